From an optimization exercise on the open Yosys and OpenROAD flow, aimed at small area, a short achievable clock period and few clock cycles per item; shortcuts taken in it are not production practice. At most, simulation tests tie the RTL to the original design; equivalence was not proved. The runs stand in the order in which they began. Some may have run side by side, so a run need not build on the results above it, and the first need not be the original design. The series may have gaps, and a smaller design here may also do less where the tests do not look. For runs 2, 3 and 8 to 11, only the layout was checked, not whether the RTL still works. Power is estimated from default activity; no workload was simulated.

### flow/config.mk
export PLATFORM = sky130hd
export DESIGN_NAME = signed_integer_to_custom_radix_digits
export DESIGN_NICKNAME = signed_integer_to_custom_radix_digits
export VERILOG_FILES = /design/flow/design.v
export SDC_FILE = /design/flow/constraint.sdc
export NUM_CORES = 4
export LEC_CHECK = 0
export CAP_MARGIN = 20
export CORE_MARGIN = 2
export CORE_UTILIZATION = 40
export SLEW_MARGIN = 20
### flow/constraint.sdc
create_clock -name core_clock -period 12.0 [get_ports {clk}]
set_input_delay 2.4000 -clock core_clock [delete_from_list [all_inputs] [get_ports {clk}]]
set_output_delay 2.4000 -clock core_clock [all_outputs]
set_load 0.01 [all_outputs]
### flow/design.v
`default_nettype none
package sirc_pkg;
	localparam int VALUE_WIDTH = 32;
	localparam int IN_W        = 32;
	localparam int MAX_RADIX   = 16;
	localparam int NCHARS      = 16;
	localparam int CHAR_W      = 8;
	localparam int CFG_W       = 64;
	localparam int CFG_IDX_W   = 2;
	localparam int RADIX_W     = 5;
	localparam int DIG_W       = $clog2(MAX_RADIX);
	localparam int CHUNK   = 8;
	localparam int NCHUNK  = (VALUE_WIDTH + CHUNK - 1) / CHUNK;
	localparam int MAG_W   = NCHUNK * CHUNK;
	localparam int CIDX_W  = (NCHUNK > 1) ? $clog2(NCHUNK) : 1;
	localparam int NDIG_W  = $clog2(VALUE_WIDTH + 1);
	localparam int STK_W   = VALUE_WIDTH * DIG_W;
	localparam int Q_DEPTH = 2;
	localparam int QPTR_W  = 1;
	localparam int QCNT_W  = 2;
	localparam logic [CHAR_W-1:0] NUL_CHAR   = 8'd0;
	localparam logic [CHAR_W-1:0] PLUS_CHAR  = 8'd43;
	localparam logic [CHAR_W-1:0] MINUS_CHAR = 8'd45;
	localparam logic [CFG_IDX_W-1:0] CFG_CHARS_LOW  = 2'd0;
	localparam logic [CFG_IDX_W-1:0] CFG_CHARS_HIGH = 2'd1;
	localparam logic [CFG_IDX_W-1:0] CFG_RADIX      = 2'd2;
	typedef struct packed {
		logic [NCHARS-1:0][CHAR_W-1:0] chars;
		logic [RADIX_W-1:0]            radix;
	} alpha_t;
	typedef struct packed {
		logic             neg;
		logic [MAG_W-1:0] mag;
	} q_entry_t;
	typedef enum logic [1:0] {
		B_IDLE,
		B_DIV,
		B_SIGN,
		B_EMIT
	} back_state_t;
endpackage
`default_nettype wire
`default_nettype none
import sirc_pkg::*;
module sirc_queue (
	input  wire logic               clk,
	input  wire logic               arst_n,
	input  wire logic               wr,
	input  wire sirc_pkg::q_entry_t din,
	output logic                    full,
	input  wire logic               rd,
	output sirc_pkg::q_entry_t      dout,
	output logic                    empty
);
	logic [MAG_W:0]    mem_q [0:Q_DEPTH-1];
	logic [QPTR_W-1:0] wptr_q;
	logic [QPTR_W-1:0] rptr_q;
	logic [QCNT_W-1:0] cnt_q;
	logic              do_wr;
	logic              do_rd;
	assign full  = (cnt_q == QCNT_W'(Q_DEPTH));
	assign empty = (cnt_q == '0);
	assign do_wr = wr && !full;
	assign do_rd = rd && !empty;
	assign dout  = mem_q[rptr_q];
	always_ff @(posedge clk or negedge arst_n) begin
		if (!arst_n) begin
			wptr_q <= '0;
			rptr_q <= '0;
			cnt_q  <= '0;
		end else begin
			if (do_wr)
				wptr_q <= wptr_q + 1'b1;
			if (do_rd)
				rptr_q <= rptr_q + 1'b1;
			if (do_wr && !do_rd)
				cnt_q <= cnt_q + 1'b1;
			else if (do_rd && !do_wr)
				cnt_q <= cnt_q - 1'b1;
		end
	end
	always_ff @(posedge clk) begin
		if (do_wr)
			mem_q[wptr_q] <= din;
	end
endmodule
`default_nettype wire
`default_nettype none
import sirc_pkg::*;
module sirc_front (
	input  wire logic                   clk,
	input  wire logic                   arst_n,
	input  wire logic                   push,
	input  wire logic [sirc_pkg::IN_W-1:0] value,
	output logic                        full,
	input  wire sirc_pkg::alpha_t       alpha,
	input  wire logic                   q_full,
	output logic                        q_wr,
	output sirc_pkg::q_entry_t          q_din
);
	logic [VALUE_WIDTH-1:0] val_s1;
	logic                   vld_s1;
	logic                   alpha_ok_q;
	logic                   alpha_ok;
	logic                   advance;
	logic                   take;
	logic                   neg;
	logic [VALUE_WIDTH-1:0] mag;
	always_comb begin
		alpha_ok = (alpha.radix >= RADIX_W'(2)) && (alpha.radix <= RADIX_W'(MAX_RADIX));
		for (int i = 0; i < MAX_RADIX; i++) begin
			if (RADIX_W'(i) < alpha.radix) begin
				if (alpha.chars[i] == NUL_CHAR || alpha.chars[i] == PLUS_CHAR ||
				    alpha.chars[i] == MINUS_CHAR)
					alpha_ok = 1'b0;
				for (int j = i + 1; j < MAX_RADIX; j++) begin
					if (RADIX_W'(j) < alpha.radix && alpha.chars[i] == alpha.chars[j])
						alpha_ok = 1'b0;
				end
			end
		end
	end
	assign advance = vld_s1 && (!alpha_ok_q || !q_full);
	assign full    = vld_s1 && !advance;
	assign take    = push && !full;
	assign q_wr    = vld_s1 && alpha_ok_q && !q_full;
	assign neg       = val_s1[VALUE_WIDTH-1];
	assign mag       = neg ? (~val_s1 + 1'b1) : val_s1;
	assign q_din.neg = neg;
	assign q_din.mag = MAG_W'(mag);
	always_ff @(posedge clk or negedge arst_n) begin
		if (!arst_n) begin
			vld_s1     <= 1'b0;
			alpha_ok_q <= 1'b0;
		end else begin
			alpha_ok_q <= alpha_ok;
			if (take)
				vld_s1 <= 1'b1;
			else if (advance)
				vld_s1 <= 1'b0;
		end
	end
	always_ff @(posedge clk) begin
		if (take)
			val_s1 <= value[VALUE_WIDTH-1:0];
	end
endmodule
`default_nettype wire
`default_nettype none
import sirc_pkg::*;
module sirc_back (
	input  wire logic                       clk,
	input  wire logic                       arst_n,
	input  wire sirc_pkg::alpha_t           alpha,
	input  wire logic                       q_empty,
	input  wire sirc_pkg::q_entry_t         q_dout,
	output logic                            q_rd,
	output logic                            empty,
	input  wire logic                       pop,
	output logic [sirc_pkg::CHAR_W-1:0]     character,
	output logic                            last
);
	sirc_pkg::back_state_t state_q;
	sirc_pkg::back_state_t state_nx;
	logic [MAG_W-1:0]    mag_q;
	logic [CIDX_W-1:0]   idx_q;
	logic [DIG_W-1:0]    rem_q;
	logic                neg_q;
	logic [STK_W-1:0]    stack_q;
	logic [NDIG_W-1:0]   ndig_q;
	logic                ovld_q;
	logic [CHAR_W-1:0]   ochar_q;
	logic                olast_q;
	logic [CHUNK-1:0]    cur_chunk;
	logic [CHUNK-1:0]    q_chunk;
	logic [DIG_W-1:0]    rem_new;
	logic [RADIX_W-1:0]  trial;
	logic [MAG_W-1:0]    mag_next;
	logic                mag_zero;
	logic                ld_ok;
	logic                out_ld;
	logic [CHAR_W-1:0]   out_char;
	logic                out_last;
	logic                push_dig;
	logic                pop_dig;
	function automatic logic [CIDX_W-1:0] top_chunk(input logic [MAG_W-1:0] m);
		logic [CIDX_W-1:0] t;
		t = '0;
		for (int c = 0; c < NCHUNK; c++) begin
			if (|m[c*CHUNK +: CHUNK])
				t = CIDX_W'(c);
		end
		top_chunk = t;
	endfunction
	always_comb begin
		cur_chunk = mag_q[idx_q*CHUNK +: CHUNK];
		q_chunk   = '0;
		rem_new   = rem_q;
		trial     = '0;
		for (int k = CHUNK - 1; k >= 0; k--) begin
			trial = RADIX_W'({rem_new, cur_chunk[k]});
			if (trial >= alpha.radix) begin
				q_chunk[k] = 1'b1;
				trial      = trial - alpha.radix;
			end
			rem_new = trial[DIG_W-1:0];
		end
		mag_next = mag_q;
		mag_next[idx_q*CHUNK +: CHUNK] = q_chunk;
	end
	assign mag_zero = (mag_next == '0);
	assign ld_ok    = !ovld_q || pop;
	always_comb begin
		state_nx = state_q;
		unique case (state_q)
			B_IDLE: begin
				if (!q_empty)
					state_nx = B_DIV;
			end
			B_DIV: begin
				if (idx_q == '0 && mag_zero)
					state_nx = neg_q ? B_SIGN : B_EMIT;
			end
			B_SIGN: begin
				if (ld_ok)
					state_nx = B_EMIT;
			end
			B_EMIT: begin
				if (ld_ok && ndig_q == NDIG_W'(1))
					state_nx = B_IDLE;
			end
			default: state_nx = B_IDLE;
		endcase
	end
	always_comb begin
		q_rd     = 1'b0;
		out_ld   = 1'b0;
		out_char = alpha.chars[stack_q[DIG_W-1:0]];
		out_last = 1'b0;
		push_dig = 1'b0;
		pop_dig  = 1'b0;
		unique case (state_q)
			B_IDLE: q_rd = !q_empty;
			B_DIV:  push_dig = (idx_q == '0);
			B_SIGN: begin
				out_ld   = ld_ok;
				out_char = MINUS_CHAR;
			end
			B_EMIT: begin
				out_ld   = ld_ok;
				pop_dig  = ld_ok;
				out_last = (ndig_q == NDIG_W'(1));
			end
			default: q_rd = 1'b0;
		endcase
	end
	always_ff @(posedge clk or negedge arst_n) begin
		if (!arst_n) begin
			state_q <= B_IDLE;
			ovld_q  <= 1'b0;
			ndig_q  <= '0;
		end else begin
			state_q <= state_nx;
			if (out_ld)
				ovld_q <= 1'b1;
			else if (pop)
				ovld_q <= 1'b0;
			if (q_rd)
				ndig_q <= '0;
			else if (push_dig)
				ndig_q <= ndig_q + 1'b1;
			else if (pop_dig)
				ndig_q <= ndig_q - 1'b1;
		end
	end
	always_ff @(posedge clk) begin
		if (q_rd) begin
			mag_q <= q_dout.mag;
			neg_q <= q_dout.neg;
			idx_q <= top_chunk(q_dout.mag);
			rem_q <= '0;
		end else if (state_q == B_DIV) begin
			mag_q <= mag_next;
			if (idx_q != '0) begin
				idx_q <= idx_q - 1'b1;
				rem_q <= rem_new;
			end else begin
				idx_q <= top_chunk(mag_next);
				rem_q <= '0;
			end
		end
		if (push_dig)
			stack_q <= {stack_q[STK_W-DIG_W-1:0], rem_new};
		else if (pop_dig)
			stack_q <= stack_q >> DIG_W;
		if (out_ld) begin
			ochar_q <= out_char;
			olast_q <= out_last;
		end
	end
	assign empty     = !ovld_q;
	assign character = ochar_q;
	assign last      = olast_q;
endmodule
`default_nettype wire
`default_nettype none
import sirc_pkg::*;
module signed_integer_to_custom_radix_digits (
	input  wire logic                             clk,
	input  wire logic                             arst_n,
	input  wire logic                             push,
	output logic                                  full,
	input  wire logic signed [sirc_pkg::IN_W-1:0] value,
	output logic                                  empty,
	input  wire logic                             pop,
	output logic [sirc_pkg::CHAR_W-1:0]           character,
	output logic                                  last,
	input  wire logic                             cfg_we,
	input  wire logic [sirc_pkg::CFG_IDX_W-1:0]   cfg_index,
	input  wire logic [sirc_pkg::CFG_W-1:0]       cfg_data
);
	logic [CFG_W-1:0]   chars_lo_q;
	logic [CFG_W-1:0]   chars_hi_q;
	logic [RADIX_W-1:0] radix_q;
	sirc_pkg::alpha_t alpha;
	logic               q_full;
	logic               q_empty;
	logic               q_wr;
	logic               q_rd;
	sirc_pkg::q_entry_t q_din;
	sirc_pkg::q_entry_t q_dout;
	always_ff @(posedge clk or negedge arst_n) begin
		if (!arst_n) begin
			chars_lo_q <= '0;
			chars_hi_q <= '0;
			radix_q    <= '0;
		end else if (cfg_we) begin
			unique case (cfg_index)
				CFG_CHARS_LOW:  chars_lo_q <= cfg_data;
				CFG_CHARS_HIGH: chars_hi_q <= cfg_data;
				CFG_RADIX:      radix_q    <= cfg_data[RADIX_W-1:0];
				default: ;
			endcase
		end
	end
	assign alpha.chars = {chars_hi_q, chars_lo_q};
	assign alpha.radix = radix_q;
	sirc_front u_front (
		.clk    (clk),
		.arst_n (arst_n),
		.push   (push),
		.value  (value),
		.full   (full),
		.alpha  (alpha),
		.q_full (q_full),
		.q_wr   (q_wr),
		.q_din  (q_din)
	);
	sirc_queue u_queue (
		.clk    (clk),
		.arst_n (arst_n),
		.wr     (q_wr),
		.din    (q_din),
		.full   (q_full),
		.rd     (q_rd),
		.dout   (q_dout),
		.empty  (q_empty)
	);
	sirc_back u_back (
		.clk       (clk),
		.arst_n    (arst_n),
		.alpha     (alpha),
		.q_empty   (q_empty),
		.q_dout    (q_dout),
		.q_rd      (q_rd),
		.empty     (empty),
		.pop       (pop),
		.character (character),
		.last      (last)
	);
endmodule
`default_nettype wire
### flow/run.sh
#!/bin/bash
# synth_recipe.tcl (not shown) runs the flow's synth.tcl, then flattens the netlist and writes it again
# the make line also repeats each setting of config.mk as NAME=value (left out here)
make -C /OpenROAD-flow-scripts/flow DESIGN_CONFIG=/design/flow/config.mk WORK_HOME=/design/flow/orfs CLKGATE_MAP_FILE= SYNTH_SCRIPT=/design/flow/synth_recipe.tcl finish
==> impl_metrics.yaml, run 1 <==
status:
  status: "no timing/DRC/antenna violations"
detailed_routing:
  detailedRoute.firstPassIterationCount: 6
  drtIter0Drc: 2937
  drt-wirelength-per-cell_um: 25.1
  detailroute.via_count: 26500
  drc_errors: 0
  viasPerCell: 5.95
  antenna_left: 0
  wl_final_mm: 112
floorplan:
  placement_rows: 105
  die-width_um: 291
  placeableCoreArea_mm2: 0.0818
  die_extent_in_y_um: 291
  io_pins: 114
  floorplan.initialDensity_pct: 40.3
  design.die.area_mm2: 0.0848
cts:
  clock_tree_buf_depth: 3
  cts_num_sinks: 422
  worst_skew_pair_latency_ns: 0.62
  tritoncts: "done"
  cts.clk_slew.worst_paths_ns: 0.07
  cts.root.buffer_cell: "sky130_fd_sc_hd__clkbuf_16"
  tritoncts.num_buffers: 48
  cts.htree.levels: 2
global_route:
  first_global_vias: 26000
  grt_antenna_before_repair: 4
  global_route.usage.total_pct: 26.0
  grt_pass1_wl_mm: 168
  largest_net_degree_at_the_start_of_global_routing: 108
  grt_overflow: 0
worst_setup_path:
  most_frequent_cell_on_the_critical_path: "sky130_fd_sc_hd__ha_1"
  rr_endpoint: "u_back.idx_q[0]"
  worstPathMaxFanout: 11
  critPathSlowestCell: "sky130_fd_sc_hd__edfxtp_1"
  cp_data_required_time_ns: 12.34
  critical_path_arrival_ns: 11.75
  endpoint: "u_back.idx_q[0]"
  endpoint_kind: "register"
  worst_r2r_src: "u_back.idx_q[1]"
  worst-r2r-setup-slack_ns: 0.60
  critical_path.startpoint_type: "register"
  cpPeakStageDelay_ns: 0.40
  worst-r2r-cell-count: 50
  setup.worst_path.start: "u_back.idx_q[1]"
  worstSetupPathType: "register to register"
place:
  routabilityCongestion: 1.01
  detailed_placement_hpwl_mm: 71.7
  placedInstanceArea_mm2: 0.0354
  pre_cts_slack_ns: -0.158
  port_bufs: 113
  numPlacedInstances: 4362
synthesis:
  async_flop_share_pct: 35.1
  netlist_instances: 3358
  postSynthRegisterBits: 422
  postSynthNetCount: 3525
  yosysUniqueCellTypes: 69
  synth.cell_area_mm2: 0.0330
  yosys_warnings: 4
  syn_avg_cell_area_um2: 9.82
  synth_enable_flop_cells: 270
  dominantRegCellSynth: "sky130_fd_sc_hd__edfxtp_1"
  seq_area_frac_synth_pct: 36.1
timing:
  maxClockFrequency_mhz: 87.7
  period_minus_slack_ns: 11.40
  hold_violations: 0
  finalClockSkew_ns: 0.0281
  finalSetupViolations: 0
  worst_slew_pin_slew_ns: 1.25
  timing.hold.ws_ns: 0.500
  max_slew_margin_pct: 15.8
  postLayoutSetupSlackWorst_ns: 0.596
  layout_worst_path_cycle_share_pct: 95.0
  timing_max_transition_violations_final: 0
final_layout:
  finalInstanceArea_mm2: 0.0371
  finalNetCount: 3511
  area_growth_from_synthesis_to_layout_pct: 12.5
  drive_gt1_share_pct: 14.8
  fin_cells: 4458
  n_fill_cell: 7758
flow_run:
  cap_viol_max_count: 0
hold_path:
  min_path_cells: 0
  min-delay-path-class: "register to register"
## worst max-delay path: cells and delay by family, from the launching register on
kind	cells	cell delay, ns
flip-flops	1	0.40
AND/OR/NAND/NOR	5	0.82
multiplexers	5	1.79
AO/OA/AOI/OAI	27	5.12
buffers and inverters	5	0.70
adder cells (fa/ha/maj)	8	2.29
## per-layer routing
layer  vias up  routed length [um]  global-route usage [%]
met5         -                   8                       0
met1     12800               45400                    34.2
met4         2                7020                    14.5
li1      11700                   -                       -
met3       433               12300                    7.06
met2      1556               47300                    38.7
## cell usage after synthesis, types with 7 or more instances
master                     count  area (um2)
sky130_fd_sc_hd__buf_1       113         424
sky130_fd_sc_hd__nor4_1      128         801
sky130_fd_sc_hd__xnor2_1     611        5350
sky130_fd_sc_hd__a31oi_1      28         175
sky130_fd_sc_hd__mux2i_1      43         430
sky130_fd_sc_hd__xor2_1      417        3650
sky130_fd_sc_hd__ha_1         56         701
sky130_fd_sc_hd__o41ai_1       7        61.3
sky130_fd_sc_hd__edfxtp_1    270        8110
sky130_fd_sc_hd__a41oi_1       8        70.1
sky130_fd_sc_hd__a21oi_1      63         315
sky130_fd_sc_hd__o31ai_1      12        90.1
sky130_fd_sc_hd__nand4_1     159         995
sky130_fd_sc_hd__nor2b_1       8        50.1
sky130_fd_sc_hd__o21ai_0      42         210
sky130_fd_sc_hd__nand2_1     412        1550
sky130_fd_sc_hd__or4_1        21         158
sky130_fd_sc_hd__dfrtp_1     148        3700
sky130_fd_sc_hd__mux2_2      154        1730
sky130_fd_sc_hd__nor3_1       80         400
sky130_fd_sc_hd__mux4_2       44         991
sky130_fd_sc_hd__fa_1          8         160
sky130_fd_sc_hd__nor2_1       58         218
sky130_fd_sc_hd__a221oi_1     31         272
sky130_fd_sc_hd__inv_1        35         131
sky130_fd_sc_hd__a21o_1        9        67.6
sky130_fd_sc_hd__and3_1        9        56.3
sky130_fd_sc_hd__buf_2        83         415
sky130_fd_sc_hd__nand3_1      43         215
sky130_fd_sc_hd__clkbuf_1    150         563
sky130_fd_sc_hd__or2_2         7        43.8
## kinds of logic after synthesis
kind of cell               share of synthesized area, %
xor gates and xnor gates                           27.3
and+or+nand+nor                                    14.4
DFF                                                36.1
buffers and inverters                              4.67
AOI/OAI and AO/OA                                  5.39
muxes                                              9.57
adders and majority gates                          2.61
## cells in the final DEF (no fill, tap or decap), types with 7 or more instances in the layout
| master | n |
|---|---|
| sky130_fd_sc_hd__a21o_1 | 9 |
| sky130_fd_sc_hd__a21oi_1 | 59 |
| sky130_fd_sc_hd__a221oi_1 | 31 |
| sky130_fd_sc_hd__a31oi_1 | 26 |
| sky130_fd_sc_hd__a41oi_1 | 8 |
| sky130_fd_sc_hd__and3_1 | 9 |
| sky130_fd_sc_hd__buf_4 | 167 |
| sky130_fd_sc_hd__clkbuf_1 | 9 |
| sky130_fd_sc_hd__clkbuf_16 | 48 |
| sky130_fd_sc_hd__clkdlybuf4s50_1 | 112 |
| sky130_fd_sc_hd__clkinv_2 | 14 |
| sky130_fd_sc_hd__dfrtp_1 | 144 |
| sky130_fd_sc_hd__edfxtp_1 | 270 |
| sky130_fd_sc_hd__fa_1 | 8 |
| sky130_fd_sc_hd__ha_1 | 56 |
| sky130_fd_sc_hd__inv_1 | 33 |
| sky130_fd_sc_hd__mux2_2 | 154 |
| sky130_fd_sc_hd__mux2i_1 | 39 |
| sky130_fd_sc_hd__mux4_2 | 44 |
| sky130_fd_sc_hd__nand2_1 | 410 |
| sky130_fd_sc_hd__nand3_1 | 43 |
| sky130_fd_sc_hd__nand4_1 | 159 |
| sky130_fd_sc_hd__nor2_1 | 58 |
| sky130_fd_sc_hd__nor2b_1 | 8 |
| sky130_fd_sc_hd__nor3_1 | 78 |
| sky130_fd_sc_hd__nor4_1 | 128 |
| sky130_fd_sc_hd__o21ai_0 | 41 |
| sky130_fd_sc_hd__o31ai_1 | 10 |
| sky130_fd_sc_hd__o41ai_1 | 7 |
| sky130_fd_sc_hd__or2_2 | 7 |
| sky130_fd_sc_hd__or4_1 | 21 |
| sky130_fd_sc_hd__xnor2_1 | 611 |
| sky130_fd_sc_hd__xor2_1 | 417 |
## layout make-up
type | count | area (um2) | share of cell area, %
diodes | 4 | 10.0 | 0.0270
clock buffers | 58 | 1250 | 3.36
clock inverters | 32 | 363 | 0.978
inverters | 37 | 144 | 0.388
multi-input cells | 2553 | 19700 | 53.1
flip-flops and latches | 422 | 11900 | 32.1
well taps | 1070 | 1340 | 3.61
repair buffers | 282 | 2420 | 6.53
## worst min path at each step
stage / from / end / slack [ns]
6_report: u_front.val_s1[0] / u_queue.mem_q[1][0] / 0.50
5_1_grt: u_front.val_s1[0] / u_queue.mem_q[1][0] / 0.51
4_1_cts: u_back.rem_q[3] / u_back.rem_q[3] / 0.50
3_5_place_dp: u_front.val_s1[0] / u_queue.mem_q[0][0] / 0.49
3_3_place_gp: u_back.rem_q[3] / u_back.rem_q[3] / 0.48
2_1_floorplan: u_queue.wptr_q / u_queue.wptr_q / 0.46
## flip-flops by register name, summed over array words and instances, names as in the netlist, 6 cells and up
name            cells
chars_lo_q         64
u_back.stack_q    128
chars_hi_q         64
u_back.ochar_q      8
u_back.ndig_q       6
u_front.val_s1     32
u_back.mag_q       32
u_queue.mem_q      66
## metrics by stage
stage / setup TNS, ns / utilization (%)
floorplan: 0 / -
global placement: -0.0138 / 43.2
detailed placement: -0.428 / 43.2
CTS: 0 / 45.2
global route: -0.0872 / 45.3
finish: 0 / 45.4
## timing repair
item | CTS | global route
endpoints found under the setup margin | 3 | 15
hold buffers | 0 | 0
resized for setup | 2 | 21
pin swaps | 0 | 2
setup buffers | 0 | 2
hold endpoints to repair | 0 | 0
Testbench counts, summed over its fixed seeds: cycles 123,605, items 4,096.
Power of run 1 is not shown: default switching activity piles up to over one toggle a cycle in this logic, so the estimate is an artifact.
==> inputs of run 2 (changes only) <==
==> flow/design.v (replaced) <==
`default_nettype none
package sirc_pkg;
	localparam int CHAR_W  = 8;
	localparam int CFG_W   = 64;
	localparam int IN_W    = 32;
	localparam int K       = 2;
	localparam int NCH     = IN_W / K;
	localparam int CI_W    = $clog2(NCH);
	localparam int ND      = 14;
	localparam int NDI_W   = 4;
	localparam logic [CHAR_W-1:0] NUL_CHAR   = 8'd0;
	localparam logic [CHAR_W-1:0] PLUS_CHAR  = 8'd43;
	localparam logic [CHAR_W-1:0] MINUS_CHAR = 8'd45;
endpackage
`default_nettype wire
`default_nettype none
import sirc_pkg::*;
module sirc_chunksel (
	input  wire logic [sirc_pkg::IN_W-1:0] mag,
	input  wire logic                      first,
	input  wire logic [sirc_pkg::CI_W-1:0] idx,
	output logic [sirc_pkg::K-1:0]         top_chunk,
	output logic [sirc_pkg::K-1:0]         chunk_next,
	output logic [sirc_pkg::CI_W-1:0]      idx_next,
	output logic                           last_step
);
	logic [NCH-1:0]  cnz;
	logic [NCH-1:0]  coh;
	logic [CI_W-1:0] top_c;
	always_comb begin
		for (int c = 0; c < NCH; c++)
			cnz[c] = |mag[c*K +: K];
		for (int c = 0; c < NCH; c++) begin
			coh[c] = cnz[c];
			for (int u = c + 1; u < NCH; u++)
				if (cnz[u])
					coh[c] = 1'b0;
		end
		top_c     = '0;
		top_chunk = '0;
		for (int c = 0; c < NCH; c++) begin
			if (coh[c])
				top_c = top_c | CI_W'(c);
			top_chunk = top_chunk | (coh[c] ? mag[c*K +: K] : '0);
		end
		idx_next   = (first ? top_c : idx) - 1'b1;
		chunk_next = mag[idx_next*K +: K];
		last_step  = first ? (mag[IN_W-1:K] == '0) : (idx == '0);
	end
endmodule
`default_nettype wire
`default_nettype none
import sirc_pkg::*;
module sirc_mag (
	input  wire logic [sirc_pkg::IN_W-1:0] v,
	output logic [sirc_pkg::IN_W-1:0]      m
);
	logic [IN_W-1:0] pfx [6];
	always_comb begin
		pfx[0] = v;
		for (int l = 0; l < 5; l++)
			for (int i = 0; i < IN_W; i++)
				pfx[l+1][i] = (i >= (1 << l)) ? (pfx[l][i] | pfx[l][i - (1 << l)]) : pfx[l][i];
		m = v ^ ({IN_W{v[IN_W-1]}} & {pfx[5][IN_W-2:0], 1'b0});
	end
endmodule
module sirc_cfgdec (
	input  wire logic [4:0] radix,
	output logic [3:0]      tt,
	output logic [3:0]      ttm1,
	output logic            odd,
	output logic            m2,
	output logic            m3,
	output logic            m4
);
	logic [4:0] rp;
	always_comb begin
		case (radix)
			5'd2, 5'd4: rp = 5'd16;
			5'd3:       rp = 5'd9;
			default:    rp = radix;
		endcase
		tt   = rp[4:1] + {3'd0, rp[0]};
		ttm1 = rp[4:1] + {3'd0, rp[0]} - 4'd1;
		odd  = rp[0];
		m2   = (radix == 5'd2);
		m3   = (radix == 5'd3);
		m4   = (radix == 5'd4);
	end
endmodule
`default_nettype wire
`default_nettype none
import sirc_pkg::*;
module sirc_ddrow (
	input  wire logic [4*sirc_pkg::ND-1:0] d,
	input  wire logic                      c0,
	input  wire logic [3:0]                tt,
	input  wire logic [3:0]                ttm1,
	input  wire logic                      odd,
	output logic [4*sirc_pkg::ND-1:0]      dn
);
	logic [3:0] dg [ND];
	logic [2:0] df [ND];
	logic [2:0] q1 [ND];
	logic       g0 [ND];
	logic       p0 [ND];
	logic       gg [5][ND];
	logic       pp [5][ND];
	logic       cy [ND+1];
	for (genvar j = 0; j < ND; j++) begin : g_cell
		assign dg[j] = d[4*j +: 4];
		sirc_ddcell u_cell (
			.d    (dg[j]),
			.tt   (tt),
			.ttm1 (ttm1),
			.odd  (odd),
			.g    (g0[j]),
			.p    (p0[j]),
			.df   (df[j]),
			.q1   (q1[j])
		);
	end
	always_comb begin
		for (int j = 0; j < ND; j++) begin
			gg[0][j] = g0[j];
			pp[0][j] = p0[j];
		end
		for (int l = 0; l < 4; l++) begin
			for (int j = 0; j < ND; j++) begin
				if (j >= (1 << l)) begin
					gg[l+1][j] = gg[l][j] || (pp[l][j] && gg[l][j - (1 << l)]);
					pp[l+1][j] = pp[l][j] && pp[l][j - (1 << l)];
				end else begin
					gg[l+1][j] = gg[l][j];
					pp[l+1][j] = pp[l][j];
				end
			end
		end
		cy[0] = c0;
		for (int j = 0; j < ND; j++)
			cy[j+1] = gg[4][j] || (pp[4][j] && c0);
		for (int j = 0; j < ND; j++) begin
			if (!cy[j+1])
				dn[4*j +: 4] = {dg[j][2:0], cy[j]};
			else if (odd && cy[j])
				dn[4*j +: 4] = {q1[j], 1'b0};
			else
				dn[4*j +: 4] = {df[j], cy[j] ^ odd};
		end
	end
endmodule
module sirc_ddcell (
	input  wire logic [3:0] d,
	input  wire logic [3:0] tt,
	input  wire logic [3:0] ttm1,
	input  wire logic       odd,
	output logic            g,
	output logic            p,
	output logic [2:0]      df,
	output logic [2:0]      q1
);
	assign g  = (d[3] & !tt[3]) | (!(d[3] ^ tt[3]) & ((d[2] & !tt[2]) | (!(d[2] ^ tt[2]) &
	            ((d[1] & !tt[1]) | (!(d[1] ^ tt[1]) & (d[0] | !tt[0]))))));
	assign df = d[2:0] - tt[2:0];
	assign p  = odd && !g && (df == 3'd7);
	assign q1 = df + 3'd1;
endmodule
module sirc_emtop (
	input  wire logic [4*sirc_pkg::ND-1:0] e,
	input  wire logic                      m2,
	input  wire logic                      m3,
	input  wire logic                      m4,
	output logic [sirc_pkg::ND-1:0]        oh,
	output logic [1:0]                     s_start
);
	logic [ND-1:0] nz;
	logic [3:0]    dtop;
	always_comb begin
		for (int j = 0; j < ND; j++)
			nz[j] = |e[4*j +: 4];
		for (int j = 0; j < ND; j++) begin
			oh[j] = (j == 0) || nz[j];
			for (int k = j + 1; k < ND; k++)
				if (nz[k])
					oh[j] = 1'b0;
		end
		dtop = '0;
		for (int j = 0; j < ND; j++)
			dtop = dtop | (oh[j] ? e[4*j +: 4] : 4'd0);
		if (m2)
			s_start = dtop[3] ? 2'd3 : dtop[2] ? 2'd2 : dtop[1] ? 2'd1 : 2'd0;
		else if (m3)
			s_start = {1'b0, dtop[3] | dtop[2] | (dtop[1] & dtop[0])};
		else if (m4)
			s_start = {1'b0, dtop[3] | dtop[2]};
		else
			s_start = 2'd0;
	end
endmodule
module sirc_emsel (
	input  wire logic [4*sirc_pkg::ND-1:0] e,
	input  wire logic [sirc_pkg::ND-1:0]   oh,
	input  wire logic [1:0]                s,
	input  wire logic                      m2,
	input  wire logic                      m3,
	input  wire logic                      m4,
	output logic [3:0]                     sub,
	output logic                           is_last
);
	logic [3:0] dsel;
	logic [1:0] s3;
	always_comb begin
		dsel = '0;
		for (int j = 0; j < ND; j++)
			dsel = dsel | (oh[j] ? e[4*j +: 4] : 4'd0);
		case (dsel)
			4'd0: s3 = 2'd0;
			4'd1: s3 = s[0] ? 2'd0 : 2'd1;
			4'd2: s3 = s[0] ? 2'd0 : 2'd2;
			4'd3: s3 = s[0] ? 2'd1 : 2'd0;
			4'd4: s3 = 2'd1;
			4'd5: s3 = s[0] ? 2'd1 : 2'd2;
			4'd6: s3 = s[0] ? 2'd2 : 2'd0;
			4'd7: s3 = s[0] ? 2'd2 : 2'd1;
			4'd8: s3 = 2'd2;
			default: s3 = 2'd0;
		endcase
		if (m2)
			sub = {3'd0, dsel[s]};
		else if (m4)
			sub = {2'd0, s[0] ? dsel[3:2] : dsel[1:0]};
		else if (m3)
			sub = {2'd0, s3};
		else
			sub = dsel;
		is_last = oh[0] && (s == 2'd0);
	end
endmodule
module sirc_charsel (
	input  wire logic [127:0] chars,
	input  wire logic [3:0]   idx,
	output logic [7:0]        c
);
	assign c = chars[8*idx +: 8];
endmodule
module sirc_check (
	input  wire logic [127:0] chars,
	input  wire logic [7:0]   c,
	input  wire logic [4:0]   i,
	input  wire logic [4:0]   radix,
	output logic              bad
);
	always_comb begin
		bad = (c == NUL_CHAR) || (c == PLUS_CHAR) || (c == MINUS_CHAR);
		for (int j = 1; j < 16; j++)
			if (5'(j) >= i && 5'(j) < radix && c == chars[8*j +: 8])
				bad = 1'b1;
	end
endmodule
`default_nettype wire
`default_nettype none
import sirc_pkg::*;
module signed_integer_to_custom_radix_digits (
	input  wire logic                             clk,
	input  wire logic                             arst_n,
	input  wire logic                             push,
	output logic                                  full,
	input  wire logic signed [sirc_pkg::IN_W-1:0] value,
	output logic                                  empty,
	input  wire logic                             pop,
	output logic [sirc_pkg::CHAR_W-1:0]           character,
	output logic                                  last,
	input  wire logic                             cfg_we,
	input  wire logic [1:0]                       cfg_index,
	input  wire logic [sirc_pkg::CFG_W-1:0]       cfg_data
);
	logic [CFG_W-1:0] lo_q;
	logic [CFG_W-1:0] hi_q;
	logic [4:0]       radix_q;
	logic             wlo_q;     
	logic             whi_q;     
	logic [3:0]       tt_q;
	logic [3:0]       ttm1_q;
	logic             odd_q;
	logic             m2_q;
	logic             m3_q;
	logic             m4_q;
	logic [3:0]       wr_tt;
	logic [3:0]       wr_ttm1;
	logic             wr_odd;
	logic             wr_m2;
	logic             wr_m3;
	logic             wr_m4;
	sirc_cfgdec u_cfgdec (
		.radix (cfg_data[4:0]),
		.tt    (wr_tt),
		.ttm1  (wr_ttm1),
		.odd   (wr_odd),
		.m2    (wr_m2),
		.m3    (wr_m3),
		.m4    (wr_m4)
	);
	always_ff @(posedge clk or negedge arst_n) begin
		if (!arst_n) begin
			radix_q <= '0;
			wlo_q   <= 1'b0;
			whi_q   <= 1'b0;
		end else if (cfg_we) begin
			case (cfg_index)
				2'd0: wlo_q <= 1'b1;
				2'd1: whi_q <= 1'b1;
				2'd2: radix_q <= cfg_data[4:0];
				default: ;
			endcase
		end
	end
	always_ff @(posedge clk) begin
		if (cfg_we && cfg_index == 2'd0)
			lo_q <= cfg_data;
		if (cfg_we && cfg_index == 2'd1)
			hi_q <= cfg_data;
		if (cfg_we && cfg_index == 2'd2) begin
			tt_q   <= wr_tt;
			ttm1_q <= wr_ttm1;
			odd_q  <= wr_odd;
			m2_q   <= wr_m2;
			m3_q   <= wr_m3;
			m4_q   <= wr_m4;
		end
	end
	logic       ck_act_q;
	logic       ck_v_q;
	logic       ck_bad_q;
	logic [4:0] ck_i_q;
	logic       ck_ld;
	logic       ck_pend;
	logic       bad_now;
	logic       cfg_hit;
	logic       ok;
	logic [7:0] ochar_q;
	assign cfg_hit = cfg_we && (cfg_index != 2'd3);
	assign ck_ld   = ck_act_q && (ck_i_q < radix_q) && !ck_i_q[4];
	assign ck_pend = ck_act_q || ck_v_q;
	sirc_check u_check (
		.chars ({hi_q, lo_q}),
		.c     (ochar_q),
		.i     (ck_i_q),
		.radix (radix_q),
		.bad   (bad_now)
	);
	always_ff @(posedge clk or negedge arst_n) begin
		if (!arst_n) begin
			ck_act_q <= 1'b0;
			ck_v_q   <= 1'b0;
			ck_bad_q <= 1'b0;
			ck_i_q   <= '0;
		end else if (cfg_hit) begin
			ck_act_q <= 1'b1;
			ck_v_q   <= 1'b0;
			ck_bad_q <= 1'b0;
			ck_i_q   <= '0;
		end else begin
			if (ck_v_q && bad_now)
				ck_bad_q <= 1'b1;
			ck_v_q <= ck_ld;
			if (ck_ld)
				ck_i_q <= ck_i_q + 5'd1;
			else
				ck_act_q <= 1'b0;
		end
	end
	assign ok = (radix_q >= 5'd2) && (radix_q <= 5'd16) && !ck_bad_q && wlo_q &&
	            (whi_q || radix_q <= 5'd8);
	logic             c_busy_q;
	logic             c_first_q;
	logic             c_neg_q;
	logic [IN_W-1:0]  mag_q;
	logic [IN_W-1:0]  magv;
	logic [CI_W-1:0]  c_idx_q;
	logic [CI_W-1:0]  idx_next;
	logic [4*ND-1:0]  d_q;
	logic [4*ND-1:0]  dd [K+1];
	logic [K-1:0]     chunk;
	logic [K-1:0]     top_chunk;
	logic [K-1:0]     chunk_next;
	logic [K-1:0]     c_chunk_q;
	logic             last_step;
	logic             step;
	logic             take;
	logic             final_go;
	logic             e_v_q;
	sirc_mag u_mag (
		.v (value),
		.m (magv)
	);
	sirc_chunksel u_chunksel (
		.mag        (mag_q),
		.first      (c_first_q),
		.idx        (c_idx_q),
		.top_chunk  (top_chunk),
		.chunk_next (chunk_next),
		.idx_next   (idx_next),
		.last_step  (last_step)
	);
	assign chunk = c_first_q ? top_chunk : c_chunk_q;
	assign dd[0] = d_q;
	for (genvar r = 0; r < K; r++) begin : g_row
		sirc_ddrow u_row (
			.d    (dd[r]),
			.c0   (chunk[K-1-r]),
			.tt   (tt_q),
			.ttm1 (ttm1_q),
			.odd  (odd_q),
			.dn   (dd[r+1])
		);
	end
	assign full     = c_busy_q && !(c_idx_q == '0 && !c_first_q && !ck_pend && !e_v_q);
	assign take     = push && !full;
	assign step     = c_busy_q && !last_step;
	assign final_go = c_busy_q && last_step && !ck_pend && !e_v_q;
	always_ff @(posedge clk or negedge arst_n) begin
		if (!arst_n) begin
			c_busy_q <= 1'b0;
		end else if (cfg_hit) begin
			c_busy_q <= 1'b0;
		end else if (take) begin
			c_busy_q <= 1'b1;
		end else if (final_go) begin
			c_busy_q <= 1'b0;
		end
	end
	always_ff @(posedge clk) begin
		if (take) begin
			mag_q     <= magv;
			c_neg_q   <= value[IN_W-1];
			c_first_q <= 1'b1;
			d_q       <= '0;
		end else if (step) begin
			d_q       <= dd[K];
			c_idx_q   <= idx_next;
			c_chunk_q <= chunk_next;
			c_first_q <= 1'b0;
		end
	end
	logic             e_rdy_q;
	logic             e_sign_q;
	logic [ND-1:0]    e_oh_q;
	logic [1:0]       e_sub_q;
	logic [4*ND-1:0]  e_q;
	logic             ovld_q;
	logic             olast_q;
	logic [ND-1:0]    oh_top;
	logic [1:0]       s_start;
	logic [1:0]       s_full;
	logic [3:0]       sub;
	logic [3:0]       cidx;
	logic [7:0]       cm;
	logic             is_last;
	logic             ld_ok;
	logic             emit_sign;
	logic             emit_dig;
	sirc_emtop u_emtop (
		.e       (e_q),
		.m2      (m2_q),
		.m3      (m3_q),
		.m4      (m4_q),
		.oh      (oh_top),
		.s_start (s_start)
	);
	sirc_emsel u_emsel (
		.e       (e_q),
		.oh      (e_oh_q),
		.s       (e_sub_q),
		.m2      (m2_q),
		.m3      (m3_q),
		.m4      (m4_q),
		.sub     (sub),
		.is_last (is_last)
	);
	sirc_charsel u_charsel (
		.chars ({hi_q, lo_q}),
		.idx   (cidx),
		.c     (cm)
	);
	assign s_full    = m2_q ? 2'd3 : (m3_q || m4_q) ? 2'd1 : 2'd0;
	assign cidx      = ck_act_q ? ck_i_q[3:0] : sub;
	assign ld_ok     = !ovld_q || pop;
	assign emit_sign = e_v_q && e_sign_q && ld_ok && !ck_pend;
	assign emit_dig  = e_v_q && e_rdy_q && !e_sign_q && ld_ok && !ck_pend;
	always_ff @(posedge clk or negedge arst_n) begin
		if (!arst_n) begin
			e_v_q  <= 1'b0;
			ovld_q <= 1'b0;
		end else begin
			if (emit_sign || emit_dig)
				ovld_q <= 1'b1;
			else if (pop)
				ovld_q <= 1'b0;
			if (final_go && ok && !cfg_hit)
				e_v_q <= 1'b1;
			else if (emit_dig && is_last)
				e_v_q <= 1'b0;
		end
	end
	always_ff @(posedge clk) begin
		if (ck_ld)
			ochar_q <= cm;
		if (emit_sign) begin
			ochar_q  <= MINUS_CHAR;
			olast_q  <= 1'b0;
			e_sign_q <= 1'b0;
		end
		if (emit_dig) begin
			ochar_q <= cm;
			olast_q <= is_last;
			if (e_sub_q != 2'd0) begin
				e_sub_q <= e_sub_q - 2'd1;
			end else begin
				e_sub_q <= s_full;
				e_oh_q  <= e_oh_q >> 1;
			end
		end
		if (!e_rdy_q) begin
			e_oh_q  <= oh_top;
			e_sub_q <= s_start;
			e_rdy_q <= 1'b1;
		end
		if (final_go) begin
			e_q      <= dd[K];
			e_sign_q <= c_neg_q;
			e_rdy_q  <= 1'b0;
		end
	end
	assign empty     = !ovld_q;
	assign character = ochar_q;
	assign last      = olast_q;
endmodule
`default_nettype wire
==> flow/flow/run.sh (new file) <==
#!/bin/bash
set -euo pipefail
export SETUP_SLACK_MARGIN=8
bash standard.sh > standard.log 2>&1
==> flow/standard.sh (new file) <==
#!/bin/bash
# synth_recipe.tcl (not shown) runs the flow's synth.tcl, then flattens the netlist and writes it again
# the make line also repeats each setting of config.mk as NAME=value (left out here)
make -C /OpenROAD-flow-scripts/flow DESIGN_CONFIG=/design/flow/config.mk WORK_HOME=/design/flow/orfs CLKGATE_MAP_FILE= SYNTH_SCRIPT=/design/flow/synth_recipe.tcl "${@:-finish}"
--- a/flow/config.mk
+++ b/flow/config.mk
@@ -11 +11,3 @@
 export SLEW_MARGIN = 20
+export SYNTH_HIERARCHICAL = 1
+export SYNTH_MINIMUM_KEEP_SIZE = 0
removed: flow/run.sh
==> run 2 against run 1 <==
Against the previous run: highest routed layer is now met4; setup slack gained 4.6 ns; register-to-register slack gained 4.6 ns; via count shrank 30%; clock skew grew 0.0044 ns; still clean on timing, DRC and antenna; sequential share of layout area shrank 1.1 points; critical endpoint is now d_q[53]; global-route usage shrank 3.2 points.
==> impl_metrics.yaml, run 2 <==
status:
  status: "no timing/DRC/antenna violations"
timing:
  timing_max_transition_violations_final: 0
  period_minus_slack_ns: 6.82
  layout_worst_path_cycle_share_pct: 56.8
  max_slew_margin_pct: 36.7
  hold_violations: 0
  finalSetupViolations: 0
  maxClockFrequency_mhz: 147
  setup_total_negative_slack_ns: 0
  timing.hold.ws_ns: 0.462
  grt_setup_unrepaired: "yes"
  worst_slew_pin_slew_ns: 0.949
  finalClockSkew_ns: 0.0325
final_layout:
  drive_gt1_share_pct: 27.6
  finalNetCount: 2782
  reg.largest.list: "hi_q x64, lo_q x64"
  layout_common_cells: "sky130_fd_sc_hd__edfxtp_1 (257), sky130_fd_sc_hd__nand2_1 (231), sky130_fd_sc_hd__inv_1 (198)"
  layout_commonest_cell: "sky130_fd_sc_hd__edfxtp_1"
  area_growth_from_synthesis_to_layout_pct: 25.9
  n_antenna_cell: 0
floorplan:
  io_pins: 114
  floorplan.initialDensity_pct: 40.5
  placement_rows: 89
  placeableCoreArea_mm2: 0.0590
  design.die.area_mm2: 0.0618
  die_extent_in_y_um: 249
  die-width_um: 249
hold_path:
  min-delay-path-class: "register to register"
cts:
  tritoncts.num_buffers: 40
  clock_tree_buf_depth: 3
  cts.clk_slew.worst_paths_ns: 0.05
  cts.htree.levels: 2
  tritoncts: "done"
  cts.root.buffer_cell: "sky130_fd_sc_hd__clkbuf_16"
  worst_skew_pair_latency_ns: 0.59
  cts_num_sinks: 333
synthesis:
  netlist_instances: 2221
  yosys_warnings: 29
  postSynthNetCount: 2528
  syn_avg_cell_area_um2: 10.8
  synth.cell_area_mm2: 0.0239
worst_setup_path:
  cp_data_required_time_ns: 12.44
  critPathSlowestCell: "sky130_fd_sc_hd__fa_1"
  critical_path.startpoint_type: "register"
  cpPeakStageDelay_ns: 0.52
  worstSetupPathType: "register to register"
  critical_path_arrival_ns: 7.26
  worstPathMaxFanout: 5
  endpoint_kind: "register"
detailed_routing:
  detailroute.via_count: 18700
  drtIter0Drc: 1634
  drc_errors: 0
  drt-wirelength-per-cell_um: 22.3
  detailedRoute.firstPassIterationCount: 7
  antenna_left: 0
  wl_final_mm: 73.0
  viasPerCell: 5.69
power_and_ir_drop:
  leakage_nw: 11.7
  finalPower_w: 0.00700
  power-per-cell-area_mw_per_mm2: 233
  vdd.ir_drop.worst_mv: 0.140
global_route:
  grt_pass1_wl_mm: 111
  global_route.usage.total_pct: 22.8
  grt_antenna_before_repair: 0
  grt_overflow: 0
  largest_net_degree_at_the_start_of_global_routing: 66
  first_global_vias: 18600
place:
  port_bufs: 113
  routabilityCongestion: 0.895
  detailed_placement_hpwl_mm: 49.7
flow_run:
  cap_viol_max_count: 0
[run 2: area by class of cell]
type,count,area (um2)
Fill cell,5167,28900
Multi-Input combinational cell,1595,14700
Sequential cell,333,9330
Timing Repair Buffer,286,2820
Clock buffer,52,1080
Tap cell,773,967
Inverter,219,830
Clock inverter,22,410
[run 2: final timing paths]
kind / slack [ns] / startpoint / cells past startpoint / to
worst min register to register: 0.46 / d_q[15] / 2 / d_q[15]
max in group asynchronous: 9.06 / arst_n / 1 / ck_act_q
worst max-delay path: 5.18 / tt_q[0] / 34 / d_q[53]
min in group asynchronous: 2.32 / arst_n / 1 / whi_q
worst min-delay path: 0.46 / d_q[15] / 2 / d_q[15]
worst max register to register: 5.18 / tt_q[0] / 34 / d_q[53]
[run 2: power breakdown]
| group | switching [W] | total (W) | leakage, nW | internal [W] |
|---|---|---|---|---|
| Clock | 0.000538 | 0.00138 | 0.720 | 0.000839 |
| Sequential | 0.000147 | 0.00161 | 3.07 | 0.00146 |
| Combinational | 0.00218 | 0.00402 | 7.94 | 0.00184 |
| Total | 0.00287 | 0.00700 | 11.7 | 0.00414 |
[run 2: through the flow]
stage          utilization [%]  area, um2  setup slack, ns  std cells
2_1_floorplan                -      24200             4.94       2221
3_3_place_gp              43.9      25900             3.93       3048
6_report                  51.0      30100             5.18       3280
3_5_place_dp              43.9      25900             3.82       3048
5_1_grt                   51.0      30100             5.02       3280
4_1_cts                   49.7      29300             5.33       3232
[run 2: worst max-delay path: cells and delay by family (launching register included)]
family | cells | cell delay, ns
AO/OA/AOI/OAI | 8 | 1.23
flip-flops | 1 | 0.40
buffers and inverters | 7 | 0.73
AND/OR/NAND/NOR | 6 | 0.65
multiplexers | 4 | 1.11
adder cells (fa/ha/maj) | 9 | 2.57
[run 2: what timing repair did]
item	in CTS	in global routing
gates cloned	3	3
hold buffers	0	0
pin swaps	63	36
setup buffers	107	45
gates resized for setup	267	94
setup endpoints to repair	149	137
[run 2: metal layers]
metal | vias to the layer above | share of wire, % | global-route usage, %
met4 | 0 | 2.4 | 5.59
met3 | 126 | 6.4 | 3.36
li1 | 8602 | - | -
met1 | 9277 | 45 | 32.3
met5 | - | 0 | 0
met2 | 673 | 47 | 36.7
==> inputs of run 3 (changes only) <==
--- a/flow/design.v
+++ b/flow/design.v
@@ -5,3 +5,3 @@
 	localparam int IN_W    = 32;
-	localparam int K       = 2;
+	localparam int K       = 1;
 	localparam int NCH     = IN_W / K;
==> run 3 against run 2 <==
Against the previous run: count of clock-buffer cells in the layout grew 2; sequential cell count unchanged; maximum frequency up 66%; utilization shrank 1.7 points; clock power fell by 15%; wire length decreased by 20%; combinational power down 55%; critical path depth down 14; synthesized cell count shrank 18%; global-route usage down 1.5 points; clock skew shrank 0.0010 ns; critical path type unchanged; critical endpoint is now e_q[51]; register-to-register slack gained 2.7 ns.
==> impl_metrics.yaml, run 3 <==
final_layout:
  multi_input_area_mm2: 0.0111
  n_antenna_cell: 0
  drive_gt1_share_pct: 21.1
  layout_common_cells: "sky130_fd_sc_hd__edfxtp_1 (257), sky130_fd_sc_hd__nand2_1 (195), sky130_fd_sc_hd__inv_1 (117)"
  area_growth_from_synthesis_to_layout_pct: 22.6
  register_area_mm2: 0.00933
  reg.largest.list: "hi_q x64, lo_q x64"
  finalNetCount: 2235
  layout_commonest_cell: "sky130_fd_sc_hd__edfxtp_1"
  n_fill_cell: 4584
worst_setup_path:
  cpPeakStageDelay_ns: 0.42
  critical_path.startpoint_type: "register"
  critPathTopFamily: "simple AND/OR/NAND/NOR gates"
  cp_data_required_time_ns: 12.29
  most_frequent_cell_on_the_critical_path: "sky130_fd_sc_hd__buf_6"
  worstPathMaxFanout: 3
  critical_path_arrival_ns: 4.41
  timing.critical_path.cells: "nor4_4 > nand4_1 > or2_4 > buf_6 > or3b_4 > nand4_1 > a311oi_2 > nand2_1 > mux2_4 > a21oi_4 > inv_2 > nand4_4 > nand3_4 > buf_6 > buf_6 > a311o_2 > buf_6 > ha_4 > mux2_4 > mux2_4"
  worstSetupPathType: "register to register"
  critPathSlowestCell: "sky130_fd_sc_hd__edfxtp_1"
  endpoint_kind: "register"
  timing.critical_path.buf_inv: 5
timing:
  maxClockFrequency_mhz: 243
  finalClockSkew_ns: 0.0314
  finalSetupViolations: 0
  hold_violations: 0
  period_minus_slack_ns: 4.11
  worst_slew_pin_slew_ns: 0.962
  layout_worst_path_cycle_share_pct: 34.3
  timing_max_transition_violations_final: 0
  timing.hold.ws_ns: 0.458
  grt_setup_unrepaired: "yes"
  setup_total_negative_slack_ns: 0
  max_slew_margin_pct: 35.9
  postLayoutSetupSlackWorst_ns: 7.89
detailed_routing:
  antenna_left: 0
  drtIter0Drc: 1357
  viasPerCell: 5.74
  drt-wirelength-per-cell_um: 21.4
  wl_final_mm: 58.4
  detailedRoute.firstPassIterationCount: 6
  drc_errors: 0
  detailroute.via_count: 15700
floorplan:
  io_pins: 114
  design.die.area_mm2: 0.0532
  placeableCoreArea_mm2: 0.0511
  floorplan.initialDensity_pct: 40.2
  placement_rows: 83
  die_extent_in_y_um: 231
  die-width_um: 231
cts:
  cts.clk_slew.worst_paths_ns: 0.06
  postCtsHoldBufs: 0
  worst_skew_pair_latency_ns: 0.57
  tritoncts.num_buffers: 38
  cts_num_sinks: 333
  cts.htree.levels: 2
  tritoncts: "done"
  cts.root.buffer_cell: "sky130_fd_sc_hd__clkbuf_16"
  clock_tree_buf_depth: 3
power_and_ir_drop:
  vdd.ir_drop.worst_mv: 0.0853
  leakage_nw: 9.29
  power-per-cell-area_mw_per_mm2: 179
synthesis:
  yosys_warnings: 29
  postSynthNetCount: 2033
  netlist_instances: 1824
  syn_avg_cell_area_um2: 11.3
  synth.cell_area_mm2: 0.0206
place:
  pre_cts_slack_ns: 6.87
  detailed_placement_hpwl_mm: 39.7
  port_bufs: 113
  routabilityCongestion: 0.922
global_route:
  grt_overflow: 0
  grt_antenna_before_repair: 0
  first_global_vias: 15300
  largest_net_degree_at_the_start_of_global_routing: 66
  grt_pass1_wl_mm: 88.7
  global_route.usage.total_pct: 21.4
status:
  status: "no timing/DRC/antenna violations"
hold_path:
  min-delay-path-class: "register to register"
flow_run:
  cap_viol_max_count: 0
## run 3: cell count changes in the layout (fill, tap and decap cells not counted), sizes merged, moves of 7 or more
cell / before / now
a21oi: 157 / 118
mux2i: 60 / 39
nor4: 42 / 49
buf: 172 / 122
o21ai: 72 / 55
ha: 148 / 78
and2: 20 / 10
inv: 221 / 124
fa: 56 / 28
nand2: 253 / 200
mux2: 109 / 54
a21o: 38 / 26
nor2: 109 / 90
## run 3: final timing paths
kind	startpoint	to	slack, ns	depth (start not counted)
max	mag_q[27]	e_q[51]	7.89	20
min	d_q[7]	d_q[7]	0.46	2
max reg2reg	mag_q[27]	e_q[51]	7.89	20
min reg2reg	d_q[7]	d_q[7]	0.46	2
max in group asynchronous	arst_n	ck_act_q	8.98	1
min in group asynchronous	arst_n	radix_q[3]	2.36	1
## run 3: metrics by stage
stage	cells	util (%)	power, W	cell area, um2
after global placement	2551	43.5	0.00300	22200
after floorplan	1824	-	0.00266	20700
final	2735	49.3	0.00450	25200
after global routing	2735	49.3	0.00473	25200
after CTS	2688	47.8	0.00438	24400
after detailed placement	2551	43.5	0.00304	22200
## run 3: layout make-up
| cell class | count | area share [%] |
|---|---|---|
| Clock inverter | 15 | 0.685 |
| Multi-Input combinational cell | 1295 | 44.0 |
| Inverter | 123 | 1.85 |
| Timing Repair Buffer | 235 | 8.91 |
| Clock buffer | 54 | 4.21 |
| Sequential cell | 333 | 37.0 |
| Tap cell | 680 | 3.37 |
## run 3: tightest hold or removal path: stages, from the launching register on
cell                      delay [ns]
sky130_fd_sc_hd__dfxtp_1        0.31
sky130_fd_sc_hd__nand2_1        0.05
sky130_fd_sc_hd__a21oi_1        0.05
## run 3: per-layer routing
metal	vias up	global-route usage, %	share of wire (%)
met1	7838	29.8	45
met4	0	6.01	2.5
met3	121	2.69	5.5
met5	-	0	0
met2	541	34.9	47
li1	7206	-	-
## run 3: repair_timing
| action | in CTS | in global routing |
|---|---|---|
| pin swaps | 28 | 35 |
| setup endpoints to repair | 148 | 113 |
| gates cloned | 2 | 0 |
| gates resized for setup | 77 | 98 |
| setup buffers | 66 | 47 |
## run 3: report_power, final
part | internal (W) | switching, W
Sequential | 0.00140 | 0.000131
Clock | 0.000684 | 0.000487
Combinational | 0.000837 | 0.000966
==> inputs of run 4 (changes only) <==
--- a/flow/design.v
+++ b/flow/design.v
@@ -245,16 +245,2 @@
 endmodule
-module sirc_check (
-	input  wire logic [127:0] chars,
-	input  wire logic [7:0]   c,
-	input  wire logic [4:0]   i,
-	input  wire logic [4:0]   radix,
-	output logic              bad
-);
-	always_comb begin
-		bad = (c == NUL_CHAR) || (c == PLUS_CHAR) || (c == MINUS_CHAR);
-		for (int j = 1; j < 16; j++)
-			if (5'(j) >= i && 5'(j) < radix && c == chars[8*j +: 8])
-				bad = 1'b1;
-	end
-endmodule
 `default_nettype wire
@@ -331,2 +317,3 @@
 	logic       ck_act_q;
+	logic       ck_ph_q;
 	logic       ck_v_q;
@@ -334,3 +321,5 @@
 	logic [4:0] ck_i_q;
-	logic       ck_ld;
+	logic [4:0] ck_j_q;
+	logic       ck_ldi;
+	logic       ck_ldj;
 	logic       ck_pend;
@@ -340,12 +329,10 @@
 	logic [7:0] ochar_q;
+	logic [7:0] cm;
+	logic [7:0] ck_ci;
 	assign cfg_hit = cfg_we && (cfg_index != 2'd3);
-	assign ck_ld   = ck_act_q && (ck_i_q < radix_q) && !ck_i_q[4];
+	assign ck_ldi  = ck_act_q && !ck_ph_q && (ck_i_q < radix_q) && !ck_i_q[4];
+	assign ck_ldj  = ck_act_q && ck_ph_q && (ck_j_q < radix_q) && !ck_j_q[4];
 	assign ck_pend = ck_act_q || ck_v_q;
-	sirc_check u_check (
-		.chars ({hi_q, lo_q}),
-		.c     (ochar_q),
-		.i     (ck_i_q),
-		.radix (radix_q),
-		.bad   (bad_now)
-	);
+	assign bad_now = (ck_ph_q && ((ck_ci == NUL_CHAR) || (ck_ci == PLUS_CHAR) || (ck_ci == MINUS_CHAR))) ||
+	                 (ck_v_q && (ochar_q == ck_ci));
 	always_ff @(posedge clk or negedge arst_n) begin
@@ -353,2 +340,3 @@
 			ck_act_q <= 1'b0;
+			ck_ph_q  <= 1'b0;
 			ck_v_q   <= 1'b0;
@@ -356,4 +344,6 @@
 			ck_i_q   <= '0;
+			ck_j_q   <= '0;
 		end else if (cfg_hit) begin
 			ck_act_q <= 1'b1;
+			ck_ph_q  <= 1'b0;
 			ck_v_q   <= 1'b0;
@@ -362,9 +352,20 @@
 		end else begin
-			if (ck_v_q && bad_now)
+			if (bad_now)
 				ck_bad_q <= 1'b1;
-			ck_v_q <= ck_ld;
-			if (ck_ld)
-				ck_i_q <= ck_i_q + 5'd1;
-			else
-				ck_act_q <= 1'b0;
+			ck_v_q <= ck_ldj;
+			if (ck_act_q && !ck_ph_q) begin
+				if (ck_ldi) begin
+					ck_ph_q <= 1'b1;
+					ck_j_q  <= ck_i_q + 5'd1;
+				end else begin
+					ck_act_q <= 1'b0;
+				end
+			end else if (ck_act_q) begin
+				if ((ck_j_q + 5'd1) >= radix_q || ck_j_q[4] || ck_j_q == 5'd15) begin
+					ck_ph_q <= 1'b0;
+					ck_i_q  <= ck_i_q + 5'd1;
+				end else begin
+					ck_j_q <= ck_j_q + 5'd1;
+				end
+			end
 		end
@@ -404,3 +405,3 @@
 	);
-	assign chunk = c_first_q ? top_chunk : c_chunk_q;
+	assign chunk = (K == 1) ? c_chunk_q : c_first_q ? top_chunk : c_chunk_q;
 	assign dd[0] = d_q;
@@ -436,2 +437,3 @@
 			c_first_q <= 1'b1;
+			c_chunk_q <= K'(|value);
 			d_q       <= '0;
@@ -456,3 +458,2 @@
 	logic [3:0]       cidx;
-	logic [7:0]       cm;
 	logic             is_last;
@@ -484,4 +485,5 @@
 	);
+	assign ck_ci     = e_q[7:0];
 	assign s_full    = m2_q ? 2'd3 : (m3_q || m4_q) ? 2'd1 : 2'd0;
-	assign cidx      = ck_act_q ? ck_i_q[3:0] : sub;
+	assign cidx      = !ck_act_q ? sub : ck_ph_q ? ck_j_q[3:0] : ck_i_q[3:0];
 	assign ld_ok     = !ovld_q || pop;
@@ -505,3 +507,3 @@
 	always_ff @(posedge clk) begin
-		if (ck_ld)
+		if (ck_ldj)
 			ochar_q <= cm;
@@ -527,2 +529,4 @@
 		end
+		if (ck_ldi)
+			e_q[7:0] <= cm;
 		if (final_go) begin
==> run 4 against run 3 <==
Against the previous run: critical path depth fell by 15; die area fell by 5.2%; via count fell by 10%; critical endpoint is now full; highest routed layer unchanged.
==> impl_metrics.yaml, run 4 <==
timing:
  setup_total_negative_slack_ns: 0
  grt_setup_unrepaired: "yes"
  max_slew_margin_pct: 25.6
  layout_worst_path_cycle_share_pct: 34.3
  finalClockSkew_ns: 0.0399
  hold_violations: 0
  worst_slew_pin_slew_ns: 1.11
  timing_max_transition_violations_final: 0
  period_minus_slack_ns: 4.11
  maxClockFrequency_mhz: 243
  finalSetupViolations: 0
  timing.hold.ws_ns: 0.478
detailed_routing:
  viasPerCell: 5.76
  drc_errors: 0
  wl_final_mm: 51.9
  drt-wirelength-per-cell_um: 21.2
  drtIter0Drc: 1317
  detailroute.via_count: 14100
  detailedRoute.firstPassIterationCount: 6
  antenna_left: 0
hold_path:
  timing.hold.worst.start: "wlo_q"
  min_path_cells: 1
  hold_end: "wlo_q"
  min-delay-path-class: "register to register"
final_layout:
  multi_input_area_mm2: 0.0100
  layout_commonest_cell: "sky130_fd_sc_hd__edfxtp_1"
  n_antenna_cell: 0
  finalNetCount: 2023
  drive_gt1_share_pct: 25.5
  finalInstanceArea_mm2: 0.0242
  area_growth_from_synthesis_to_layout_pct: 24.4
  layout_common_cells: "sky130_fd_sc_hd__edfxtp_1 (257), sky130_fd_sc_hd__inv_1 (125), sky130_fd_sc_hd__clkdlybuf4s50_1 (101)"
  n_fill_cell: 4072
  reg.largest.list: "hi_q x64, lo_q x64"
  register_area_mm2: 0.00948
place:
  detailed_placement_hpwl_mm: 35.0
  placedInstanceArea_mm2: 0.0213
  port_bufs: 113
  routabilityCongestion: 0.916
synthesis:
  postSynthNetCount: 1806
  synth.cell_area_mm2: 0.0195
  yosys_warnings: 28
  netlist_instances: 1585
  syn_avg_cell_area_um2: 12.3
floorplan:
  io_pins: 114
  placeableCoreArea_mm2: 0.0479
  design.die.area_mm2: 0.0505
  die-width_um: 225
  floorplan.initialDensity_pct: 40.6
  placement_rows: 80
  die_extent_in_y_um: 225
worst_setup_path:
  cp_data_required_time_ns: 9.60
  worst-r2r-setup-slack_ns: 7.91
  worstSetupPathType: "register to output port"
  critical_path_arrival_ns: 1.71
  worstPathMaxFanout: 3
  most_frequent_cell_on_the_critical_path: "sky130_fd_sc_hd__buf_6"
  endpoint_kind: "output port"
  worst-r2r-cell-count: 18
  rr_endpoint: "d_q[37]"
  critPathSlowestCell: "sky130_fd_sc_hd__dfrtp_1"
  critical_path.startpoint_type: "register"
  cpPeakStageDelay_ns: 0.41
  timing.critical_path.cells: "nor3_4 > buf_6 > nand3_2 > and2_4 > buf_6"
  worst_r2r_src: "tt_q[0]"
cts:
  tritoncts.num_buffers: 40
  cts.htree.levels: 2
  clock_tree_buf_depth: 3
  tritoncts: "done"
  cts.root.buffer_cell: "sky130_fd_sc_hd__clkbuf_16"
  cts.clk_slew.worst_paths_ns: 0.06
  cts_num_sinks: 339
  worst_skew_pair_latency_ns: 0.59
global_route:
  global_route.usage.total_pct: 20.1
  grt_antenna_before_repair: 0
  grt_pass1_wl_mm: 79.6
  largest_net_degree_at_the_start_of_global_routing: 66
  first_global_vias: 13900
  grt_overflow: 0
power_and_ir_drop:
  power-per-cell-area_mw_per_mm2: 214
  leakage_nw: 9.28
  vdd.ir_drop.worst_mv: 0.138
flow_run:
  cap_viol_max_count: 0
status:
  status: "no timing/DRC/antenna violations"
-- run 4: report_power, final --
part           leakage, nW  switching [W]  internal, W  total [W]
combinational         5.48        0.00114      0.00109    0.00223
clock                0.665       0.000512     0.000727    0.00124
sequential            3.14       0.000198      0.00152    0.00172
-- run 4: area by class of cell --
type                    instances  share of cell area [%]
multi-input cells            1068                    41.3
flip-flops and latches        339                    39.1
repair buffers                221                    8.79
clock buffers                  47                    4.36
well taps                     615                    3.17
inverters                     132                    2.04
clock inverters                26                    1.21
-- run 4: worst max-delay path by stage --
stage	start	endpoint	slack (ns)	cells past startpoint
6_report	e_v_q	full	7.89	5
5_1_grt	tt_q[0]	d_q[37]	7.78	19
4_1_cts	c_idx_q[3]	full	7.87	4
3_5_place_dp	tt_q[0]	d_q[43]	6.79	16
3_3_place_gp	tt_q[0]	d_q[29]	6.90	15
2_1_floorplan	cfg_we	lo_q[0]	7.50	1
-- run 4: what timing repair did --
item,4_1_cts,5_1_grt
resized for setup,107,83
setup buffers,55,38
hold buffers,0,0
cloned,2,3
pin swaps,33,47
setup endpoints to repair,134,94
-- run 4: layer usage --
metal  part of all wire, %  track usage (%)  up-vias
met1                    44             27.8     6999
met2                    47             33.0      485
li1                      -                -     6536
met5                     0                0        -
met4                   2.1             5.04        0
met3                   6.4             3.34       91
-- run 4: per-stage QoR --
stage | std cells | setup WS [ns] | total power [W] | util (%)
floorplan | 1585 | 7.50 | 0.00306 | -
global placement | 2277 | 6.90 | 0.00351 | 44.4
detailed placement | 2277 | 6.79 | 0.00356 | 44.4
CTS | 2407 | 7.87 | 0.00497 | 49.0
global route | 2448 | 7.78 | 0.00549 | 50.6
finish | 2448 | 7.89 | 0.00518 | 50.6
-- run 4: critical path: cells and delay by family (launching register included) --
family                 cells  cell delay (ns)
DFF                        1             0.41
buffers and inverters      2             0.27
and+or+nand+nor            3             0.47
Testbench counts for the RTL of run 4, summed over its fixed seeds: cycles 93,825, items 4,096.
==> inputs of run 5 (changes only) <==
--- a/flow/design.v
+++ b/flow/design.v
@@ -5,5 +5,3 @@
 	localparam int IN_W    = 32;
-	localparam int K       = 1;
-	localparam int NCH     = IN_W / K;
-	localparam int CI_W    = $clog2(NCH);
+	localparam int CI_W    = $clog2(IN_W);
 	localparam int ND      = 14;
@@ -21,29 +19,15 @@
 	input  wire logic [sirc_pkg::CI_W-1:0] idx,
-	output logic [sirc_pkg::K-1:0]         top_chunk,
-	output logic [sirc_pkg::K-1:0]         chunk_next,
+	output logic                           bit_next,
 	output logic [sirc_pkg::CI_W-1:0]      idx_next,
-	output logic                           last_step
+	output logic                           hi_zero
 );
-	logic [NCH-1:0]  cnz;
-	logic [NCH-1:0]  coh;
-	logic [CI_W-1:0] top_c;
+	logic [CI_W-1:0] top;
 	always_comb begin
-		for (int c = 0; c < NCH; c++)
-			cnz[c] = |mag[c*K +: K];
-		for (int c = 0; c < NCH; c++) begin
-			coh[c] = cnz[c];
-			for (int u = c + 1; u < NCH; u++)
-				if (cnz[u])
-					coh[c] = 1'b0;
-		end
-		top_c     = '0;
-		top_chunk = '0;
-		for (int c = 0; c < NCH; c++) begin
-			if (coh[c])
-				top_c = top_c | CI_W'(c);
-			top_chunk = top_chunk | (coh[c] ? mag[c*K +: K] : '0);
-		end
-		idx_next   = (first ? top_c : idx) - 1'b1;
-		chunk_next = mag[idx_next*K +: K];
-		last_step  = first ? (mag[IN_W-1:K] == '0) : (idx == '0);
+		top = '0;
+		for (int c = 0; c < IN_W; c++)
+			if (mag[c])
+				top = CI_W'(c);
+		idx_next = (first ? top : idx) - 1'b1;
+		bit_next = mag[idx_next];
+		hi_zero  = (mag[IN_W-1:1] == '0);
 	end
@@ -73,3 +57,5 @@
 	output logic            m3,
-	output logic            m4
+	output logic            m4,
+	output logic            p16,
+	output logic            p8
 );
@@ -88,2 +74,4 @@
 		m4   = (radix == 5'd4);
+		p16  = (rp == 5'd16);
+		p8   = (radix == 5'd8);
 	end
@@ -273,2 +261,4 @@
 	logic             m4_q;
+	logic             p16_q;     
+	logic             p8_q;      
 	logic [3:0]       wr_tt;
@@ -279,2 +269,4 @@
 	logic             wr_m4;
+	logic             wr_p16;
+	logic             wr_p8;
 	sirc_cfgdec u_cfgdec (
@@ -286,3 +278,5 @@
 		.m3    (wr_m3),
-		.m4    (wr_m4)
+		.m4    (wr_m4),
+		.p16   (wr_p16),
+		.p8    (wr_p8)
 	);
@@ -314,2 +308,4 @@
 			m4_q   <= wr_m4;
+			p16_q  <= wr_p16;
+			p8_q   <= wr_p8;
 		end
@@ -377,2 +373,3 @@
 	logic             c_neg_q;
+	logic             c_bit_q;    
 	logic [IN_W-1:0]  mag_q;
@@ -381,8 +378,8 @@
 	logic [CI_W-1:0]  idx_next;
+	logic             bit_next;
+	logic             hi_zero;
+	logic             pw;
 	logic [4*ND-1:0]  d_q;
-	logic [4*ND-1:0]  dd [K+1];
-	logic [K-1:0]     chunk;
-	logic [K-1:0]     top_chunk;
-	logic [K-1:0]     chunk_next;
-	logic [K-1:0]     c_chunk_q;
+	logic [4*ND-1:0]  dd;
+	logic [4*ND-1:0]  lay;
 	logic             last_step;
@@ -391,2 +388,3 @@
 	logic             final_go;
+	logic             e_free;
 	logic             e_v_q;
@@ -397,26 +395,34 @@
 	sirc_chunksel u_chunksel (
-		.mag        (mag_q),
-		.first      (c_first_q),
-		.idx        (c_idx_q),
-		.top_chunk  (top_chunk),
-		.chunk_next (chunk_next),
-		.idx_next   (idx_next),
-		.last_step  (last_step)
+		.mag      (mag_q),
+		.first    (c_first_q),
+		.idx      (c_idx_q),
+		.bit_next (bit_next),
+		.idx_next (idx_next),
+		.hi_zero  (hi_zero)
 	);
-	assign chunk = (K == 1) ? c_chunk_q : c_first_q ? top_chunk : c_chunk_q;
-	assign dd[0] = d_q;
-	for (genvar r = 0; r < K; r++) begin : g_row
-		sirc_ddrow u_row (
-			.d    (dd[r]),
-			.c0   (chunk[K-1-r]),
-			.tt   (tt_q),
-			.ttm1 (ttm1_q),
-			.odd  (odd_q),
-			.dn   (dd[r+1])
-		);
-	end
-	assign full     = c_busy_q && !(c_idx_q == '0 && !c_first_q && !ck_pend && !e_v_q);
-	assign take     = push && !full;
-	assign step     = c_busy_q && !last_step;
-	assign final_go = c_busy_q && last_step && !ck_pend && !e_v_q;
+	sirc_ddrow u_row (
+		.d    (d_q),
+		.c0   (c_bit_q),
+		.tt   (tt_q),
+		.ttm1 (ttm1_q),
+		.odd  (odd_q),
+		.dn   (dd)
+	);
+	always_comb begin
+		lay = '0;
+		for (int j = 0; j < 8; j++)
+			for (int k = 0; k < 4; k++)
+				if (4*j + k + 1 < IN_W)
+					lay[4*j + k] = p16_q && mag_q[4*j + k + 1];
+		for (int j = 0; j < 11; j++)
+			for (int k = 0; k < 3; k++)
+				if (3*j + k + 1 < IN_W)
+					lay[4*j + k] = lay[4*j + k] | (p8_q && mag_q[3*j + k + 1]);
+	end
+	assign pw        = p16_q || p8_q;
+	assign last_step = c_first_q ? (!pw && hi_zero) : (c_idx_q == '0);
+	assign full      = c_busy_q && !(c_idx_q == '0 && !c_first_q && !ck_pend && !e_v_q);
+	assign take      = push && !full;
+	assign step      = c_busy_q && !last_step;
+	assign final_go  = c_busy_q && last_step && !ck_pend && e_free;
 	always_ff @(posedge clk or negedge arst_n) begin
@@ -437,9 +443,14 @@
 			c_first_q <= 1'b1;
-			c_chunk_q <= K'(|value);
+			c_bit_q   <= pw ? value[0] : |value;
 			d_q       <= '0;
 		end else if (step) begin
-			d_q       <= dd[K];
-			c_idx_q   <= idx_next;
-			c_chunk_q <= chunk_next;
 			c_first_q <= 1'b0;
+			if (c_first_q && pw) begin
+				d_q     <= lay;
+				c_idx_q <= '0;
+			end else begin
+				d_q     <= dd;
+				c_idx_q <= idx_next;
+				c_bit_q <= bit_next;
+			end
 		end
@@ -491,2 +502,3 @@
 	assign emit_dig  = e_v_q && e_rdy_q && !e_sign_q && ld_ok && !ck_pend;
+	assign e_free    = !e_v_q || (emit_dig && is_last);
 	always_ff @(posedge clk or negedge arst_n) begin
@@ -532,3 +544,3 @@
 		if (final_go) begin
-			e_q      <= dd[K];
+			e_q      <= dd;
 			e_sign_q <= c_neg_q;
==> run 5 against run 4 <==
Against the previous run: non-clock buffer count down 7; register-to-register slack worse by 0.09 ns; area after synthesis up 3.6%; sequential power down 5%; final cell count up 7.2%; sequential cell count up 2; sequential share of layout area down 1.2 points; clock skew down 0.015 ns; worst hold slack worse by 0.021 ns.
==> impl_metrics.yaml, run 5 <==
floorplan:
  design.die.area_mm2: 0.0523
  placeableCoreArea_mm2: 0.0500
  floorplan.initialDensity_pct: 40.4
  io_pins: 114
  die-width_um: 229
  die_extent_in_y_um: 229
  placement_rows: 82
timing:
  worst_slew_pin_slew_ns: 1.21
  postLayoutSetupSlackWorst_ns: 7.72
  grt_setup_unrepaired: "yes"
  timing_max_transition_violations_final: 0
  layout_worst_path_cycle_share_pct: 35.7
  maxClockFrequency_mhz: 233
  finalClockSkew_ns: 0.0247
  setup_total_negative_slack_ns: 0
  max_slew_margin_pct: 19.3
  finalSetupViolations: 0
  period_minus_slack_ns: 4.28
  timing.hold.ws_ns: 0.457
  hold_violations: 0
cts:
  worst_skew_pair_latency_ns: 0.57
  cts.root.buffer_cell: "sky130_fd_sc_hd__clkbuf_16"
  tritoncts.num_buffers: 40
  cts.htree.levels: 2
  cts.clk_slew.worst_paths_ns: 0.06
  postCtsHoldBufs: 0
  tritoncts: "done"
  clock_tree_buf_depth: 3
  cts_num_sinks: 341
hold_path:
  min-delay-path-class: "register to register"
detailed_routing:
  highest_layer: "met4"
  met1_wl_mm: 24.7
  antenna_left: 0
  detailedRoute.firstPassIterationCount: 5
  met2WireLength_mm: 26.2
  detailroute.via_count: 15100
  wl_final_mm: 55.5
  drc_errors: 0
  drtIter0Drc: 1151
  viasPerCell: 5.76
  drt-wirelength-per-cell_um: 21.2
  met3WireLength_mm: 3.02
global_route:
  grt_antenna_before_repair: 1
  global_route.usage.total_pct: 20.9
  first_global_vias: 14900
  grt_overflow: 0
  largest_net_degree_at_the_start_of_global_routing: 95
  grt_pass1_wl_mm: 86.2
synthesis:
  postSynthNetCount: 1952
  synth.cell_area_mm2: 0.0202
  yosys_warnings: 26
  netlist_instances: 1731
  syn_avg_cell_area_um2: 11.7
final_layout:
  drive_gt1_share_pct: 25.3
  finalNetCount: 2143
  n_antenna_cell: 0
  layout_common_cells: "sky130_fd_sc_hd__edfxtp_1 (259), sky130_fd_sc_hd__inv_1 (115), sky130_fd_sc_hd__nand2_1 (112)"
  area_growth_from_synthesis_to_layout_pct: 24.8
  layout_commonest_cell: "sky130_fd_sc_hd__edfxtp_1"
  reg.largest.list: "hi_q x64, lo_q x64"
  fin_cells: 2624
place:
  routabilityCongestion: 0.891
  port_bufs: 113
  numPlacedInstances: 2458
  pre_cts_slack_ns: 6.56
  detailed_placement_hpwl_mm: 37.1
worst_setup_path:
  endpoint_kind: "output port"
  worstSetupPathType: "register to output port"
  critical_path_arrival_ns: 1.88
  cp_data_required_time_ns: 9.60
  worstPathMaxFanout: 10
  critical_path.startpoint_type: "register"
status:
  status: "no timing/DRC/antenna violations"
flow_run:
  cap_viol_max_count: 0
power_and_ir_drop:
  power-per-cell-area_mw_per_mm2: 194
  vdd.ir_drop.worst_mv: 0.103
  leakage_nw: 9.50
-- run 5: cell types whose count changed in the layout (fill, tap and decap cells not counted), sizes merged, moves of 16 or more --
| cell | before | now |
|---|---|---|
| nand2 | 103 | 126 |
| a221oi | 7 | 26 |
| a22o | 58 | 23 |
| a21oi | 65 | 83 |
| nor2 | 90 | 112 |
| a31oi | 5 | 21 |
| nand3 | 23 | 51 |
-- run 5: final timing paths --
| check | endpoint | slack (ns) | cells past startpoint | start |
|---|---|---|---|---|
| worst min-delay path | d_q[43] | 0.46 | 2 | d_q[43] |
| worst max-delay path | full | 7.72 | 5 | c_first_q |
| min in group asynchronous | ck_j_q[4] | 2.21 | 2 | arst_n |
| max in group asynchronous | ck_act_q | 9.48 | 2 | arst_n |
| worst min register to register | d_q[43] | 0.46 | 2 | d_q[43] |
| worst max register to register | d_q[49] | 7.82 | 19 | tt_q[0] |
-- run 5: power by group --
| group | internal (W) | switching [W] | total (W) |
|---|---|---|---|
| clock network | 0.000697 | 0.000506 | 0.00120 |
| registers | 0.00147 | 0.000160 | 0.00163 |
| logic | 0.000988 | 0.00107 | 0.00205 |
| total | 0.00315 | 0.00173 | 0.00488 |
-- run 5: critical path, cell delays in order (launching register included) --
cell and delay (ns):
sky130_fd_sc_hd__dfxtp_4 0.35, sky130_fd_sc_hd__buf_12 0.14, sky130_fd_sc_hd__nor4_4 0.27, sky130_fd_sc_hd__nand4b_1 0.23, sky130_fd_sc_hd__and2_4 0.21, sky130_fd_sc_hd__buf_6 0.11
-- run 5: layer usage --
layer / GRT usage, % / vias up
met4: 7.11 / 0
met5: 0 / -
met1: 29.1 / 7523
met3: 2.83 / 100
li1: - / 6996
met2: 33.6 / 499
-- run 5: area by class of cell --
class / instances / area, um2
Inverter: 122 / 462
Sequential cell: 341 / 9550
Fill cell: 4346 / 24800
Clock inverter: 24 / 263
Multi-Input combinational cell: 1199 / 10800
Tap cell: 672 / 841
Timing Repair Buffer: 214 / 2200
Clock buffer: 48 / 1040
Timing Repair inverter: 4 / 27.5
-- run 5: metrics by stage --
stage / area [um2] / total power (W) / utilization, %
floorplan: 20300 / 0.00277 / -
global placement: 22000 / 0.00319 / 44.0
detailed placement: 22000 / 0.00324 / 44.0
CTS: 24400 / 0.00474 / 48.9
global route: 25200 / 0.00515 / 50.4
finish: 25200 / 0.00488 / 50.4
-- run 5: repair_timing --
action	in CTS	in global routing
gates cloned	9	4
setup endpoints to repair	189	147
gates resized for setup	149	98
setup buffers	51	30
endpoints found under the hold margin	0	0
pin swaps	44	50
Testbench counts for the RTL of run 5, summed over its fixed seeds: cycles 76,036, items 4,096.
==> inputs of run 6 (changes only) <==
--- a/flow/config.mk
+++ b/flow/config.mk
@@ -9,3 +9,4 @@
 export CORE_MARGIN = 2
-export CORE_UTILIZATION = 40
+export CORE_UTILIZATION = 60
+export CTS_BUF_LIST = sky130_fd_sc_hd__clkbuf_4 sky130_fd_sc_hd__clkbuf_8
 export SLEW_MARGIN = 20
==> run 6 against run 5 <==
Against the previous run: critical path type is now register to register; via count grew 4.0%; worst hold slack gained 0.0055 ns; final cell count fell by 5.7%; largest power group unchanged; sequential cell count did not move; utilization grew 26 points; count of clock-buffer cells in the layout increased by 22; maximum frequency decreased by 8.1%; largest cell class unchanged; critical path depth is 26 higher; wire length up 3.2%; first-iteration DRC count grew 44%; combinational power up 3%; sequential share of layout area down 0.58 points.
==> impl_metrics.yaml, run 6 <==
status:
  status: "no timing/DRC/antenna violations"
power_and_ir_drop:
  power-per-cell-area_mw_per_mm2: 192
  share_clk_of_total_power_pct: 23.6
  sequentialPowerShare_pct: 33.3
  leakage_nw: 9.75
  power.share.switching_pct: 36.0
  comb_power_share_pct: 43.2
  vdd.ir_drop.worst_mv: 0.132
  switching_power_w: 0.00177
  internal_power_w: 0.00314
cts:
  tritoncts.num_buffers: 56
  tritoncts: "done"
  worst_skew_pair_latency_ns: 0.67
  cts.root.buffer_cell: "sky130_fd_sc_hd__clkbuf_8"
  clock_tree_buf_depth: 3
  postCtsHoldBufs: 0
  cts.htree.levels: 2
  cts.clk_slew.worst_paths_ns: 0.06
  cts_num_sinks: 341
final_layout:
  multi_input_area_mm2: 0.0109
  reg.largest.list: "hi_q x64, lo_q x64"
  area_growth_from_synthesis_to_layout_pct: 26.6
  layout_common_cells: "sky130_fd_sc_hd__edfxtp_1 (259), sky130_fd_sc_hd__inv_1 (114), sky130_fd_sc_hd__nand2_1 (110)"
  layout_commonest_cell: "sky130_fd_sc_hd__edfxtp_1"
  register_area_mm2: 0.00954
  n_fill_cell: 2157
  n_antenna_cell: 0
  finalNetCount: 2201
  fin_cells: 2475
  finalInstanceArea_mm2: 0.0255
  drive_gt1_share_pct: 28.3
hold_path:
  min-delay-path-class: "register to register"
  timing.hold.worst.start: "wlo_q"
  min_path_cells: 1
worst_setup_path:
  cpPeakStageDelay_ns: 0.50
  worstSetupPathType: "register to register"
  cp_data_required_time_ns: 12.38
  critical_path.startpoint_type: "register"
  most_frequent_cell_on_the_critical_path: "sky130_fd_sc_hd__buf_6"
  worstPathMaxFanout: 8
  worst_r2r_src: "c_idx_q[1]"
  endpoint: "c_neg_q"
  endpoint_kind: "register"
  critical_path_arrival_ns: 5.04
  setup.worst_path.start: "c_idx_q[1]"
  rr_endpoint: "c_neg_q"
  critPathSlowestCell: "sky130_fd_sc_hd__nor4_4"
  worst-r2r-setup-slack_ns: 7.34
  worst-r2r-cell-count: 31
detailed_routing:
  viasPerCell: 6.35
  drt-wirelength-per-cell_um: 23.2
  detailroute.via_count: 15700
  wl_final_mm: 57.3
  detailedRoute.firstPassIterationCount: 5
  drc_errors: 0
  antenna_left: 0
  drtIter0Drc: 1652
place:
  numPlacedInstances: 2233
  placedInstanceArea_mm2: 0.0217
  routabilityCongestion: 0.925
  detailed_placement_hpwl_mm: 35.6
  port_bufs: 113
  pre_cts_slack_ns: 6.60
global_route:
  grt_overflow: 0
  grt_pass1_wl_mm: 86.0
  first_global_vias: 15300
  grt_antenna_before_repair: 1
  global_route.usage.total_pct: 31.4
  largest_net_degree_at_the_start_of_global_routing: 69
timing:
  grt_setup_unrepaired: "yes"
  maxClockFrequency_mhz: 215
  period_minus_slack_ns: 4.66
  timing.hold.ws_ns: 0.463
  finalSetupViolations: 0
  postLayoutSetupSlackWorst_ns: 7.34
  worst_slew_pin_slew_ns: 1.11
  hold_violations: 0
  setup_total_negative_slack_ns: 0
  timing_max_transition_violations_final: 0
  max_slew_margin_pct: 26.1
  finalClockSkew_ns: 0.0305
  layout_worst_path_cycle_share_pct: 38.8
synthesis:
  postSynthNetCount: 1952
  syn_avg_cell_area_um2: 11.7
  netlist_instances: 1731
  yosys_warnings: 26
  synth.cell_area_mm2: 0.0202
floorplan:
  io_pins: 114
  placeableCoreArea_mm2: 0.0334
  floorplan.initialDensity_pct: 60.5
  die_extent_in_y_um: 187
  die-width_um: 187
  placement_rows: 67
  design.die.area_mm2: 0.0351
flow_run:
  cap_viol_max_count: 0
run 6: changes by cell type in the layout (fill, tap and decap cells not counted), sizes merged, moves of 3 or more:
cell and delta:
clkbuf +24, dlymetal6s2s -7, bufinv +4, buf +45
dlygate4sd2 +7, clkinvlp +3, clkinv +7, inv -4
run 6: metal layers:
layer  part of all wire [%]  GRT usage [%]  routed length [um]
met5                      0              0                   0
met3                    8.4           6.34                4820
met4                    2.8           10.4                1580
met2                     49           51.7               28000
met1                     40           42.2               22900
run 6: power groups by stage:
stage / sequential, W / clock (W) / combinational [W]
2_1_floorplan: 0.00158 / 0 / 0.00119
3_3_place_gp: 0.00165 / 0 / 0.00151
3_5_place_dp: 0.00165 / 0 / 0.00157
4_1_cts: 0.00163 / 0.00117 / 0.00174
5_1_grt: 0.00165 / 0.00123 / 0.00227
6_report: 0.00164 / 0.00116 / 0.00212
run 6: worst max-delay path: cells and delay by family, from the launching register on:
kind                   cells  cell delay (ns)
DFF                        1             0.44
AOI/OAI and AO/OA          1             0.17
buffers and inverters     28             3.04
and+or+nand+nor            2             0.70
run 6: cell type report:
| class | count | area share (%) |
|---|---|---|
| Tap cell | 448 | 2.19 |
| Sequential cell | 341 | 37.3 |
| Clock inverter | 35 | 1.50 |
| Clock buffer | 70 | 3.53 |
| Timing Repair Buffer | 259 | 11.0 |
| Timing Repair inverter | 3 | 0.0882 |
| Inverter | 122 | 1.81 |
| Multi-Input combinational cell | 1197 | 42.6 |
run 6: per-stage QoR:
step           util (%)  power (W)
5_1_grt            76.6    0.00515
2_1_floorplan         -    0.00277
6_report           76.6    0.00492
4_1_cts            73.0    0.00454
3_3_place_gp       65.1    0.00316
3_5_place_dp       65.1    0.00322
run 6: how the worst min path moves through the flow:
stage	to	slack, ns
2_1_floorplan	wlo_q	0.43
3_3_place_gp	d_q[35]	0.44
3_5_place_dp	wlo_q	0.45
4_1_cts	d_q[35]	0.46
5_1_grt	d_q[47]	0.48
6_report	wlo_q	0.46
run 6: what timing repair did:
item	4_1_cts	5_1_grt
gates resized for setup	153	155
hold endpoints to repair	0	0
endpoints found under the setup margin	231	179
pin swaps	25	63
gates cloned	11	4
setup buffers	66	55
==> inputs of run 7 (changes only) <==
==> flow/flow/run.sh (replaced) <==
#!/bin/bash
set -euo pipefail
export SETUP_SLACK_MARGIN=9
bash standard.sh > standard.log 2>&1
--- a/flow/config.mk
+++ b/flow/config.mk
@@ -9,4 +9,3 @@
 export CORE_MARGIN = 2
-export CORE_UTILIZATION = 60
-export CTS_BUF_LIST = sky130_fd_sc_hd__clkbuf_4 sky130_fd_sc_hd__clkbuf_8
+export CORE_UTILIZATION = 40
 export SLEW_MARGIN = 20
==> run 7 against run 6 <==
Against the previous run: final cell count rose by 13%; sequential cell count unchanged; first-iteration DRC count down 20%; register-to-register slack better by 0.44 ns; maximum frequency rose by 7.8%; sequential power about the same; design area up 13%; count of clock-buffer cells in the layout decreased by 19; highest routed layer unchanged; synthesized cell count unchanged; die area increased by 49%; critical path type is now register to output port; still clean on timing, DRC and antenna.
==> impl_metrics.yaml, run 7 <==
power_and_ir_drop:
  switching_power_w: 0.00197
  sequentialPowerShare_pct: 29.7
  comb_power_share_pct: 48.0
  leakage_nw: 11.0
  power-per-cell-area_mw_per_mm2: 192
  share_clk_of_total_power_pct: 22.3
  internal_power_w: 0.00353
  power.share.switching_pct: 35.8
  vdd.ir_drop.worst_mv: 0.109
place:
  numPlacedInstances: 2455
  port_bufs: 113
  routabilityCongestion: 0.911
  detailed_placement_hpwl_mm: 38.0
  pre_cts_slack_ns: 6.37
global_route:
  met3_usage_pct: 3.93
  first_global_vias: 16100
  global_route.usage.total_pct: 23.2
  top_usage_layer: "met2"
  grt_antenna_before_repair: 0
  met1_use_gr_pct: 31.6
  grt_pass1_wl_mm: 94.0
  global_route.usage.met2_pct: 38.1
  largest_net_degree_at_the_start_of_global_routing: 69
  grt_overflow: 0
floorplan:
  die_extent_in_y_um: 229
  placement_rows: 82
  die-width_um: 229
  placeableCoreArea_mm2: 0.0500
  io_pins: 114
  floorplan.initialDensity_pct: 40.4
  design.die.area_mm2: 0.0523
timing:
  hold_violations: 0
  max_slew_margin_pct: 21.9
  timing_max_transition_violations_final: 0
  worst_slew_pin_slew_ns: 1.17
  maxClockFrequency_mhz: 231
  finalSetupViolations: 0
  finalClockSkew_ns: 0.0222
  grt_setup_unrepaired: "yes"
  layout_worst_path_cycle_share_pct: 36.0
  setup_total_negative_slack_ns: 0
  postLayoutSetupSlackWorst_ns: 7.67
  period_minus_slack_ns: 4.33
synthesis:
  netlist_instances: 1731
  synth.cell_area_mm2: 0.0202
  yosys_warnings: 26
  postSynthNetCount: 1952
  syn_avg_cell_area_um2: 11.7
cts:
  tritoncts: "done"
  cts_num_sinks: 341
  cts.htree.levels: 2
  worst_skew_pair_latency_ns: 0.58
  cts.clk_slew.worst_paths_ns: 0.06
  clock_tree_buf_depth: 3
  cts.root.buffer_cell: "sky130_fd_sc_hd__clkbuf_16"
  postCtsHoldBufs: 0
  tritoncts.num_buffers: 38
flow_run:
  cap_viol_max_count: 0
final_layout:
  layout_commonest_cell: "sky130_fd_sc_hd__edfxtp_1"
  layout_common_cells: "sky130_fd_sc_hd__edfxtp_1 (259), sky130_fd_sc_hd__buf_4 (123), sky130_fd_sc_hd__inv_1 (108)"
  n_antenna_cell: 0
  reg.largest.list: "hi_q x64, lo_q x64"
  drive_gt1_share_pct: 41.2
  finalNetCount: 2309
  area_growth_from_synthesis_to_layout_pct: 42.4
  fin_cells: 2789
worst_setup_path:
  critPathTopFamily: "simple AND/OR/NAND/NOR gates"
  worstSetupPathType: "register to output port"
  cpPeakStageDelay_ns: 0.42
  most_frequent_cell_on_the_critical_path: "sky130_fd_sc_hd__buf_6"
  timing.critical_path.cells: "nor4_4 > buf_6 > nand4b_1 > and2_4 > buf_6"
  endpoint_kind: "output port"
  cp_data_required_time_ns: 9.60
  critPathSlowestCell: "sky130_fd_sc_hd__edfxtp_1"
  critical_path_arrival_ns: 1.93
  worstPathMaxFanout: 2
  critical_path.startpoint_type: "register"
  timing.critical_path.buf_inv: 2
detailed_routing:
  viasPerCell: 5.80
  detailroute.via_count: 16200
  detailedRoute.firstPassIterationCount: 7
  antenna_left: 0
  drt-wirelength-per-cell_um: 23.0
  wl_final_mm: 64.3
  drc_errors: 0
  drtIter0Drc: 1319
hold_path:
  min-delay-path-class: "register to register"
status:
  status: "no timing/DRC/antenna violations"
## run 7: changes by cell type in the layout (fill, tap and decap cells not counted), sizes merged, moves of 5 or more
| cell | delta |
|---|---|
| clkdlybuf4s50 | -40 |
| clkdlybuf4s15 | +5 |
| clkbuf | -14 |
| buf | +151 |
| clkinv | -10 |
## run 7: layer usage
metal / vias up / wire [um]
li1: 7331 / -
met2: 565 / 30800
met1: 8147 / 27600
met3: 130 / 4040
met4: 0 / 1770
met5: - / 0
## run 7: power by group through the flow
stage / Combinational (W) / Sequential, W / Clock [W]
after detailed placement: 0.00173 / 0.00166 / 0
after floorplan: 0.00135 / 0.00159 / 0
after CTS: 0.00227 / 0.00163 / 0.00125
after global routing: 0.00280 / 0.00165 / 0.00129
after global placement: 0.00169 / 0.00165 / 0
final: 0.00264 / 0.00163 / 0.00123
## run 7: worst reg2reg max path, stage by stage (launching register included)
cell,delay [ns]
sky130_fd_sc_hd__edfxtp_1,0.45
sky130_fd_sc_hd__buf_6,0.14
sky130_fd_sc_hd__buf_8,0.12
sky130_fd_sc_hd__ha_4,0.13
sky130_fd_sc_hd__inv_1,0.04
sky130_fd_sc_hd__fa_2,0.33
sky130_fd_sc_hd__fa_1,0.53
sky130_fd_sc_hd__ha_2,0.18
sky130_fd_sc_hd__nand2_1,0.07
sky130_fd_sc_hd__nor2_2,0.20
sky130_fd_sc_hd__nand2_2,0.08
sky130_fd_sc_hd__o21ai_4,0.23
sky130_fd_sc_hd__o31a_4,0.23
sky130_fd_sc_hd__buf_6,0.11
sky130_fd_sc_hd__buf_6,0.10
sky130_fd_sc_hd__ha_4,0.16
sky130_fd_sc_hd__mux2_4,0.31
sky130_fd_sc_hd__mux2_4,0.29
sky130_fd_sc_hd__a221oi_4,0.30
sky130_fd_sc_hd__nor3_1,0.10
## run 7: stage by stage
| stage | utilization (%) | hold WS [ns] | area [um2] | power, W |
|---|---|---|---|---|
| 3_5_place_dp | 45.8 | 0.449 | 22900 | 0.00339 |
| 6_report | 57.5 | 0.462 | 28700 | 0.00550 |
| 5_1_grt | 57.5 | 0.485 | 28700 | 0.00574 |
| 3_3_place_gp | 45.8 | 0.445 | 22900 | 0.00334 |
| 2_1_floorplan | - | 0.430 | 21400 | 0.00294 |
| 4_1_cts | 54.7 | 0.463 | 27300 | 0.00515 |
## run 7: cell type report
| type | instances | area [um2] |
|---|---|---|
| Inverter | 122 | 470 |
| Timing Repair Buffer | 382 | 4370 |
| Sequential cell | 341 | 9540 |
| Multi-Input combinational cell | 1198 | 12200 |
| Timing Repair inverter | 5 | 35.0 |
| Clock buffer | 51 | 1090 |
| Clock inverter | 18 | 216 |
| Fill cell | 3908 | 21200 |
| Tap cell | 672 | 841 |
## run 7: final timing paths
check | startpoint | endpoint | slack (ns) | depth (start not counted)
worst max-delay path | c_idx_q[0] | full | 7.67 | 5
worst min-delay path | wlo_q | wlo_q | 0.46 | 1
worst max register to register | tt_q[0] | d_q[25] | 7.78 | 19
worst min register to register | wlo_q | wlo_q | 0.46 | 1
max in group asynchronous | arst_n | ck_act_q | 9.52 | 2
min in group asynchronous | arst_n | ck_j_q[3] | 2.20 | 2
## run 7: what timing repair did
item | 4_1_cts | 5_1_grt
gates cloned | 24 | 4
gates resized for setup | 475 | 194
setup buffers | 175 | 62
setup endpoints to repair | 457 | 321
pin swaps | 128 | 82
==> inputs of run 8 (changes only) <==
--- a/flow/design.v
+++ b/flow/design.v
@@ -333,2 +333,12 @@
 	                 (ck_v_q && (ochar_q == ck_ci));
+	logic       ck_act_nx;
+	logic       ck_v_nx;
+	always_comb begin
+		ck_act_nx = ck_act_q;
+		if (cfg_hit)
+			ck_act_nx = 1'b1;
+		else if (ck_act_q && !ck_ph_q && !ck_ldi)
+			ck_act_nx = 1'b0;
+		ck_v_nx = !cfg_hit && ck_ldj;
+	end
 	always_ff @(posedge clk or negedge arst_n) begin
@@ -341,25 +351,24 @@
 			ck_j_q   <= '0;
-		end else if (cfg_hit) begin
-			ck_act_q <= 1'b1;
-			ck_ph_q  <= 1'b0;
-			ck_v_q   <= 1'b0;
-			ck_bad_q <= 1'b0;
-			ck_i_q   <= '0;
 		end else begin
-			if (bad_now)
-				ck_bad_q <= 1'b1;
-			ck_v_q <= ck_ldj;
-			if (ck_act_q && !ck_ph_q) begin
-				if (ck_ldi) begin
-					ck_ph_q <= 1'b1;
-					ck_j_q  <= ck_i_q + 5'd1;
-				end else begin
-					ck_act_q <= 1'b0;
-				end
-			end else if (ck_act_q) begin
-				if ((ck_j_q + 5'd1) >= radix_q || ck_j_q[4] || ck_j_q == 5'd15) begin
-					ck_ph_q <= 1'b0;
-					ck_i_q  <= ck_i_q + 5'd1;
-				end else begin
-					ck_j_q <= ck_j_q + 5'd1;
+			ck_act_q <= ck_act_nx;
+			ck_v_q   <= ck_v_nx;
+			if (cfg_hit) begin
+				ck_ph_q  <= 1'b0;
+				ck_bad_q <= 1'b0;
+				ck_i_q   <= '0;
+			end else begin
+				if (bad_now)
+					ck_bad_q <= 1'b1;
+				if (ck_act_q && !ck_ph_q) begin
+					if (ck_ldi) begin
+						ck_ph_q <= 1'b1;
+						ck_j_q  <= ck_i_q + 5'd1;
+					end
+				end else if (ck_act_q) begin
+					if ((ck_j_q + 5'd1) >= radix_q || ck_j_q[4] || ck_j_q == 5'd15) begin
+						ck_ph_q <= 1'b0;
+						ck_i_q  <= ck_i_q + 5'd1;
+					end else begin
+						ck_j_q <= ck_j_q + 5'd1;
+					end
 				end
@@ -390,2 +399,10 @@
 	logic             e_v_q;
+	logic             full_q;
+	logic             c_busy_nx;
+	logic             c_first_nx;
+	logic [CI_W-1:0]  c_idx_nx;
+	logic             e_v_nx;
+	logic             full_nx;
+	logic             emit_dig;
+	logic             is_last;
 	sirc_mag u_mag (
@@ -423,6 +440,22 @@
 	assign last_step = c_first_q ? (!pw && hi_zero) : (c_idx_q == '0);
-	assign full      = c_busy_q && !(c_idx_q == '0 && !c_first_q && !ck_pend && !e_v_q);
-	assign take      = push && !full;
+	assign take      = push && !full_q;
 	assign step      = c_busy_q && !last_step;
 	assign final_go  = c_busy_q && last_step && !ck_pend && e_free;
+	always_comb begin
+		c_busy_nx = c_busy_q;
+		if (cfg_hit)
+			c_busy_nx = 1'b0;
+		else if (take)
+			c_busy_nx = 1'b1;
+		else if (final_go)
+			c_busy_nx = 1'b0;
+		c_first_nx = take ? 1'b1 : step ? 1'b0 : c_first_q;
+		c_idx_nx   = (!take && step) ? ((c_first_q && pw) ? '0 : idx_next) : c_idx_q;
+		e_v_nx     = e_v_q;
+		if (final_go && ok && !cfg_hit)
+			e_v_nx = 1'b1;
+		else if (emit_dig && is_last)
+			e_v_nx = 1'b0;
+		full_nx = c_busy_nx && !(c_idx_nx == '0 && !c_first_nx && !ck_act_nx && !ck_v_nx && !e_v_nx);
+	end
 	always_ff @(posedge clk or negedge arst_n) begin
@@ -430,10 +463,11 @@
 			c_busy_q <= 1'b0;
-		end else if (cfg_hit) begin
-			c_busy_q <= 1'b0;
-		end else if (take) begin
-			c_busy_q <= 1'b1;
-		end else if (final_go) begin
-			c_busy_q <= 1'b0;
+			e_v_q    <= 1'b0;
+			full_q   <= 1'b0;
+		end else begin
+			c_busy_q <= c_busy_nx;
+			e_v_q    <= e_v_nx;
+			full_q   <= full_nx;
 		end
 	end
+	assign full = full_q;
 	always_ff @(posedge clk) begin
@@ -469,6 +503,4 @@
 	logic [3:0]       cidx;
-	logic             is_last;
 	logic             ld_ok;
 	logic             emit_sign;
-	logic             emit_dig;
 	sirc_emtop u_emtop (
@@ -505,3 +537,2 @@
 		if (!arst_n) begin
-			e_v_q  <= 1'b0;
 			ovld_q <= 1'b0;
@@ -512,6 +543,2 @@
 				ovld_q <= 1'b0;
-			if (final_go && ok && !cfg_hit)
-				e_v_q <= 1'b1;
-			else if (emit_dig && is_last)
-				e_v_q <= 1'b0;
 		end
==> flow/flow/run.sh (replaced) <==
#!/bin/bash
set -euo pipefail
export SETUP_SLACK_MARGIN=8
bash standard.sh > standard.log 2>&1
==> run 8 against run 7 <==
Against the previous run: still clean on timing, DRC and antenna; utilization fell by 7.1 points; sequential cell count grew 1; clock power is essentially flat; global-route usage decreased by 2.3 points; design area is 12% lower; first-iteration DRC count down 5.8%; register-to-register slack barely moved; critical path type is now register to register; largest cell class unchanged.
==> impl_metrics.yaml, run 8 <==
status:
  status: "no timing/DRC/antenna violations"
power_and_ir_drop:
  sequentialPowerShare_pct: 32.1
  comb_power_share_pct: 44.6
  share_clk_of_total_power_pct: 23.3
  power-per-cell-area_mw_per_mm2: 210
  leakage_nw: 9.59
  power.share.switching_pct: 36.3
  internal_power_w: 0.00339
  switching_power_w: 0.00193
  vdd.ir_drop.worst_mv: 0.104
timing:
  grt_setup_unrepaired: "yes"
  hold_violations: 0
  worst_slew_pin_slew_ns: 1.12
  layout_worst_path_cycle_share_pct: 35.3
  finalSetupViolations: 0
  maxClockFrequency_mhz: 236
  period_minus_slack_ns: 4.23
  timing.hold.ws_ns: 0.464
  setup_total_negative_slack_ns: 0
  max_slew_margin_pct: 25.0
  timing_max_transition_violations_final: 0
  finalClockSkew_ns: 0.0269
detailed_routing:
  drtIter0Drc: 1243
  antenna_left: 0
  drt-wirelength-per-cell_um: 21.3
  drc_errors: 0
  detailedRoute.firstPassIterationCount: 6
  viasPerCell: 5.74
  wl_final_mm: 56.2
  detailroute.via_count: 15100
worst_setup_path:
  endpoint_kind: "register"
  rr_endpoint: "d_q[38]"
  critical_path.startpoint_type: "register"
  endpoint: "d_q[38]"
  cp_data_required_time_ns: 12.42
  worst_r2r_src: "tt_q[1]"
  setup.worst_path.start: "tt_q[1]"
  critPathSlowestCell: "sky130_fd_sc_hd__fa_1"
  worst-r2r-setup-slack_ns: 7.77
  timing.critical_path.cells: "buf_4 > inv_1 > fa_1 > fa_1 > ha_1 > nand2_1 > nor2_4 > nand2_1 > o21ai_4 > o2111ai_4 > buf_6 > a21oi_4 > ha_4 > mux2_4 > mux2_4 > a221oi_2 > nor3_1"
  critical_path_arrival_ns: 4.66
  worst-r2r-cell-count: 17
  worstSetupPathType: "register to register"
  cpPeakStageDelay_ns: 0.52
  worstPathMaxFanout: 4
final_layout:
  drive_gt1_share_pct: 24.9
  layout.core_utilization_pct: 50.4
  n_antenna_cell: 0
  register_area_mm2: 0.00957
  finalNetCount: 2158
  layout_commonest_cell: "sky130_fd_sc_hd__edfxtp_1"
  reg.largest.list: "hi_q x64, lo_q x64"
  n_fill_cell: 4354
  area_growth_from_synthesis_to_layout_pct: 24.4
  finalInstanceArea_mm2: 0.0253
  multi_input_area_mm2: 0.0108
  layout_common_cells: "sky130_fd_sc_hd__edfxtp_1 (259), sky130_fd_sc_hd__inv_1 (121), sky130_fd_sc_hd__nor2_1 (112)"
place:
  placedInstanceArea_mm2: 0.0222
  port_bufs: 113
  detailed_placement_hpwl_mm: 37.6
  routabilityCongestion: 0.924
cts:
  postCtsHoldBufs: 0
  cts.clk_slew.worst_paths_ns: 0.06
  clock_tree_buf_depth: 3
  cts.htree.levels: 2
  cts_num_sinks: 342
  tritoncts.num_buffers: 40
  worst_skew_pair_latency_ns: 0.58
  cts.root.buffer_cell: "sky130_fd_sc_hd__clkbuf_16"
  tritoncts: "done"
floorplan:
  io_pins: 114
  placement_rows: 82
  design.die.area_mm2: 0.0526
  die_extent_in_y_um: 229
  die-width_um: 229
  floorplan.initialDensity_pct: 40.5
  placeableCoreArea_mm2: 0.0502
global_route:
  global_route.usage.total_pct: 20.9
  grt_overflow: 0
  grt_pass1_wl_mm: 86.7
  first_global_vias: 14900
  largest_net_degree_at_the_start_of_global_routing: 66
  grt_antenna_before_repair: 1
flow_run:
  cap_viol_max_count: 0
synthesis:
  syn_avg_cell_area_um2: 11.7
  yosys_warnings: 26
  synth.cell_area_mm2: 0.0203
  netlist_instances: 1734
  postSynthNetCount: 1955
hold_path:
  timing.hold.worst.start: "d_q[39]"
  min-delay-path-class: "register to register"
-- run 8: area by class of cell --
cell class / instances / area share (%)
Timing Repair Buffer: 230 / 8.90
Clock inverter: 16 / 0.974
Tap cell: 672 / 3.32
Clock buffer: 53 / 4.23
Sequential cell: 342 / 37.8
Timing Repair inverter: 3 / 0.0890
Multi-Input combinational cell: 1196 / 42.8
Inverter: 124 / 1.85
-- run 8: metrics by stage --
step,power (W),setup WS [ns],cells
global placement,0.00358,6.78,2462
finish,0.00532,7.77,2636
global route,0.00563,7.65,2636
floorplan,0.00308,7.50,1734
CTS,0.00515,7.79,2599
detailed placement,0.00364,6.64,2462
-- run 8: worst min-delay path by stage --
| stage | end | slack (ns) | cells after the start |
|---|---|---|---|
| 2_1_floorplan | wlo_q | 0.43 | 1 |
| 3_3_place_gp | d_q[39] | 0.44 | 2 |
| 3_5_place_dp | wlo_q | 0.45 | 1 |
| 4_1_cts | d_q[43] | 0.46 | 2 |
| 5_1_grt | wlo_q | 0.48 | 1 |
| 6_report | d_q[39] | 0.46 | 2 |
-- run 8: metal layers --
metal / routed length (um) / part of all wire [%] / global-route usage (%)
met5: 0 / 0 / 0
met4: 1440 / 2.6 / 6.31
met3: 3280 / 5.8 / 3.05
met2: 26100 / 46 / 33.1
met1: 25500 / 45 / 29.7
-- run 8: power groups by stage --
stage          combinational [W]  sequential, W  clock [W]
4_1_cts                  0.00218        0.00170    0.00127
2_1_floorplan            0.00143        0.00165          0
6_report                 0.00237        0.00171    0.00124
3_3_place_gp             0.00185        0.00173          0
3_5_place_dp             0.00191        0.00173          0
5_1_grt                  0.00258        0.00173    0.00131
-- run 8: repair_timing --
item                                    in CTS  in global routing
setup buffers                               63                 34
endpoints found under the setup margin     183                144
pin swaps                                   36                 87
gates resized for setup                    103                127
cloned                                       5                  3
-- run 8: worst max-delay path: cells and delay by family (launching register included) --
family                   cells  cell delay, ns
AO/OA/AOI/OAI                4            0.92
buffers and inverters        3            0.39
adder cells (fa/ha/maj)      4            1.28
flip-flops                   1            0.43
AND/OR/NAND/NOR              4            0.47
multiplexers                 2            0.59
==> inputs of run 9 (changes only) <==
==> flow/flow/run.sh (replaced) <==
#!/bin/bash
set -euo pipefail
export SETUP_SLACK_MARGIN=7.5
bash standard.sh > standard.log 2>&1
==> run 9 against run 8 <==
Against the previous run: total power fell by 8.5%; final cell count fell by 2.8%; clock skew rose by 0.0060 ns; combinational power fell by 16%; count of clock-buffer cells in the layout fell by 6; sequential cell count did not move; critical path type is now input pin to register; highest routed layer unchanged.
==> impl_metrics.yaml, run 9 <==
status:
  status: "no timing/DRC/antenna violations"
hold_path:
  hold_end: "d_q[43]"
  min-delay-path-class: "register to register"
  timing.hold.worst.start: "d_q[43]"
  min_path_cells: 2
timing:
  setup_total_negative_slack_ns: 0
  period_minus_slack_ns: 4.38
  finalSetupViolations: 0
  layout_worst_path_cycle_share_pct: 36.5
  hold_violations: 0
  worst_slew_pin_slew_ns: 1.01
  maxClockFrequency_mhz: 228
  grt_setup_unrepaired: "yes"
  timing_max_transition_violations_final: 0
  finalClockSkew_ns: 0.0329
  max_slew_margin_pct: 32.7
worst_setup_path:
  rr_endpoint: "d_q[45]"
  cpPeakStageDelay_ns: 0.77
  cp_data_required_time_ns: 12.27
  critPathSlowestCell: "sky130_fd_sc_hd__buf_4"
  timing.critical_path.buf_inv: 2
  timing.critical_path.cells: "clkdlybuf4s50_1 > nor2b_4 > buf_4 > nor2_1"
  worstPathMaxFanout: 70
  worst_r2r_src: "tt_q[0]"
  worst-r2r-cell-count: 19
  critical_path.startpoint_type: "input pin"
  worst-r2r-setup-slack_ns: 7.63
  critical_path_arrival_ns: 4.65
  worstSetupPathType: "input pin to register"
  endpoint_kind: "register"
  critPathTopFamily: "buffers and inverters"
power_and_ir_drop:
  power-per-cell-area_mw_per_mm2: 205
  comb_power_share_pct: 41.1
  power.share.switching_pct: 36.6
  internal_power_w: 0.00309
  vdd.ir_drop.worst_mv: 0.0901
  share_clk_of_total_power_pct: 23.9
  finalPower_w: 0.00487
  leakage_nw: 8.90
  sequentialPowerShare_pct: 35.0
  switching_power_w: 0.00178
global_route:
  global_route.usage.total_pct: 19.8
  grt_overflow: 0
  first_global_vias: 14200
  largest_net_degree_at_the_start_of_global_routing: 71
  grt_antenna_before_repair: 0
  grt_pass1_wl_mm: 82.4
place:
  routabilityCongestion: 0.954
  port_bufs: 113
  detailed_placement_hpwl_mm: 37.4
final_layout:
  n_fill_cell: 4501
  reg.largest.list: "hi_q x64, lo_q x64"
  finalNetCount: 2081
  register_area_mm2: 0.00956
  drive_gt1_share_pct: 16.6
  layout_common_cells: "sky130_fd_sc_hd__edfxtp_1 (259), sky130_fd_sc_hd__nor2_1 (124), sky130_fd_sc_hd__inv_1 (123)"
  layout_commonest_cell: "sky130_fd_sc_hd__edfxtp_1"
  n_antenna_cell: 0
  multi_input_area_mm2: 0.0101
  area_growth_from_synthesis_to_layout_pct: 16.7
floorplan:
  design.die.area_mm2: 0.0526
  die-width_um: 229
  placeableCoreArea_mm2: 0.0502
  io_pins: 114
  placement_rows: 82
  floorplan.initialDensity_pct: 40.5
  die_extent_in_y_um: 229
cts:
  tritoncts: "done"
  cts.clk_slew.worst_paths_ns: 0.06
  cts_num_sinks: 342
  tritoncts.num_buffers: 39
  worst_skew_pair_latency_ns: 0.57
  clock_tree_buf_depth: 3
  cts.htree.levels: 2
  postCtsHoldBufs: 0
  cts.root.buffer_cell: "sky130_fd_sc_hd__clkbuf_16"
synthesis:
  postSynthNetCount: 1955
  netlist_instances: 1734
  syn_avg_cell_area_um2: 11.7
  yosys_warnings: 26
  synth.cell_area_mm2: 0.0203
detailed_routing:
  drc_errors: 0
  drt-wirelength-per-cell_um: 20.7
  viasPerCell: 5.74
  detailroute.via_count: 14700
  antenna_left: 0
  wl_final_mm: 52.9
  detailedRoute.firstPassIterationCount: 6
  drtIter0Drc: 1405
flow_run:
  cap_viol_max_count: 0
## run 9: layout make-up
class                   instances  share of cell area, %
clock buffers                  47                   4.37
clock inverters                23                  0.881
inverters                     124                   1.98
multi-input cells            1194                   42.5
flip-flops and latches        342                   40.3
well taps                     672                   3.54
repair buffers                158                   6.39
repair inverters                1                 0.0316
## run 9: worst register-to-register path: stages (launching register included)
cell,delay (ns)
sky130_fd_sc_hd__edfxtp_1,0.40
sky130_fd_sc_hd__buf_4,0.16
sky130_fd_sc_hd__ha_1,0.14
sky130_fd_sc_hd__inv_1,0.05
sky130_fd_sc_hd__fa_1,0.40
sky130_fd_sc_hd__fa_1,0.47
sky130_fd_sc_hd__ha_1,0.20
sky130_fd_sc_hd__nand2_1,0.08
sky130_fd_sc_hd__nor2_2,0.05
sky130_fd_sc_hd__a21oi_4,0.24
sky130_fd_sc_hd__o21ai_4,0.14
sky130_fd_sc_hd__o31a_4,0.39
sky130_fd_sc_hd__buf_4,0.16
sky130_fd_sc_hd__a211oi_4,0.29
sky130_fd_sc_hd__inv_1,0.08
sky130_fd_sc_hd__ha_1,0.23
sky130_fd_sc_hd__mux2_2,0.28
sky130_fd_sc_hd__mux2_2,0.28
sky130_fd_sc_hd__nand3_1,0.07
sky130_fd_sc_hd__a21oi_1,0.08
## run 9: what timing repair did
item	4_1_cts	5_1_grt
setup buffers	10	19
resized for setup	9	32
cloned	1	1
endpoints found under the setup margin	130	66
pin swaps	2	10
## run 9: power groups by stage
stage	Combinational (W)	Clock (W)	Sequential [W]
2_1_floorplan	0.00141	0	0.00165
3_3_place_gp	0.00182	0	0.00172
3_5_place_dp	0.00187	0	0.00173
5_1_grt	0.00220	0.00124	0.00172
6_report	0.00200	0.00117	0.00170
4_1_cts	0.00191	0.00119	0.00170
## run 9: worst max-delay path by stage
| stage | start | slack (ns) | depth (start not counted) | endpoint |
|---|---|---|---|---|
| floorplan | cfg_we | 7.50 | 1 | lo_q[0] |
| global placement | tt_q[0] | 6.63 | 16 | d_q[29] |
| detailed placement | tt_q[0] | 6.50 | 16 | d_q[29] |
| CTS | tt_q[0] | 7.45 | 17 | d_q[29] |
| global route | tt_q[0] | 7.44 | 19 | d_q[46] |
| finish | push | 7.62 | 4 | c_idx_q[1] |
## run 9: metal layers
metal  vias up  wire length [um]  global-route usage [%]
met5         -                 0                       0
met4         0              1320                    6.01
met3        90              2820                    2.56
met2       464             24100                    31.1
met1      7270             24700                    28.6
li1       6881                 -                       -
## run 9: per-stage QoR
stage / utilization, % / hold WS (ns) / setup WS, ns / cells / area (um2)
2_1_floorplan: - / 0.430 / 7.50 / 1734 / 20400
3_3_place_gp: 43.9 / 0.445 / 6.63 / 2460 / 22000
3_5_place_dp: 43.9 / 0.448 / 6.50 / 2460 / 22000
4_1_cts: 46.7 / 0.457 / 7.45 / 2541 / 23400
5_1_grt: 47.3 / 0.484 / 7.44 / 2561 / 23700
6_report: 47.3 / 0.456 / 7.62 / 2561 / 23700
==> inputs of run 10 (changes only) <==
==> flow/flow/run.sh (replaced) <==
#!/bin/bash
set -euo pipefail
export SETUP_SLACK_MARGIN=8
bash standard.sh > standard.log 2>&1
--- a/flow/config.mk
+++ b/flow/config.mk
@@ -13 +13,2 @@
 export SYNTH_MINIMUM_KEEP_SIZE = 0
+export TNS_END_PERCENT = 5
==> run 10 against run 9 <==
Against the previous run: still clean; via count up 1.5%; critical path depth up 15; area after synthesis unchanged; global-route usage up 0.51 points; critical path type is now register to register.
==> impl_metrics.yaml, run 10 <==
timing:
  max_slew_margin_pct: 30.0
  grt_setup_unrepaired: "yes"
  maxClockFrequency_mhz: 239
  finalClockSkew_ns: 0.0270
  finalSetupViolations: 0
  timing.hold.ws_ns: 0.456
  worst_slew_pin_slew_ns: 1.05
  timing_max_transition_violations_final: 0
  setup_total_negative_slack_ns: 0
  period_minus_slack_ns: 4.18
  hold_violations: 0
  layout_worst_path_cycle_share_pct: 34.9
floorplan:
  io_pins: 114
  placeableCoreArea_mm2: 0.0502
  placement_rows: 82
  floorplan.initialDensity_pct: 40.5
  die_extent_in_y_um: 229
  design.die.area_mm2: 0.0526
  die-width_um: 229
worst_setup_path:
  cp_data_required_time_ns: 12.43
  critical_path.startpoint_type: "register"
  critical_path_arrival_ns: 4.61
  timing.critical_path.buf_inv: 4
  cpPeakStageDelay_ns: 0.59
  worstSetupPathType: "register to register"
  critPathTopFamily: "adder cells"
  timing.critical_path.cells: "buf_6 > buf_12 > ha_4 > inv_1 > fa_2 > fa_1 > ha_2 > nand2_2 > nor2_4 > nand2_2 > o21ai_4 > o2111ai_4 > buf_6 > o31ai_4 > ha_4 > mux2_4 > mux2_4 > nand3_2 > a21oi_2"
  critPathSlowestCell: "sky130_fd_sc_hd__fa_1"
  endpoint_kind: "register"
  worstPathMaxFanout: 5
cts:
  postCtsHoldBufs: 0
  clock_tree_buf_depth: 3
  cts.htree.levels: 2
  tritoncts.num_buffers: 40
  cts.root.buffer_cell: "sky130_fd_sc_hd__clkbuf_16"
  tritoncts: "done"
  cts_num_sinks: 342
  cts.clk_slew.worst_paths_ns: 0.06
  worst_skew_pair_latency_ns: 0.59
final_layout:
  finalNetCount: 2102
  layout_commonest_cell: "sky130_fd_sc_hd__edfxtp_1"
  area_growth_from_synthesis_to_layout_pct: 20.3
  layout.core_utilization_pct: 48.8
  n_antenna_cell: 0
  n_fill_cell: 4445
  finalInstanceArea_mm2: 0.0245
  multi_input_area_mm2: 0.0104
  layout_common_cells: "sky130_fd_sc_hd__edfxtp_1 (259), sky130_fd_sc_hd__inv_1 (121), sky130_fd_sc_hd__nor2_1 (118)"
  register_area_mm2: 0.00956
  drive_gt1_share_pct: 19.7
  reg.largest.list: "hi_q x64, lo_q x64"
hold_path:
  min-delay-path-class: "register to register"
synthesis:
  syn_avg_cell_area_um2: 11.7
  synth.cell_area_mm2: 0.0203
  netlist_instances: 1734
  postSynthNetCount: 1955
  yosys_warnings: 26
detailed_routing:
  drc_errors: 0
  antenna_left: 0
  detailedRoute.firstPassIterationCount: 5
  wl_final_mm: 54.1
  drt-wirelength-per-cell_um: 20.9
  viasPerCell: 5.78
  drtIter0Drc: 1288
  detailroute.via_count: 14900
status:
  status: "no timing/DRC/antenna violations"
global_route:
  grt_overflow: 0
  global_route.usage.total_pct: 20.4
  global_route.usage.met2_pct: 32.3
  largest_net_degree_at_the_start_of_global_routing: 66
  grt_pass1_wl_mm: 84.5
  grt_antenna_before_repair: 0
  first_global_vias: 14700
  top_usage_layer: "met2"
  met1_use_gr_pct: 28.7
  met3_usage_pct: 2.85
place:
  routabilityCongestion: 0.935
  placedInstanceArea_mm2: 0.0221
  detailed_placement_hpwl_mm: 37.1
  port_bufs: 113
power_and_ir_drop:
  leakage_nw: 9.15
  power-per-cell-area_mw_per_mm2: 210
  vdd.ir_drop.worst_mv: 0.160
flow_run:
  cap_viol_max_count: 0
[run 10: per-stage QoR]
| stage | instances | total power, W | worst slack, ns |
|---|---|---|---|
| after floorplan | 1734 | 0.00306 | 7.43 |
| after global placement | 2462 | 0.00354 | 6.66 |
| after detailed placement | 2462 | 0.00360 | 6.55 |
| after CTS | 2556 | 0.00506 | 7.79 |
| after global routing | 2584 | 0.00544 | 7.65 |
| final | 2584 | 0.00515 | 7.82 |
[run 10: cell type report]
class                   count  area share [%]
multi-input cells        1194            42.5
flip-flops and latches    342            39.1
repair buffers            179            7.12
clock buffers              53            4.50
well taps                 672            3.44
inverters                 124            1.90
clock inverters            20            1.42
[run 10: per-layer routing]
layer | part of all wire [%] | up-vias
li1 | - | 6934
met1 | 46 | 7384
met2 | 46 | 502
met3 | 5.8 | 106
met4 | 2.7 | 0
met5 | 0 | -
[run 10: final timing paths]
path	from	end	slack [ns]	depth (start not counted)
max	tt_q[0]	d_q[51]	7.82	19
min	d_q[39]	d_q[39]	0.46	2
max reg2reg	tt_q[0]	d_q[51]	7.82	19
min reg2reg	d_q[39]	d_q[39]	0.46	2
max in group asynchronous	arst_n	radix_q[0]	9.57	2
min in group asynchronous	arst_n	ck_i_q[3]	2.17	2
[run 10: tightest hold or removal path, cell delays in order, from the launching register on]
cell and delay (ns):
sky130_fd_sc_hd__dfxtp_1 0.31, sky130_fd_sc_hd__nand2_1 0.05, sky130_fd_sc_hd__a21oi_1 0.05
[run 10: timing repair]
item                       in CTS  in global routing
setup buffers                  20                 28
gates resized for setup        53                 66
pin swaps                      17                 23
gates cloned                    1                  0
setup endpoints to repair     189                180
[run 10: power breakdown]
part / switching [W] / leakage (nW) / internal [W]
Sequential: 0.000200 / 3.17 / 0.00151
Clock: 0.000506 / 0.700 / 0.000824
Combinational: 0.00113 / 5.28 / 0.000977
==> inputs of run 11 (changes only) <==
==> flow/flow/run.sh (replaced) <==
#!/bin/bash
set -euo pipefail
export SETUP_SLACK_MARGIN=7
bash standard.sh > standard.log 2>&1
--- a/flow/config.mk
+++ b/flow/config.mk
@@ -13,2 +13 @@
 export SYNTH_MINIMUM_KEEP_SIZE = 0
-export TNS_END_PERCENT = 5
==> run 11 against run 10 <==
Against the previous run: still clean; die area did not move; via count decreased by 3.5%; maximum frequency decreased by 10%; synthesized cell count unchanged; global-route usage decreased by 0.70 points; critical path depth decreased by 2; total power decreased by 5.8%; sequential share of layout area rose by 1.6 points; clock skew decreased by 0.0066 ns; largest cell class unchanged; largest power group unchanged; highest routed layer unchanged.
==> impl_metrics.yaml, run 11 <==
detailed_routing:
  drc_errors: 0
  highest_layer: "met4"
  met2WireLength_mm: 24.0
  detailroute.via_count: 14400
  wl_final_mm: 52.0
  met1_wl_mm: 24.0
  drt-wirelength-per-cell_um: 20.4
  viasPerCell: 5.66
  drtIter0Drc: 1165
  detailedRoute.firstPassIterationCount: 6
  antenna_left: 0
  met3WireLength_mm: 2.75
power_and_ir_drop:
  vdd.ir_drop.worst_mv: 0.106
  switching_power_w: 0.00174
  sequentialPowerShare_pct: 35.2
  power.share.switching_pct: 35.8
  comb_power_share_pct: 38.9
  share_clk_of_total_power_pct: 25.9
  internal_power_w: 0.00311
  leakage_nw: 8.83
  power-per-cell-area_mw_per_mm2: 206
timing:
  hold_violations: 0
  finalSetupViolations: 0
  layout_worst_path_cycle_share_pct: 38.9
  setup_total_negative_slack_ns: 0
  worst_slew_pin_slew_ns: 1.01
  grt_setup_unrepaired: "no"
  maxClockFrequency_mhz: 214
  max_slew_margin_pct: 32.4
  timing_max_transition_violations_final: 0
  finalClockSkew_ns: 0.0204
  period_minus_slack_ns: 4.67
global_route:
  grt_antenna_before_repair: 0
  grt_pass1_wl_mm: 81.4
  largest_net_degree_at_the_start_of_global_routing: 90
  grt_overflow: 0
  global_route.usage.total_pct: 19.7
  first_global_vias: 14200
worst_setup_path:
  rr_endpoint: "d_q[37]"
  critical_path.startpoint_type: "register"
  cp_data_required_time_ns: 12.41
  worst_r2r_src: "tt_q[0]"
  worstPathMaxFanout: 14
  worst-r2r-setup-slack_ns: 7.33
  critical_path_arrival_ns: 5.08
  worstSetupPathType: "register to register"
  endpoint_kind: "register"
  worst-r2r-cell-count: 17
cts:
  postCtsHoldBufs: 0
  cts_num_sinks: 342
  tritoncts: "done"
  cts.root.buffer_cell: "sky130_fd_sc_hd__clkbuf_16"
  worst_skew_pair_latency_ns: 0.57
  clock_tree_buf_depth: 3
  cts.htree.levels: 2
  cts.clk_slew.worst_paths_ns: 0.06
  tritoncts.num_buffers: 41
place:
  numPlacedInstances: 2461
  port_bufs: 113
  routabilityCongestion: 0.906
  detailed_placement_hpwl_mm: 37.2
synthesis:
  netlist_instances: 1734
  syn_avg_cell_area_um2: 11.7
  yosys_warnings: 26
  postSynthNetCount: 1955
  synth.cell_area_mm2: 0.0203
final_layout:
  drive_gt1_share_pct: 14.3
  n_antenna_cell: 0
  reg.largest.list: "hi_q x64, lo_q x64"
  layout_commonest_cell: "sky130_fd_sc_hd__edfxtp_1"
  finalNetCount: 2061
  area_growth_from_synthesis_to_layout_pct: 15.7
  layout_common_cells: "sky130_fd_sc_hd__edfxtp_1 (259), sky130_fd_sc_hd__nor2_1 (129), sky130_fd_sc_hd__inv_1 (123)"
  n_fill_cell: 4517
  fin_cells: 2545
floorplan:
  placeableCoreArea_mm2: 0.0502
  die_extent_in_y_um: 229
  die-width_um: 229
  placement_rows: 82
  io_pins: 114
  design.die.area_mm2: 0.0526
  floorplan.initialDensity_pct: 40.5
hold_path:
  min-delay-path-class: "register to register"
  hold_end: "d_q[43]"
  timing.hold.worst.start: "d_q[43]"
  min_path_cells: 2
status:
  status: "no timing/DRC/antenna violations"
flow_run:
  cap_viol_max_count: 0
-- run 11: per-layer routing --
metal / vias to the layer above / track usage, %
met5: - / 0
met4: 0 / 5.44
met3: 78 / 3.17
met2: 419 / 31.6
met1: 7051 / 27.5
li1: 6857 / -
-- run 11: how the worst max path moves through the flow --
stage	start	endpoint	slack, ns
final	tt_q[0]	d_q[37]	7.33
after CTS	tt_q[0]	d_q[29]	7.09
after floorplan	pop	e_oh_q[0]	7.40
after global routing	tt_q[0]	d_q[29]	7.03
after detailed placement	tt_q[0]	d_q[29]	6.56
after global placement	tt_q[0]	d_q[29]	6.64
-- run 11: metrics by stage --
stage	power, W	setup WS (ns)	hold WS [ns]	utilization, %	instance area, um2
4_1_cts	0.00487	7.09	0.457	46.8	23500
3_3_place_gp	0.00354	6.64	0.443	44.0	22100
5_1_grt	0.00515	7.03	0.475	46.9	23500
3_5_place_dp	0.00359	6.56	0.450	44.0	22100
6_report	0.00485	7.33	0.457	46.9	23500
2_1_floorplan	0.00306	7.40	0.430	-	20300
-- run 11: timing repair --
action,CTS,global route
endpoints found under the hold margin,0,0
setup buffers,8,0
gates resized for setup,0,3
endpoints found under the setup margin,47,8
-- run 11: worst max-delay path: stages (launching register included) --
cell,delay (ns)
sky130_fd_sc_hd__edfxtp_1,0.45
sky130_fd_sc_hd__buf_4,0.16
sky130_fd_sc_hd__ha_1,0.14
sky130_fd_sc_hd__inv_1,0.06
sky130_fd_sc_hd__fa_1,0.40
sky130_fd_sc_hd__fa_1,0.53
sky130_fd_sc_hd__ha_1,0.16
sky130_fd_sc_hd__nand2_1,0.05
sky130_fd_sc_hd__nor2_1,0.16
sky130_fd_sc_hd__nand2_1,0.11
sky130_fd_sc_hd__o21ai_4,0.34
sky130_fd_sc_hd__o2111ai_2,0.35
sky130_fd_sc_hd__a21oi_2,0.36
sky130_fd_sc_hd__ha_1,0.29
sky130_fd_sc_hd__mux2_2,0.35
sky130_fd_sc_hd__mux2_2,0.27
sky130_fd_sc_hd__a221oi_1,0.27
sky130_fd_sc_hd__nor3_1,0.07
-- run 11: cell type report --
type	count	area [um2]	share of cell area, %
Sequential cell	342	9560	40.7
Clock buffer	58	1160	4.94
Inverter	124	465	1.98
Multi-Input combinational cell	1194	9940	42.3
Clock inverter	18	223	0.947
Timing Repair Buffer	137	1320	5.59
Tap cell	672	841	3.58
-- run 11: power by group through the flow --
stage	logic, W	registers, W	clock network, W
5_1_grt	0.00209	0.00173	0.00133
3_3_place_gp	0.00182	0.00172	0
2_1_floorplan	0.00141	0.00165	0
4_1_cts	0.00188	0.00170	0.00129
6_report	0.00188	0.00170	0.00126
3_5_place_dp	0.00186	0.00173	0
==> inputs of run 12 (changes only) <==
--- a/flow/design.v
+++ b/flow/design.v
@@ -428,3 +428,4 @@
 	always_comb begin
-		lay = '0;
+		lay    = '0;
+		lay[0] = !pw && !hi_zero;
 		for (int j = 0; j < 8; j++)
@@ -432,3 +433,3 @@
 				if (4*j + k + 1 < IN_W)
-					lay[4*j + k] = p16_q && mag_q[4*j + k + 1];
+					lay[4*j + k] = lay[4*j + k] | (p16_q && mag_q[4*j + k + 1]);
 		for (int j = 0; j < 11; j++)
@@ -439,3 +440,3 @@
 	assign pw        = p16_q || p8_q;
-	assign last_step = c_first_q ? (!pw && hi_zero) : (c_idx_q == '0);
+	assign last_step = !c_first_q && (c_idx_q == '0);
 	assign take      = push && !full_q;
@@ -452,3 +453,3 @@
 		c_first_nx = take ? 1'b1 : step ? 1'b0 : c_first_q;
-		c_idx_nx   = (!take && step) ? ((c_first_q && pw) ? '0 : idx_next) : c_idx_q;
+		c_idx_nx   = (!take && step) ? ((c_first_q && (pw || hi_zero)) ? '0 : idx_next) : c_idx_q;
 		e_v_nx     = e_v_q;
@@ -473,13 +474,15 @@
 	always_ff @(posedge clk) begin
+		if (!c_busy_q || (!c_first_q && c_idx_q == '0))
+			mag_q <= magv;
 		if (take) begin
-			mag_q     <= magv;
 			c_neg_q   <= value[IN_W-1];
 			c_first_q <= 1'b1;
-			c_bit_q   <= pw ? value[0] : |value;
-			d_q       <= '0;
+			c_bit_q   <= value[0];
 		end else if (step) begin
 			c_first_q <= 1'b0;
-			if (c_first_q && pw) begin
+			if (c_first_q) begin
 				d_q     <= lay;
-				c_idx_q <= '0;
+				c_idx_q <= (pw || hi_zero) ? '0 : idx_next;
+				if (!pw && !hi_zero)
+					c_bit_q <= bit_next;
 			end else begin
==> flow/flow/run.sh (replaced) <==
#!/bin/bash
set -euo pipefail
export SETUP_SLACK_MARGIN=8
bash standard.sh > standard.log 2>&1
--- a/flow/config.mk
+++ b/flow/config.mk
@@ -13 +13,2 @@
 export SYNTH_MINIMUM_KEEP_SIZE = 0
+export TNS_END_PERCENT = 5
==> run 12 against run 11 <==
Against the previous run: area after synthesis shrank 0.27%; total power shrank 8.0%; setup slack gained 0.35 ns; still clean on timing, DRC and antenna; critical endpoint is now d_q[49]; highest routed layer unchanged; critical path depth grew 1; die area shrank 0.27%; sequential power is essentially flat; wire length grew 1.3%; sequential cell count is the same.
==> impl_metrics.yaml, run 12 <==
floorplan:
  die-width_um: 229
  floorplan.initialDensity_pct: 40.5
  die_extent_in_y_um: 229
  design.die.area_mm2: 0.0525
  io_pins: 114
  placement_rows: 82
  placeableCoreArea_mm2: 0.0501
synthesis:
  syn_avg_cell_area_um2: 12.5
  yosys_warnings: 26
  synth.cell_area_mm2: 0.0203
  postSynthNetCount: 1849
  netlist_instances: 1628
cts:
  cts.root.buffer_cell: "sky130_fd_sc_hd__clkbuf_16"
  clock_tree_buf_depth: 3
  cts.htree.levels: 2
  cts_num_sinks: 342
  cts.clk_slew.worst_paths_ns: 0.06
  tritoncts: "done"
  tritoncts.num_buffers: 39
  worst_skew_pair_latency_ns: 0.55
final_layout:
  layout_commonest_cell: "sky130_fd_sc_hd__edfxtp_1"
  layout.core_utilization_pct: 49.1
  finalNetCount: 2037
  reg.largest.list: "hi_q x64, lo_q x64"
  fin_cells: 2515
  area_growth_from_synthesis_to_layout_pct: 21.1
  n_fill_cell: 4490
  drive_gt1_share_pct: 21.9
  n_antenna_cell: 0
  layout_common_cells: "sky130_fd_sc_hd__edfxtp_1 (315), sky130_fd_sc_hd__inv_1 (126), sky130_fd_sc_hd__clkdlybuf4s50_1 (113)"
flow_run:
  cap_viol_max_count: 0
place:
  numPlacedInstances: 2373
  routabilityCongestion: 0.887
  port_bufs: 113
  detailed_placement_hpwl_mm: 36.6
  pre_cts_slack_ns: 6.63
detailed_routing:
  drc_errors: 0
  wl_final_mm: 52.6
  viasPerCell: 5.65
  detailroute.via_count: 14200
  drt-wirelength-per-cell_um: 20.9
  drtIter0Drc: 1094
  detailedRoute.firstPassIterationCount: 6
  antenna_left: 0
worst_setup_path:
  worstSetupPathType: "register to register"
  critical_path_arrival_ns: 4.58
  endpoint_kind: "register"
  worstPathMaxFanout: 5
  critical_path.startpoint_type: "register"
  setup.worst_path.start: "tt_q[0]"
  worst_r2r_src: "tt_q[0]"
  cp_data_required_time_ns: 12.26
timing:
  hold_violations: 0
  finalClockSkew_ns: 0.0209
  setup_total_negative_slack_ns: 0
  worst_slew_pin_slew_ns: 1.07
  max_slew_margin_pct: 28.5
  postLayoutSetupSlackWorst_ns: 7.68
  finalSetupViolations: 0
  layout_worst_path_cycle_share_pct: 36.0
  period_minus_slack_ns: 4.32
  grt_setup_unrepaired: "yes"
  timing_max_transition_violations_final: 0
  maxClockFrequency_mhz: 232
power_and_ir_drop:
  vdd.ir_drop.worst_mv: 0.126
  power-per-cell-area_mw_per_mm2: 182
  leakage_nw: 9.11
global_route:
  grt_antenna_before_repair: 1
  grt_overflow: 0
  global_route.usage.total_pct: 19.3
  grt_pass1_wl_mm: 79.6
  largest_net_degree_at_the_start_of_global_routing: 74
  first_global_vias: 13800
hold_path:
  min-delay-path-class: "register to register"
  timing.hold.worst.start: "wlo_q"
status:
  status: "no timing/DRC/antenna violations"
## run 12: cell count changes in the layout (fill, tap and decap cells not counted), sizes merged, moves of 20 or more
cell,before,now
a221oi,39,5
a22oi,42,62
buf,24,86
dfxtp,58,2
edfxtp,259,315
nor2,129,108
nor3,60,25
## run 12: repair_timing
| action | 4_1_cts | 5_1_grt |
|---|---|---|
| setup buffers | 34 | 38 |
| endpoints found under the setup margin | 140 | 131 |
| gates cloned | 0 | 2 |
| pin swaps | 26 | 33 |
| hold buffers | 0 | 0 |
| gates resized for setup | 73 | 74 |
## run 12: stage by stage
step	area (um2)	hold slack (ns)	power, W
after floorplan	20300	0.440	0.00269
after global placement	22100	0.456	0.00309
after detailed placement	22100	0.454	0.00313
after CTS	23900	0.469	0.00434
after global routing	24600	0.492	0.00469
final	24600	0.466	0.00446
## run 12: worst max-delay path, stage by stage, from the launching register on
cell and delay, ns:
sky130_fd_sc_hd__edfxtp_1 0.38, sky130_fd_sc_hd__buf_4 0.13, sky130_fd_sc_hd__buf_6 0.09, sky130_fd_sc_hd__buf_4 0.11, sky130_fd_sc_hd__ha_4 0.12, sky130_fd_sc_hd__inv_1 0.05, sky130_fd_sc_hd__fa_2 0.36, sky130_fd_sc_hd__fa_1 0.58
sky130_fd_sc_hd__ha_2 0.18, sky130_fd_sc_hd__nand2_2 0.06, sky130_fd_sc_hd__nor2_4 0.16, sky130_fd_sc_hd__nand2_2 0.08, sky130_fd_sc_hd__o21ai_4 0.22, sky130_fd_sc_hd__o2111ai_4 0.25, sky130_fd_sc_hd__o31ai_4 0.36, sky130_fd_sc_hd__ha_4 0.21
sky130_fd_sc_hd__mux2_4 0.30, sky130_fd_sc_hd__mux2_4 0.26, sky130_fd_sc_hd__nor2b_1 0.13
## run 12: final cells by class
class	count	area, um2	area share, %
clock buffer	44	1000	4.09
clock inverter	24	198	0.805
inverter	132	495	2.02
multi-input combinational	1100	9980	40.6
sequential	342	10100	41.2
tap	672	841	3.42
timing repair buffer	201	1920	7.81
## run 12: final timing paths
kind / end / slack [ns] / cells after the start
min reg2reg: wlo_q / 0.47 / 1
min in group asynchronous: ck_i_q[1] / 2.22 / 2
min: wlo_q / 0.47 / 1
max reg2reg: d_q[49] / 7.68 / 18
max in group asynchronous: radix_q[1] / 9.51 / 2
max: d_q[49] / 7.68 / 18
## run 12: metal layers
layer | wire [um] | track usage [%]
met1 | 23600 | 27.0
met2 | 25000 | 31.6
met3 | 2900 | 2.51
met4 | 1210 | 5.66
met5 | 0 | 0
## run 12: where the power goes
group	internal [W]	total [W]	switching, W	leakage [nW]
sequential	0.00151	0.00167	0.000161	3.25
clock	0.000647	0.00113	0.000480	0.582
combinational	0.000797	0.00166	0.000862	5.29
total	0.00295	0.00446	0.00150	9.11
Testbench counts for the RTL of run 12, summed over its fixed seeds: cycles 76,035, items 4,096.
==> inputs of run 13 (changes only) <==
--- a/flow/design.v
+++ b/flow/design.v
@@ -8,2 +8,3 @@
 	localparam int NDI_W   = 4;
+	localparam int ND_DEC  = 10;
 	localparam logic [CHAR_W-1:0] NUL_CHAR   = 8'd0;
@@ -18,4 +19,6 @@
 	input  wire logic                      first,
+	input  wire logic                      two,
 	input  wire logic [sirc_pkg::CI_W-1:0] idx,
 	output logic                           bit_next,
+	output logic                           bit_next2,
 	output logic [sirc_pkg::CI_W-1:0]      idx_next,
@@ -29,5 +32,6 @@
 				top = CI_W'(c);
-		idx_next = (first ? top : idx) - 1'b1;
-		bit_next = mag[idx_next];
-		hi_zero  = (mag[IN_W-1:1] == '0);
+		idx_next  = (first ? top : idx) - (two ? CI_W'(2) : CI_W'(1));
+		bit_next  = mag[idx_next];
+		bit_next2 = mag[idx_next - 1'b1];
+		hi_zero   = (mag[IN_W-1:1] == '0);
 	end
@@ -59,3 +63,4 @@
 	output logic            p16,
-	output logic            p8
+	output logic            p8,
+	output logic            ev
 );
@@ -76,2 +81,3 @@
 		p8   = (radix == 5'd8);
+		ev   = (radix == 5'd10);
 	end
@@ -155,2 +161,28 @@
 endmodule
+module sirc_decrow (
+	input  wire logic [4*sirc_pkg::ND_DEC-1:0] d,
+	input  wire logic                          c0,
+	output logic [4*sirc_pkg::ND_DEC-1:0]      dn
+);
+	logic [3:0] dg [ND_DEC];
+	logic [2:0] df [ND_DEC];
+	logic       cy [ND_DEC+1];
+	always_comb begin
+		cy[0] = c0;
+		for (int j = 0; j < ND_DEC; j++) begin
+			dg[j]   = d[4*j +: 4];
+			cy[j+1] = dg[j][3] | (dg[j][2] & (dg[j][1] | dg[j][0]));
+			case (dg[j])
+				4'd5:    df[j] = 3'd0;
+				4'd6:    df[j] = 3'd1;
+				4'd7:    df[j] = 3'd2;
+				4'd8:    df[j] = 3'd3;
+				4'd9:    df[j] = 3'd4;
+				default: df[j] = 3'd0;
+			endcase
+		end
+		for (int j = 0; j < ND_DEC; j++)
+			dn[4*j +: 4] = {cy[j+1] ? df[j] : dg[j][2:0], cy[j]};
+	end
+endmodule
 module sirc_emtop (
@@ -263,2 +295,3 @@
 	logic             p8_q;      
+	logic             ev_q;      
 	logic [3:0]       wr_tt;
@@ -271,2 +304,3 @@
 	logic             wr_p8;
+	logic             wr_ev;
 	sirc_cfgdec u_cfgdec (
@@ -280,3 +314,4 @@
 		.p16   (wr_p16),
-		.p8    (wr_p8)
+		.p8    (wr_p8),
+		.ev    (wr_ev)
 	);
@@ -310,2 +345,3 @@
 			p8_q   <= wr_p8;
+			ev_q   <= wr_ev;
 		end
@@ -383,2 +419,8 @@
 	logic             c_bit_q;    
+	logic             c_bit2_q;   
+	logic             bit_next2;
+	logic             two;
+	logic [4*ND_DEC-1:0] de1;
+	logic [4*ND_DEC-1:0] de2;
+	logic [4*ND-1:0]  dstep;
 	logic [IN_W-1:0]  mag_q;
@@ -412,8 +454,10 @@
 	sirc_chunksel u_chunksel (
-		.mag      (mag_q),
-		.first    (c_first_q),
-		.idx      (c_idx_q),
-		.bit_next (bit_next),
-		.idx_next (idx_next),
-		.hi_zero  (hi_zero)
+		.mag       (mag_q),
+		.first     (c_first_q),
+		.two       (two),
+		.idx       (c_idx_q),
+		.bit_next  (bit_next),
+		.bit_next2 (bit_next2),
+		.idx_next  (idx_next),
+		.hi_zero   (hi_zero)
 	);
@@ -427,2 +471,14 @@
 	);
+	sirc_decrow u_dec1 (
+		.d  (d_q[4*ND_DEC-1:0]),
+		.c0 (c_bit_q),
+		.dn (de1)
+	);
+	sirc_decrow u_dec2 (
+		.d  (de1),
+		.c0 (c_bit2_q),
+		.dn (de2)
+	);
+	assign two   = ev_q && !c_first_q && (c_idx_q != '0);
+	assign dstep = two ? {{(4*(ND-ND_DEC)){1'b0}}, de2} : dd;
 	always_comb begin
@@ -440,3 +496,3 @@
 	assign pw        = p16_q || p8_q;
-	assign last_step = !c_first_q && (c_idx_q == '0);
+	assign last_step = !c_first_q && (c_idx_q == '0 || (ev_q && c_idx_q == CI_W'(1)));
 	assign take      = push && !full_q;
@@ -459,3 +515,4 @@
 			e_v_nx = 1'b0;
-		full_nx = c_busy_nx && !(c_idx_nx == '0 && !c_first_nx && !ck_act_nx && !ck_v_nx && !e_v_nx);
+		full_nx = c_busy_nx && !((c_idx_nx == '0 || (ev_q && c_idx_nx == CI_W'(1))) && !c_first_nx &&
+		                         !ck_act_nx && !ck_v_nx && !e_v_nx);
 	end
@@ -474,3 +531,3 @@
 	always_ff @(posedge clk) begin
-		if (!c_busy_q || (!c_first_q && c_idx_q == '0))
+		if (!c_busy_q || last_step)
 			mag_q <= magv;
@@ -485,8 +542,11 @@
 				c_idx_q <= (pw || hi_zero) ? '0 : idx_next;
-				if (!pw && !hi_zero)
-					c_bit_q <= bit_next;
+				if (!pw && !hi_zero) begin
+					c_bit_q  <= bit_next;
+					c_bit2_q <= bit_next2;
+				end
 			end else begin
-				d_q     <= dd;
-				c_idx_q <= idx_next;
-				c_bit_q <= bit_next;
+				d_q      <= dstep;
+				c_idx_q  <= idx_next;
+				c_bit_q  <= bit_next;
+				c_bit2_q <= bit_next2;
 			end
@@ -574,3 +634,3 @@
 		if (final_go) begin
-			e_q      <= dd;
+			e_q      <= dstep;
 			e_sign_q <= c_neg_q;
==> flow/flow/run.sh (replaced) <==
#!/bin/bash
set -euo pipefail
export SETUP_SLACK_MARGIN=8.5
bash standard.sh > standard.log 2>&1
==> run 13 against run 12 <==
Against the previous run: combinational power up 52%; non-clock buffer count up 48; highest routed layer unchanged; sequential power up 4%; critical path depth up 2; die area up 14%; clock skew up 0.0015 ns; count of clock-buffer cells in the layout down 1; still clean on timing, DRC and antenna; clock power up 8%; first-iteration DRC count up 44%.
==> impl_metrics.yaml, run 13 <==
cts:
  cts_num_sinks: 344
  worst_skew_pair_latency_ns: 0.58
  postCtsHoldBufs: 0
  cts.root.buffer_cell: "sky130_fd_sc_hd__clkbuf_16"
  clock_tree_buf_depth: 3
  cts.htree.levels: 2
  cts.clk_slew.worst_paths_ns: 0.06
  tritoncts.num_buffers: 39
  tritoncts: "done"
detailed_routing:
  wl_final_mm: 64.2
  detailedRoute.firstPassIterationCount: 7
  drc_errors: 0
  detailroute.via_count: 17500
  antenna_left: 0
  drt-wirelength-per-cell_um: 21.2
  drtIter0Drc: 1578
  viasPerCell: 5.78
worst_setup_path:
  critical_path_arrival_ns: 4.61
  setup.worst_path.start: "tt_q[0]"
  critical_path.startpoint_type: "register"
  worstSetupPathType: "register to register"
  worst_r2r_src: "tt_q[0]"
  worst-r2r-cell-count: 20
  cp_data_required_time_ns: 12.32
  endpoint_kind: "register"
  worstPathMaxFanout: 6
final_layout:
  finalNetCount: 2461
  layout_common_cells: "sky130_fd_sc_hd__edfxtp_1 (317), sky130_fd_sc_hd__inv_1 (140), sky130_fd_sc_hd__nand2_1 (136)"
  layout_commonest_cell: "sky130_fd_sc_hd__edfxtp_1"
  area_growth_from_synthesis_to_layout_pct: 21.3
  multi_input_area_mm2: 0.0127
  reg.largest.list: "hi_q x64, lo_q x64"
  n_fill_cell: 5128
  fin_cells: 3031
  register_area_mm2: 0.0102
  drive_gt1_share_pct: 25.4
  n_antenna_cell: 0
power_and_ir_drop:
  leakage_nw: 10.4
  finalPower_w: 0.00546
  comb_power_share_pct: 46.1
  internal_power_w: 0.00346
  switching_power_w: 0.00200
  power-per-cell-area_mw_per_mm2: 194
  share_clk_of_total_power_pct: 22.3
  vdd.ir_drop.worst_mv: 0.137
  power.share.switching_pct: 36.7
  sequentialPowerShare_pct: 31.6
synthesis:
  netlist_instances: 2024
  synth.cell_area_mm2: 0.0232
  yosys_warnings: 30
  postSynthNetCount: 2249
  syn_avg_cell_area_um2: 11.5
floorplan:
  placement_rows: 88
  die-width_um: 245
  floorplan.initialDensity_pct: 40.4
  io_pins: 114
  placeableCoreArea_mm2: 0.0575
  die_extent_in_y_um: 245
  design.die.area_mm2: 0.0599
place:
  detailed_placement_hpwl_mm: 44.3
  routabilityCongestion: 0.918
  numPlacedInstances: 2836
  port_bufs: 113
  pre_cts_slack_ns: 6.32
timing:
  timing_max_transition_violations_final: 0
  finalClockSkew_ns: 0.0224
  period_minus_slack_ns: 4.29
  layout_worst_path_cycle_share_pct: 35.8
  postLayoutSetupSlackWorst_ns: 7.71
  worst_slew_pin_slew_ns: 1.16
  grt_setup_unrepaired: "yes"
  finalSetupViolations: 0
  max_slew_margin_pct: 22.5
  maxClockFrequency_mhz: 233
  hold_violations: 0
  setup_total_negative_slack_ns: 0
  timing.hold.ws_ns: 0.464
global_route:
  grt_pass1_wl_mm: 97.7
  grt_overflow: 0
  global_route.usage.total_pct: 20.8
  first_global_vias: 17100
  grt_antenna_before_repair: 0
  largest_net_degree_at_the_start_of_global_routing: 72
hold_path:
  min_path_cells: 1
  timing.hold.worst.start: "wlo_q"
  min-delay-path-class: "register to register"
flow_run:
  cap_viol_max_count: 0
status:
  status: "no timing/DRC/antenna violations"
run 13: metrics by stage:
step	instance area [um2]	utilization, %
2_1_floorplan	23200	-
3_3_place_gp	24900	43.4
3_5_place_dp	24900	43.4
4_1_cts	27200	47.4
5_1_grt	28100	49.0
6_report	28100	49.0
run 13: final timing paths:
check / to / slack [ns]
worst max-delay path: e_q[39] / 7.71
worst min-delay path: wlo_q / 0.46
worst max register to register: e_q[39] / 7.71
worst min register to register: wlo_q / 0.46
max in group asynchronous: full_q / 9.54
min in group asynchronous: ck_ph_q / 2.19
run 13: timing repair:
| item | 4_1_cts | 5_1_grt |
|---|---|---|
| endpoints found under the setup margin | 424 | 446 |
| endpoints found under the hold margin | 0 | 0 |
| pin swaps | 44 | 53 |
| setup buffers | 58 | 60 |
| gates resized for setup | 122 | 91 |
| gates cloned | 4 | 2 |
run 13: area by class of cell:
cell class | count | share of cell area [%]
clock buffers | 43 | 3.52
clock inverters | 28 | 1.13
inverters | 155 | 2.12
multi-input cells | 1444 | 45.1
flip-flops and latches | 344 | 36.2
well taps | 765 | 3.40
repair buffers | 249 | 8.41
repair inverters | 3 | 0.0800
run 13: power groups by stage:
stage | registers, W | clock network [W] | logic [W]
floorplan | 0.00168 | 0 | 0.00154
global placement | 0.00175 | 0 | 0.00197
detailed placement | 0.00176 | 0 | 0.00202
CTS | 0.00173 | 0.00125 | 0.00223
global route | 0.00174 | 0.00129 | 0.00272
finish | 0.00173 | 0.00122 | 0.00252
run 13: critical path: stages (launching register included):
cell and delay [ns]:
sky130_fd_sc_hd__edfxtp_1 0.37, sky130_fd_sc_hd__buf_12 0.14, sky130_fd_sc_hd__buf_4 0.12, sky130_fd_sc_hd__ha_4 0.12
sky130_fd_sc_hd__inv_2 0.04, sky130_fd_sc_hd__fa_2 0.38, sky130_fd_sc_hd__fa_1 0.47, sky130_fd_sc_hd__ha_2 0.20
sky130_fd_sc_hd__nand2_2 0.08, sky130_fd_sc_hd__nor2_4 0.05, sky130_fd_sc_hd__a21oi_4 0.21, sky130_fd_sc_hd__o22ai_4 0.12
sky130_fd_sc_hd__buf_6 0.13, sky130_fd_sc_hd__a211oi_4 0.26, sky130_fd_sc_hd__buf_12 0.17, sky130_fd_sc_hd__inv_8 0.04
sky130_fd_sc_hd__ha_4 0.16, sky130_fd_sc_hd__mux2_4 0.29, sky130_fd_sc_hd__mux2_4 0.26, sky130_fd_sc_hd__mux2_4 0.27
sky130_fd_sc_hd__buf_4 0.15
run 13: per-layer routing:
| metal | wire, um | track usage, % | up-vias |
|---|---|---|---|
| li1 | - | - | 8145 |
| met1 | 27500 | 27.9 | 8701 |
| met2 | 31500 | 35.2 | 548 |
| met3 | 3420 | 2.20 | 112 |
| met4 | 1810 | 6.67 | 0 |
| met5 | 0 | 0 | - |
Testbench counts for the RTL of run 13, summed over its fixed seeds: cycles 63,268, items 4,096.
==> inputs of run 14 (changes only) <==
==> flow/design.v: back to that of run 12 <==
==> run 14 against run 13 <==
Against the previous run: clock power fell by 7%; setup slack improved by 0.12 ns; highest routed layer unchanged; global-route usage fell by 1.2 points; first-iteration DRC count fell by 31%.
==> impl_metrics.yaml, run 14 <==
timing:
  finalClockSkew_ns: 0.0217
  maxClockFrequency_mhz: 240
  layout_worst_path_cycle_share_pct: 34.8
  period_minus_slack_ns: 4.17
  grt_setup_unrepaired: "yes"
  finalSetupViolations: 0
  postLayoutSetupSlackWorst_ns: 7.83
  hold_violations: 0
  max_slew_margin_pct: 35.1
  worst_slew_pin_slew_ns: 0.971
  timing_max_transition_violations_final: 0
  setup_total_negative_slack_ns: 0
  timing.hold.ws_ns: 0.465
floorplan:
  floorplan.initialDensity_pct: 40.5
  io_pins: 114
  placement_rows: 82
  design.die.area_mm2: 0.0525
  die-width_um: 229
  die_extent_in_y_um: 229
  placeableCoreArea_mm2: 0.0501
power_and_ir_drop:
  power.share.switching_pct: 33.7
  power-per-cell-area_mw_per_mm2: 182
  internal_power_w: 0.00293
  leakage_nw: 9.04
  share_clk_of_total_power_pct: 25.5
  sequentialPowerShare_pct: 37.9
  vdd.ir_drop.worst_mv: 0.125
  finalPower_w: 0.00442
  switching_power_w: 0.00149
  comb_power_share_pct: 36.6
cts:
  cts.clk_slew.worst_paths_ns: 0.06
  clock_tree_buf_depth: 3
  cts.root.buffer_cell: "sky130_fd_sc_hd__clkbuf_16"
  cts.htree.levels: 2
  tritoncts.num_buffers: 39
  cts_num_sinks: 342
  tritoncts: "done"
  worst_skew_pair_latency_ns: 0.55
  postCtsHoldBufs: 0
status:
  status: "no timing/DRC/antenna violations"
worst_setup_path:
  worstPathMaxFanout: 5
  worstSetupPathType: "register to register"
  critical_path_arrival_ns: 4.44
  endpoint_kind: "register"
  cp_data_required_time_ns: 12.27
  critical_path.startpoint_type: "register"
hold_path:
  min-delay-path-class: "register to register"
global_route:
  grt_antenna_before_repair: 1
  grt_pass1_wl_mm: 80.2
  global_route.usage.total_pct: 19.5
  grt_overflow: 0
  first_global_vias: 13900
  largest_net_degree_at_the_start_of_global_routing: 74
detailed_routing:
  drc_errors: 0
  detailroute.via_count: 14000
  detailedRoute.firstPassIterationCount: 5
  viasPerCell: 5.62
  wl_final_mm: 52.3
  drtIter0Drc: 1082
  antenna_left: 0
  drt-wirelength-per-cell_um: 20.9
place:
  pre_cts_slack_ns: 6.63
  port_bufs: 113
  routabilityCongestion: 0.887
  numPlacedInstances: 2373
  detailed_placement_hpwl_mm: 36.6
final_layout:
  drive_gt1_share_pct: 20.5
  finalNetCount: 2020
  fin_cells: 2498
  reg.largest.list: "hi_q x64, lo_q x64"
  n_antenna_cell: 0
  area_growth_from_synthesis_to_layout_pct: 20.0
  layout_commonest_cell: "sky130_fd_sc_hd__edfxtp_1"
  layout_common_cells: "sky130_fd_sc_hd__edfxtp_1 (315), sky130_fd_sc_hd__inv_1 (128), sky130_fd_sc_hd__clkdlybuf4s50_1 (113)"
synthesis:
  syn_avg_cell_area_um2: 12.5
  yosys_warnings: 26
  netlist_instances: 1628
  synth.cell_area_mm2: 0.0203
  postSynthNetCount: 1849
flow_run:
  cap_viol_max_count: 0
[run 14: final timing paths]
| kind | from | end | slack [ns] | cells past startpoint |
|---|---|---|---|---|
| worst max-delay path | tt_q[0] | d_q[51] | 7.83 | 18 |
| worst min-delay path | wlo_q | wlo_q | 0.47 | 1 |
| worst max register to register | tt_q[0] | d_q[51] | 7.83 | 18 |
| worst min register to register | wlo_q | wlo_q | 0.47 | 1 |
| max in group asynchronous | arst_n | radix_q[1] | 9.51 | 2 |
| min in group asynchronous | arst_n | ck_i_q[1] | 2.22 | 2 |
[run 14: power groups by stage]
stage	combinational [W]	clock [W]	sequential, W
2_1_floorplan	0.00106	0	0.00163
4_1_cts	0.00156	0.00115	0.00167
3_5_place_dp	0.00143	0	0.00170
6_report	0.00162	0.00113	0.00167
3_3_place_gp	0.00140	0	0.00170
5_1_grt	0.00177	0.00119	0.00169
[run 14: layer usage]
metal	vias up	GRT usage (%)	part of all wire, %
met2	418	31.8	47
met3	87	2.56	4.8
li1	6561	-	-
met1	6977	27.2	46
met5	-	0	0
met4	0	5.84	2.5
[run 14: through the flow]
step	area, um2	util [%]
2_1_floorplan	20300	-
3_3_place_gp	22100	44.1
3_5_place_dp	22100	44.1
4_1_cts	24000	47.9
5_1_grt	24300	48.6
6_report	24300	48.6
[run 14: what timing repair did]
item / CTS / global route
resized for setup: 82 / 52
endpoints found under the setup margin: 429 / 445
setup buffers: 40 / 16
gates cloned: 1 / 0
pin swaps: 26 / 7
endpoints found under the hold margin: 0 / 0
[run 14: final cells by class]
cell class,count,area [um2]
Sequential cell,342,10100
Tap cell,672,841
Fill cell,4503,25700
Clock inverter,24,198
Timing Repair Buffer,184,1740
Multi-Input combinational cell,1100,9930
Clock buffer,44,1000
Inverter,132,495
[run 14: worst max-delay path, cell delays in order (launching register included)]
cell	delay (ns)
sky130_fd_sc_hd__edfxtp_1	0.42
sky130_fd_sc_hd__buf_6	0.14
sky130_fd_sc_hd__buf_6	0.12
sky130_fd_sc_hd__buf_4	0.11
sky130_fd_sc_hd__ha_1	0.13
sky130_fd_sc_hd__inv_1	0.04
sky130_fd_sc_hd__fa_1	0.38
sky130_fd_sc_hd__fa_1	0.48
sky130_fd_sc_hd__ha_2	0.20
sky130_fd_sc_hd__nand2_2	0.08
sky130_fd_sc_hd__nor2_4	0.05
sky130_fd_sc_hd__a21o_1	0.19
sky130_fd_sc_hd__a21o_1	0.19
sky130_fd_sc_hd__a221oi_2	0.33
sky130_fd_sc_hd__o31ai_4	0.15
sky130_fd_sc_hd__ha_4	0.20
sky130_fd_sc_hd__mux2_4	0.29
sky130_fd_sc_hd__mux2_4	0.26
sky130_fd_sc_hd__nor2b_1	0.13
Testbench counts for the RTL of run 14, summed over its fixed seeds: cycles 76,035, items 4,096.
==> inputs of run 15 (changes only) <==
--- a/flow/design.v
+++ b/flow/design.v
@@ -8,2 +8,3 @@
 	localparam int NDI_W   = 4;
+	localparam int ND_DEC  = 10;
 	localparam logic [CHAR_W-1:0] NUL_CHAR   = 8'd0;
@@ -18,4 +19,6 @@
 	input  wire logic                      first,
+	input  wire logic                      two,
 	input  wire logic [sirc_pkg::CI_W-1:0] idx,
 	output logic                           bit_next,
+	output logic                           bit_next2,
 	output logic [sirc_pkg::CI_W-1:0]      idx_next,
@@ -29,5 +32,6 @@
 				top = CI_W'(c);
-		idx_next = (first ? top : idx) - 1'b1;
-		bit_next = mag[idx_next];
-		hi_zero  = (mag[IN_W-1:1] == '0);
+		idx_next  = (first ? top : idx) - (two ? CI_W'(2) : CI_W'(1));
+		bit_next  = mag[idx_next];
+		bit_next2 = mag[idx_next - 1'b1];
+		hi_zero   = (mag[IN_W-1:1] == '0);
 	end
@@ -59,3 +63,4 @@
 	output logic            p16,
-	output logic            p8
+	output logic            p8,
+	output logic            ev
 );
@@ -76,2 +81,3 @@
 		p8   = (radix == 5'd8);
+		ev   = (radix == 5'd10);
 	end
@@ -155,2 +161,24 @@
 endmodule
+module sirc_decrow (
+	input  wire logic [4*sirc_pkg::ND_DEC-1:0] d,
+	input  wire logic                          c0,
+	output logic [4*sirc_pkg::ND_DEC-1:0]      dn
+);
+	logic [3:0] dg [ND_DEC];
+	logic       cy [ND_DEC+1];
+	function automatic logic [2:0] dmod5(input logic [3:0] v);
+		dmod5[2] = (v[2] & !v[1] & !v[0]) | (v[3] & v[0]);
+		dmod5[1] = (!v[2] & v[1]) | (v[2] & v[1] & v[0]) | (v[3] & !v[0]);
+		dmod5[0] = (!v[3] & !v[2] & v[0]) | (v[2] & v[1] & !v[0]) | (v[3] & !v[0]);
+	endfunction
+	always_comb begin
+		cy[0] = c0;
+		for (int j = 0; j < ND_DEC; j++) begin
+			dg[j]   = d[4*j +: 4];
+			cy[j+1] = dg[j][3] | (dg[j][2] & (dg[j][1] | dg[j][0]));
+		end
+		for (int j = 0; j < ND_DEC; j++)
+			dn[4*j +: 4] = {dmod5(dg[j]), cy[j]};
+	end
+endmodule
 module sirc_emtop (
@@ -263,2 +291,3 @@
 	logic             p8_q;      
+	logic             ev_q;      
 	logic [3:0]       wr_tt;
@@ -271,2 +300,3 @@
 	logic             wr_p8;
+	logic             wr_ev;
 	sirc_cfgdec u_cfgdec (
@@ -280,3 +310,4 @@
 		.p16   (wr_p16),
-		.p8    (wr_p8)
+		.p8    (wr_p8),
+		.ev    (wr_ev)
 	);
@@ -310,2 +341,3 @@
 			p8_q   <= wr_p8;
+			ev_q   <= wr_ev;
 		end
@@ -383,2 +415,8 @@
 	logic             c_bit_q;    
+	logic             c_bit2_q;   
+	logic             bit_next2;
+	logic             two;
+	logic [4*ND_DEC-1:0] de1;
+	logic [4*ND_DEC-1:0] de2;
+	logic [4*ND-1:0]  dstep;
 	logic [IN_W-1:0]  mag_q;
@@ -412,8 +450,10 @@
 	sirc_chunksel u_chunksel (
-		.mag      (mag_q),
-		.first    (c_first_q),
-		.idx      (c_idx_q),
-		.bit_next (bit_next),
-		.idx_next (idx_next),
-		.hi_zero  (hi_zero)
+		.mag       (mag_q),
+		.first     (c_first_q),
+		.two       (two),
+		.idx       (c_idx_q),
+		.bit_next  (bit_next),
+		.bit_next2 (bit_next2),
+		.idx_next  (idx_next),
+		.hi_zero   (hi_zero)
 	);
@@ -427,2 +467,14 @@
 	);
+	sirc_decrow u_dec1 (
+		.d  (d_q[4*ND_DEC-1:0]),
+		.c0 (c_bit_q),
+		.dn (de1)
+	);
+	sirc_decrow u_dec2 (
+		.d  (de1),
+		.c0 (c_bit2_q),
+		.dn (de2)
+	);
+	assign two   = ev_q && !c_first_q && (c_idx_q != '0);
+	assign dstep = two ? {{(4*(ND-ND_DEC)){1'b0}}, de2} : dd;
 	always_comb begin
@@ -440,3 +492,3 @@
 	assign pw        = p16_q || p8_q;
-	assign last_step = !c_first_q && (c_idx_q == '0);
+	assign last_step = !c_first_q && (c_idx_q == '0 || (ev_q && c_idx_q == CI_W'(1)));
 	assign take      = push && !full_q;
@@ -459,3 +511,4 @@
 			e_v_nx = 1'b0;
-		full_nx = c_busy_nx && !(c_idx_nx == '0 && !c_first_nx && !ck_act_nx && !ck_v_nx && !e_v_nx);
+		full_nx = c_busy_nx && !((c_idx_nx == '0 || (ev_q && c_idx_nx == CI_W'(1))) && !c_first_nx &&
+		                         !ck_act_nx && !ck_v_nx && !e_v_nx);
 	end
@@ -474,3 +527,3 @@
 	always_ff @(posedge clk) begin
-		if (!c_busy_q || (!c_first_q && c_idx_q == '0))
+		if (!c_busy_q || last_step)
 			mag_q <= magv;
@@ -485,8 +538,11 @@
 				c_idx_q <= (pw || hi_zero) ? '0 : idx_next;
-				if (!pw && !hi_zero)
-					c_bit_q <= bit_next;
+				if (!pw && !hi_zero) begin
+					c_bit_q  <= bit_next;
+					c_bit2_q <= bit_next2;
+				end
 			end else begin
-				d_q     <= dd;
-				c_idx_q <= idx_next;
-				c_bit_q <= bit_next;
+				d_q      <= dstep;
+				c_idx_q  <= idx_next;
+				c_bit_q  <= bit_next;
+				c_bit2_q <= bit_next2;
 			end
@@ -574,3 +630,3 @@
 		if (final_go) begin
-			e_q      <= dd;
+			e_q      <= dstep;
 			e_sign_q <= c_neg_q;
==> run 15 against run 14 <==
Against the previous run: still clean on timing, DRC and antenna; sequential cell count up 2; register-to-register slack worse by 0.22 ns; clock power up 5%; wire length up 17%; count of clock-buffer cells in the layout up 4.
==> impl_metrics.yaml, run 15 <==
status:
  status: "no timing/DRC/antenna violations"
detailed_routing:
  drt-wirelength-per-cell_um: 20.6
  detailedRoute.firstPassIterationCount: 5
  drc_errors: 0
  detailroute.via_count: 16900
  wl_final_mm: 61.3
  viasPerCell: 5.67
  antenna_left: 0
  drtIter0Drc: 1184
global_route:
  first_global_vias: 16500
  largest_net_degree_at_the_start_of_global_routing: 72
  global_route.usage.total_pct: 20.3
  grt_overflow: 0
  grt_pass1_wl_mm: 94.6
  grt_antenna_before_repair: 0
final_layout:
  n_fill_cell: 5071
  finalInstanceArea_mm2: 0.0273
  layout_commonest_cell: "sky130_fd_sc_hd__edfxtp_1"
  drive_gt1_share_pct: 22.4
  fin_cells: 2976
  n_antenna_cell: 0
  finalNetCount: 2417
  reg.largest.list: "hi_q x64, lo_q x64"
  layout_common_cells: "sky130_fd_sc_hd__edfxtp_1 (317), sky130_fd_sc_hd__nand2_1 (145), sky130_fd_sc_hd__inv_1 (129)"
  area_growth_from_synthesis_to_layout_pct: 19.8
place:
  detailed_placement_hpwl_mm: 43.3
  placedInstanceArea_mm2: 0.0245
  port_bufs: 113
  routabilityCongestion: 0.918
  numPlacedInstances: 2809
worst_setup_path:
  timing.critical_path.cells: "buf_12 > buf_6 > ha_4 > inv_2 > fa_2 > fa_1 > ha_2 > nand2_2 > nor2_4 > nand3_2 > o22ai_4 > nor2_4 > inv_2 > a21oi_2 > buf_4 > a221o_2 > inv_2 > ha_4 > mux2_4 > mux2_4 > and3_4"
  critPathSlowestCell: "sky130_fd_sc_hd__fa_1"
  most_frequent_cell_on_the_critical_path: "sky130_fd_sc_hd__inv_2"
  critical_path_arrival_ns: 4.72
  worstPathMaxFanout: 5
  cpPeakStageDelay_ns: 0.58
  endpoint_kind: "register"
  cp_data_required_time_ns: 12.33
  critical_path.startpoint_type: "register"
  worstSetupPathType: "register to register"
floorplan:
  io_pins: 114
  placeableCoreArea_mm2: 0.0564
  placement_rows: 87
  die_extent_in_y_um: 243
  floorplan.initialDensity_pct: 40.4
  die-width_um: 243
  design.die.area_mm2: 0.0589
timing:
  grt_setup_unrepaired: "yes"
  finalSetupViolations: 0
  period_minus_slack_ns: 4.40
  layout_worst_path_cycle_share_pct: 36.6
  worst_slew_pin_slew_ns: 1.25
  setup_total_negative_slack_ns: 0
  max_slew_margin_pct: 15.7
  timing_max_transition_violations_final: 0
  maxClockFrequency_mhz: 228
  finalClockSkew_ns: 0.0278
  hold_violations: 0
cts:
  tritoncts.num_buffers: 38
  postCtsHoldBufs: 0
  cts.htree.levels: 2
  worst_skew_pair_latency_ns: 0.58
  tritoncts: "done"
  cts.clk_slew.worst_paths_ns: 0.06
  cts.root.buffer_cell: "sky130_fd_sc_hd__clkbuf_16"
  clock_tree_buf_depth: 3
  cts_num_sinks: 344
synthesis:
  syn_avg_cell_area_um2: 11.4
  netlist_instances: 2004
  synth.cell_area_mm2: 0.0228
  yosys_warnings: 29
  postSynthNetCount: 2229
power_and_ir_drop:
  sequentialPowerShare_pct: 32.6
  share_clk_of_total_power_pct: 22.6
  power.share.switching_pct: 36.2
  comb_power_share_pct: 44.8
  leakage_nw: 10.2
  internal_power_w: 0.00337
  finalPower_w: 0.00528
  power-per-cell-area_mw_per_mm2: 193
  vdd.ir_drop.worst_mv: 0.137
  switching_power_w: 0.00191
flow_run:
  cap_viol_max_count: 0
hold_path:
  min-delay-path-class: "register to register"
-- run 15: area by class of cell --
type                            count  area, um2  area share [%]
Multi-Input combinational cell   1421      12100            44.2
Sequential cell                   344      10200            37.3
Timing Repair Buffer              225       2180            7.99
Clock buffer                       48       1010            3.69
Tap cell                          756        946            3.47
Inverter                          159        611            2.24
Clock inverter                     20        269           0.985
Timing Repair inverter              3       22.5          0.0825
-- run 15: routing by layer --
layer | vias up | global-route usage [%] | wire (um)
met3 | 106 | 3.02 | 3100
li1 | 7938 | - | -
met2 | 448 | 34.4 | 29800
met5 | - | 0 | 0
met4 | 0 | 5.81 | 1590
met1 | 8386 | 26.9 | 26800
-- run 15: power by group through the flow --
stage / Clock [W] / Sequential, W / Combinational (W)
finish: 0.00119 / 0.00172 / 0.00236
global route: 0.00126 / 0.00174 / 0.00258
CTS: 0.00122 / 0.00172 / 0.00219
detailed placement: 0 / 0.00176 / 0.00203
global placement: 0 / 0.00175 / 0.00198
floorplan: 0 / 0.00168 / 0.00155
-- run 15: metrics by stage --
| stage | hold WS [ns] | util, % | worst slack (ns) |
|---|---|---|---|
| 2_1_floorplan | 0.430 | - | 7.50 |
| 3_3_place_gp | 0.462 | 43.5 | 6.48 |
| 3_5_place_dp | 0.473 | 43.5 | 6.35 |
| 4_1_cts | 0.487 | 47.3 | 7.66 |
| 5_1_grt | 0.504 | 48.4 | 7.49 |
| 6_report | 0.492 | 48.4 | 7.60 |
-- run 15: repair_timing --
item,4_1_cts,5_1_grt
cloned,3,4
resized for setup,101,59
hold endpoints to repair,0,0
setup buffers,51,41
pin swaps,29,23
endpoints found under the setup margin,419,453
-- run 15: path summary, 6_finish.rpt --
check	cells after the start	startpoint	slack (ns)	to
min reg2reg	1	wlo_q	0.49	wlo_q
max in group asynchronous	2	arst_n	9.52	c_busy_q
max reg2reg	21	tt_q[0]	7.60	d_q[50]
max	21	tt_q[0]	7.60	d_q[50]
min in group asynchronous	2	arst_n	2.20	e_v_q
min	1	wlo_q	0.49	wlo_q
-- run 15: worst max-delay path: cells and delay by family (launching register included) --
kind            cells  cell delay (ns)
compound gates      3             0.62
fa+ha+maj           5             1.41
buf+inv             6             0.55
flops               1             0.37
mux                 2             0.57
simple gates        5             0.59
Testbench counts for the RTL of run 15, summed over its fixed seeds: cycles 63,268, items 4,096.
==> inputs of run 16 (changes only) <==
==> flow/flow/run.sh (replaced) <==
#!/bin/bash
set -euo pipefail
export SETUP_SLACK_MARGIN=9
bash standard.sh > standard.log 2>&1
==> run 16 against run 15 <==
Against the previous run: critical path type unchanged; largest cell class unchanged; total power up 0.96%; final cell count up 0.24%; global-route usage unchanged; clock skew up 0.00095 ns; combinational power up 2%; utilization up 0.14 points; setup slack worse by 0.0027 ns; first-iteration DRC count down 3.7%.
==> impl_metrics.yaml, run 16 <==
timing:
  finalClockSkew_ns: 0.0288
  setup_total_negative_slack_ns: 0
  period_minus_slack_ns: 4.40
  maxClockFrequency_mhz: 227
  worst_slew_pin_slew_ns: 1.25
  max_slew_margin_pct: 15.6
  hold_violations: 0
  finalSetupViolations: 0
  layout_worst_path_cycle_share_pct: 36.7
  grt_setup_unrepaired: "yes"
  postLayoutSetupSlackWorst_ns: 7.60
  timing_max_transition_violations_final: 0
floorplan:
  design.die.area_mm2: 0.0589
  die_extent_in_y_um: 243
  placement_rows: 87
  io_pins: 114
  floorplan.initialDensity_pct: 40.4
  placeableCoreArea_mm2: 0.0564
  die-width_um: 243
final_layout:
  n_antenna_cell: 0
  layout.core_utilization_pct: 48.6
  finalNetCount: 2424
  layout_commonest_cell: "sky130_fd_sc_hd__edfxtp_1"
  drive_gt1_share_pct: 22.8
  layout_common_cells: "sky130_fd_sc_hd__edfxtp_1 (317), sky130_fd_sc_hd__nand2_1 (144), sky130_fd_sc_hd__inv_1 (129)"
  n_fill_cell: 5059
  area_growth_from_synthesis_to_layout_pct: 20.2
  reg.largest.list: "hi_q x64, lo_q x64"
worst_setup_path:
  critPathTopFamily: "adder cells"
  worst-r2r-setup-slack_ns: 7.60
  cp_data_required_time_ns: 12.33
  timing.critical_path.buf_inv: 6
  endpoint_kind: "register"
  worstPathMaxFanout: 5
  most_frequent_cell_on_the_critical_path: "sky130_fd_sc_hd__inv_2"
  cpPeakStageDelay_ns: 0.59
  critical_path_arrival_ns: 4.73
  critPathSlowestCell: "sky130_fd_sc_hd__fa_1"
  timing.critical_path.cells: "buf_12 > buf_6 > ha_4 > inv_2 > fa_2 > fa_1 > ha_2 > nand2_2 > nor2_4 > nand3_2 > o22ai_4 > nor2_4 > inv_2 > a21oi_2 > buf_4 > a221o_2 > inv_2 > ha_4 > mux2_4 > mux2_4 > and3_4"
  critical_path.startpoint_type: "register"
  worstSetupPathType: "register to register"
hold_path:
  min-delay-path-class: "register to register"
power_and_ir_drop:
  share_clk_of_total_power_pct: 22.4
  power.share.switching_pct: 36.2
  vdd.ir_drop.worst_mv: 0.137
  internal_power_w: 0.00340
  switching_power_w: 0.00193
  comb_power_share_pct: 45.3
  power-per-cell-area_mw_per_mm2: 195
  leakage_nw: 10.2
  sequentialPowerShare_pct: 32.3
global_route:
  global_route.usage.total_pct: 20.3
  grt_pass1_wl_mm: 94.6
  met1_use_gr_pct: 27.0
  largest_net_degree_at_the_start_of_global_routing: 72
  first_global_vias: 16500
  grt_overflow: 0
  met3_usage_pct: 3.02
  grt_antenna_before_repair: 0
  top_usage_layer: "met2"
  global_route.usage.met2_pct: 34.4
synthesis:
  yosys_warnings: 29
  synth.cell_area_mm2: 0.0228
  netlist_instances: 2004
  postSynthNetCount: 2229
  syn_avg_cell_area_um2: 11.4
detailed_routing:
  detailedRoute.firstPassIterationCount: 5
  drtIter0Drc: 1140
  drc_errors: 0
  viasPerCell: 5.67
  detailroute.via_count: 16900
  wl_final_mm: 61.6
  antenna_left: 0
  drt-wirelength-per-cell_um: 20.6
cts:
  cts.htree.levels: 2
  tritoncts: "done"
  postCtsHoldBufs: 0
  worst_skew_pair_latency_ns: 0.59
  tritoncts.num_buffers: 38
  cts.root.buffer_cell: "sky130_fd_sc_hd__clkbuf_16"
  clock_tree_buf_depth: 3
  cts_num_sinks: 344
  cts.clk_slew.worst_paths_ns: 0.06
place:
  routabilityCongestion: 0.918
  pre_cts_slack_ns: 6.35
  detailed_placement_hpwl_mm: 43.3
  port_bufs: 113
status:
  status: "no timing/DRC/antenna violations"
flow_run:
  cap_viol_max_count: 0
run 16: worst paths after layout:
kind / to / cells past startpoint / from
min reg2reg: wlo_q / 1 / wlo_q
max: d_q[50] / 21 / tt_q[0]
max in group asynchronous: c_busy_q / 2 / arst_n
min: wlo_q / 1 / wlo_q
max reg2reg: d_q[50] / 21 / tt_q[0]
min in group asynchronous: e_v_q / 2 / arst_n
run 16: cell type report:
| cell class | count | area [um2] | area share [%] |
|---|---|---|---|
| repair inverters | 3 | 22.5 | 0.0823 |
| inverters | 159 | 611 | 2.23 |
| flip-flops and latches | 344 | 10200 | 37.2 |
| repair buffers | 232 | 2260 | 8.24 |
| well taps | 756 | 946 | 3.46 |
| clock inverters | 20 | 269 | 0.983 |
| multi-input cells | 1421 | 12100 | 44.1 |
| clock buffers | 48 | 1010 | 3.68 |
run 16: per-stage QoR:
| step | cell area, um2 | hold WS [ns] | total power [W] | instances |
|---|---|---|---|---|
| detailed placement | 24500 | 0.473 | 0.00379 | 2809 |
| CTS | 26700 | 0.487 | 0.00514 | 2931 |
| floorplan | 22800 | 0.430 | 0.00323 | 2004 |
| finish | 27400 | 0.492 | 0.00533 | 2983 |
| global placement | 24500 | 0.462 | 0.00373 | 2808 |
| global route | 27400 | 0.504 | 0.00563 | 2983 |
run 16: worst register-to-register path, stage by stage (launching register included):
cell and delay (ns):
sky130_fd_sc_hd__edfxtp_1 0.37, sky130_fd_sc_hd__buf_12 0.13, sky130_fd_sc_hd__buf_6 0.10, sky130_fd_sc_hd__ha_4 0.11
sky130_fd_sc_hd__inv_2 0.03, sky130_fd_sc_hd__fa_2 0.38, sky130_fd_sc_hd__fa_1 0.59, sky130_fd_sc_hd__ha_2 0.19
sky130_fd_sc_hd__nand2_2 0.06, sky130_fd_sc_hd__nor2_4 0.17, sky130_fd_sc_hd__nand3_2 0.12, sky130_fd_sc_hd__o22ai_4 0.20
sky130_fd_sc_hd__nor2_4 0.07, sky130_fd_sc_hd__inv_2 0.07, sky130_fd_sc_hd__a21oi_2 0.05, sky130_fd_sc_hd__buf_4 0.14
sky130_fd_sc_hd__a221o_2 0.38, sky130_fd_sc_hd__inv_2 0.08, sky130_fd_sc_hd__ha_4 0.15, sky130_fd_sc_hd__mux2_4 0.30
sky130_fd_sc_hd__mux2_4 0.27, sky130_fd_sc_hd__and3_4 0.17
run 16: timing repair:
action	in CTS	in global routing
gates cloned	3	5
pin swaps	29	21
gates resized for setup	104	58
setup buffers	51	47
setup endpoints to repair	482	491
run 16: layer usage:
layer	wire, um	part of all wire (%)
met3	3310	5.4
met4	1590	2.6
met5	0	0
met1	26800	43
met2	29900	49
run 16: power groups by stage:
stage	registers (W)	logic (W)	clock network [W]
finish	0.00172	0.00241	0.00119
global route	0.00174	0.00263	0.00126
CTS	0.00172	0.00220	0.00122
detailed placement	0.00176	0.00203	0
global placement	0.00175	0.00198	0
floorplan	0.00168	0.00155	0
==> inputs of run 17 (changes only) <==
==> flow/flow/run.sh (replaced) <==
#!/bin/bash
set -euo pipefail
export SETUP_SLACK_MARGIN=8
bash standard.sh > standard.log 2>&1
==> run 17 against run 16 <==
Against the previous run: still clean; combinational power is 2% higher; critical path depth is 3 lower; maximum frequency is 1.2% lower; utilization is 0.20 points lower; sequential cell count stayed put; via count is 0.34% higher; non-clock buffer count is 18 lower; die area stayed put; final cell count is 0.40% lower; total power is 1.9% higher; critical path type unchanged; critical endpoint is now d_q[42]; highest routed layer unchanged.
==> impl_metrics.yaml, run 17 <==
synthesis:
  yosys_warnings: 29
  synth.cell_area_mm2: 0.0228
  netlist_instances: 2004
  syn_avg_cell_area_um2: 11.4
  postSynthNetCount: 2229
floorplan:
  floorplan.initialDensity_pct: 40.4
  die-width_um: 243
  die_extent_in_y_um: 243
  placeableCoreArea_mm2: 0.0564
  placement_rows: 87
  design.die.area_mm2: 0.0589
  io_pins: 114
cts:
  tritoncts: "done"
  cts_num_sinks: 344
  postCtsHoldBufs: 0
  cts.root.buffer_cell: "sky130_fd_sc_hd__clkbuf_16"
  cts.clk_slew.worst_paths_ns: 0.06
  clock_tree_buf_depth: 3
  cts.htree.levels: 2
  worst_skew_pair_latency_ns: 0.59
  tritoncts.num_buffers: 40
hold_path:
  min_path_cells: 1
  min-delay-path-class: "register to register"
final_layout:
  area_growth_from_synthesis_to_layout_pct: 19.7
  layout_commonest_cell: "sky130_fd_sc_hd__edfxtp_1"
  finalNetCount: 2408
  layout.core_utilization_pct: 48.3
  layout_common_cells: "sky130_fd_sc_hd__edfxtp_1 (317), sky130_fd_sc_hd__nand2_1 (145), sky130_fd_sc_hd__inv_1 (131)"
  reg.largest.list: "hi_q x64, lo_q x64"
  fin_cells: 2971
  drive_gt1_share_pct: 22.7
power_and_ir_drop:
  vdd.ir_drop.worst_mv: 0.163
  finalPower_w: 0.00543
  leakage_nw: 10.1
  power-per-cell-area_mw_per_mm2: 199
global_route:
  grt_antenna_before_repair: 1
  largest_net_degree_at_the_start_of_global_routing: 72
  first_global_vias: 16500
  grt_pass1_wl_mm: 95.2
  global_route.usage.total_pct: 20.6
  grt_overflow: 0
timing:
  worst_slew_pin_slew_ns: 1.06
  hold_violations: 0
  maxClockFrequency_mhz: 225
  finalClockSkew_ns: 0.0411
  layout_worst_path_cycle_share_pct: 37.1
  setup_total_negative_slack_ns: 0
  grt_setup_unrepaired: "yes"
  timing_max_transition_violations_final: 0
  finalSetupViolations: 0
  timing.hold.ws_ns: 0.474
  max_slew_margin_pct: 29.2
  period_minus_slack_ns: 4.45
place:
  detailed_placement_hpwl_mm: 44.1
  numPlacedInstances: 2809
  routabilityCongestion: 0.915
  port_bufs: 113
detailed_routing:
  detailroute.via_count: 17000
  detailedRoute.firstPassIterationCount: 5
  wl_final_mm: 63.0
  drt-wirelength-per-cell_um: 21.2
  drtIter0Drc: 1324
  viasPerCell: 5.71
  drc_errors: 0
  antenna_left: 0
worst_setup_path:
  worstPathMaxFanout: 10
  worst-r2r-cell-count: 18
  cp_data_required_time_ns: 12.34
  critical_path_arrival_ns: 4.79
  critical_path.startpoint_type: "register"
  endpoint_kind: "register"
  worstSetupPathType: "register to register"
flow_run:
  cap_viol_max_count: 0
status:
  status: "no timing/DRC/antenna violations"
-- run 17: final timing paths --
kind | startpoint | endpoint | slack [ns]
min in group asynchronous | arst_n | ck_j_q[4] | 2.18
worst min-delay path | wlo_q | wlo_q | 0.47
worst max-delay path | tt_q[0] | d_q[42] | 7.55
max in group asynchronous | arst_n | radix_q[3] | 9.54
worst min register to register | wlo_q | wlo_q | 0.47
worst max register to register | tt_q[0] | d_q[42] | 7.55
-- run 17: final cells by class --
cell class	instances	area [um2]
Inverter	159	608
Tap cell	756	946
Timing Repair inverter	3	22.5
Clock inverter	25	328
Sequential cell	344	10200
Clock buffer	48	1040
Antenna cell	1	2.50
Multi-Input combinational cell	1421	12100
Fill cell	5110	29100
Timing Repair Buffer	214	2080
-- run 17: timing repair --
item	CTS	global route
pin swaps	19	41
resized for setup	69	98
gates cloned	5	2
setup endpoints to repair	257	238
setup buffers	37	44
-- run 17: stage by stage --
step | instance area, um2 | setup slack, ns
floorplan | 22800 | 7.45
global placement | 24500 | 6.32
detailed placement | 24500 | 6.29
CTS | 26500 | 7.64
global route | 27300 | 7.44
finish | 27300 | 7.55
-- run 17: layer usage --
layer	part of all wire, %	global-route usage, %	wire (um)	vias to the layer above
met5	0	0	0	-
met4	2.9	6.48	1800	0
met3	5.6	3.28	3550	109
met2	48	34.8	30400	533
met1	43	27.2	27300	8422
li1	-	-	-	7912
-- run 17: critical path, stage by stage, from the launching register on --
cell and delay (ns):
sky130_fd_sc_hd__edfxtp_1 0.38, sky130_fd_sc_hd__buf_12 0.15, sky130_fd_sc_hd__ha_1 0.16, sky130_fd_sc_hd__inv_1 0.05
sky130_fd_sc_hd__fa_2 0.34, sky130_fd_sc_hd__fa_1 0.52, sky130_fd_sc_hd__ha_2 0.20, sky130_fd_sc_hd__nand2_1 0.08
sky130_fd_sc_hd__nor2_2 0.06, sky130_fd_sc_hd__a21oi_4 0.21, sky130_fd_sc_hd__o22ai_4 0.12, sky130_fd_sc_hd__buf_4 0.15
sky130_fd_sc_hd__a211oi_4 0.52, sky130_fd_sc_hd__inv_4 0.10, sky130_fd_sc_hd__a21o_4 0.26, sky130_fd_sc_hd__ha_2 0.20
sky130_fd_sc_hd__mux2_2 0.27, sky130_fd_sc_hd__mux2_2 0.28, sky130_fd_sc_hd__and3_1 0.16
-- run 17: power by group --
part           leakage, nW  switching (W)  internal (W)
clock network        0.661       0.000514      0.000738
registers             3.27       0.000196       0.00153
logic                 6.22        0.00127       0.00118
total                 10.1        0.00198       0.00345
==> inputs of run 18 (changes only) <==
--- a/flow/design.v
+++ b/flow/design.v
@@ -158,3 +158,3 @@
 	assign df = d[2:0] - tt[2:0];
-	assign p  = odd && !g && (df == 3'd7);
+	assign p  = odd && (d == ttm1);
 	assign q1 = df + 3'd1;
==> flow/flow/run.sh (replaced) <==
#!/bin/bash
set -euo pipefail
export SETUP_SLACK_MARGIN=8.5
bash standard.sh > standard.log 2>&1
--- a/flow/config.mk
+++ b/flow/config.mk
@@ -7,6 +7,6 @@
 export LEC_CHECK = 0
-export CAP_MARGIN = 20
+export CAP_MARGIN = 0
 export CORE_MARGIN = 2
 export CORE_UTILIZATION = 40
-export SLEW_MARGIN = 20
+export SLEW_MARGIN = 0
 export SYNTH_HIERARCHICAL = 1
==> run 18 against run 17 <==
Against the previous run: first-iteration DRC count grew 25%; area after synthesis rose by 4.0%; global-route usage rose by 0.15 points; register-to-register slack improved by 0.35 ns; count of clock-buffer cells in the layout is 1 higher; die area rose by 3.9%; synthesized cell count up 5.5%; critical endpoint is now c_bit2_q; largest cell class unchanged.
==> impl_metrics.yaml, run 18 <==
final_layout:
  drive_gt1_share_pct: 22.9
  layout.core_utilization_pct: 48.1
  layout_common_cells: "sky130_fd_sc_hd__edfxtp_1 (321), sky130_fd_sc_hd__inv_1 (168), sky130_fd_sc_hd__nand2_1 (152)"
  reg.largest.list: "hi_q x64, lo_q x64"
  layout_commonest_cell: "sky130_fd_sc_hd__edfxtp_1"
  finalNetCount: 2540
  area_growth_from_synthesis_to_layout_pct: 19.4
place:
  routabilityCongestion: 0.929
  detailed_placement_hpwl_mm: 45.2
  port_bufs: 113
worst_setup_path:
  cp_data_required_time_ns: 12.30
  setup.worst_path.start: "mag_q[3]"
  most_frequent_cell_on_the_critical_path: "sky130_fd_sc_hd__o31ai_1"
  critical_path_arrival_ns: 4.40
  worstSetupPathType: "register to register"
  timing.critical_path.buf_inv: 0
  cpPeakStageDelay_ns: 0.54
  critical_path.startpoint_type: "register"
  endpoint_kind: "register"
  worst_r2r_src: "mag_q[3]"
  timing.critical_path.cells: "o21ai_2 > a211oi_2 > o31ai_1 > a211oi_1 > o31ai_1 > a211oi_1 > o31ai_1 > a31o_2 > fa_2 > ha_4 > mux4_2 > a211oi_2 > a21oi_1 > nand4_1 > o32ai_2"
  worstPathMaxFanout: 3
  critPathTopFamily: "compound AO/OA/AOI/OAI gates"
  critPathSlowestCell: "sky130_fd_sc_hd__mux4_2"
timing:
  setup_total_negative_slack_ns: 0
  maxClockFrequency_mhz: 244
  max_slew_margin_pct: 7.61
  period_minus_slack_ns: 4.10
  layout_worst_path_cycle_share_pct: 34.2
  finalClockSkew_ns: 0.0159
  timing.hold.ws_ns: 0.472
  grt_setup_unrepaired: "yes"
  timing_max_transition_violations_final: 0
  finalSetupViolations: 0
  hold_violations: 0
  worst_slew_pin_slew_ns: 1.37
power_and_ir_drop:
  vdd.ir_drop.worst_mv: 0.150
  power-per-cell-area_mw_per_mm2: 190
  leakage_nw: 10.7
  finalPower_w: 0.00538
cts:
  cts.htree.levels: 2
  tritoncts.num_buffers: 38
  cts.clk_slew.worst_paths_ns: 0.06
  tritoncts: "done"
  cts_num_sinks: 348
  clock_tree_buf_depth: 3
  cts.root.buffer_cell: "sky130_fd_sc_hd__clkbuf_16"
  worst_skew_pair_latency_ns: 0.57
  postCtsHoldBufs: 0
synthesis:
  yosysTopAreaCell: "sky130_fd_sc_hd__edfxtp_1"
  seq_area_frac_synth_pct: 43.5
  dominantRegCellSynth: "sky130_fd_sc_hd__edfxtp_1"
  synth_enable_flop_cells: 321
  ys_top_cells_by_count: "sky130_fd_sc_hd__edfxtp_1 (321), sky130_fd_sc_hd__inv_1 (182), sky130_fd_sc_hd__nand2_1 (155)"
  postSynthNetCount: 2327
  synth.cell_area_mm2: 0.0237
  synth_top_cells_by_area: "sky130_fd_sc_hd__edfxtp_1 (41%), sky130_fd_sc_hd__mux2_2 (4.6%), sky130_fd_sc_hd__ha_1 (4.2%), sky130_fd_sc_hd__mux4_2 (3.0%), sky130_fd_sc_hd__inv_1 (2.9%)"
  async_flop_share_pct: 7.18
  postSynthRegisterBits: 348
  syn_avg_cell_area_um2: 11.2
  yosysUniqueCellTypes: 120
  netlist_instances: 2115
  yosys.area.top_type_share_pct: 40.7
  yosys_warnings: 29
  yosys.cell_count.top_type: "sky130_fd_sc_hd__edfxtp_1"
detailed_routing:
  met2WireLength_mm: 32.3
  detailroute.via_count: 17800
  drt-wirelength-per-cell_um: 21.1
  detailedRoute.firstPassIterationCount: 8
  viasPerCell: 5.69
  drtIter0Drc: 1657
  highest_layer: "met4"
  wl_final_mm: 66.2
  antenna_left: 0
  met1_wl_mm: 28.1
  met3WireLength_mm: 3.89
  drc_errors: 0
floorplan:
  floorplan.initialDensity_pct: 40.3
  placement_rows: 89
  io_pins: 114
  design.die.area_mm2: 0.0612
  die_extent_in_y_um: 247
  die-width_um: 247
  placeableCoreArea_mm2: 0.0588
global_route:
  global_route.usage.total_pct: 20.7
  grt_pass1_wl_mm: 97.8
  grt_antenna_before_repair: 1
  first_global_vias: 17000
  largest_net_degree_at_the_start_of_global_routing: 72
  grt_overflow: 0
hold_path:
  min-delay-path-class: "register to register"
  timing.hold.worst.start: "wlo_q"
status:
  status: "no timing/DRC/antenna violations"
flow_run:
  cap_viol_max_count: 0
## run 18: area by class of cell
type / instances / area [um2]
diodes: 2 / 5.00
clock buffers: 49 / 1010
clock inverters: 21 / 211
fillers: 5321 / 30500
inverters: 204 / 779
multi-input cells: 1484 / 12600
flip-flops and latches: 348 / 10300
well taps: 773 / 967
repair buffers: 249 / 2390
repair inverters: 3 / 22.5
## run 18: per-layer routing
layer | GRT usage [%] | vias to the layer above
met4 | 6.01 | 0
met3 | 3.30 | 131
met1 | 27.4 | 8783
met5 | 0 | -
li1 | - | 8302
met2 | 35.1 | 602
## run 18: worst paths after layout
check | depth (start not counted) | endpoint | slack, ns
max | 15 | c_bit2_q | 7.90
min | 1 | wlo_q | 0.47
max reg2reg | 15 | c_bit2_q | 7.90
min reg2reg | 1 | wlo_q | 0.47
max in group asynchronous | 2 | ck_bad_q | 9.52
min in group asynchronous | 2 | ck_i_q[3] | 2.22
## run 18: power by group
group	internal [W]	leakage (nW)	switching, W
registers	0.00155	3.31	0.000208
clock network	0.000667	0.578	0.000491
logic	0.00119	6.83	0.00128
total	0.00341	10.7	0.00198
## run 18: Yosys stat by module (local to each module, per instance)
module	copies in the design	cells	cell area, um2
signed_integer_to_custom_radix_digits	1	803	13400
sirc_chunksel	1	171	1420
sirc_emtop	1	108	747
sirc_ddcell	14	22	179
sirc_emsel	1	72	517
sirc_decrow	2	118	689
sirc_mag	1	90	769
sirc_ddrow	1	215	1630
sirc_cfgdec	1	42	315
sirc_charsel	1	70	1030
## run 18: stage by stage
stage / worst slack, ns / std cells / area [um2]
CTS: 7.86 / 3053 / 27200
global route: 7.79 / 3132 / 28300
global placement: 6.39 / 2941 / 25500
finish: 7.90 / 3133 / 28300
floorplan: 7.50 / 2115 / 23700
detailed placement: 6.26 / 2941 / 25500
## run 18: cells by family after synthesis
family                   share of synthesized area [%]
multiplexers                                      11.9
buffers and inverters                             5.49
XOR/XNOR                                          4.49
flip-flops                                        43.5
adder cells (fa/ha/maj)                           6.67
AO/OA/AOI/OAI                                     14.2
AND/OR/NAND/NOR                                   13.8
## run 18: timing repair
item	CTS	global route
gates resized for setup	49	102
setup buffers	35	75
setup endpoints to repair	454	379
cloned	7	3
pin swaps	29	44
Testbench counts for the RTL of run 18, summed over its fixed seeds: cycles 63,268, items 4,096.
==> inputs of run 19 (changes only) <==
--- a/flow/design.v
+++ b/flow/design.v
@@ -158,3 +158,3 @@
 	assign df = d[2:0] - tt[2:0];
-	assign p  = odd && (d == ttm1);
+	assign p  = odd && !g && (df == 3'd7);
 	assign q1 = df + 3'd1;
==> run 19 against run 18 <==
Against the previous run: sequential share of layout area is 0.72 points higher; clock skew is 0.0014 ns higher; design area fell by 3.1%; sequential power hardly changed; clock power up 3%; die area down 3.8%; largest cell class unchanged; highest routed layer unchanged.
==> impl_metrics.yaml, run 19 <==
status:
  status: "no timing/DRC/antenna violations"
hold_path:
  min_path_cells: 1
  hold_end: "wlo_q"
  timing.hold.worst.start: "wlo_q"
  min-delay-path-class: "register to register"
final_layout:
  n_fill_cell: 5169
  finalNetCount: 2425
  fin_cells: 2986
  n_antenna_cell: 0
  drive_gt1_share_pct: 24.8
  layout_commonest_cell: "sky130_fd_sc_hd__edfxtp_1"
  register_area_mm2: 0.0102
  layout_common_cells: "sky130_fd_sc_hd__edfxtp_1 (317), sky130_fd_sc_hd__nand2_1 (142), sky130_fd_sc_hd__inv_1 (130)"
  reg.largest.list: "hi_q x64, lo_q x64"
  area_growth_from_synthesis_to_layout_pct: 20.4
  multi_input_area_mm2: 0.0122
worst_setup_path:
  critical_path.startpoint_type: "register"
  cpPeakStageDelay_ns: 0.60
  worstSetupPathType: "register to register"
  worstPathMaxFanout: 6
  worst-r2r-setup-slack_ns: 7.69
  critical_path_arrival_ns: 4.64
  timing.critical_path.cells: "buf_12 > buf_8 > ha_4 > inv_1 > fa_2 > fa_1 > ha_2 > nand2_2 > nor2_4 > a21oi_2 > o21ai_1 > a21oi_2 > buf_4 > a221o_2 > inv_2 > ha_4 > mux2_4 > mux2_4 > and3_4"
  cp_data_required_time_ns: 12.34
  endpoint_kind: "register"
  worst-r2r-cell-count: 19
  timing.critical_path.buf_inv: 5
  worst_r2r_src: "tt_q[0]"
  critPathSlowestCell: "sky130_fd_sc_hd__fa_1"
  critPathTopFamily: "adder cells"
  rr_endpoint: "d_q[50]"
timing:
  finalSetupViolations: 0
  period_minus_slack_ns: 4.31
  layout_worst_path_cycle_share_pct: 35.9
  finalClockSkew_ns: 0.0173
  hold_violations: 0
  worst_slew_pin_slew_ns: 1.10
  timing_max_transition_violations_final: 0
  grt_setup_unrepaired: "yes"
  setup_total_negative_slack_ns: 0
  max_slew_margin_pct: 26.5
  maxClockFrequency_mhz: 232
cts:
  cts.clk_slew.worst_paths_ns: 0.06
  tritoncts.num_buffers: 39
  cts.root.buffer_cell: "sky130_fd_sc_hd__clkbuf_16"
  worst_skew_pair_latency_ns: 0.58
  postCtsHoldBufs: 0
  cts.htree.levels: 2
  tritoncts: "done"
  clock_tree_buf_depth: 3
  cts_num_sinks: 344
synthesis:
  postSynthNetCount: 2229
  yosys_warnings: 29
  syn_avg_cell_area_um2: 11.4
  netlist_instances: 2004
  synth.cell_area_mm2: 0.0228
detailed_routing:
  wl_final_mm: 61.9
  detailedRoute.firstPassIterationCount: 5
  drc_errors: 0
  detailroute.via_count: 16900
  drtIter0Drc: 1389
  antenna_left: 0
  viasPerCell: 5.66
  drt-wirelength-per-cell_um: 20.7
global_route:
  largest_net_degree_at_the_start_of_global_routing: 72
  grt_overflow: 0
  grt_antenna_before_repair: 0
  grt_pass1_wl_mm: 96.0
  first_global_vias: 16700
  global_route.usage.total_pct: 20.6
place:
  detailed_placement_hpwl_mm: 43.0
  port_bufs: 113
  numPlacedInstances: 2808
  routabilityCongestion: 0.918
power_and_ir_drop:
  leakage_nw: 10.3
  power-per-cell-area_mw_per_mm2: 201
  vdd.ir_drop.worst_mv: 0.146
floorplan:
  die_extent_in_y_um: 243
  placeableCoreArea_mm2: 0.0564
  floorplan.initialDensity_pct: 40.4
  io_pins: 114
  die-width_um: 243
  design.die.area_mm2: 0.0589
  placement_rows: 87
flow_run:
  cap_viol_max_count: 0
-- run 19: worst max path at each step --
stage / endpoint / slack [ns] / start / cells after the start
finish: d_q[50] / 7.69 / tt_q[0] / 19
global route: d_q[51] / 7.58 / d_q[8] / 20
CTS: e_q[0] / 7.69 / e_oh_q[6] / 14
detailed placement: e_q[54] / 6.38 / pop / 5
global placement: e_q[52] / 6.48 / pop / 5
floorplan: lo_q[0] / 7.50 / cfg_we / 1
-- run 19: final cells by class --
cell class	count	share of cell area (%)
multi-input combinational	1420	44.4
sequential	344	37.1
timing repair buffer	233	8.05
clock buffer	48	3.68
tap	756	3.45
inverter	159	2.21
clock inverter	23	1.00
timing repair inverter	3	0.0821
-- run 19: report_power, final --
| part | internal [W] | leakage [nW] | switching, W |
|---|---|---|---|
| clock | 0.000696 | 0.627 | 0.000506 |
| combinational | 0.00127 | 6.36 | 0.00131 |
| sequential | 0.00153 | 3.27 | 0.000192 |
| total | 0.00350 | 10.3 | 0.00200 |
-- run 19: stage by stage --
step           util [%]  setup WS [ns]  hold WS [ns]  cell area, um2  total power [W]
2_1_floorplan         -           7.50         0.430           22800          0.00323
3_3_place_gp       43.5           6.48         0.462           24500          0.00373
3_5_place_dp       43.5           6.38         0.467           24500          0.00378
4_1_cts            47.4           7.69         0.479           26700          0.00519
5_1_grt            48.6           7.58         0.489           27400          0.00582
6_report           48.6           7.69         0.486           27400          0.00550
-- run 19: what timing repair did --
action                                  CTS  global route
cloned                                    4             3
setup buffers                            56            44
pin swaps                                40            46
endpoints found under the setup margin  415           450
gates resized for setup                 115            91
-- run 19: worst register-to-register path, delay by kind of cell, from the launching register on --
| family | cells | cell delay [ns] |
|---|---|---|
| fa+ha+maj | 5 | 1.42 |
| flops | 1 | 0.37 |
| simple gates | 3 | 0.44 |
| mux | 2 | 0.57 |
| compound gates | 4 | 0.72 |
| buf+inv | 5 | 0.55 |
-- run 19: metal layers --
layer  track usage [%]  vias up  wire [um]
met3              3.33       96       3110
li1                  -     7924          -
met2              35.0      492      30500
met5                 0        -          0
met4              5.16        0       1300
met1              27.4     8401      27000
Testbench counts for the RTL of run 19, summed over its fixed seeds: cycles 63,268, items 4,096.

port drivers added, routing unchanged:
The results above use ideal ports. As a check the final layouts listed here were re-extracted and re-timed, cells and wires unchanged. Step 1 (the two cells are an assumption about what drives the block):
set clk [get_ports {clk}]
set_driving_cell -lib_cell sky130_fd_sc_hd__clkbuf_16 $clk
set_driving_cell -lib_cell sky130_fd_sc_hd__buf_2 [delete_from_list [all_inputs] $clk]
Step 2 times the ports against the registers' clock, not the clock port: input delays grow and output delays shrink by t, the midpoint of the rising clock arrivals with the driver on. Slacks: ideal ports / drivers / drivers and shift; pairs: ideal ports / drivers.
run	shift t [ns]	setup slack, ns	worst setup path at the end	latest minus earliest clock arrival (ns)	slew at the worst register clock pin (ns)
run 1	0.672	0.596 / 0.596 / 0.596	register to register	0.033 / 0.033	0.07 / 0.07
run 2	0.637	5.180 / 5.180 / 5.180	register to register	0.033 / 0.033	0.07 / 0.07
run 3	0.617	7.885 / 7.885 / 7.485	input to register	0.034 / 0.034	0.07 / 0.07
run 4	0.625	7.888 / 7.832 / 7.485	input to register	0.040 / 0.040	0.06 / 0.06
run 5	0.614	7.715 / 7.663 / 7.440	input to register	0.025 / 0.024	0.06 / 0.06
run 6	0.704	7.338 / 7.338 / 7.338	register to register	0.032 / 0.032	0.08 / 0.08
run 7	0.623	7.674 / 7.617 / 7.763	input to register	0.023 / 0.023	0.07 / 0.07
run 8	0.623	7.765 / 7.765 / 7.429	input to register	0.027 / 0.027	0.06 / 0.06
run 9	0.613	7.623 / 7.632 / 7.039	input to register	0.033 / 0.033	0.06 / 0.06
run 10	0.627	7.815 / 7.815 / 7.271	input to register	0.027 / 0.028	0.07 / 0.07
run 11	0.619	7.326 / 7.326 / 7.155	input to register	0.021 / 0.021	0.06 / 0.06
run 12	0.601	7.681 / 7.681 / 7.265	input to register	0.022 / 0.022	0.06 / 0.06
run 13	0.631	7.706 / 7.706 / 7.167	input to register	0.022 / 0.022	0.06 / 0.06
run 14	0.601	7.826 / 7.826 / 7.277	input to register	0.023 / 0.023	0.06 / 0.06
run 15	0.626	7.605 / 7.605 / 7.161	input to register	0.030 / 0.030	0.06 / 0.06
run 16	0.625	7.602 / 7.602 / 7.161	input to register	0.030 / 0.031	0.07 / 0.07
run 17	0.633	7.547 / 7.547 / 7.122	input to register	0.041 / 0.041	0.07 / 0.07
run 18	0.614	7.898 / 7.898 / 7.358	input to register	0.019 / 0.018	0.06 / 0.06
run 19	0.631	7.694 / 7.694 / 7.159	input to register	0.019 / 0.019	0.06 / 0.06
After both steps setup and hold are still met in every run listed. The setup slack of run 9, which loses most, moves by +0.009 ns with the drivers and by -0.584 ns with both steps.
